Background: an optimization exercise with open tools, aiming at small area and a short achievable clock period. Do not read the settings as production practice. Where RTL was checked, it was by simulation tests only, not by an equivalence proof against the original. Order is by start time. A run may have started before the one above it ended, and the first run may already hold edits. The series may have gaps, and a smaller design here may also do less where the tests do not look. Function not checked in runs 4, 5, 13, 14, 19 and 24: the RTL went through the layout flow alone. Power and IR drop assume default switching activity.

$ cat design/flow/constraint.sdc
create_clock -name core_clock -period 5.8 [get_ports {clk}]
set_input_delay 1.1600 -clock core_clock [delete_from_list [all_inputs] [get_ports {clk}]]
set_output_delay 1.1600 -clock core_clock [all_outputs]
set_load 0.01 [all_outputs]
$ cat design/flow/config.mk
export PLATFORM = sky130hd
export DESIGN_NAME = prefetcher
export DESIGN_NICKNAME = prefetcher
export VERILOG_FILES = /design/flow/design.v
export SDC_FILE = /design/flow/constraint.sdc
export NUM_CORES = 4
export LEC_CHECK = 0
export CAP_MARGIN = 20
export CORE_MARGIN = 2
export CORE_UTILIZATION = 40
export SETUP_SLACK_MARGIN = 0.3
export SLEW_MARGIN = 20
$ cat design/flow/run.sh
#!/bin/bash
# synth_recipe.tcl (not shown) runs the flow's synth.tcl, then flattens the netlist and writes it again
# the make line also repeats each setting of config.mk as NAME=value (left out here)
make -C /OpenROAD-flow-scripts/flow DESIGN_CONFIG=/design/flow/config.mk WORK_HOME=/design/flow/orfs CLKGATE_MAP_FILE= SYNTH_SCRIPT=/design/flow/synth_recipe.tcl finish
$ cat design/flow/design.v
`default_nettype none
package prefetch_pkg;
	localparam int ADDR_WIDTH = 32;
	localparam int LINE_WIDTH = 256;
	localparam int GRACE_WIDTH = 8;
	localparam int HIT_COUNT_WIDTH = 16;
	localparam int NUM_SLOTS = 4;
	typedef logic [ADDR_WIDTH-1:0] addr_t;
	typedef logic [LINE_WIDTH-1:0] line_t;
	typedef logic [$clog2(NUM_SLOTS)-1:0] slot_idx_t;
	typedef logic [GRACE_WIDTH-1:0] grace_t;
	typedef logic [HIT_COUNT_WIDTH-1:0] hit_count_t;
	localparam grace_t GRACE_DEFAULT = 8'd20;
	typedef struct packed {
		addr_t address;
		logic read;
		logic write;
		line_t wdata;
	} l2_req_t;
	typedef struct packed {
		line_t rdata;
		logic resp;
	} l2_rsp_t;
	typedef struct packed {
		addr_t address;
		logic read;
		logic write;
		line_t wdata;
	} mem_req_t;
	typedef struct packed {
		line_t rdata;
		logic resp;
	} mem_rsp_t;
	typedef struct packed {
		logic enable;
		grace_t grace_limit;
	} cfg_t;
	typedef enum logic [2:0] {
		idle,
		prefetch,
		check_hit,
		pass_through,
		hit_reply
	} engine_state_t;
endpackage
`default_nettype wire
`timescale 1ns/1ps
`default_nettype none
module prefetcher
(
	input wire clk,
	input wire prefetch_counter_reset,
	input wire [31:0] orb,
	input wire [31:0] l2_req_address,
	input wire l2_req_read,
	input wire l2_req_write,
	input wire [255:0] l2_req_wdata,
	output wire [255:0] l2_rsp_rdata,
	output wire l2_rsp_resp,
	output wire [31:0] mem_req_address,
	output wire mem_req_read,
	output wire mem_req_write,
	output wire [255:0] mem_req_wdata,
	input wire [255:0] mem_rsp_rdata,
	input wire mem_rsp_resp,
	input wire cfg_write,
	input wire cfg_wdata_enable,
	input wire [7:0] cfg_wdata_grace_limit,
	output wire cfg_enable,
	output wire [7:0] cfg_grace_limit,
	output wire [15:0] hit_count
);
	localparam int NS = 4;
	wire rst = prefetch_counter_reset;
	logic st_idle, st_pf, st_ch, st_pt, st_hr;
	logic [7:0] grace;
	logic [31:0] slot_address [0:NS-1];
	logic [255:0] slot_data [0:NS-1];
	logic [NS-1:0] slot_valid;
	logic [NS-1:0] slot_ready;
	logic [NS-1:0] wp;           
	logic [NS-1:0] l2_match;     
	logic [NS-1:0] hit_sel;      
	logic [NS-1:0] pf_sel;       
	logic cfg_en;
	logic [7:0] cfg_gl;
	logic [15:0] hcnt;
	wire l2_active = l2_req_read | l2_req_write;
	wire resp = mem_rsp_resp;
	logic within_grace;
	always_comb
	begin
		logic gt, eq;
		gt = 1'b0;
		eq = 1'b1;
		for (int i = 7; i >= 0; i--)
		begin
			gt = gt | (eq & grace[i] & ~cfg_gl[i]);
			eq = eq & ~(grace[i] ^ cfg_gl[i]);
		end
		within_grace = ~gt;
	end
	logic [NS-1:0] orb_match;
	logic [NS-1:0] l2_match_d;
	always_comb
	begin
		for (int i = 0; i < NS; i++)
		begin
			orb_match[i] = slot_valid[i] && (slot_address[i] == orb);
			l2_match_d[i] = slot_valid[i] && (slot_address[i] == l2_req_address);
		end
	end
	wire hint_present = |orb_match;
	wire load_hint = st_idle & ~l2_active & cfg_en & ~hint_present;
	wire [NS-1:0] load_ptr = {wp[NS-2:0], wp[NS-1]};
	wire fill_pending = |(wp & slot_valid & ~slot_ready);
	wire fill = st_pf & resp;
	wire [NS-1:0] hit_ready_v = l2_match & slot_ready;
	wire hit_ready = |hit_ready_v;
	wire abandon = l2_active & within_grace;
	wire idle_n = (st_idle & ~l2_active & ~load_hint & ~fill_pending)
		| (st_pf & ~abandon & resp)
		| (st_pt & resp)
		| st_hr;
	wire pf_n = (st_idle & ~l2_active & (load_hint | fill_pending))
		| (st_pf & ~abandon & ~resp);
	wire ch_n = (st_idle | (st_pf & within_grace)) & l2_active;
	wire pt_n = (st_ch & ~(hit_ready & l2_req_read)) | (st_pt & ~resp);
	wire hr_n = st_ch & hit_ready & l2_req_read;
	wire [NS-1:0] wp_n = load_hint ? load_ptr : wp;
	always_ff @(posedge clk)
	begin
		if (rst)
		begin
			st_idle <= 1'b1;
			st_pf <= 1'b0;
			st_ch <= 1'b0;
			st_pt <= 1'b0;
			st_hr <= 1'b0;
			pf_sel <= '0;
		end
		else
		begin
			st_idle <= idle_n;
			st_pf <= pf_n;
			st_ch <= ch_n;
			st_pt <= pt_n;
			st_hr <= hr_n;
			pf_sel <= pf_n ? wp_n : '0;
		end
	end
	logic [7:0] grace_carry;
	always_comb
	begin
		grace_carry[0] = 1'b1;
		for (int i = 1; i < 8; i++)
			grace_carry[i] = grace_carry[i-1] & grace[i-1];
	end
	always_ff @(posedge clk)
	begin
		if (rst || !st_pf)
			grace <= '0;
		else if (!(&grace))
			grace <= grace ^ grace_carry;
	end
	always_ff @(posedge clk)
	begin
		l2_match <= l2_match_d;
		hit_sel <= (st_ch & l2_req_read) ? hit_ready_v : '0;
	end
	always_ff @(posedge clk)
	begin
		if (rst)
		begin
			slot_valid <= '0;
			slot_ready <= '0;
			wp <= 4'b0001;
		end
		else
		begin
			wp <= wp_n;
			for (int i = 0; i < NS; i++)
			begin
				if (load_hint && load_ptr[i])
				begin
					slot_valid[i] <= 1'b1;
					slot_ready[i] <= 1'b0;
				end
				if (fill && wp[i])
					slot_ready[i] <= 1'b1;
				if (st_ch && l2_req_write && hit_ready_v[i])
					slot_ready[i] <= 1'b0;
			end
		end
	end
	always_ff @(posedge clk)
	begin
		for (int i = 0; i < NS; i++)
		begin
			if (load_hint && load_ptr[i])
				slot_address[i] <= orb;
			if (fill && wp[i])
				slot_data[i] <= mem_rsp_rdata;
		end
	end
	always_ff @(posedge clk)
	begin
		if (rst)
		begin
			cfg_en <= 1'b0;
			cfg_gl <= 8'd20;
		end
		else if (cfg_write)
		begin
			cfg_en <= cfg_wdata_enable;
			cfg_gl <= cfg_wdata_grace_limit;
		end
	end
	logic [15:0] hcnt_carry;
	always_comb
	begin
		hcnt_carry[0] = 1'b1;
		for (int i = 1; i < 16; i++)
			hcnt_carry[i] = hcnt_carry[i-1] & hcnt[i-1];
	end
	always_ff @(posedge clk)
	begin
		if (rst)
			hcnt <= '0;
		else if (st_hr && !(&hcnt))
			hcnt <= hcnt ^ hcnt_carry;
	end
	logic [255:0] rdata;
	logic [31:0] maddr;
	always_comb
	begin
		rdata = {256{st_pt}} & mem_rsp_rdata;
		maddr = {32{st_pt}} & l2_req_address;
		for (int i = 0; i < NS; i++)
		begin
			rdata = rdata | ({256{hit_sel[i]}} & slot_data[i]);
			maddr = maddr | ({32{pf_sel[i]}} & slot_address[i]);
		end
	end
	assign l2_rsp_rdata = rdata;
	assign l2_rsp_resp = (st_pt & resp) | st_hr;
	assign mem_req_address = maddr;
	assign mem_req_read = st_pf | (st_pt & l2_req_read);
	assign mem_req_write = st_pt & l2_req_write;
	assign mem_req_wdata = l2_req_wdata;
	assign cfg_enable = cfg_en;
	assign cfg_grace_limit = cfg_gl;
	assign hit_count = hcnt;
endmodule
`default_nettype wire
==> out/qor.txt, run 1 <==
Synth Instances: 3098
Root Driver: clkbuf_16
R2R Path Start: hcnt[0]
DRC: 0
asr flop ratio synth: 0%
worst vdd ir: 0.259 mV
Placed Instances: 4966
Post-Syn Area: 0.0489 mm2
drt wl/cell: 40.9 um
Worst Skew: 0.0270 ns
syn nets: 3710
drt total wl: 213 mm
status: timing/DRC/antenna clean
fmax: 225 MHz
hold_ws: 0.446 ns
crit path cell chain: buf_4 > a222oi_1 > nand2_1 > clkdlybuf4s50_1
Worst R2R End: hcnt[14]
vias in the first global route: 29.8k
Vert. Die Dim: 354 um
crit path DAT: 3.29 ns
Worst Setup SP: hit_sel[3]
critical path type: register to output pin
final worst path period need: 4.45 ns
Slew headroom: 32.7%
total grt overflow: 0
Post-CTS Setup Inserts: 0
Non-Filler Instances: 5223
Max Slew Vio Count: 0
CTS tree: done
largest net degree at the start of global routing: 87
DRT iter0 DRCs: 5674
Crit path max-delay family: buffers and inverters
total power: 18.2 mW
CTS sink count: 1214
crit path to: l2_rsp_rdata[167]
most common cell after layout, fill and taps aside: edfxtp_1
Clock Latency Late Sink: 0.74 ns
R2R setup slack: 2.45 ns
Final setup viols: 0
CP endpoint kind: output pin
total CTS buffers: 121
worst slew pin tran: 1.01 ns
setup ws final: 1.35 ns
Buffers on Ports: 650
Tcrit/Tclk final: 76.6%
H-tree depth: 3
Worst Path Required: 4.64 ns
Seq/Total Area, Yosys: 73.3%
Mapped Avg Cell Area: 15.8 um2
Worst path slowest cell: dfxtp_4
fin nets: 4076
RSZ-0062 raised after global routing: false
clock slew at reported path FFs: 0.06 ns
global-route wire length before repair: 280 mm
Hold Fails Final Rpt: 0
Cell Pwr Density: 307 mW/mm2
antenna violations before repair: 102
Total Routing Usage GR: 33.0%
# resized after CTS: 0
WP buf/inv: 2
register bit total from synthesis: 1214
most frequent cells in the layout: edfxtp_1 (1152), clkdlybuf4s50_1 (650), nand2_1 (309)
setup TNS: 0 ns
hold crit path type: register to register
Synth cell types: 46
DR vias: 32.1k
area grow syn2layout: 21.5%
Die X: 354 um
Via density: 6.14
I/O pins: 1163
core area: 0.122 mm2
ys flop type: edfxtp_1
share of cells above drive strength 1: 6.45%
Max Fanout on Critical Path: 62
Stages on worst setup path: 4
TritonRoute pass-1 iters: 10
Leak Pwr: 19.6 nW
R2R cell count: 16
Die Area: 0.125 mm2
Place WS: 1.17 ns
Hold Crit Start: l2_match[1]
Final ANT Viol Nets: 0
Initial Utilization: 40.2%
Rows: 128
GPL Wtd Cong: 1.04
Hold Buf Count CTS: 0
Setup crit start kind: register
Synth Warn #: 3
Max Buffers Root-to-Sink: 3
Max-cap violations: 0
EDFF count, synth: 1152
DP HPWL: 160 mm
crit-path max cell delay: 0.96 ns
[kinds of logic after synthesis]
group | after synthesis | synth area share (%)
DFF | 1214 | 73.3
muxes | 29 | 0.594
AOI/OAI and AO/OA | 626 | 11.0
xor gates and xnor gates | 257 | 4.61
buffers and inverters | 473 | 5.65
adders and majority gates | 22 | 0.558
and+or+nand+nor | 477 | 4.24
[registers in the layout, indices dropped and copies added (netlist names)]
register      cells
slot_valid        4
hit_sel           4
slot_data      1024
cfg_en            1
l2_match          4
wp                4
slot_address    128
grace             8
slot_ready        4
st_pt             1
st_ch             1
st_pf             1
st_idle           1
hcnt             16
st_hr             1
pf_sel            4
cfg_gl            8
[layout make-up]
type,instances,area [um2]
fill,10200,62200
multi-input combinational,1411,10300
sequential,1214,35900
timing repair buffer,702,7250
inverter,14,52.6
antenna,32,80.1
clock inverter,67,634
clock buffer,158,3180
tap,1625,2030
[Yosys cell counts, types with 2 or more instances]
| cell | count | area share, % |
|---|---|---|
| a21oi_1 | 9 | 0.092 |
| buf_6 | 3 | 0.069 |
| nor3_1 | 5 | 0.051 |
| and2_1 | 5 | 0.064 |
| o211ai_1 | 3 | 0.046 |
| ha_1 | 21 | 0.54 |
| a222oi_1 | 289 | 5.9 |
| o22ai_1 | 3 | 0.038 |
| nand3_1 | 13 | 0.13 |
| buf_1 | 17 | 0.13 |
| nand4_1 | 49 | 0.63 |
| nor2_1 | 50 | 0.38 |
| xor2_1 | 79 | 1.4 |
| buf_4 | 256 | 3.9 |
| a22oi_1 | 289 | 4.4 |
| o21bai_1 | 4 | 0.061 |
| dfxtp_1 | 62 | 2.5 |
| xnor2_1 | 178 | 3.2 |
| and4_1 | 2 | 0.036 |
| mux2i_1 | 29 | 0.59 |
| or4_1 | 2 | 0.031 |
| nor4_1 | 28 | 0.36 |
| nand2_1 | 309 | 2.4 |
| inv_1 | 14 | 0.11 |
| o2bb2ai_1 | 5 | 0.090 |
| nor2b_1 | 6 | 0.077 |
| o21ai_1 | 2 | 0.020 |
| a31oi_1 | 5 | 0.064 |
| edfxtp_1 | 1152 | 71 |
| clkbuf_1 | 182 | 1.4 |
| o21ai_0 | 7 | 0.072 |
| nand2b_1 | 2 | 0.026 |
| and3_1 | 5 | 0.064 |
[power breakdown]
group | internal (mW) | total, mW | switching, mW | leakage, nW
clock | 4.18 | 7.59 | 3.40 | 1.83
sequential | 9.60 | 9.62 | 0.0238 | 10.9
combinational | 0.476 | 1.01 | 0.530 | 6.88
total | 14.3 | 18.2 | 3.96 | 19.6
[stage by stage]
step	area, um2	util (%)
2_1_floorplan	48900	-
3_3_place_gp	55500	45.7
3_5_place_dp	55500	45.7
4_1_cts	59300	48.8
5_1_grt	59300	48.8
6_report	59400	48.9
[worst min-delay path by stage]
stage                             to  slack (ns)  cells past startpoint
after global routing      hit_sel[1]        0.48                      2
final                     hit_sel[1]        0.45                      2
after floorplan           hit_sel[2]        0.43                      2
after detailed placement  hit_sel[1]        0.45                      2
after global placement    hit_sel[1]        0.44                      2
after CTS                 hit_sel[1]        0.44                      2
[routing by layer]
layer	global-route usage, %	wire (um)	up-vias
met3	25.1	43600	400
li1	-	-	13000
met1	41.0	76500	16100
met5	6.75	1710	-
met2	43.5	85100	2551
met4	9.80	6450	102
[worst min-delay path, stage by stage (launching register included)]
cell,delay (ns)
dfxtp_1,0.31
nand2_1,0.08
nor2_1,0.04
==> run 2, diff against run 1 <==
--- a/design/flow/config.mk
+++ b/design/flow/config.mk
@@ -8,5 +8,5 @@
 export CAP_MARGIN = 20
 export CORE_MARGIN = 2
-export CORE_UTILIZATION = 40
-export SETUP_SLACK_MARGIN = 0.3
+export CORE_UTILIZATION = 55
+export SETUP_SLACK_MARGIN = 2.5
 export SLEW_MARGIN = 20
==> run 2 against run 1 <==
  * The run now fails in 3_2_place_iop
  * Synthesized area unchanged
  * Synthesized cell count unchanged
==> out/qor.txt, run 2 <==
Vert. Die Dim: 302 um
syn nets: 3710
Synth Instances: 3098
Synth cell types: 46
status: did not finish
commonest cells in the netlist: edfxtp_1 (1152), nand2_1 (309), a222oi_1 (289), a22oi_1 (289), buf_4 (256)
Initial Utilization: 55.4%
Seq/Total Area, Yosys: 73.3%
register bit total from synthesis: 1214
Synth area leaders: edfxtp_1 (71%), a222oi_1 (5.9%), a22oi_1 (4.4%)
Mapped Avg Cell Area: 15.8 um2
share of Yosys cell area claimed by the top area cell type: 70.8%
Rows: 109
asr flop ratio synth: 0%
EDFF count, synth: 1152
Synth Warn #: 3
cell taking the most area after synthesis: edfxtp_1
most instantiated library cell after synthesis: edfxtp_1
failing step: 3_2_place_iop
Post-Syn Area: 0.0489 mm2
Die X: 302 um
stop err: [ERROR PPL-0024] Number of IO pins (1163) exceeds maximum number of available positions (1090). Increase the die perimeter from 1208.46um to 1581.68um.
ys flop type: edfxtp_1
[run 2: cell counts after synthesis]
No cell type changed its count.
[run 2: kinds of logic after synthesis]
group	count (synthesis)	synth area share [%]
DFF	1214	73.3
AOI/OAI and AO/OA	626	11.0
and+or+nand+nor	477	4.24
buffers and inverters	473	5.65
xor gates and xnor gates	257	4.61
muxes	29	0.594
adders and majority gates	22	0.558
==> run 3, diff against run 2 <==
--- a/design/flow/config.mk
+++ b/design/flow/config.mk
@@ -7,6 +7,6 @@
 export LEC_CHECK = 0
 export CAP_MARGIN = 20
-export CORE_MARGIN = 2
-export CORE_UTILIZATION = 55
+export CORE_AREA = 5 5 395 395
+export DIE_AREA = 0 0 400 400
 export SETUP_SLACK_MARGIN = 2.5
 export SLEW_MARGIN = 20
==> run 3 against run 2 <==
  * The run now finishes clean
  * Synthesized area stayed put
  * Synthesized cell count stayed put
==> out/qor.txt, run 3 <==
R2R setup slack: 2.62 ns
Multi-input gate area: 0.0106 mm2
antenna violations before repair: 101
Clk network pwr share: 43.1%
R2R Path Start: hcnt[0]
worst vdd ir: 0.264 mV
Worst Path Required: 4.64 ns
commonest cells in the netlist: edfxtp_1 (1152), nand2_1 (309), a222oi_1 (289), a22oi_1 (289), buf_4 (256)
Mapped Avg Cell Area: 15.8 um2
setup TNS: 0 ns
total CTS buffers: 133
critical path type: register to output pin
Via density: 5.63
DRC: 0
CTS tree: done
Synth area leaders: edfxtp_1 (71%), a222oi_1 (5.9%), a22oi_1 (4.4%)
Fill cells: 13.8k
total power: 18.9 mW
CP endpoint kind: output pin
Max-cap violations: 0
share of Yosys cell area claimed by the top area cell type: 70.8%
final worst path period need: 3.62 ns
hold_ws: 0.461 ns
Cell Pwr Density: 299 mW/mm2
Comb power frac: 6.0%
Root Driver: clkbuf_16
cell taking the most area after synthesis: edfxtp_1
Post-Syn Area: 0.0489 mm2
Synth Instances: 3098
H-tree depth: 4
core area: 0.152 mm2
Final setup viols: 0
Leak Pwr: 22.3 nW
clock slew at reported path FFs: 0.06 ns
register bit total from synthesis: 1214
max reg flops: 1024
ys flop type: edfxtp_1
Sw Ratio: 21.9%
RSZ-0062 raised after global routing: true
most instantiated library cell after synthesis: edfxtp_1
Hold Buf Count CTS: 0
Clock Latency Late Sink: 0.76 ns
largest net degree at the start of global routing: 63
Total Routing Usage GR: 26.3%
Final ANT Viol Nets: 0
register area: 0.0359 mm2
Synth cell types: 46
crit path DAT: 2.46 ns
area grow syn2layout: 29.0%
Hold Fails Final Rpt: 0
largest registers: slot_data: 1024 flops, slot_address: 128 flops, hcnt: 16 flops
CTS sink count: 1214
most frequent cells in the layout: edfxtp_1 (1152), a222oi_1 (289), a22oi_1 (289)
total grt overflow: 0
Die Area: 0.160 mm2
asr flop ratio synth: 0%
I/O pins: 1163
Tcrit/Tclk final: 62.3%
Vert. Die Dim: 400 um
Seq/Total Area, Yosys: 73.3%
vias in the first global route: 30.9k
status: timing/DRC/antenna clean
crit path to: l2_rsp_rdata[84]
fmax: 277 MHz
R2R cell count: 16
Rows: 143
GPL Wtd Cong: 0.958
Synth Warn #: 3
Die X: 400 um
EDFF count, synth: 1152
share of cells above drive strength 1: 20.7%
Sequential Power Share: 50.9%
Worst R2R End: hcnt[14]
global-route wire length before repair: 286 mm
DP HPWL: 153 mm
Buffers on Ports: 650
Slew headroom: 31.3%
hold crit path type: register to register
DR vias: 32.8k
Initial Utilization: 32.3%
largest reg by FF count: slot_data
fin nets: 4251
Max Buffers Root-to-Sink: 3
Max Slew Vio Count: 0
drt wl/cell: 38.4 um
DRT iter0 DRCs: 5198
worst slew pin tran: 1.03 ns
Max Fanout on Critical Path: 10
Net Sw Power: 4.14 mW
drt total wl: 223 mm
Setup crit start kind: register
total internal power: 14.7 mW
Worst Skew: 0.0293 ns
Worst Setup SP: st_pt
most common cell after layout, fill and taps aside: edfxtp_1
syn nets: 3710
TritonRoute pass-1 iters: 10
[run 3: worst max-delay path, stage by stage (launching register included)]
cell and delay, ns:
dfxtp_4 0.39, buf_12 0.17, bufbuf_16 0.28, a222oi_1 0.38, nand2_2 0.25, buf_6 0.20
[run 3: how the worst min path moves through the flow]
stage,startpoint,to,slack (ns),cells past startpoint
floorplan,l2_match[2],hit_sel[2],0.43,2
global placement,l2_match[1],hit_sel[1],0.45,2
detailed placement,l2_match[1],hit_sel[1],0.46,2
CTS,l2_match[1],hit_sel[1],0.46,2
global route,l2_match[1],hit_sel[1],0.48,2
finish,l2_match[1],hit_sel[1],0.46,2
[run 3: per-layer routing]
layer	vias up	global-route usage (%)	routed length, um	share of wire, %
met5	-	0.954	554	0.25
met4	56	8.94	8740	3.9
met3	438	17.2	38600	17
met2	2457	40.0	99700	45
met1	16400	29.8	75800	34
li1	13400	-	-	-
[run 3: cell families after synthesis]
group                    after synthesis  synth area share (%)
flip-flops                          1214                  73.3
AO/OA/AOI/OAI                        626                  11.0
AND/OR/NAND/NOR                      477                  4.24
buffers and inverters                473                  5.65
XOR/XNOR                             257                  4.61
multiplexers                          29                 0.594
adder cells (fa/ha/maj)               22                 0.558
[run 3: power by group through the flow]
stage	sequential (mW)	combinational, mW	clock, mW
global placement	9.81	0.983	0
finish	9.61	1.13	8.12
CTS	9.61	1.10	8.24
global route	9.61	1.18	8.62
floorplan	9.80	0.491	0
detailed placement	9.81	0.997	0
[run 3: what timing repair did]
item / 4_1_cts / 5_1_grt
setup buffers: 77 / 17
setup endpoints to repair: 429 / 416
cloned: 45 / 17
pin swaps: 434 / 407
resized for setup: 1698 / 202
[run 3: final cells by class]
type	instances	share of cell area, %
antenna	54	0.214
clock buffer	178	5.65
clock inverter	54	0.897
inverter	14	0.0834
multi-input combinational	1414	16.7
sequential	1214	56.9
tap	2030	4.03
timing repair buffer	862	15.5
[run 3: through the flow]
stage          setup slack (ns)  cells  util [%]  instance area (um2)
2_1_floorplan              2.32   3098         -                48900
3_3_place_gp               1.25   5378      37.0                56100
3_5_place_dp               1.17   5378      37.0                56100
4_1_cts                    2.17   5732      41.0                62100
5_1_grt                    2.09   5777      41.5                62900
6_report                   2.18   5820      41.6                63000
==> run 4, diff against run 3 <==
--- a/design/flow/design.v
+++ b/design/flow/design.v
@@ -153,7 +153,6 @@
 	always_comb
 	begin
-		grace_carry[0] = 1'b1;
-		for (int i = 1; i < 8; i++)
-			grace_carry[i] = grace_carry[i-1] & grace[i-1];
+		for (int i = 0; i < 8; i++)
+			grace_carry[i] = &(grace | (8'hff << i));
 	end
 	always_ff @(posedge clk)
@@ -220,7 +219,6 @@
 	always_comb
 	begin
-		hcnt_carry[0] = 1'b1;
-		for (int i = 1; i < 16; i++)
-			hcnt_carry[i] = hcnt_carry[i-1] & hcnt[i-1];
+		for (int i = 0; i < 16; i++)
+			hcnt_carry[i] = &(hcnt | (16'hffff << i));
 	end
 	always_ff @(posedge clk)
==> design/flow/flow/run.sh (new file) <==
#!/bin/bash
# Standard ORFS layout, with plain buffers on the ports instead of the delay
# cells that buffer_ports picks by default. Each ORFS step writes its own log
# under orfs/logs; make's own output goes to make.log.
set -euo pipefail
export BUFFER_PORTS_ARGS="-buffer_cell sky130_fd_sc_hd__buf_1"
export DONT_USE_CELLS="sky130_fd_sc_hd__clkdlybuf4s15_1 sky130_fd_sc_hd__clkdlybuf4s15_2 sky130_fd_sc_hd__clkdlybuf4s18_1 sky130_fd_sc_hd__clkdlybuf4s18_2 sky130_fd_sc_hd__clkdlybuf4s25_1 sky130_fd_sc_hd__clkdlybuf4s25_2 sky130_fd_sc_hd__clkdlybuf4s50_1 sky130_fd_sc_hd__clkdlybuf4s50_2 sky130_fd_sc_hd__dlygate4sd1_1 sky130_fd_sc_hd__dlygate4sd2_1 sky130_fd_sc_hd__dlygate4sd3_1 sky130_fd_sc_hd__dlymetal6s2s_1 sky130_fd_sc_hd__dlymetal6s4s_1 sky130_fd_sc_hd__dlymetal6s6s_1"
bash standard.sh > make.log 2>&1
==> design/flow/standard.sh (new file) <==
#!/bin/bash
# synth_recipe.tcl (not shown) runs the flow's synth.tcl, then flattens the netlist and writes it again
# the make line also repeats each setting of config.mk as NAME=value (left out here)
make -C /OpenROAD-flow-scripts/flow DESIGN_CONFIG=/design/flow/config.mk WORK_HOME=/design/flow/orfs CLKGATE_MAP_FILE= SYNTH_SCRIPT=/design/flow/synth_recipe.tcl "${@:-finish}"
removed: design/flow/run.sh
==> run 4 against run 3 <==
  * Global-route usage increased by 0.41 points
  * Routed wire length increased by 1.6%
  * First-iteration DRC count increased by 2.3%
  * Largest power group unchanged
==> out/qor.txt, run 4 <==
status: timing/DRC/antenna clean
final worst path period need: 3.60 ns
Max Buffers Root-to-Sink: 3
Worst Path Required: 4.64 ns
hold crit path type: register to register
asr flop ratio synth: 0%
vias in the first global route: 31.1k
Hold Fails Final Rpt: 0
critical path type: register to output pin
Cell Pwr Density: 309 mW/mm2
fin nets: 4232
Comb power frac: 5.3%
global-route wire length before repair: 289 mm
clock slew at reported path FFs: 0.06 ns
antenna violations before repair: 77
Synth cell types: 49
worst vdd ir: 0.242 mV
share of cells above drive strength 1: 18.2%
DP HPWL: 153 mm
R2R setup slack: 2.81 ns
most instantiated library cell after synthesis: edfxtp_1
area grow syn2layout: 24.3%
Worst Skew: 0.0491 ns
commonest cells in the netlist: edfxtp_1 (1152), nand2_1 (316), a222oi_1 (288), a22oi_1 (288), buf_4 (256)
Hold Crit Start: l2_match[2]
drt total wl: 227 mm
hold_ws: 0.456 ns
core area: 0.152 mm2
Via density: 5.68
largest reg by FF count: slot_data
Hold Buf Count CTS: 0
Max Fanout on Critical Path: 8
share of Yosys cell area claimed by the top area cell type: 70.8%
Max-cap violations: 0
Mapped Avg Cell Area: 15.7 um2
Clock Latency Late Sink: 0.77 ns
Final setup viols: 0
Seq/Total Area, Yosys: 73.3%
total internal power: 14.5 mW
most common cell after layout, fill and taps aside: edfxtp_1
Sw Ratio: 22.6%
fmax: 278 MHz
Vert. Die Dim: 400 um
EDFF count, synth: 1152
Leak Pwr: 20.4 nW
DR vias: 32.9k
Worst Setup SP: st_pt
Synth Warn #: 3
max reg flops: 1024
setup TNS: 0 ns
fin area: 0.0608 mm2
Max Slew Vio Count: 0
RSZ-0062 raised after global routing: true
most frequent cells in the layout: edfxtp_1 (1152), buf_1 (422), a222oi_1 (288), a22oi_1 (288), nand2_1 (286)
GPL Wtd Cong: 0.977
H-tree depth: 4
largest net degree at the start of global routing: 116
Post-Syn Area: 0.0489 mm2
Buffers on Ports: 650
Die X: 400 um
total grt overflow: 0
syn nets: 3710
Final ANT Viol Nets: 0
I/O pins: 1163
Root Driver: clkbuf_16
Synth Instances: 3111
Sequential Power Share: 51.2%
drt wl/cell: 39.1 um
crit path DAT: 2.44 ns
largest registers: slot_data: 1024 flops, slot_address: 128 flops, hcnt: 16 flops
DRC: 0
CP endpoint kind: output pin
Rows: 143
ys flop type: edfxtp_1
Net Sw Power: 4.24 mW
TritonRoute pass-1 iters: 9
Slew headroom: 28.6%
CTS sink count: 1214
Clk network pwr share: 43.5%
Initial Utilization: 32.3%
total CTS buffers: 130
register bit total from synthesis: 1214
CTS tree: done
Setup crit start kind: register
Total Routing Usage GR: 26.7%
DRT iter0 DRCs: 5317
Tcrit/Tclk final: 62.0%
dpl cell area: 0.0518 mm2
Synth area leaders: edfxtp_1 (71%), a222oi_1 (5.9%), a22oi_1 (4.4%)
worst slew pin tran: 1.06 ns
Die Area: 0.160 mm2
cell taking the most area after synthesis: edfxtp_1
R2R Path Start: slot_address[2][29]
[run 4: cell types whose count changed in the layout (fill, tap and decap cells not counted), sizes merged, moves of 19 or more]
cell	previous run	this run
dlymetal6s2s	28	0
xnor2	178	206
buf	465	808
diode	54	35
clkdlybuf4s50	128	0
clkinv	42	66
clkdlybuf4s15	23	0
dlygate4sd2	181	0
[run 4: per-stage QoR]
step / total power, mW / std cells / util, % / setup WS (ns)
global placement: 10.5 / 5363 / 34.2 / 1.41
detailed placement: 10.5 / 5363 / 34.2 / 1.33
CTS: 18.8 / 5731 / 39.5 / 2.20
global route: 19.3 / 5774 / 40.1 / 2.12
finish: 18.8 / 5801 / 40.1 / 2.20
floorplan: 10.3 / 3111 / - / 2.32
[run 4: metal layers]
layer	GRT usage [%]	routed length (um)
met5	0	244
met4	12.1	12500
met3	17.6	41200
met2	39.0	97700
met1	30.4	75400
[run 4: cells by family (layout without fill, tap and decap cells)]
kind of cell | after synthesis | after routing | synth area share (%)
other | 0 | 35 | 0
multiplexers | 20 | 20 | 0.410
AO/OA/AOI/OAI | 620 | 620 | 10.9
XOR/XNOR | 271 | 271 | 4.90
buffers and inverters | 489 | 1113 | 5.82
AND/OR/NAND/NOR | 487 | 488 | 4.41
flip-flops | 1214 | 1214 | 73.3
adder cells (fa/ha/maj) | 10 | 10 | 0.246
[run 4: what timing repair did]
item / CTS / global route
setup buffers: 71 / 16
gates resized for setup: 482 / 164
pin swaps: 291 / 222
gates cloned: 62 / 18
setup endpoints to repair: 387 / 385
[run 4: final timing paths]
path,to,cells past startpoint
setup reg to reg,slot_address[3][11],7
hold reg to reg,hit_sel[2],2
setup / recovery,l2_rsp_rdata[178],6
hold / removal,hit_sel[2],2
[run 4: worst max-delay path, stage by stage (launching register included)]
cell      delay (ns)
dfxtp_4         0.37
buf_4           0.14
buf_12          0.15
buf_8           0.14
a222oi_1        0.46
nand2_2         0.22
buf_1           0.18
[run 4: area by class of cell]
type,count,area (um2)
multi-input combinational,1409,10300
clock buffer,155,3400
tap,2030,2540
clock inverter,80,812
fill,13900,90800
antenna,35,87.6
sequential,1214,35900
inverter,18,71.3
timing repair buffer,859,7640
timing repair inverter,1,7.51
[run 4: power groups by stage]
| stage | Clock, mW | Combinational, mW | Sequential [mW] |
|---|---|---|---|
| floorplan | 0 | 0.511 | 9.80 |
| global placement | 0 | 0.716 | 9.81 |
| detailed placement | 0 | 0.734 | 9.81 |
| CTS | 8.29 | 0.942 | 9.61 |
| global route | 8.69 | 1.04 | 9.60 |
| finish | 8.17 | 0.992 | 9.61 |
==> run 5, diff against run 4 <==
--- a/design/flow/config.mk
+++ b/design/flow/config.mk
@@ -8,4 +8,5 @@
 export CAP_MARGIN = 20
 export CORE_AREA = 5 5 395 395
+export CTS_BUF_LIST = sky130_fd_sc_hd__clkbuf_8
 export DIE_AREA = 0 0 400 400
 export SETUP_SLACK_MARGIN = 2.5
==> run 5 against run 4 <==
  * Power is 6.1% lower
  * Clock power down 12%
  * First-iteration DRC count shrank 2.7%
  * Sequential share of layout area rose by 2.4 points
  * Worst setup slack got worse by 0.065 ns
  * Final cell count grew 1.0%
  * Largest cell class unchanged
  * Critical path depth is 1 lower
  * Synthesized area did not move
  * Combinational power down 15%
  * Global-route usage down 1.0 points
==> out/qor.txt, run 5 <==
status: timing/DRC/antenna clean
final worst path period need: 3.66 ns
drt wl/cell: 37.6 um
GPL Wtd Cong: 0.977
Final ANT Viol Nets: 0
DR vias: 32.6k
antenna violations before repair: 87
Worst Skew: 0.0363 ns
fraction of the mapped netlist area in adder cells: 0.246%
asr flop ratio synth: 0%
Max Fanout on Critical Path: 10
most frequent CP cell: buf_12
Final setup viols: 0
simple-gate share of the synthesized area: 4.41%
share of Yosys cell area claimed by the top area cell type: 70.8%
Sw Ratio: 23.7%
register bit total from synthesis: 1214
Leak Pwr: 19.6 nW
most instantiated library cell after synthesis: edfxtp_1
RSZ-0062 raised after global routing: true
TritonRoute pass-1 iters: 10
Fill cells: 14.2k
compound-gate portion of the synthesized area: 10.9%
largest registers: slot_data: 1024 flops, slot_address: 128 flops, hcnt: 16 flops
vias in the first global route: 31.2k
total internal power: 13.4 mW
global-route wire length before repair: 280 mm
Worst Path Required: 4.64 ns
Sequential Power Share: 54.5%
max reg flops: 1024
Tcrit/Tclk final: 63.2%
Synth cell types: 49
ys flop type: edfxtp_1
Via density: 5.56
Cell Pwr Density: 302 mW/mm2
core area: 0.152 mm2
hold crit path type: register to register
DRC: 0
CTS tree: done
Placed Instances: 5363
Seq/Total Area, Yosys: 73.3%
Clk network pwr share: 40.7%
cell taking the most area after synthesis: edfxtp_1
I/O pins: 1163
hold_ws: 0.463 ns
Root Driver: clkbuf_8
critical path type: register to output pin
Vert. Die Dim: 400 um
Total Routing Usage GR: 25.7%
largest net degree at the start of global routing: 116
drt total wl: 220 mm
Comb power frac: 4.8%
setup TNS: 0 ns
largest reg by FF count: slot_data
Max Slew Vio Count: 0
Hold Fails Final Rpt: 0
area grow syn2layout: 19.4%
CTS sink count: 1214
Worst path slowest cell: dfxtp_4
most common cell after layout, fill and taps aside: edfxtp_1
Die X: 400 um
mux contribution to synthesized area: 0.410%
XOR/XNOR Fraction of Synth Area: 4.90%
total CTS buffers: 197
Non-Filler Instances: 5860
Synth Warn #: 3
Rows: 143
crit path cell chain: buf_12 > buf_12 > a222oi_1 > nand2_1 > buf_6
Mapped Avg Cell Area: 15.7 um2
syn nets: 3710
crit path DAT: 2.50 ns
share of cells above drive strength 1: 16.9%
Die Area: 0.160 mm2
total grt overflow: 0
worst slew pin tran: 1.11 ns
crit-path max cell delay: 0.44 ns
H-tree depth: 4
Clock Latency Late Sink: 0.92 ns
Post-Syn Area: 0.0489 mm2
fmax: 273 MHz
Buffers on Ports: 650
DP HPWL: 153 mm
EDFF count, synth: 1152
Max-cap violations: 0
CP endpoint kind: output pin
most frequent cells in the layout: edfxtp_1 (1152), buf_1 (451), nand2_1 (289)
Net Sw Power: 4.18 mW
worst vdd ir: 0.213 mV
Setup crit start kind: register
Synth Instances: 3111
commonest cells in the netlist: edfxtp_1 (1152), nand2_1 (316), a222oi_1 (288), a22oi_1 (288), buf_4 (256)
largest family of logic cells by synthesized area: compound AO/OA/AOI/OAI gates
clock slew at reported path FFs: 0.06 ns
DRT iter0 DRCs: 5175
Synth area leaders: edfxtp_1 (71%), a222oi_1 (5.9%), a22oi_1 (4.4%)
Slew headroom: 25.4%
final core utilization: 38.5%
fin nets: 4228
total power: 17.6 mW
Max Buffers Root-to-Sink: 3
Initial Utilization: 32.3%
[run 5: cell counts after synthesis]
No cell type changed its count.
[run 5: power by group through the flow]
stage / registers, mW / logic [mW] / clock network, mW
after floorplan: 9.80 / 0.511 / 0
after global placement: 9.81 / 0.716 / 0
after detailed placement: 9.81 / 0.734 / 0
after CTS: 9.62 / 0.801 / 7.30
after global routing: 9.61 / 0.892 / 7.71
final: 9.62 / 0.841 / 7.17
[run 5: timing repair]
action / in CTS / in global routing
pin swaps: 208 / 229
setup endpoints to repair: 323 / 355
gates resized for setup: 246 / 215
hold buffers: 0 / 0
setup buffers: 41 / 18
gates cloned: 23 / 14
[run 5: kinds of logic after synthesis]
family | Yosys count
AO/OA/AOI/OAI | 620
XOR/XNOR | 271
adder cells (fa/ha/maj) | 10
buffers and inverters | 489
flip-flops | 1214
multiplexers | 20
AND/OR/NAND/NOR | 487
[run 5: worst max-delay path: cells and delay by family (launching register included)]
family | cells | cell delay [ns]
and+or+nand+nor | 1 | 0.26
AOI/OAI and AO/OA | 1 | 0.36
buffers and inverters | 3 | 0.55
DFF | 1 | 0.44
[run 5: per-layer routing]
metal  up-vias  part of all wire (%)  global-route usage [%]
li1      13400                     -                       -
met1     16200                    33                    28.9
met3       418                    18                    17.3
met2      2564                    44                    37.6
met4        40                   5.0                    11.6
met5         -                  0.12                       0
[run 5: worst paths after layout]
kind,startpoint,endpoint,slack (ns),cells after the start
hold / removal,l2_match[2],hit_sel[2],0.46,2
setup / recovery,st_pt,l2_rsp_rdata[185],2.14,5
setup reg to reg,slot_address[0][0],slot_address[2][14],2.64,7
hold reg to reg,l2_match[2],hit_sel[2],0.46,2
[run 5: final cells by class]
class                           instances  area (um2)  area share (%)
Timing Repair Buffer                  789        5700            9.76
Inverter                               18        71.3           0.122
Clock inverter                        153         912            1.56
Multi-Input combinational cell       1408       10300            17.7
Clock buffer                          208        2860            4.90
Tap cell                             2030        2540            4.35
Timing Repair inverter                  1        7.51          0.0129
Sequential cell                      1214       35900            61.4
Antenna cell                           39        97.6           0.167
[run 5: per-stage QoR]
step                setup WS (ns)  area [um2]
detailed placement           1.33       51800
finish                       2.14       58400
global route                 1.98       58300
CTS                          2.03       57300
floorplan                    2.32       49000
global placement             1.41       51800
==> run 6, diff against run 5 <==
--- a/design/flow/design.v
+++ b/design/flow/design.v
@@ -81,5 +81,4 @@
 	logic [NS-1:0] wp;           
 	logic [NS-1:0] l2_match;     
-	logic [NS-1:0] hit_sel;      
 	logic [NS-1:0] pf_sel;       
 	logic cfg_en;
@@ -166,5 +165,4 @@
 	begin
 		l2_match <= l2_match_d;
-		hit_sel <= (st_ch & l2_req_read) ? hit_ready_v : '0;
 	end
 	always_ff @(posedge clk)
@@ -229,15 +227,46 @@
 			hcnt <= hcnt ^ hcnt_carry;
 	end
+	localparam int NG = 8;
+	localparam int NG_BITS = 256 / NG;
+	function automatic logic and4(input logic a, input logic b, input logic c, input logic d,
+		input int k);
+		case (k % 8)
+			0: and4 = ((a & b) & c) & d;
+			1: and4 = ((a & b) & d) & c;
+			2: and4 = ((a & c) & b) & d;
+			3: and4 = ((a & c) & d) & b;
+			4: and4 = ((a & d) & b) & c;
+			5: and4 = ((b & c) & a) & d;
+			6: and4 = (a & b) & (c & d);
+			default: and4 = (a & c) & (b & d);
+		endcase
+	endfunction
+	logic [NS-1:0] hsel [0:NG-1];    
+	logic [NG-1:0] msel;             
+	always_ff @(posedge clk)
+	begin
+		for (int g = 0; g < NG; g++)
+		begin
+			logic [NS-1:0] h;
+			for (int i = 0; i < NS; i++)
+				h[i] = and4(st_ch, l2_req_read, l2_match[i], slot_ready[i], g);
+			hsel[g] <= h;
+			msel[g] <= ~|h;
+		end
+	end
 	logic [255:0] rdata;
 	logic [31:0] maddr;
 	always_comb
 	begin
-		rdata = {256{st_pt}} & mem_rsp_rdata;
+		for (int g = 0; g < NG; g++)
+		begin
+			rdata[g*NG_BITS +: NG_BITS] = {NG_BITS{msel[g]}} & mem_rsp_rdata[g*NG_BITS +: NG_BITS];
+			for (int i = 0; i < NS; i++)
+				rdata[g*NG_BITS +: NG_BITS] = rdata[g*NG_BITS +: NG_BITS]
+					| ({NG_BITS{hsel[g][i]}} & slot_data[i][g*NG_BITS +: NG_BITS]);
+		end
 		maddr = {32{st_pt}} & l2_req_address;
 		for (int i = 0; i < NS; i++)
-		begin
-			rdata = rdata | ({256{hit_sel[i]}} & slot_data[i]);
 			maddr = maddr | ({32{pf_sel[i]}} & slot_address[i]);
-		end
 	end
 	assign l2_rsp_rdata = rdata;
==> run 6 against run 5 <==
  * Via count up 4.8%
  * Core utilization grew 0.96 points
  * Maximum frequency is 3.9% higher
  * Clock power decreased by 2%
  * Synthesized area is 1.5% higher
  * Worst setup slack improved by 0.14 ns
  * Power grew 1.1%
  * Critical path depth is 1 lower
  * Register-to-register slack better by 0.15 ns
  * Global-route usage grew 2.7 points
  * Highest routed layer unchanged
==> out/qor.txt, run 6 <==
status: timing/DRC/antenna clean
crit path DAT: 2.37 ns
Worst path slowest cell: dfxtp_4
crit path cell chain: buf_12 > a222oi_1 > nand2_2 > buf_6
Sw Ratio: 23.6%
critical path type: register to output pin
R2R cell count: 7
commonest cells in the netlist: edfxtp_1 (1152), nand2_1 (315), a222oi_1 (289)
Met2 Wirelength: 101 mm
cell taking the most area after synthesis: edfxtp_1
largest reg by FF count: slot_data
Setup crit start kind: register
DP HPWL: 175 mm
most common cell after layout, fill and taps aside: edfxtp_1
Worst R2R End: slot_address[3][29]
CP endpoint kind: output pin
H-tree depth: 4
Max Slew Vio Count: 0
DR vias: 34.1k
Synth Instances: 3159
Clock Latency Late Sink: 0.93 ns
share of Yosys cell area claimed by the top area cell type: 69.7%
share of cells above drive strength 1: 17.9%
final worst path period need: 3.53 ns
total internal power: 13.6 mW
Tcrit/Tclk final: 60.8%
most frequent cells in the layout: edfxtp_1 (1152), buf_1 (441), nand2_1 (299)
Die Area: 0.160 mm2
WP buf/inv: 2
hold_ws: 0.500 ns
worst slew pin tran: 0.953 ns
final core utilization: 39.5%
setup TNS: 0 ns
global-route wire length before repair: 304 mm
uppermost layer routed: met5
max reg flops: 1024
R2R setup slack: 2.79 ns
Max Buffers Root-to-Sink: 3
largest net degree at the start of global routing: 89
hold crit path type: input pin to register
Hold Crit Start: cfg_wdata_grace_limit[2]
EDFF count, synth: 1152
Root Driver: clkbuf_8
CTS sink count: 1250
DRT iter0 DRCs: 6224
core area: 0.152 mm2
most instantiated library cell after synthesis: edfxtp_1
Buffers on Ports: 650
Clk network pwr share: 39.6%
total grt overflow: 0
vias in the first global route: 31.9k
Max Fanout on Critical Path: 6
Place WS: 1.51 ns
Worst Skew: 0.0471 ns
setup ws final: 2.27 ns
Slew headroom: 35.9%
Max-cap violations: 0
Vert. Die Dim: 400 um
DRC: 0
Comb power frac: 5.2%
total CTS buffers: 199
antenna violations before repair: 102
register bit total from synthesis: 1250
area grow syn2layout: 20.6%
R2R Path Start: slot_address[3][20]
TritonRoute pass-1 iters: 14
CTS tree: done
Net Sw Power: 4.21 mW
Cell Pwr Density: 298 mW/mm2
worst vdd ir: 0.219 mV
largest registers: slot_data: 1024 flops, slot_address: 128 flops, hsel: 32 flops
Sequential Power Share: 55.3%
syn nets: 3758
Synth area leaders: edfxtp_1 (70%), a222oi_1 (5.8%), a22oi_1 (4.4%)
asr flop ratio synth: 0%
Hold Path Cell Cnt: 3
ys flop type: edfxtp_1
Initial Utilization: 32.8%
Hold Buf Count CTS: 0
Synth Warn #: 4
fmax: 284 MHz
Total Routing Usage GR: 28.4%
I/O pins: 1163
Final ANT Viol Nets: 0
Synth cell types: 47
RSZ-0062 raised after global routing: true
Post-Syn Area: 0.0496 mm2
met3 WL: 49.3 mm
Mapped Avg Cell Area: 15.7 um2
Leak Pwr: 19.7 nW
GPL Wtd Cong: 0.977
crit-path max cell delay: 0.42 ns
clock slew at reported path FFs: 0.06 ns
Rows: 143
Via density: 5.69
Seq/Total Area, Yosys: 73.6%
Die X: 400 um
drt wl/cell: 40.2 um
met1 wire length: 80.6 mm
Hold Fails Final Rpt: 0
Final setup viols: 0
Worst Path Required: 4.64 ns
fin nets: 4352
Worst Hold End: cfg_gl[2]
Worst Setup SP: msel[7]
drt total wl: 241 mm
Crit path max-delay family: flip-flops
[run 6: per-stage QoR]
stage / cell area, um2 / total power [mW] / std cells
after detailed placement: 52600 / 10.9 / 5454
after CTS: 58700 / 17.9 / 5897
after global routing: 59700 / 18.4 / 5957
after global placement: 52600 / 10.8 / 5454
after floorplan: 49700 / 10.6 / 3159
final: 59800 / 17.8 / 5998
[run 6: repair_timing]
item / 4_1_cts / 5_1_grt
pin swaps: 270 / 192
setup endpoints to repair: 288 / 415
setup buffers: 63 / 31
resized for setup: 475 / 183
cloned: 20 / 14
[run 6: final cells by class]
class | count | area (um2)
Fill cell | 14100 | 91700
Sequential cell | 1250 | 36700
Multi-Input combinational cell | 1451 | 10500
Timing Repair Buffer | 835 | 6310
Clock buffer | 212 | 2920
Tap cell | 2030 | 2540
Clock inverter | 148 | 744
Antenna cell | 56 | 140
Inverter | 16 | 60.1
[run 6: tightest hold or removal path, delay by kind of cell]
kind / cells / cell delay [ns]
and+or+nand+nor: 1 / 0.06
buffers and inverters: 1 / 0.07
muxes: 1 / 0.07
[run 6: per-layer routing]
| layer | vias up | global-route usage [%] |
|---|---|---|
| li1 | 13700 | - |
| met1 | 17000 | 32.6 |
| met2 | 2840 | 40.0 |
| met3 | 441 | 22.0 |
| met4 | 54 | 9.88 |
| met5 | - | 1.02 |
[run 6: worst max-delay path by stage]
stage | to | cells after the start
after floorplan | slot_data[0][0] | 1
after global placement | slot_address[0][11] | 8
after detailed placement | slot_address[0][29] | 8
after CTS | l2_rsp_rdata[247] | 4
after global routing | l2_rsp_rdata[80] | 4
final | l2_rsp_rdata[247] | 4
[run 6: power groups by stage]
stage	combinational, mW	sequential, mW	clock, mW
2_1_floorplan	0.513	10.1	0
3_3_place_gp	0.793	10.1	0
3_5_place_dp	0.811	10.1	0
4_1_cts	0.892	9.85	7.15
5_1_grt	0.976	9.84	7.57
6_report	0.921	9.85	7.06
[run 6: kinds of logic (layout without fill, tap and decap cells)]
logic type	after synthesis	after routing	synth area share, %
mux	21	21	0.444
flops	1250	1250	73.6
fa+ha+maj	9	9	0.222
compound gates	629	629	10.9
simple gates	527	527	4.70
xor+xnor	265	265	4.69
other cells	0	56	0
buf+inv	458	1211	5.45
==> run 7, diff against run 6 <==
--- a/design/flow/config.mk
+++ b/design/flow/config.mk
@@ -8,5 +8,7 @@
 export CAP_MARGIN = 20
 export CORE_AREA = 5 5 395 395
-export CTS_BUF_LIST = sky130_fd_sc_hd__clkbuf_8
+export CTS_BUF_LIST = sky130_fd_sc_hd__clkbuf_16
+export CTS_CLUSTER_DIAMETER = 100
+export CTS_CLUSTER_SIZE = 28
 export DIE_AREA = 0 0 400 400
 export SETUP_SLACK_MARGIN = 2.5
==> run 7 against run 6 <==
  * Still clean
  * Synthesized area is the same
  * Register-to-register slack gained 0.06 ns
  * Final cell count down 6.2%
  * Via count down 5.6%
  * Clock-buffer cell count fell by 155
  * Critical path depth unchanged
  * Sequential cell count is the same
  * Maximum frequency is 4.7% higher
  * Sequential power about the same
  * Routed wire length down 5.1%
  * Sequential share of layout area increased by 4.9 points
  * Worst setup slack improved by 0.16 ns
  * Critical path type is now input pin to output pin
  * Critical endpoint is now mem_req_address[22]
==> out/qor.txt, run 7 <==
status: timing/DRC/antenna clean
Worst R2R End: slot_address[3][29]
area grow syn2layout: 11.5%
met3 usage: 20.1%
Max Slew Vio Count: 0
most instantiated library cell after synthesis: edfxtp_1
crit-path max cell delay: 0.40 ns
Post-Syn Area: 0.0496 mm2
CTS sink count: 1250
vias in the first global route: 29.9k
crit path cell chain: buf_1 > a222oi_1 > nand2_1 > buf_1
TritonRoute pass-1 iters: 10
DRT iter0 DRCs: 5877
Die Area: 0.160 mm2
Slew headroom: 30.3%
GRT Max-Usage Layer: met2
CP endpoint kind: output pin
H-tree depth: 2
Buffers on Ports: 650
Cell Pwr Density: 281 mW/mm2
Die X: 400 um
Initial Utilization: 32.8%
met1 Track Usage GR: 32.2%
final worst path period need: 3.37 ns
met2 usage: 38.4%
Leak Pwr: 17.0 nW
Mapped Avg Cell Area: 15.7 um2
Hold Fails Final Rpt: 0
total CTS buffers: 55
core area: 0.152 mm2
ys flop type: edfxtp_1
Rows: 143
RSZ-0062 raised after global routing: true
share of Yosys cell area claimed by the top area cell type: 69.7%
crit path DAT: 2.21 ns
Vert. Die Dim: 400 um
critical path type: input pin to output pin
EDFF count, synth: 1152
Root Driver: clkbuf_16
R2R Path Start: slot_address[2][22]
DR vias: 32.2k
Seq/Total Area, Yosys: 73.6%
drt total wl: 229 mm
setup TNS: 0 ns
asr flop ratio synth: 0%
DRC: 0
Max Fanout on Critical Path: 5
Setup crit start kind: input pin
most common cell after layout, fill and taps aside: edfxtp_1
I/O pins: 1163
Max Buffers Root-to-Sink: 3
Hold Buf Count CTS: 0
Tcrit/Tclk final: 58.1%
hold_ws: 0.521 ns
fmax: 297 MHz
Worst Skew: 0.0337 ns
Via density: 5.72
register bit total from synthesis: 1250
most frequent cells in the layout: edfxtp_1 (1152), buf_1 (551), nand2_1 (300)
antenna violations before repair: 105
worst slew pin tran: 1.04 ns
largest net degree at the start of global routing: 89
Synth Instances: 3159
Hold Crit Start: st_ch
Final ANT Viol Nets: 0
hold crit path type: register to register
largest reg by FF count: slot_data
Crit path max-delay family: buffers and inverters
clock slew at reported path FFs: 0.11 ns
cell taking the most area after synthesis: edfxtp_1
syn nets: 3758
Synth area leaders: edfxtp_1 (70%), a222oi_1 (5.8%), a22oi_1 (4.4%)
WP buf/inv: 2
Worst path slowest cell: a222oi_1
Final setup viols: 0
Total Routing Usage GR: 27.1%
R2R setup slack: 2.85 ns
share of cells above drive strength 1: 8.94%
largest registers: slot_data: 1024 flops, slot_address: 128 flops, hsel: 32 flops
Hold Path Cell Cnt: 2
Worst Path Required: 4.64 ns
CTS tree: done
GPL Wtd Cong: 0.977
commonest cells in the netlist: edfxtp_1 (1152), nand2_1 (315), a222oi_1 (289)
most frequent CP cell: buf_1
worst vdd ir: 0.264 mV
max reg flops: 1024
drt wl/cell: 40.7 um
Clock Latency Late Sink: 0.70 ns
fin nets: 4105
global-route wire length before repair: 292 mm
DP HPWL: 175 mm
Synth cell types: 47
Worst Hold End: st_pt
Synth Warn #: 4
R2R cell count: 6
Max-cap violations: 0
total grt overflow: 0
-- run 7: cell counts after synthesis --
No cell type changed its count.
-- run 7: area by class of cell --
cell class	count	area [um2]
diodes	50	125
clock buffers	57	1430
clock inverters	41	352
fillers	14500	96200
inverters	16	60.1
multi-input cells	1451	10500
flip-flops and latches	1250	36700
well taps	2030	2540
repair buffers	732	3740
-- run 7: logic make-up after synthesis --
group | Yosys count | synth area share (%)
adders and majority gates | 9 | 0.222
xor gates and xnor gates | 265 | 4.69
buffers and inverters | 458 | 5.45
and+or+nand+nor | 527 | 4.70
muxes | 21 | 0.444
AOI/OAI and AO/OA | 629 | 10.9
DFF | 1250 | 73.6
-- run 7: per-stage QoR --
stage / cell area [um2] / utilization, % / setup WS (ns) / total power [mW] / instances
CTS: 54800 / 36.2 / 2.34 / 15.6 / 5563
floorplan: 49700 / - / 2.32 / 10.6 / 3159
detailed placement: 52600 / 34.7 / 1.51 / 10.9 / 5454
global placement: 52600 / 34.7 / 1.54 / 10.8 / 5454
global route: 55300 / 36.5 / 2.41 / 16.0 / 5586
finish: 55400 / 36.5 / 2.43 / 15.5 / 5627
-- run 7: how the worst max path moves through the flow --
| stage | from | depth (start not counted) | slack, ns | to |
|---|---|---|---|---|
| after floorplan | mem_rsp_resp | 1 | 2.32 | slot_data[0][0] |
| after global placement | orb[5] | 8 | 1.54 | slot_address[0][11] |
| after detailed placement | orb[5] | 8 | 1.51 | slot_address[0][29] |
| after CTS | hsel[5][1] | 4 | 2.34 | l2_rsp_rdata[165] |
| after global routing | st_pt | 4 | 2.41 | mem_req_address[25] |
| final | l2_req_address[22] | 4 | 2.43 | mem_req_address[22] |
-- run 7: repair_timing --
action                     in CTS  in global routing
setup buffers                   9                 12
pin swaps                      20                 64
gates resized for setup       134                118
hold endpoints to repair        0                  0
setup endpoints to repair     378                199
cloned                          2                  2
-- run 7: per-layer routing --
layer	wire length [um]	part of all wire, %
met4	7610	3.3
met2	96100	42
met5	475	0.21
met3	45800	20
met1	78700	34
-- run 7: tightest hold or removal path, stage by stage, from the launching register on --
cell	delay [ns]
dfxtp_1	0.34
o21ai_0	0.07
a21oi_1	0.07
-- run 7: power breakdown --
group / total [mW] / internal [mW] / leakage, nW / switching [mW]
logic: 0.853 / 0.274 / 4.89 / 0.579
clock network: 4.85 / 1.92 / 0.952 / 2.94
registers: 9.83 / 9.82 / 11.2 / 0.0160
==> run 8, diff against run 7 <==
--- a/design/flow/flow/run.sh
+++ b/design/flow/flow/run.sh
@@ -4,5 +4,5 @@
 # under orfs/logs; make's own output goes to make.log.
 set -euo pipefail
-export BUFFER_PORTS_ARGS="-buffer_cell sky130_fd_sc_hd__buf_1"
+export BUFFER_PORTS_ARGS="-buffer_cell sky130_fd_sc_hd__buf_2"
 export DONT_USE_CELLS="sky130_fd_sc_hd__clkdlybuf4s15_1 sky130_fd_sc_hd__clkdlybuf4s15_2 sky130_fd_sc_hd__clkdlybuf4s18_1 sky130_fd_sc_hd__clkdlybuf4s18_2 sky130_fd_sc_hd__clkdlybuf4s25_1 sky130_fd_sc_hd__clkdlybuf4s25_2 sky130_fd_sc_hd__clkdlybuf4s50_1 sky130_fd_sc_hd__clkdlybuf4s50_2 sky130_fd_sc_hd__dlygate4sd1_1 sky130_fd_sc_hd__dlygate4sd2_1 sky130_fd_sc_hd__dlygate4sd3_1 sky130_fd_sc_hd__dlymetal6s2s_1 sky130_fd_sc_hd__dlymetal6s4s_1 sky130_fd_sc_hd__dlymetal6s6s_1"
 bash standard.sh > make.log 2>&1
==> run 8 against run 7 <==
  * Via count down 0.12%
  * Sequential share of layout area is 1.4 points lower
  * Final cell count rose by 0.48%
  * Cell area grew 2.0%
  * Sequential cell count did not move
  * Clock skew increased by 0.022 ns
  * Global-route usage increased by 0.082 points
==> out/qor.txt, run 8 <==
status: timing/DRC/antenna clean
TritonRoute pass-1 iters: 10
fin nets: 4126
worst slew pin tran: 1.09 ns
Crit path max-delay family: compound AO/OA/AOI/OAI gates
fmax: 291 MHz
Total Routing Usage GR: 27.2%
R2R setup slack: 2.87 ns
Synth cell types: 47
cell taking the most area after synthesis: edfxtp_1
Post-Syn Area: 0.0496 mm2
Vert. Die Dim: 400 um
H-tree depth: 2
Die X: 400 um
hold crit path type: register to register
Slew headroom: 26.4%
total power: 15.5 mW
register bit total from synthesis: 1250
largest registers: slot_data: 1024 flops, slot_address: 128 flops, hsel: 32 flops
Worst Setup SP: mem_rsp_rdata[251]
ys flop type: edfxtp_1
most instantiated library cell after synthesis: edfxtp_1
critical path type: input pin to output pin
Die Area: 0.160 mm2
I/O pins: 1163
area grow syn2layout: 13.8%
Rows: 143
global-route wire length before repair: 291 mm
largest net degree at the start of global routing: 87
total CTS buffers: 54
Hold Crit Start: hcnt[15]
drt wl/cell: 40.7 um
Root Driver: clkbuf_16
Mapped Avg Cell Area: 15.7 um2
setup ws final: 2.36 ns
Max Buffers Root-to-Sink: 3
Synth area leaders: edfxtp_1 (70%), a222oi_1 (5.8%), a22oi_1 (4.4%)
max reg flops: 1024
hold_ws: 0.513 ns
Leak Pwr: 18.8 nW
total grt overflow: 0
Initial Utilization: 32.8%
share of cells above drive strength 1: 25.0%
setup TNS: 0 ns
CTS tree: done
Final setup viols: 0
Final ANT Viol Nets: 0
syn nets: 3758
crit path DAT: 2.28 ns
drt total wl: 230 mm
Place WS: 1.63 ns
commonest cells in the netlist: edfxtp_1 (1152), nand2_1 (315), a222oi_1 (289)
CP endpoint kind: output pin
share of Yosys cell area claimed by the top area cell type: 69.7%
Max Slew Vio Count: 0
EDFF count, synth: 1152
Max-cap violations: 0
asr flop ratio synth: 0%
most common cell after layout, fill and taps aside: edfxtp_1
Tcrit/Tclk final: 59.3%
final worst path period need: 3.44 ns
Clock Latency Late Sink: 0.71 ns
Worst path slowest cell: a222oi_1
Fill cells: 14.3k
final core utilization: 37.3%
most frequent cells in the layout: edfxtp_1 (1152), buf_2 (599), a222oi_1 (289)
RSZ-0062 raised after global routing: true
GPL Wtd Cong: 0.960
Cell Pwr Density: 274 mW/mm2
Via density: 5.69
R2R Path Start: slot_address[1][5]
core area: 0.152 mm2
DRT iter0 DRCs: 5356
CTS sink count: 1250
crit path cell chain: buf_8 > a222oi_1 > nand2_2 > buf_6
Seq/Total Area, Yosys: 73.6%
Buffers on Ports: 650
Setup crit start kind: input pin
Multi-input gate area: 0.0105 mm2
crit-path max cell delay: 0.46 ns
DR vias: 32.2k
antenna violations before repair: 134
register area: 0.0367 mm2
vias in the first global route: 29.9k
Synth Instances: 3159
WP buf/inv: 2
clock slew at reported path FFs: 0.11 ns
worst vdd ir: 0.230 mV
Worst Skew: 0.0560 ns
Worst Path Required: 4.64 ns
Max Fanout on Critical Path: 4
Hold Fails Final Rpt: 0
DP HPWL: 173 mm
largest reg by FF count: slot_data
DRC: 0
Synth Warn #: 4
[run 8: cell counts after synthesis]
No cell type changed its count.
[run 8: timing repair]
item	CTS	global route
cloned	4	3
resized for setup	103	110
endpoints found under the hold margin	0	0
pin swaps	40	89
endpoints found under the setup margin	294	64
setup buffers	23	16
hold buffers	0	0
[run 8: kinds of logic after synthesis]
logic type      count (synthesis)  share of synthesized area [%]
fa+ha+maj                       9                          0.222
compound gates                629                           10.9
simple gates                  527                           4.70
mux                            21                          0.444
flops                        1250                           73.6
xor+xnor                      265                           4.69
buf+inv                       458                           5.45
[run 8: worst paths after layout]
check | end | cells after the start
max reg2reg | slot_address[3][6] | 7
min | hcnt[15] | 2
min reg2reg | hcnt[15] | 2
max | l2_rsp_rdata[251] | 4
[run 8: power breakdown]
group | internal [mW] | switching, mW | leakage, nW
Clock | 1.85 | 2.90 | 0.917
Combinational | 0.338 | 0.578 | 6.74
Sequential | 9.82 | 0.0146 | 11.2
Total | 12.0 | 3.49 | 18.8
[run 8: worst reg2reg max path, cell delays in order, from the launching register on]
cell and delay (ns):
edfxtp_1 0.55, xnor2_1 0.21, nand4_1 0.13, nor4_1 0.32
nand4_1 0.11, or4_1 0.45, and3b_2 0.40, and2_4 0.42
[run 8: metrics by stage]
stage | area (um2) | std cells
floorplan | 49700 | 3159
global placement | 53400 | 5455
detailed placement | 53400 | 5455
CTS | 55700 | 5575
global route | 56400 | 5601
finish | 56500 | 5654
[run 8: final cells by class]
class	count	share of cell area, %
multi-input combinational	1451	18.5
clock inverter	37	0.487
sequential	1250	64.9
timing repair buffer	754	8.76
antenna	60	0.266
inverter	16	0.106
tap	2030	4.50
clock buffer	56	2.48
[run 8: layer usage]
layer | track usage, % | vias up | wire, um
met1 | 32.7 | 16100 | 80900
met2 | 38.9 | 2427 | 96600
li1 | - | 13200 | -
met4 | 7.13 | 66 | 7640
met5 | 0.924 | - | 610
met3 | 19.5 | 381 | 44400
==> run 9, diff against run 8 <==
--- a/design/flow/flow/run.sh
+++ b/design/flow/flow/run.sh
@@ -4,5 +4,5 @@
 # under orfs/logs; make's own output goes to make.log.
 set -euo pipefail
-export BUFFER_PORTS_ARGS="-buffer_cell sky130_fd_sc_hd__buf_2"
+export BUFFER_PORTS_ARGS="-buffer_cell sky130_fd_sc_hd__buf_1"
 export DONT_USE_CELLS="sky130_fd_sc_hd__clkdlybuf4s15_1 sky130_fd_sc_hd__clkdlybuf4s15_2 sky130_fd_sc_hd__clkdlybuf4s18_1 sky130_fd_sc_hd__clkdlybuf4s18_2 sky130_fd_sc_hd__clkdlybuf4s25_1 sky130_fd_sc_hd__clkdlybuf4s25_2 sky130_fd_sc_hd__clkdlybuf4s50_1 sky130_fd_sc_hd__clkdlybuf4s50_2 sky130_fd_sc_hd__dlygate4sd1_1 sky130_fd_sc_hd__dlygate4sd2_1 sky130_fd_sc_hd__dlygate4sd3_1 sky130_fd_sc_hd__dlymetal6s2s_1 sky130_fd_sc_hd__dlymetal6s4s_1 sky130_fd_sc_hd__dlymetal6s6s_1"
 bash standard.sh > make.log 2>&1
--- a/design/flow/config.mk
+++ b/design/flow/config.mk
@@ -12,4 +12,4 @@
 export CTS_CLUSTER_SIZE = 28
 export DIE_AREA = 0 0 400 400
-export SETUP_SLACK_MARGIN = 2.5
+export SETUP_SLACK_MARGIN = 3.0
 export SLEW_MARGIN = 20
==> run 9 against run 8 <==
  * Non-clock buffer count is 53 higher
  * Largest power group unchanged
  * Via count is 0.82% higher
  * Clock skew is 0.020 ns lower
  * Still clean
  * Critical path type unchanged
  * Worst hold slack worse by 0.0080 ns
==> out/qor.txt, run 9 <==
most frequent cells in the layout: edfxtp_1 (1152), buf_1 (291), a222oi_1 (289)
Worst Skew: 0.0358 ns
Vert. Die Dim: 400 um
area grow syn2layout: 17.3%
DRT iter0 DRCs: 5526
Leak Pwr: 18.8 nW
largest net degree at the start of global routing: 125
Initial Utilization: 32.8%
cell taking the most area after synthesis: edfxtp_1
RSZ-0062 raised after global routing: true
Worst Path Required: 4.64 ns
share of cells above drive strength 1: 19.1%
core area: 0.152 mm2
WP buf/inv: 2
vias in the first global route: 30.5k
Synth cell types: 47
Synth Instances: 3159
crit-path max cell delay: 0.45 ns
worst vdd ir: 0.293 mV
final worst path period need: 3.38 ns
syn nets: 3758
Worst path slowest cell: a222oi_1
largest registers: slot_data: 1024 flops, slot_address: 128 flops, hsel: 32 flops
Post-Syn Area: 0.0496 mm2
Seq/Total Area, Yosys: 73.6%
total CTS buffers: 53
I/O pins: 1163
total grt overflow: 0
DRC: 0
asr flop ratio synth: 0%
Final setup viols: 0
most common cell after layout, fill and taps aside: edfxtp_1
global-route wire length before repair: 296 mm
Multi-input gate area: 0.0107 mm2
Synth area leaders: edfxtp_1 (70%), a222oi_1 (5.8%), a22oi_1 (4.4%)
DP HPWL: 172 mm
max reg flops: 1024
Placed Instances: 5451
worst slew pin tran: 1.05 ns
Slew headroom: 29.6%
antenna violations before repair: 88
Clock Latency Late Sink: 0.70 ns
Hold Buf Count CTS: 0
Die X: 400 um
hold_ws: 0.505 ns
CTS tree: done
share of Yosys cell area claimed by the top area cell type: 69.7%
GPL Wtd Cong: 0.976
Synth Warn #: 4
Mapped Avg Cell Area: 15.7 um2
Non-Filler Instances: 5704
Setup crit start kind: input pin
fmax: 296 MHz
total power: 15.5 mW
DR vias: 32.4k
H-tree depth: 2
Crit path max-delay family: compound AO/OA/AOI/OAI gates
CP endpoint kind: output pin
crit path cell chain: clkbuf_2 > a222oi_1 > nand2_2 > buf_6
drt total wl: 232 mm
most instantiated library cell after synthesis: edfxtp_1
Place WS: 1.52 ns
commonest cells in the netlist: edfxtp_1 (1152), nand2_1 (315), a222oi_1 (289)
setup TNS: 0 ns
Tcrit/Tclk final: 58.3%
drt wl/cell: 40.8 um
EDFF count, synth: 1152
register bit total from synthesis: 1250
TritonRoute pass-1 iters: 10
Total Routing Usage GR: 27.5%
Cell Pwr Density: 267 mW/mm2
clock slew at reported path FFs: 0.11 ns
Root Driver: clkbuf_16
register area: 0.0367 mm2
Buffers on Ports: 650
crit path DAT: 2.22 ns
largest reg by FF count: slot_data
fin nets: 4189
Fill cells: 14.2k
Die Area: 0.160 mm2
ys flop type: edfxtp_1
Rows: 143
Max Slew Vio Count: 0
setup ws final: 2.42 ns
Max-cap violations: 0
Hold Fails Final Rpt: 0
hold crit path type: register to register
Max Fanout on Critical Path: 5
Via density: 5.68
Final ANT Viol Nets: 0
CTS sink count: 1250
status: timing/DRC/antenna clean
Max Buffers Root-to-Sink: 3
critical path type: input pin to output pin
[run 9: changes by cell type in the layout (fill, tap and decap cells not counted), moves of 8 or more]
cell / delta
buf_2: -469
buf_1: +291
buf_6: +141
clkbuf_2: +34
nand2_1: -28
nand2_2: +28
diode_2: -20
buf_12: +16
buf_16: +16
buf_8: +15
inv_1: +13
and2_4: +8
[run 9: cell families (layout without fill, tap and decap cells)]
family	Yosys count	in the layout	share of synthesized area, %
simple gates	527	538	4.70
fa+ha+maj	9	9	0.222
other cells	0	40	0
mux	21	21	0.444
compound gates	629	629	10.9
xor+xnor	265	265	4.69
buf+inv	458	922	5.45
flops	1250	1250	73.6
[run 9: power by group]
group	switching, mW	internal [mW]	total (mW)
clock	2.88	1.80	4.68
combinational	0.608	0.401	1.01
sequential	0.0148	9.82	9.83
total	3.51	12.0	15.5
[run 9: repair_timing]
action / in CTS / in global routing
gates cloned: 22 / 10
pin swaps: 323 / 246
setup endpoints to repair: 433 / 420
resized for setup: 698 / 294
setup buffers: 62 / 20
[run 9: layout make-up]
class / count / area share, %
Sequential cell: 1250 / 63.0
Multi-Input combinational cell: 1462 / 18.4
Tap cell: 2030 / 4.36
Clock buffer: 54 / 2.32
Antenna cell: 40 / 0.172
Inverter: 16 / 0.103
Clock inverter: 45 / 0.492
Timing Repair Buffer: 807 / 11.1
[run 9: final timing paths]
kind / startpoint / endpoint / slack [ns] / cells past startpoint
max: mem_rsp_rdata[165] / l2_rsp_rdata[165] / 2.42 / 4
min: st_ch / st_pt / 0.51 / 2
max reg2reg: slot_address[1][13] / pf_sel[1] / 3.03 / 8
min reg2reg: st_ch / st_pt / 0.51 / 2
[run 9: metal layers]
metal	GRT usage, %	share of wire [%]
met2	39.6	42
met3	18.8	19
met5	0.154	0.15
met1	33.3	35
met4	7.62	3.6
[run 9: worst min-delay path: cells and delay by family, from the launching register on]
family	cells	cell delay [ns]
AO/OA/AOI/OAI	2	0.13
flip-flops	1	0.34
[run 9: per-stage QoR]
stage          util (%)  cell area (um2)
2_1_floorplan         -            49700
3_3_place_gp       34.7            52600
4_1_cts            37.7            57100
6_report           38.4            58200
5_1_grt            38.4            58100
3_5_place_dp       34.7            52600
==> run 10, diff against run 9 <==
--- a/design/flow/config.mk
+++ b/design/flow/config.mk
@@ -12,4 +12,5 @@
 export CTS_CLUSTER_SIZE = 28
 export DIE_AREA = 0 0 400 400
-export SETUP_SLACK_MARGIN = 3.0
+export PLACE_DENSITY = 0.8
+export SETUP_SLACK_MARGIN = 2.5
 export SLEW_MARGIN = 20
==> run 10 against run 9 <==
  * Clock skew up 0.013 ns
  * Global-route usage down 1.9 points
  * Clock-buffer cell count up 2
  * Critical path depth unchanged
  * Non-clock buffer count down 59
  * Clock power up 3%
  * Register-to-register slack worse by 0.23 ns
  * Routed wire length down 6.6%
  * Sequential power about the same
  * Final cell count down 1.0%
  * Critical endpoint is now l2_rsp_rdata[65]
  * Sequential share of layout area up 3.0 points
==> out/qor.txt, run 10 <==
crit path DAT: 2.15 ns
Post-Syn Area: 0.0496 mm2
Synth Instances: 3159
TritonRoute pass-1 iters: 10
DP HPWL: 162 mm
Final setup viols: 0
status: timing/DRC/antenna clean
EDFF count, synth: 1152
worst slew pin tran: 1.04 ns
Final ANT Viol Nets: 0
most instantiated library cell after synthesis: edfxtp_1
ys flop type: edfxtp_1
Synth cell types: 47
most frequent cells in the layout: edfxtp_1 (1152), buf_1 (571), nand2_1 (304)
hold_ws: 0.510 ns
cell taking the most area after synthesis: edfxtp_1
crit path cell chain: buf_1 > a222oi_1 > nand2_1 > buf_1
I/O pins: 1163
Hold Crit Start: hcnt[15]
Initial Utilization: 32.8%
DRT iter0 DRCs: 6098
Worst Setup SP: mem_rsp_rdata[65]
Placed Instances: 5451
Hold Fails Final Rpt: 0
Synth Warn #: 4
Mapped Avg Cell Area: 15.7 um2
worst vdd ir: 0.256 mV
Vert. Die Dim: 400 um
core area: 0.152 mm2
largest reg by FF count: slot_data
CTS tree: done
R2R Path Start: slot_address[0][9]
total CTS buffers: 56
Seq/Total Area, Yosys: 73.6%
fin nets: 4122
share of Yosys cell area claimed by the top area cell type: 69.7%
largest net degree at the start of global routing: 93
syn nets: 3758
Buffers on Ports: 650
Die X: 400 um
CTS sink count: 1250
R2R cell count: 7
asr flop ratio synth: 0%
Rows: 143
critical path type: input pin to output pin
Max-cap violations: 0
most frequent CP cell: buf_1
GPL Wtd Cong: 1.03
Max Fanout on Critical Path: 5
Hold Path Cell Cnt: 2
Leak Pwr: 17.1 nW
Worst Path Required: 4.64 ns
RSZ-0062 raised after global routing: true
setup ws final: 2.49 ns
CP endpoint kind: output pin
commonest cells in the netlist: edfxtp_1 (1152), nand2_1 (315), a222oi_1 (289)
largest registers: slot_data: 1024 flops, slot_address: 128 flops, hsel: 32 flops
fin area: 0.0556 mm2
register bit total from synthesis: 1250
antenna violations before repair: 128
clock slew at reported path FFs: 0.11 ns
Worst path slowest cell: a222oi_1
fmax: 302 MHz
Die Area: 0.160 mm2
Place WS: 1.62 ns
Cell Pwr Density: 278 mW/mm2
Slew headroom: 30.3%
DR vias: 32.8k
share of cells above drive strength 1: 8.56%
DRC: 0
Hold Buf Count CTS: 0
Synth area leaders: edfxtp_1 (70%), a222oi_1 (5.8%), a22oi_1 (4.4%)
Max Buffers Root-to-Sink: 3
Clock Latency Late Sink: 0.74 ns
Non-Filler Instances: 5647
max reg flops: 1024
crit-path max cell delay: 0.43 ns
H-tree depth: 2
Fill cells: 14.2k
setup TNS: 0 ns
area grow syn2layout: 11.9%
final worst path period need: 3.31 ns
dpl cell area: 0.0526 mm2
Via density: 5.81
register area: 0.0367 mm2
Worst Skew: 0.0489 ns
Total Routing Usage GR: 25.6%
Multi-input gate area: 0.0104 mm2
drt wl/cell: 38.5 um
Max Slew Vio Count: 0
hold crit path type: register to register
Setup crit start kind: input pin
Root Driver: clkbuf_16
drt total wl: 217 mm
global-route wire length before repair: 279 mm
most common cell after layout, fill and taps aside: edfxtp_1
total grt overflow: 0
vias in the first global route: 30.4k
Tcrit/Tclk final: 57.0%
run 10: cell types whose count changed in the layout (fill, tap and decap cells not counted), moves of 17 or more:
cell     change
buf_8       -22
nand2_1     +44
buf_12      -22
buf_1      +280
buf_16      -17
buf_6      -153
buf_2      -104
nand2_2     -44
run 10: stage by stage:
step | power [mW] | utilization [%]
3_5_place_dp | 10.8 | 34.7
5_1_grt | 15.9 | 36.6
6_report | 15.5 | 36.7
2_1_floorplan | 10.6 | -
4_1_cts | 15.5 | 36.2
3_3_place_gp | 10.8 | 34.7
run 10: worst max-delay path, delay by kind of cell:
| family | cells | cell delay [ns] |
|---|---|---|
| AOI/OAI and AO/OA | 1 | 0.43 |
| buffers and inverters | 2 | 0.31 |
| and+or+nand+nor | 1 | 0.23 |
run 10: final timing paths:
check / slack [ns] / endpoint
min reg2reg: 0.51 / hcnt[15]
max: 2.49 / l2_rsp_rdata[65]
min: 0.51 / hcnt[15]
max reg2reg: 2.80 / slot_address[1][22]
run 10: area by class of cell:
| class | instances | area share, % |
|---|---|---|
| timing repair buffer | 748 | 7.17 |
| clock buffer | 56 | 2.52 |
| inverter | 16 | 0.108 |
| antenna | 52 | 0.234 |
| sequential | 1250 | 66.0 |
| multi-input combinational | 1451 | 18.8 |
| clock inverter | 44 | 0.633 |
| tap | 2030 | 4.57 |
run 10: logic make-up after synthesis:
group                    share of synthesized area [%]
AO/OA/AOI/OAI                                     10.9
XOR/XNOR                                          4.69
adder cells (fa/ha/maj)                          0.222
buffers and inverters                             5.45
flip-flops                                        73.6
multiplexers                                     0.444
AND/OR/NAND/NOR                                   4.70
run 10: where the power goes:
part	total (mW)	leakage [nW]	internal [mW]	switching, mW
Clock	4.80	0.945	1.86	2.94
Combinational	0.822	5.00	0.277	0.545
Sequential	9.83	11.2	9.82	0.0145
Total	15.5	17.1	12.0	3.50
run 10: what timing repair did:
item	in CTS	in global routing
setup endpoints to repair	380	185
setup buffers	15	23
gates cloned	2	4
pin swaps	29	65
resized for setup	126	127
run 10: layer usage:
metal,part of all wire [%],routed length [um],global-route usage (%)
met1,32,68500,28.6
met2,43,94300,37.7
met3,20,44400,18.6
met4,4.4,9600,9.57
met5,0.25,553,0
==> run 11, diff against run 10 <==
--- a/design/flow/config.mk
+++ b/design/flow/config.mk
@@ -12,5 +12,4 @@
 export CTS_CLUSTER_SIZE = 28
 export DIE_AREA = 0 0 400 400
-export PLACE_DENSITY = 0.8
-export SETUP_SLACK_MARGIN = 2.5
+export SETUP_SLACK_MARGIN = 2.0
 export SLEW_MARGIN = 20
==> run 11 against run 10 <==
  * Register-to-register slack got worse by 0.40 ns
  * Maximum frequency shrank 10%
  * Highest routed layer unchanged
  * Worst hold slack better by 0.0038 ns
  * Via count is 2.6% lower
  * Critical endpoint is now slot_address[3][23]
  * Clock skew down 0.020 ns
==> out/qor.txt, run 11 <==
status: timing/DRC/antenna clean
global-route wire length before repair: 284 mm
hold_ws: 0.514 ns
Synth Instances: 3159
DP HPWL: 167 mm
fmax: 272 MHz
syn nets: 3758
dpl cell area: 0.0527 mm2
DRC: 0
EDFF count, synth: 1152
Hold Path Cell Cnt: 2
Total Routing Usage GR: 26.1%
Buffers on Ports: 650
asr flop ratio synth: 0%
Max Buffers Root-to-Sink: 3
Net Sw Power: 3.44 mW
Post-CTS Setup Inserts: 0
Final setup viols: 0
Comb power frac: 5.5%
worst vdd ir: 0.262 mV
CTS sink count: 1250
critical path type: input pin to register
antenna violations before repair: 134
setup ws final: 2.13 ns
commonest cells in the netlist: edfxtp_1 (1152), nand2_1 (315), a222oi_1 (289)
largest registers: slot_data: 1024 flops, slot_address: 128 flops, hsel: 32 flops
Synth cell types: 47
most frequent cells in the layout: edfxtp_1 (1152), buf_1 (647), nand2_1 (314)
Hold Fails Final Rpt: 0
most frequent CP cell: nand4_1
crit-path max cell delay: 0.56 ns
largest reg by FF count: slot_data
share of Yosys cell area claimed by the top area cell type: 69.7%
Max Slew Vio Count: 0
simple-gate share of the synthesized area: 4.70%
clock slew at reported path FFs: 0.11 ns
Max Fanout on Critical Path: 18
most instantiated library cell after synthesis: edfxtp_1
CP endpoint kind: register
drt total wl: 219 mm
fraction of the mapped netlist area in adder cells: 0.222%
drt wl/cell: 39.0 um
largest net degree at the start of global routing: 86
Post-Syn Area: 0.0496 mm2
Leak Pwr: 16.5 nW
total internal power: 11.9 mW
Mapped Avg Cell Area: 15.7 um2
CTS tree: done
Tcrit/Tclk final: 63.3%
total CTS buffers: 53
Final ANT Viol Nets: 0
Placed Instances: 5471
core area: 0.152 mm2
DR vias: 32.0k
Setup crit start kind: input pin
Via density: 5.70
area grow syn2layout: 9.75%
mux contribution to synthesized area: 0.444%
H-tree depth: 2
DRT iter0 DRCs: 5410
compound-gate portion of the synthesized area: 10.9%
TritonRoute pass-1 iters: 10
fin nets: 4095
Worst Path Required: 6.22 ns
worst slew pin tran: 0.925 ns
Die Area: 0.160 mm2
share of cells above drive strength 1: 4.82%
crit path DAT: 4.10 ns
XOR/XNOR Fraction of Synth Area: 4.69%
cell taking the most area after synthesis: edfxtp_1
final core utilization: 35.9%
Fill cells: 14.5k
register bit total from synthesis: 1250
most common cell after layout, fill and taps aside: edfxtp_1
crit path cell chain: buf_1 > xnor2_1 > nand4_1 > nor4_1 > nand4_1 > or4_1 > and3b_1 > and2_4 > buf_4
hold crit path type: register to register
final worst path period need: 3.67 ns
Worst path slowest cell: or4_1
Root Driver: clkbuf_16
R2R setup slack: 2.40 ns
Cell Pwr Density: 281 mW/mm2
Place WS: 1.09 ns
Synth Warn #: 4
Die X: 400 um
Clk network pwr share: 30.1%
RSZ-0062 raised after global routing: false
Non-Filler Instances: 5613
total power: 15.3 mW
I/O pins: 1163
GPL Wtd Cong: 1.01
max reg flops: 1024
Initial Utilization: 32.8%
Slew headroom: 38.3%
Sw Ratio: 22.5%
Seq/Total Area, Yosys: 73.6%
total grt overflow: 0
Clock Latency Late Sink: 0.70 ns
vias in the first global route: 30.0k
Worst Skew: 0.0284 ns
setup TNS: 0 ns
fin area: 0.0545 mm2
Max-cap violations: 0
R2R cell count: 8
Sequential Power Share: 64.4%
Rows: 143
Vert. Die Dim: 400 um
largest family of logic cells by synthesized area: compound AO/OA/AOI/OAI gates
ys flop type: edfxtp_1
Synth area leaders: edfxtp_1 (70%), a222oi_1 (5.8%), a22oi_1 (4.4%)
## run 11: area by class of cell
class | count | area [um2] | share of cell area (%)
diodes | 53 | 133 | 0.243
clock buffers | 55 | 1380 | 2.53
clock inverters | 34 | 214 | 0.393
inverters | 16 | 60.1 | 0.110
multi-input cells | 1451 | 10400 | 19.1
flip-flops and latches | 1250 | 36600 | 67.2
well taps | 2030 | 2540 | 4.66
repair buffers | 724 | 3170 | 5.81
## run 11: kinds of logic (layout without fill, tap and decap cells)
group / after synthesis / after routing
buffers and inverters: 458 / 829
XOR/XNOR: 265 / 265
other: 0 / 53
adder cells (fa/ha/maj): 9 / 9
multiplexers: 21 / 21
flip-flops: 1250 / 1250
AND/OR/NAND/NOR: 527 / 527
AO/OA/AOI/OAI: 629 / 629
## run 11: final timing paths
kind                  startpoint                  end
min reg2reg             hcnt[10]             hcnt[10]
max reg2reg  slot_address[1][13]  slot_address[3][23]
max                       orb[1]  slot_address[3][23]
min                     hcnt[10]             hcnt[10]
## run 11: power groups by stage
stage / clock [mW] / sequential [mW] / combinational [mW]
finish: 4.61 / 9.84 / 0.841
global route: 5.01 / 9.84 / 0.899
CTS: 4.70 / 9.84 / 0.837
detailed placement: 0 / 10.0 / 0.832
global placement: 0 / 10.0 / 0.815
floorplan: 0 / 10.1 / 0.513
## run 11: critical path: cells and delay by family
family	cells	cell delay, ns
XOR/XNOR	1	0.18
AND/OR/NAND/NOR	6	2.05
buffers and inverters	2	0.68
## run 11: per-layer routing
metal  track usage (%)  vias to the layer above  routed length [um]
li1                  -                    13100                   -
met3              18.8                      359               42900
met5              1.26                        -                 700
met1              31.9                    16100               78000
met4              5.60                       74                5680
met2              37.1                     2342               91800
## run 11: timing repair
action / 4_1_cts / 5_1_grt
setup endpoints to repair: 31 / 27
hold buffers: 0 / 0
gates cloned: 0 / 0
gates resized for setup: 9 / 6
==> run 12, diff against run 11 <==
--- a/design/flow/design.v
+++ b/design/flow/design.v
@@ -111,5 +111,7 @@
 	end
 	wire hint_present = |orb_match;
-	wire load_hint = st_idle & ~l2_active & cfg_en & ~hint_present;
+	logic [NS-1:0] ld_try;
+	wire [NS-1:0] load_en = ld_try & {NS{~l2_active & ~hint_present}};
+	wire load_hint = |load_en;
 	wire [NS-1:0] load_ptr = {wp[NS-2:0], wp[NS-1]};
 	wire fill_pending = |(wp & slot_valid & ~slot_ready);
@@ -138,4 +140,5 @@
 			st_hr <= 1'b0;
 			pf_sel <= '0;
+			ld_try <= '0;
 		end
 		else
@@ -147,4 +150,6 @@
 			st_hr <= hr_n;
 			pf_sel <= pf_n ? wp_n : '0;
+			ld_try <= (idle_n & (cfg_write ? cfg_wdata_enable : cfg_en))
+				? {wp_n[NS-2:0], wp_n[NS-1]} : '0;
 		end
 	end
@@ -179,5 +184,5 @@
 			for (int i = 0; i < NS; i++)
 			begin
-				if (load_hint && load_ptr[i])
+				if (load_en[i])
 				begin
 					slot_valid[i] <= 1'b1;
@@ -195,5 +200,5 @@
 		for (int i = 0; i < NS; i++)
 		begin
-			if (load_hint && load_ptr[i])
+			if (load_en[i])
 				slot_address[i] <= orb;
 			if (fill && wp[i])
@@ -255,4 +260,25 @@
 		end
 	end
+	logic [255:0] rdata_n012;
+	logic [31:0] maddr_n012;
+	for (genvar g = 0; g < NG; g++)
+	begin : g_rpick
+		prefetcher_pick3n #(.W(NG_BITS)) pick_i
+		(
+			.sel(hsel[g][2:0]),
+			.d0(slot_data[0][g*NG_BITS +: NG_BITS]),
+			.d1(slot_data[1][g*NG_BITS +: NG_BITS]),
+			.d2(slot_data[2][g*NG_BITS +: NG_BITS]),
+			.y_n(rdata_n012[g*NG_BITS +: NG_BITS])
+		);
+	end
+	prefetcher_pick3n #(.W(32)) apick_i
+	(
+		.sel(pf_sel[2:0]),
+		.d0(slot_address[0]),
+		.d1(slot_address[1]),
+		.d2(slot_address[2]),
+		.y_n(maddr_n012)
+	);
 	logic [255:0] rdata;
 	logic [31:0] maddr;
@@ -260,13 +286,9 @@
 	begin
 		for (int g = 0; g < NG; g++)
-		begin
-			rdata[g*NG_BITS +: NG_BITS] = {NG_BITS{msel[g]}} & mem_rsp_rdata[g*NG_BITS +: NG_BITS];
-			for (int i = 0; i < NS; i++)
-				rdata[g*NG_BITS +: NG_BITS] = rdata[g*NG_BITS +: NG_BITS]
-					| ({NG_BITS{hsel[g][i]}} & slot_data[i][g*NG_BITS +: NG_BITS]);
-		end
-		maddr = {32{st_pt}} & l2_req_address;
-		for (int i = 0; i < NS; i++)
-			maddr = maddr | ({32{pf_sel[i]}} & slot_address[i]);
+			rdata[g*NG_BITS +: NG_BITS] = ~rdata_n012[g*NG_BITS +: NG_BITS]
+				| ({NG_BITS{hsel[g][3]}} & slot_data[3][g*NG_BITS +: NG_BITS])
+				| ({NG_BITS{msel[g]}} & mem_rsp_rdata[g*NG_BITS +: NG_BITS]);
+		maddr = ~maddr_n012 | ({32{pf_sel[3]}} & slot_address[3])
+			| ({32{st_pt}} & l2_req_address);
 	end
 	assign l2_rsp_rdata = rdata;
@@ -280,3 +302,13 @@
 	assign hit_count = hcnt;
 endmodule
+module prefetcher_pick3n #(parameter int W = 16)
+(
+	input wire [2:0] sel,
+	input wire [W-1:0] d0,
+	input wire [W-1:0] d1,
+	input wire [W-1:0] d2,
+	output wire [W-1:0] y_n
+);
+	assign y_n = ~(({W{sel[0]}} & d0) | ({W{sel[1]}} & d1) | ({W{sel[2]}} & d2));
+endmodule
 `default_nettype wire
--- a/design/flow/config.mk
+++ b/design/flow/config.mk
@@ -12,4 +12,7 @@
 export CTS_CLUSTER_SIZE = 28
 export DIE_AREA = 0 0 400 400
-export SETUP_SLACK_MARGIN = 2.0
+export PLACE_DENSITY = 0.8
+export SETUP_SLACK_MARGIN = 2.5
 export SLEW_MARGIN = 20
+export SYNTH_HIERARCHICAL = 1
+export SYNTH_MINIMUM_KEEP_SIZE = 0
==> run 12 against run 11 <==
  * Synthesized cell count rose by 0.41%
  * Power fell by 1.6%
  * Critical path depth fell by 5
  * Sequential cell count rose by 4
  * Cell area rose by 1.4%
  * Synthesized area rose by 1.0%
  * Clock power fell by 3%
  * Clock-buffer cell count fell by 2
  * Critical endpoint is now l2_rsp_rdata[131]
  * Largest cell class unchanged
==> out/qor.txt, run 12 <==
Worst Path Required: 4.64 ns
setup TNS: 0 ns
Seq/Total Area, Yosys: 73.1%
commonest cells in the netlist: edfxtp_1 (1152), nand2_1 (318), a222oi_1 (288), a22oi_1 (288), buf_4 (256)
Place WS: 1.65 ns
vias in the first global route: 30.4k
critical path type: register to output pin
WP buf/inv: 2
ys flop type: edfxtp_1
Tcrit/Tclk final: 56.2%
Setup crit start kind: register
drt wl/cell: 32.5 um
Comb power frac: 5.0%
cell taking the most area after synthesis: edfxtp_1
CP endpoint kind: output pin
share of cells above drive strength 1: 7.12%
Multi-input gate area: 0.0105 mm2
fmax: 307 MHz
DR vias: 31.4k
worst vdd ir: 0.258 mV
GPL Wtd Cong: 0.981
Sequential Power Share: 65.5%
crit-path max cell delay: 0.44 ns
worst slew pin tran: 1.03 ns
Final ANT Viol Nets: 0
asr flop ratio synth: 0%
most common cell after layout, fill and taps aside: edfxtp_1
CTS tree: done
antenna violations before repair: 93
Mapped Avg Cell Area: 15.8 um2
area grow syn2layout: 10.2%
CTS sink count: 1254
Die Area: 0.160 mm2
hold crit path type: register to register
setup ws final: 2.54 ns
global-route wire length before repair: 245 mm
Slew headroom: 29.4%
largest net degree at the start of global routing: 95
Worst path slowest cell: dfxtp_4
DRT iter0 DRCs: 5241
register bit total from synthesis: 1254
total grt overflow: 0
Fill cells: 14.2k
EDFF count, synth: 1152
Cell Pwr Density: 272 mW/mm2
core area: 0.152 mm2
clock slew at reported path FFs: 0.10 ns
largest reg by FF count: slot_data
Max Slew Vio Count: 0
Final setup viols: 0
Leak Pwr: 17.7 nW
Rows: 143
crit path DAT: 2.10 ns
Post-Syn Area: 0.0501 mm2
register area: 0.0367 mm2
Hold Buf Count CTS: 0
Synth cell types: 47
Synth Warn #: 13
RSZ-0062 raised after global routing: true
Root Driver: clkbuf_16
Clk network pwr share: 29.5%
final worst path period need: 3.26 ns
fin nets: 4138
total internal power: 11.8 mW
H-tree depth: 2
drt total wl: 184 mm
Die X: 400 um
Net Sw Power: 3.27 mW
DRC: 0
Synth Instances: 3172
largest registers: slot_data: 1024 flops, slot_address: 128 flops, hsel: 32 flops
status: timing/DRC/antenna clean
syn nets: 3771
Buffers on Ports: 650
Via density: 5.56
Max-cap violations: 0
DP HPWL: 133 mm
TritonRoute pass-1 iters: 9
Synth area leaders: edfxtp_1 (69%), a222oi_1 (5.7%), a22oi_1 (4.3%)
most frequent cells in the layout: edfxtp_1 (1152), buf_1 (627), a22oi_1 (288), a222oi_1 (288), nand2_1 (286)
crit path cell chain: buf_8 > a222oi_1 > nand2_2 > buf_6
Hold Fails Final Rpt: 0
Crit path max-delay family: flip-flops
max reg flops: 1024
most instantiated library cell after synthesis: edfxtp_1
Max Buffers Root-to-Sink: 3
I/O pins: 1163
total CTS buffers: 52
Vert. Die Dim: 400 um
Total Routing Usage GR: 21.6%
Max Fanout on Critical Path: 8
Initial Utilization: 33.1%
share of Yosys cell area claimed by the top area cell type: 69.0%
Clock Latency Late Sink: 0.67 ns
Worst Skew: 0.0438 ns
Sw Ratio: 21.7%
-- run 12: cell count changes after synthesis, sizes merged, moves of 6 or more --
| cell | before | now |
|---|---|---|
| mux2i | 19 | 7 |
| clkbuf | 179 | 98 |
| buf | 263 | 338 |
| nor2b | 13 | 5 |
| xor2 | 109 | 140 |
| xnor2 | 156 | 127 |
| nand3 | 16 | 25 |
| a21oi | 14 | 20 |
| nand4 | 41 | 34 |
-- run 12: per-layer routing --
layer | track usage, % | vias up | wire length, um | share of wire (%)
li1 | - | 13200 | - | -
met1 | 25.9 | 15500 | 64000 | 35
met2 | 33.6 | 2319 | 83700 | 46
met3 | 11.1 | 344 | 28500 | 16
met4 | 7.26 | 42 | 7020 | 3.8
met5 | 0.462 | - | 371 | 0.20
-- run 12: final timing paths --
kind | startpoint | endpoint | slack [ns] | cells past startpoint
worst max-delay path | hsel[4][0] | l2_rsp_rdata[131] | 2.54 | 4
worst min-delay path | hcnt[1] | hcnt[1] | 0.49 | 2
worst max register to register | cfg_gl[7] | pf_sel[1] | 2.84 | 8
worst min register to register | hcnt[1] | hcnt[1] | 0.49 | 2
-- run 12: area by class of cell --
type	count	area share [%]
Clock inverter	44	0.466
Inverter	19	0.156
Multi-Input combinational cell	1463	19.1
Timing Repair Buffer	749	6.73
Sequential cell	1254	66.4
Antenna cell	44	0.199
Tap cell	2030	4.60
Clock buffer	53	2.40
-- run 12: cell families (layout without fill, tap and decap cells) --
kind of cell,count (synthesis),after routing,share of synthesized area [%]
AOI/OAI and AO/OA,641,641,10.9
buffers and inverters,455,865,6.21
other,0,44,0
DFF,1254,1254,73.1
and+or+nand+nor,540,540,4.82
xor gates and xnor gates,267,267,4.66
adders and majority gates,8,8,0.200
muxes,7,7,0.140
-- run 12: stage by stage --
stage               instance area [um2]  power (mW)  hold WS, ns  util, %  instances
finish                            55300        15.0        0.489     36.5       5656
global route                      55200        15.5        0.525     36.4       5627
CTS                               54800        15.1        0.489     36.2       5598
detailed placement                52800        10.8        0.474     34.9       5483
global placement                  52800        10.8        0.463     34.9       5483
floorplan                         50200        10.5        0.452        -       3172
-- run 12: timing repair --
action                     4_1_cts  5_1_grt
hold endpoints to repair         0        0
pin swaps                       13       31
setup endpoints to repair      204      110
gates cloned                     0        3
resized for setup               64       73
setup buffers                   18       11
-- run 12: tightest hold or removal path: stages (launching register included) --
cell and delay, ns:
dfxtp_1 0.34, nand2_1 0.06, a21oi_1 0.05
-- run 12: power groups by stage --
| stage | sequential, mW | combinational (mW) | clock [mW] |
|---|---|---|---|
| final | 9.85 | 0.752 | 4.45 |
| after global routing | 9.85 | 0.819 | 4.86 |
| after CTS | 9.85 | 0.750 | 4.53 |
| after detailed placement | 10.1 | 0.744 | 0 |
| after global placement | 10.1 | 0.720 | 0 |
| after floorplan | 10.1 | 0.469 | 0 |
==> run 13, diff against run 12 <==
--- a/design/flow/design.v
+++ b/design/flow/design.v
@@ -260,24 +260,36 @@
 		end
 	end
-	logic [255:0] rdata_n012;
-	logic [31:0] maddr_n012;
+	logic [255:0] rdata_n01, rdata_n23;
+	logic [31:0] maddr_n01, maddr_n23;
 	for (genvar g = 0; g < NG; g++)
 	begin : g_rpick
-		prefetcher_pick3n #(.W(NG_BITS)) pick_i
+		prefetcher_pick2n #(.W(NG_BITS)) pick01_i
 		(
-			.sel(hsel[g][2:0]),
+			.sel(hsel[g][1:0]),
 			.d0(slot_data[0][g*NG_BITS +: NG_BITS]),
 			.d1(slot_data[1][g*NG_BITS +: NG_BITS]),
-			.d2(slot_data[2][g*NG_BITS +: NG_BITS]),
-			.y_n(rdata_n012[g*NG_BITS +: NG_BITS])
+			.y_n(rdata_n01[g*NG_BITS +: NG_BITS])
+		);
+		prefetcher_pick2n #(.W(NG_BITS)) pick23_i
+		(
+			.sel(hsel[g][3:2]),
+			.d0(slot_data[2][g*NG_BITS +: NG_BITS]),
+			.d1(slot_data[3][g*NG_BITS +: NG_BITS]),
+			.y_n(rdata_n23[g*NG_BITS +: NG_BITS])
 		);
 	end
-	prefetcher_pick3n #(.W(32)) apick_i
+	prefetcher_pick2n #(.W(32)) apick01_i
 	(
-		.sel(pf_sel[2:0]),
+		.sel(pf_sel[1:0]),
 		.d0(slot_address[0]),
 		.d1(slot_address[1]),
-		.d2(slot_address[2]),
-		.y_n(maddr_n012)
+		.y_n(maddr_n01)
+	);
+	prefetcher_pick2n #(.W(32)) apick23_i
+	(
+		.sel(pf_sel[3:2]),
+		.d0(slot_address[2]),
+		.d1(slot_address[3]),
+		.y_n(maddr_n23)
 	);
 	logic [255:0] rdata;
@@ -286,9 +298,8 @@
 	begin
 		for (int g = 0; g < NG; g++)
-			rdata[g*NG_BITS +: NG_BITS] = ~rdata_n012[g*NG_BITS +: NG_BITS]
-				| ({NG_BITS{hsel[g][3]}} & slot_data[3][g*NG_BITS +: NG_BITS])
+			rdata[g*NG_BITS +: NG_BITS] = ~rdata_n01[g*NG_BITS +: NG_BITS]
+				| ~rdata_n23[g*NG_BITS +: NG_BITS]
 				| ({NG_BITS{msel[g]}} & mem_rsp_rdata[g*NG_BITS +: NG_BITS]);
-		maddr = ~maddr_n012 | ({32{pf_sel[3]}} & slot_address[3])
-			| ({32{st_pt}} & l2_req_address);
+		maddr = ~maddr_n01 | ~maddr_n23 | ({32{st_pt}} & l2_req_address);
 	end
 	assign l2_rsp_rdata = rdata;
@@ -302,13 +313,12 @@
 	assign hit_count = hcnt;
 endmodule
-module prefetcher_pick3n #(parameter int W = 16)
+module prefetcher_pick2n #(parameter int W = 16)
 (
-	input wire [2:0] sel,
+	input wire [1:0] sel,
 	input wire [W-1:0] d0,
 	input wire [W-1:0] d1,
-	input wire [W-1:0] d2,
 	output wire [W-1:0] y_n
 );
-	assign y_n = ~(({W{sel[0]}} & d0) | ({W{sel[1]}} & d1) | ({W{sel[2]}} & d2));
+	assign y_n = ~(({W{sel[0]}} & d0) | ({W{sel[1]}} & d1));
 endmodule
 `default_nettype wire
--- a/design/flow/flow/run.sh
+++ b/design/flow/flow/run.sh
@@ -6,3 +6,4 @@
 export BUFFER_PORTS_ARGS="-buffer_cell sky130_fd_sc_hd__buf_1"
 export DONT_USE_CELLS="sky130_fd_sc_hd__clkdlybuf4s15_1 sky130_fd_sc_hd__clkdlybuf4s15_2 sky130_fd_sc_hd__clkdlybuf4s18_1 sky130_fd_sc_hd__clkdlybuf4s18_2 sky130_fd_sc_hd__clkdlybuf4s25_1 sky130_fd_sc_hd__clkdlybuf4s25_2 sky130_fd_sc_hd__clkdlybuf4s50_1 sky130_fd_sc_hd__clkdlybuf4s50_2 sky130_fd_sc_hd__dlygate4sd1_1 sky130_fd_sc_hd__dlygate4sd2_1 sky130_fd_sc_hd__dlygate4sd3_1 sky130_fd_sc_hd__dlymetal6s2s_1 sky130_fd_sc_hd__dlymetal6s4s_1 sky130_fd_sc_hd__dlymetal6s6s_1"
+export POST_GLOBAL_PLACE_TCL="$PWD/flow/post_gpl.tcl"
 bash standard.sh > make.log 2>&1
==> design/flow/flow/post_gpl.tcl (new file) <==
# After global placement: the port buffers of the prefetch and L2 addresses
# each drive several compare gates, so give them a stronger buffer.
foreach inst [[ord::get_db_block] getInsts] {
  set name [$inst getName]
  if { ![string match "input*" $name] } { continue }
  set iterm [$inst findITerm A]
  if { $iterm == "NULL" } { continue }
  set net [$iterm getNet]
  if { $net == "NULL" } { continue }
  set nname [$net getName]
  if { [string match "orb*" $nname] || [string match "l2_req_address*" $nname] } {
    puts "upsizing $name ($nname)"
    replace_cell $name sky130_fd_sc_hd__buf_4
  }
}
--- a/design/flow/config.mk
+++ b/design/flow/config.mk
@@ -10,5 +10,5 @@
 export CTS_BUF_LIST = sky130_fd_sc_hd__clkbuf_16
 export CTS_CLUSTER_DIAMETER = 100
-export CTS_CLUSTER_SIZE = 28
+export CTS_CLUSTER_SIZE = 24
 export DIE_AREA = 0 0 400 400
 export PLACE_DENSITY = 0.8
==> run 13 against run 12 <==
  * Still clean
  * Sequential share of layout area shrank 1.2 points
  * Die area is the same
  * Core utilization grew 0.66 points
  * Combinational power shrank 3.2%
  * Sequential power is essentially flat
  * Via count grew 0.66%
  * Register-to-register slack lost 0.41 ns
  * Global-route usage shrank 2.9 points
  * Clock-buffer cell count grew 20
  * Maximum frequency shrank 9.5%
  * Synthesized cell count grew 8.5%
  * Worst hold slack gained 0.017 ns
==> out/qor.txt, run 13 <==
met2 usage: 30.4%
Max Fanout on Critical Path: 34
Max Slew Vio Count: 0
largest net degree at the start of global routing: 90
Root Driver: clkbuf_16
R2R cell count: 7
R2R Path Start: slot_address[0][2]
Place WS: 1.53 ns
Synth cell types: 40
EDFF count, synth: 1152
drt total wl: 158 mm
largest reg by FF count: slot_data
compound-gate portion of the synthesized area: 9.09%
met1 Track Usage GR: 23.1%
total grt overflow: 0
Final setup viols: 0
antenna violations before repair: 27
hold_ws: 0.507 ns
XOR/XNOR Fraction of Synth Area: 4.59%
Synth Warn #: 13
global-route wire length before repair: 218 mm
Synth area leaders: edfxtp_1 (68%), a22oi_1 (8.5%), dfxtp_1 (4.0%)
GRT Max-Usage Layer: met2
fin nets: 4416
Mapped Avg Cell Area: 14.8 um2
Worst R2R End: slot_address[3][0]
final core utilization: 37.1%
met3 usage: 6.55%
Buffers on Ports: 650
I/O pins: 1163
drt wl/cell: 26.8 um
Hold Buf Count CTS: 0
core area: 0.152 mm2
Max Buffers Root-to-Sink: 3
worst vdd ir: 0.251 mV
most instantiated library cell after synthesis: edfxtp_1
total CTS buffers: 71
Slew headroom: 25.5%
H-tree depth: 3
Die X: 400 um
most frequent cells in the layout: edfxtp_1 (1152), buf_1 (582), a22oi_1 (576)
Setup crit start kind: input pin
Clock Latency Late Sink: 0.70 ns
crit path DAT: 3.92 ns
Rows: 143
Synth Instances: 3441
CTS tree: done
syn nets: 4040
Cell Pwr Density: 286 mW/mm2
DP HPWL: 107 mm
Die Area: 0.160 mm2
Seq/Total Area, Yosys: 72.2%
Worst Skew: 0.0413 ns
Worst Path Required: 6.12 ns
Final ANT Viol Nets: 0
largest family of logic cells by synthesized area: compound AO/OA/AOI/OAI gates
CTS sink count: 1254
share of Yosys cell area claimed by the top area cell type: 68.1%
Via density: 5.37
DRC: 0
TritonRoute pass-1 iters: 5
Total Routing Usage GR: 18.7%
commonest cells in the netlist: edfxtp_1 (1152), a22oi_1 (577), nand2_1 (316), nand3_1 (316), buf_4 (256)
DRT iter0 DRCs: 3374
Initial Utilization: 33.5%
asr flop ratio synth: 0%
setup ws final: 2.20 ns
setup TNS: 0 ns
Tcrit/Tclk final: 62.1%
simple-gate share of the synthesized area: 7.38%
status: timing/DRC/antenna clean
fraction of the mapped netlist area in adder cells: 0.237%
Post-Syn Area: 0.0508 mm2
Fill cells: 14.0k
Hold Fails Final Rpt: 0
ys flop type: edfxtp_1
most common cell after layout, fill and taps aside: edfxtp_1
Worst Setup SP: orb[2]
register bit total from synthesis: 1254
final worst path period need: 3.60 ns
RSZ-0062 raised after global routing: true
Max-cap violations: 0
Placed Instances: 5767
DR vias: 31.7k
mux contribution to synthesized area: 0.318%
clock slew at reported path FFs: 0.09 ns
R2R setup slack: 2.43 ns
CP endpoint kind: register
largest registers: slot_data: 1024 flops, slot_address: 128 flops, hsel: 32 flops
vias in the first global route: 30.8k
Non-Filler Instances: 5897
Leak Pwr: 17.6 nW
fmax: 278 MHz
cell taking the most area after synthesis: edfxtp_1
worst slew pin tran: 1.12 ns
max reg flops: 1024
Vert. Die Dim: 400 um
crit path to: slot_address[3][0]
hold crit path type: register to register
share of cells above drive strength 1: 7.45%
area grow syn2layout: 10.8%
critical path type: input pin to register
[run 13: cell types whose count changed in the layout (fill, tap and decap cells not counted), moves of 18 or more]
cell / delta
diode_2: -31
a222oi_1: -287
buf_1: -45
nand3_1: +290
inv_1: -18
nand2_2: -32
a22oi_1: +288
nand2_1: +30
buf_4: +68
[run 13: routing by layer]
| metal | wire (um) | vias up |
|---|---|---|
| li1 | - | 13600 |
| met1 | 58500 | 15700 |
| met2 | 75300 | 1950 |
| met3 | 18400 | 303 |
| met4 | 5770 | 18 |
| met5 | 207 | - |
[run 13: worst min-delay path by stage]
stage | start | cells after the start | end
floorplan | grace[5] | 1 | grace[5]
detailed placement | grace[5] | 1 | grace[5]
finish | grace[5] | 1 | grace[5]
global route | hcnt[13] | 2 | hcnt[13]
global placement | grace[5] | 1 | grace[5]
CTS | grace[5] | 1 | grace[5]
[run 13: cell type report]
cell class / count / area [um2] / share of cell area (%)
Sequential cell: 1254 / 36700 / 65.2
Multi-Input combinational cell: 1728 / 11100 / 19.6
Timing Repair Buffer: 740 / 3620 / 6.43
Tap cell: 2030 / 2540 / 4.51
Clock buffer: 73 / 1830 / 3.25
Clock inverter: 37 / 424 / 0.754
Inverter: 22 / 97.6 / 0.173
Antenna cell: 13 / 32.5 / 0.0578
[run 13: kinds of logic (layout without fill, tap and decap cells)]
group | count (synthesis) | count (layout)
buf+inv | 459 | 872
flops | 1254 | 1254
xor+xnor | 266 | 266
simple gates | 815 | 815
compound gates | 621 | 621
mux | 16 | 16
fa+ha+maj | 10 | 10
other cells | 0 | 13
[run 13: critical path, cell delays in order]
cell     delay, ns
buf_4         0.08
buf_4         0.19
xor2_1        0.27
nor4_1        0.12
nand4_1       0.17
nor3_1        0.09
or4_4         0.53
nor3_1        0.30
and2_2        0.94
[run 13: per-stage QoR]
step | total power, mW | instance area [um2]
2_1_floorplan | 10.5 | 50800
3_3_place_gp | 10.7 | 53500
6_report | 16.1 | 56300
4_1_cts | 16.2 | 56200
3_5_place_dp | 10.8 | 53700
5_1_grt | 16.6 | 56300
[run 13: power breakdown]
group / internal (mW) / total, mW / leakage (nW) / switching [mW]
combinational: 0.230 / 0.728 / 5.32 / 0.498
sequential: 9.84 / 9.86 / 11.2 / 0.0124
clock: 2.41 / 5.49 / 1.14 / 3.08
[run 13: timing repair]
| item | in CTS | in global routing |
|---|---|---|
| endpoints found under the setup margin | 256 | 146 |
| gates resized for setup | 40 | 10 |
| setup buffers | 7 | 0 |
| gates cloned | 0 | 0 |
==> run 14, diff against run 13 <==
--- a/design/flow/flow/run.sh
+++ b/design/flow/flow/run.sh
@@ -7,3 +7,4 @@
 export DONT_USE_CELLS="sky130_fd_sc_hd__clkdlybuf4s15_1 sky130_fd_sc_hd__clkdlybuf4s15_2 sky130_fd_sc_hd__clkdlybuf4s18_1 sky130_fd_sc_hd__clkdlybuf4s18_2 sky130_fd_sc_hd__clkdlybuf4s25_1 sky130_fd_sc_hd__clkdlybuf4s25_2 sky130_fd_sc_hd__clkdlybuf4s50_1 sky130_fd_sc_hd__clkdlybuf4s50_2 sky130_fd_sc_hd__dlygate4sd1_1 sky130_fd_sc_hd__dlygate4sd2_1 sky130_fd_sc_hd__dlygate4sd3_1 sky130_fd_sc_hd__dlymetal6s2s_1 sky130_fd_sc_hd__dlymetal6s4s_1 sky130_fd_sc_hd__dlymetal6s6s_1"
 export POST_GLOBAL_PLACE_TCL="$PWD/flow/post_gpl.tcl"
+export PRE_RESIZE_TCL="$PWD/flow/pre_resize.tcl"
 bash standard.sh > make.log 2>&1
==> design/flow/flow/pre_resize.tcl (new file) <==
# Before the placement repair: cap the fanout, so that the select and enable
# nets that reach many flip-flops are buffered as trees.
set_max_fanout 16 [current_design]
==> run 14 against run 13 <==
  * Synthesized cell count unchanged
  * Global-route usage up 1.7 points
  * Non-clock buffer count increased by 159
  * Sequential power about the same
  * Core utilization increased by 1.1 points
  * Register-to-register slack better by 0.27 ns
  * Critical path depth is 2 higher
  * Sequential cell count unchanged
  * Combinational power increased by 2%
  * Still clean on timing, DRC and antenna
  * Largest power group unchanged
  * Power is 0.89% lower
==> out/qor.txt, run 14 <==
area grow syn2layout: 14.2%
Total Routing Usage GR: 20.4%
TritonRoute pass-1 iters: 6
EDFF count, synth: 1152
most common cell after layout, fill and taps aside: edfxtp_1
hold crit path type: register to register
Worst Skew: 0.0352 ns
Place WS: -1.17 ns
Rows: 143
fin area: 0.0580 mm2
asr flop ratio synth: 0%
Via density: 5.45
vias in the first global route: 32.3k
Setup crit start kind: input pin
Final setup viols: 0
Tcrit/Tclk final: 57.3%
H-tree depth: 3
Die X: 400 um
Leak Pwr: 18.7 nW
fmax: 301 MHz
Final ANT Viol Nets: 0
Root Driver: clkbuf_16
largest net degree at the start of global routing: 26
Sequential Power Share: 61.9%
setup ws final: 2.48 ns
commonest cells in the netlist: edfxtp_1 (1152), a22oi_1 (577), nand2_1 (316), nand3_1 (316), buf_4 (256)
worst slew pin tran: 1.03 ns
crit path cell chain: buf_4 > buf_4 > xor2_1 > nor4_1 > nand4_1 > nor3_1 > or4_4 > nor3_2 > and2_2 > buf_6 > buf_6
Sw Ratio: 22.2%
Synth cell types: 40
dpl cell area: 0.0553 mm2
final worst path period need: 3.32 ns
largest reg by FF count: slot_data
most frequent cells in the layout: edfxtp_1 (1152), a22oi_1 (567), buf_1 (551)
DP HPWL: 124 mm
Buffers on Ports: 650
critical path type: input pin to register
total grt overflow: 0
share of cells above drive strength 1: 11.9%
Slew headroom: 31.4%
drt wl/cell: 28.3 um
Comb power frac: 4.7%
clock slew at reported path FFs: 0.09 ns
Initial Utilization: 33.5%
CTS sink count: 1254
Max Slew Vio Count: 0
syn nets: 4040
Net Sw Power: 3.54 mW
Die Area: 0.160 mm2
DRT iter0 DRCs: 3602
ys flop type: edfxtp_1
core area: 0.152 mm2
worst vdd ir: 0.304 mV
Worst Path Required: 6.19 ns
drt total wl: 171 mm
Cell Pwr Density: 275 mW/mm2
Seq/Total Area, Yosys: 72.2%
Synth Warn #: 13
status: timing/DRC/antenna clean
total internal power: 12.4 mW
hold_ws: 0.504 ns
Crit path max-delay family: simple AND/OR/NAND/NOR gates
most instantiated library cell after synthesis: edfxtp_1
setup TNS: 0 ns
Vert. Die Dim: 400 um
cell taking the most area after synthesis: edfxtp_1
largest registers: slot_data: 1024 flops, slot_address: 128 flops, hsel: 32 flops
share of Yosys cell area claimed by the top area cell type: 68.1%
Hold Fails Final Rpt: 0
Synth Instances: 3441
global-route wire length before repair: 235 mm
I/O pins: 1163
Fill cells: 14.0k
DR vias: 33.0k
Mapped Avg Cell Area: 14.8 um2
Clk network pwr share: 33.5%
Max Buffers Root-to-Sink: 3
RSZ-0062 raised after global routing: true
Max Fanout on Critical Path: 16
antenna violations before repair: 31
Clock Latency Late Sink: 0.68 ns
crit path DAT: 3.71 ns
register bit total from synthesis: 1254
CTS tree: done
Max-cap violations: 0
Worst path slowest cell: or4_4
Post-Syn Area: 0.0508 mm2
WP buf/inv: 4
max reg flops: 1024
crit-path max cell delay: 0.54 ns
fin nets: 4573
CP endpoint kind: register
DRC: 0
total CTS buffers: 69
Synth area leaders: edfxtp_1 (68%), a22oi_1 (8.5%), dfxtp_1 (4.0%)
-- run 14: cell counts after synthesis --
Identical to the previous run, type by type.
-- run 14: worst paths after layout --
kind	cells after the start	to	slack [ns]	from
hold reg to reg	1	grace[5]	0.50	grace[5]
setup / recovery	11	slot_address[2][14]	2.48	orb[2]
setup reg to reg	5	slot_data[2][216]	2.70	st_pf
hold / removal	1	grace[5]	0.50	grace[5]
-- run 14: cells by family (layout without fill, tap and decap cells) --
logic type / count (synthesis) / count (layout) / synth area share (%)
AOI/OAI and AO/OA: 621 / 621 / 9.09
xor gates and xnor gates: 266 / 266 / 4.59
adders and majority gates: 10 / 10 / 0.237
buffers and inverters: 459 / 1025 / 6.22
DFF: 1254 / 1254 / 72.2
muxes: 16 / 16 / 0.318
other: 0 / 24 / 0
and+or+nand+nor: 815 / 815 / 7.38
-- run 14: cell type report --
type	instances	area, um2	share of cell area (%)
Multi-Input combinational cell	1728	11200	19.3
Antenna cell	24	60.1	0.104
Timing Repair Buffer	899	5300	9.15
Tap cell	2030	2540	4.38
Clock buffer	70	1750	3.02
Inverter	22	97.6	0.168
Sequential cell	1254	36700	63.3
Clock inverter	34	350	0.604
-- run 14: metal layers --
| metal | GRT usage, % | part of all wire (%) | vias to the layer above |
|---|---|---|---|
| met5 | 0.954 | 0.16 | - |
| met4 | 8.77 | 4.4 | 14 |
| met3 | 6.84 | 12 | 352 |
| met2 | 32.7 | 47 | 2196 |
| met1 | 25.1 | 36 | 16500 |
| li1 | - | - | 14000 |
-- run 14: repair_timing --
action | in CTS | in global routing
pin swaps | 7 | 7
hold endpoints to repair | 0 | 0
gates resized for setup | 818 | 84
hold buffers | 0 | 0
endpoints found under the setup margin | 1207 | 615
setup buffers | 6 | 0
-- run 14: worst register-to-register path, stage by stage (launching register included) --
cell             delay (ns)
dfxtp_2                0.56
nand3_4                0.13
clkinvlp_4             0.41
buf_4                  0.20
clkdlybuf4s50_1        0.88
clkbuf_2               0.56
-- run 14: stage by stage --
| stage | power [mW] | util (%) | std cells |
|---|---|---|---|
| 6_report | 15.9 | 38.2 | 6061 |
| 5_1_grt | 16.5 | 38.2 | 6051 |
| 4_1_cts | 16.0 | 38.2 | 6037 |
| 3_5_place_dp | 10.8 | 36.5 | 5927 |
| 3_3_place_gp | 10.7 | 35.3 | 5767 |
| 2_1_floorplan | 10.5 | - | 3441 |
-- run 14: power by group through the flow --
stage / sequential, mW / combinational [mW] / clock [mW]
final: 9.86 / 0.744 / 5.33
after global routing: 9.86 / 0.799 / 5.81
after CTS: 9.86 / 0.737 / 5.45
after detailed placement: 10.1 / 0.728 / 0
after global placement: 10.1 / 0.678 / 0
after floorplan: 10.1 / 0.466 / 0
==> run 15, diff against run 14 <==
--- a/design/flow/design.v
+++ b/design/flow/design.v
@@ -260,36 +260,24 @@
 		end
 	end
-	logic [255:0] rdata_n01, rdata_n23;
-	logic [31:0] maddr_n01, maddr_n23;
+	logic [255:0] rdata_n012;
+	logic [31:0] maddr_n012;
 	for (genvar g = 0; g < NG; g++)
 	begin : g_rpick
-		prefetcher_pick2n #(.W(NG_BITS)) pick01_i
+		prefetcher_pick3n #(.W(NG_BITS)) pick_i
 		(
-			.sel(hsel[g][1:0]),
+			.sel(hsel[g][2:0]),
 			.d0(slot_data[0][g*NG_BITS +: NG_BITS]),
 			.d1(slot_data[1][g*NG_BITS +: NG_BITS]),
-			.y_n(rdata_n01[g*NG_BITS +: NG_BITS])
-		);
-		prefetcher_pick2n #(.W(NG_BITS)) pick23_i
-		(
-			.sel(hsel[g][3:2]),
-			.d0(slot_data[2][g*NG_BITS +: NG_BITS]),
-			.d1(slot_data[3][g*NG_BITS +: NG_BITS]),
-			.y_n(rdata_n23[g*NG_BITS +: NG_BITS])
+			.d2(slot_data[2][g*NG_BITS +: NG_BITS]),
+			.y_n(rdata_n012[g*NG_BITS +: NG_BITS])
 		);
 	end
-	prefetcher_pick2n #(.W(32)) apick01_i
+	prefetcher_pick3n #(.W(32)) apick_i
 	(
-		.sel(pf_sel[1:0]),
+		.sel(pf_sel[2:0]),
 		.d0(slot_address[0]),
 		.d1(slot_address[1]),
-		.y_n(maddr_n01)
-	);
-	prefetcher_pick2n #(.W(32)) apick23_i
-	(
-		.sel(pf_sel[3:2]),
-		.d0(slot_address[2]),
-		.d1(slot_address[3]),
-		.y_n(maddr_n23)
+		.d2(slot_address[2]),
+		.y_n(maddr_n012)
 	);
 	logic [255:0] rdata;
@@ -298,8 +286,9 @@
 	begin
 		for (int g = 0; g < NG; g++)
-			rdata[g*NG_BITS +: NG_BITS] = ~rdata_n01[g*NG_BITS +: NG_BITS]
-				| ~rdata_n23[g*NG_BITS +: NG_BITS]
+			rdata[g*NG_BITS +: NG_BITS] = ~rdata_n012[g*NG_BITS +: NG_BITS]
+				| ({NG_BITS{hsel[g][3]}} & slot_data[3][g*NG_BITS +: NG_BITS])
 				| ({NG_BITS{msel[g]}} & mem_rsp_rdata[g*NG_BITS +: NG_BITS]);
-		maddr = ~maddr_n01 | ~maddr_n23 | ({32{st_pt}} & l2_req_address);
+		maddr = ~maddr_n012 | ({32{pf_sel[3]}} & slot_address[3])
+			| ({32{st_pt}} & l2_req_address);
 	end
 	assign l2_rsp_rdata = rdata;
@@ -313,12 +302,13 @@
 	assign hit_count = hcnt;
 endmodule
-module prefetcher_pick2n #(parameter int W = 16)
+module prefetcher_pick3n #(parameter int W = 16)
 (
-	input wire [1:0] sel,
+	input wire [2:0] sel,
 	input wire [W-1:0] d0,
 	input wire [W-1:0] d1,
+	input wire [W-1:0] d2,
 	output wire [W-1:0] y_n
 );
-	assign y_n = ~(({W{sel[0]}} & d0) | ({W{sel[1]}} & d1));
+	assign y_n = ~(({W{sel[0]}} & d0) | ({W{sel[1]}} & d1) | ({W{sel[2]}} & d2));
 endmodule
 `default_nettype wire
--- a/design/flow/flow/run.sh
+++ b/design/flow/flow/run.sh
@@ -6,5 +6,4 @@
 export BUFFER_PORTS_ARGS="-buffer_cell sky130_fd_sc_hd__buf_1"
 export DONT_USE_CELLS="sky130_fd_sc_hd__clkdlybuf4s15_1 sky130_fd_sc_hd__clkdlybuf4s15_2 sky130_fd_sc_hd__clkdlybuf4s18_1 sky130_fd_sc_hd__clkdlybuf4s18_2 sky130_fd_sc_hd__clkdlybuf4s25_1 sky130_fd_sc_hd__clkdlybuf4s25_2 sky130_fd_sc_hd__clkdlybuf4s50_1 sky130_fd_sc_hd__clkdlybuf4s50_2 sky130_fd_sc_hd__dlygate4sd1_1 sky130_fd_sc_hd__dlygate4sd2_1 sky130_fd_sc_hd__dlygate4sd3_1 sky130_fd_sc_hd__dlymetal6s2s_1 sky130_fd_sc_hd__dlymetal6s4s_1 sky130_fd_sc_hd__dlymetal6s6s_1"
-export POST_GLOBAL_PLACE_TCL="$PWD/flow/post_gpl.tcl"
 export PRE_RESIZE_TCL="$PWD/flow/pre_resize.tcl"
 bash standard.sh > make.log 2>&1
removed: design/flow/flow/post_gpl.tcl
==> run 15 against run 14 <==
  * Still clean
  * Cell area rose by 1.6%
  * Combinational power rose by 7.4%
  * Maximum frequency fell by 1.6%
  * Clock-buffer cell count fell by 10
  * Clock power fell by 11%
  * Worst hold slack got worse by 0.015 ns
  * Via count rose by 0.72%
  * Routed wire length rose by 14%
  * Largest power group unchanged
==> out/qor.txt, run 15 <==
DRT iter0 DRCs: 6049
Hold Fails Final Rpt: 0
R2R cell count: 8
met3 usage: 11.4%
status: timing/DRC/antenna clean
Clk network pwr share: 30.8%
total power: 15.4 mW
most common cell after layout, fill and taps aside: edfxtp_1
Hold Crit Start: hcnt[1]
share of cells above drive strength 1: 16.0%
drt total wl: 196 mm
area grow syn2layout: 17.4%
fin nets: 4371
register bit total from synthesis: 1254
ys flop type: edfxtp_1
global-route wire length before repair: 258 mm
Cell Pwr Density: 262 mW/mm2
worst slew pin tran: 1.03 ns
setup TNS: 0 ns
Slew headroom: 29.5%
total CTS buffers: 60
Buffers on Ports: 650
Comb power frac: 5.2%
Net Sw Power: 3.38 mW
largest registers: slot_data: 1024 flops, slot_address: 128 flops, hsel: 32 flops
syn nets: 3771
Vert. Die Dim: 400 um
DRC: 0
Die Area: 0.160 mm2
total internal power: 12.0 mW
antenna violations before repair: 89
Fill cells: 13.9k
Mapped Avg Cell Area: 15.8 um2
Synth Warn #: 13
largest reg by FF count: slot_data
GPL Wtd Cong: 0.981
DP HPWL: 148 mm
H-tree depth: 2
Via density: 5.63
Worst R2R End: slot_address[2][31]
final worst path period need: 3.37 ns
Sequential Power Share: 64.0%
Root Driver: clkbuf_16
CTS tree: done
most instantiated library cell after synthesis: edfxtp_1
GRT Max-Usage Layer: met2
Synth area leaders: edfxtp_1 (69%), a222oi_1 (5.7%), a22oi_1 (4.3%)
Seq/Total Area, Yosys: 73.1%
Tcrit/Tclk final: 58.2%
most frequent cells in the layout: edfxtp_1 (1152), buf_1 (514), a222oi_1 (288)
Worst Skew: 0.0422 ns
Setup crit start kind: register
CTS sink count: 1254
drt wl/cell: 33.1 um
critical path type: register to output pin
crit path DAT: 2.21 ns
Max Slew Vio Count: 0
Hold Path Cell Cnt: 2
crit path to: l2_rsp_rdata[35]
Post-Syn Area: 0.0501 mm2
max reg flops: 1024
RSZ-0062 raised after global routing: true
DR vias: 33.3k
EDFF count, synth: 1152
Synth Instances: 3172
met1 Track Usage GR: 27.6%
largest net degree at the start of global routing: 26
Worst Path Required: 4.64 ns
Initial Utilization: 33.1%
Max Buffers Root-to-Sink: 3
R2R setup slack: 2.59 ns
Total Routing Usage GR: 22.9%
Rows: 143
Sw Ratio: 21.9%
cell taking the most area after synthesis: edfxtp_1
total grt overflow: 0
Max-cap violations: 0
Max Fanout on Critical Path: 9
share of Yosys cell area claimed by the top area cell type: 69.0%
R2R Path Start: slot_address[0][0]
Placed Instances: 5655
fmax: 296 MHz
Synth cell types: 47
hold crit path type: register to register
commonest cells in the netlist: edfxtp_1 (1152), nand2_1 (318), a222oi_1 (288), a22oi_1 (288), buf_4 (256)
Final setup viols: 0
asr flop ratio synth: 0%
vias in the first global route: 31.7k
Leak Pwr: 19.9 nW
TritonRoute pass-1 iters: 10
met2 usage: 35.4%
clock slew at reported path FFs: 0.10 ns
I/O pins: 1163
Final ANT Viol Nets: 0
Clock Latency Late Sink: 0.70 ns
CP endpoint kind: output pin
worst vdd ir: 0.277 mV
core area: 0.152 mm2
Non-Filler Instances: 5907
Die X: 400 um
Worst Setup SP: hsel[1][2]
## run 15: cell types whose count changed in the layout (fill, tap and decap cells not counted), moves of 30 or more
cell	delta
nand2_1	-49
buf_4	-65
diode_2	+30
buf_12	+42
buf_2	+31
a22oi_1	-289
a222oi_1	+287
buf_6	+56
nand2_2	+51
buf_1	-37
nand3_1	-277
## run 15: logic make-up (layout without fill, tap and decap cells)
group / Yosys count / after routing / share of synthesized area, %
flops: 1254 / 1254 / 73.1
fa+ha+maj: 8 / 8 / 0.200
other cells: 0 / 54 / 0
mux: 7 / 7 / 0.140
xor+xnor: 267 / 267 / 4.66
buf+inv: 455 / 1106 / 6.21
compound gates: 641 / 641 / 10.9
simple gates: 540 / 540 / 4.82
## run 15: final cells by class
class | count | area, um2 | share of cell area, %
Timing Repair Buffer | 974 | 6940 | 11.8
Tap cell | 2030 | 2540 | 4.31
Sequential cell | 1254 | 36700 | 62.4
Clock buffer | 60 | 1500 | 2.55
Multi-Input combinational cell | 1463 | 10700 | 18.1
Clock inverter | 53 | 302 | 0.512
Antenna cell | 54 | 135 | 0.230
Inverter | 19 | 86.3 | 0.147
## run 15: repair_timing
item / 4_1_cts / 5_1_grt
endpoints found under the setup margin: 1335 / 839
pin swaps: 52 / 166
setup buffers: 25 / 38
resized for setup: 913 / 428
cloned: 7 / 15
hold buffers: 0 / 0
## run 15: routing by layer
layer | share of wire [%] | vias to the layer above | routed length [um]
li1 | - | 13700 | -
met1 | 34 | 16400 | 67300
met2 | 45 | 2676 | 88500
met3 | 16 | 445 | 31500
met4 | 4.2 | 34 | 8160
met5 | 0.13 | - | 260
## run 15: worst min-delay path by stage
stage,to
after floorplan,grace[5]
after global placement,hcnt[1]
after detailed placement,hcnt[1]
after CTS,hcnt[1]
after global routing,hcnt[4]
final,hcnt[1]
## run 15: power by group through the flow
stage / combinational (mW) / clock (mW) / sequential [mW]
after floorplan: 0.469 / 0 / 10.1
after global placement: 0.720 / 0 / 10.1
after detailed placement: 0.753 / 0 / 10.1
after CTS: 0.774 / 4.80 / 9.85
after global routing: 0.863 / 5.15 / 9.85
final: 0.799 / 4.75 / 9.85
## run 15: metrics by stage
step	instance area [um2]	util, %	setup slack (ns)	hold WS (ns)
6_report	58900	38.8	2.43	0.489
5_1_grt	58800	38.8	2.35	0.524
4_1_cts	57200	37.8	2.28	0.489
3_5_place_dp	54500	36.0	-1.35	0.476
3_3_place_gp	52800	34.9	1.65	0.463
2_1_floorplan	50200	-	0.200	0.452
## run 15: critical path, cell delays in order (launching register included)
cell and delay [ns]:
dfxtp_2 0.33, buf_6 0.13, buf_12 0.14, buf_4 0.18, buf_4 0.14, a222oi_1 0.27
nand2_1 0.12, buf_1 0.20
==> run 16, diff against run 15 <==
--- a/design/flow/flow/run.sh
+++ b/design/flow/flow/run.sh
@@ -6,4 +6,3 @@
 export BUFFER_PORTS_ARGS="-buffer_cell sky130_fd_sc_hd__buf_1"
 export DONT_USE_CELLS="sky130_fd_sc_hd__clkdlybuf4s15_1 sky130_fd_sc_hd__clkdlybuf4s15_2 sky130_fd_sc_hd__clkdlybuf4s18_1 sky130_fd_sc_hd__clkdlybuf4s18_2 sky130_fd_sc_hd__clkdlybuf4s25_1 sky130_fd_sc_hd__clkdlybuf4s25_2 sky130_fd_sc_hd__clkdlybuf4s50_1 sky130_fd_sc_hd__clkdlybuf4s50_2 sky130_fd_sc_hd__dlygate4sd1_1 sky130_fd_sc_hd__dlygate4sd2_1 sky130_fd_sc_hd__dlygate4sd3_1 sky130_fd_sc_hd__dlymetal6s2s_1 sky130_fd_sc_hd__dlymetal6s4s_1 sky130_fd_sc_hd__dlymetal6s6s_1"
-export PRE_RESIZE_TCL="$PWD/flow/pre_resize.tcl"
 bash standard.sh > make.log 2>&1
--- a/design/flow/config.mk
+++ b/design/flow/config.mk
@@ -13,5 +13,5 @@
 export DIE_AREA = 0 0 400 400
 export PLACE_DENSITY = 0.8
-export SETUP_SLACK_MARGIN = 2.5
+export SETUP_SLACK_MARGIN = 2.7
 export SLEW_MARGIN = 20
 export SYNTH_HIERARCHICAL = 1
removed: design/flow/flow/pre_resize.tcl
==> run 16 against run 15 <==
  * Sequential power about the same
  * Worst setup slack better by 0.057 ns
  * Sequential cell count unchanged
  * Worst hold slack gained 0.0079 ns
  * Register-to-register slack better by 0.30 ns
  * Core utilization is 0.93 points lower
  * First-iteration DRC count down 10%
  * Power is essentially flat
  * Critical path depth down 3
  * Combinational power increased by 0.6%
  * Still clean
  * Maximum frequency up 1.7%
==> out/qor.txt, run 16 <==
Mapped Avg Cell Area: 15.8 um2
Seq/Total Area, Yosys: 73.1%
dpl cell area: 0.0527 mm2
DRT iter0 DRCs: 5414
DR vias: 32.1k
Die Area: 0.160 mm2
Buffers on Ports: 650
asr flop ratio synth: 0%
simple-gate share of the synthesized area: 4.82%
DRC: 0
Synth Instances: 3172
area grow syn2layout: 14.6%
Max Slew Vio Count: 0
fin nets: 4209
final core utilization: 37.9%
Leak Pwr: 18.9 nW
Sequential Power Share: 63.9%
R2R Path Start: slot_address[0][17]
Synth area leaders: edfxtp_1 (69%), a222oi_1 (5.7%), a22oi_1 (4.3%)
Sw Ratio: 22.0%
share of cells above drive strength 1: 13.7%
mux contribution to synthesized area: 0.140%
worst slew pin tran: 1.04 ns
Slew headroom: 30.1%
Synth Warn #: 13
Post-Syn Area: 0.0501 mm2
Final setup viols: 0
largest net degree at the start of global routing: 98
TritonRoute pass-1 iters: 11
compound-gate portion of the synthesized area: 10.9%
Clk network pwr share: 30.9%
ys flop type: edfxtp_1
hold crit path type: register to register
most instantiated library cell after synthesis: edfxtp_1
Hold Path Cell Cnt: 2
largest reg by FF count: slot_data
R2R setup slack: 2.89 ns
total internal power: 12.0 mW
drt wl/cell: 33.2 um
fin area: 0.0575 mm2
fraction of the mapped netlist area in adder cells: 0.200%
Via density: 5.59
crit path DAT: 2.16 ns
core area: 0.152 mm2
total CTS buffers: 60
Net Sw Power: 3.40 mW
Worst R2R End: slot_address[1][16]
share of Yosys cell area claimed by the top area cell type: 69.0%
Max Buffers Root-to-Sink: 3
Clock Latency Late Sink: 0.70 ns
drt total wl: 190 mm
Rows: 143
Comb power frac: 5.2%
max reg flops: 1024
critical path type: register to output pin
Max-cap violations: 0
Final ANT Viol Nets: 0
Synth cell types: 47
status: timing/DRC/antenna clean
register bit total from synthesis: 1254
Worst Path Required: 4.64 ns
Non-Filler Instances: 5735
EDFF count, synth: 1152
global-route wire length before repair: 252 mm
Max Fanout on Critical Path: 4
Placed Instances: 5470
Tcrit/Tclk final: 57.2%
Worst Setup SP: hsel[2][0]
Root Driver: clkbuf_16
commonest cells in the netlist: edfxtp_1 (1152), nand2_1 (318), a222oi_1 (288), a22oi_1 (288), buf_4 (256)
Initial Utilization: 33.1%
cell taking the most area after synthesis: edfxtp_1
Worst Skew: 0.0295 ns
I/O pins: 1163
H-tree depth: 2
CTS tree: done
CTS sink count: 1254
XOR/XNOR Fraction of Synth Area: 4.66%
fmax: 301 MHz
vias in the first global route: 30.8k
Cell Pwr Density: 268 mW/mm2
final worst path period need: 3.32 ns
worst vdd ir: 0.325 mV
largest family of logic cells by synthesized area: compound AO/OA/AOI/OAI gates
RSZ-0062 raised after global routing: true
most frequent cells in the layout: edfxtp_1 (1152), buf_1 (493), a22oi_1 (288), a222oi_1 (288), nand2_1 (257)
Vert. Die Dim: 400 um
total grt overflow: 0
Hold Fails Final Rpt: 0
setup TNS: 0 ns
R2R cell count: 7
clock slew at reported path FFs: 0.10 ns
syn nets: 3771
GPL Wtd Cong: 0.928
DP HPWL: 133 mm
most common cell after layout, fill and taps aside: edfxtp_1
Hold Crit Start: st_ch
largest registers: slot_data: 1024 flops, slot_address: 128 flops, hsel: 32 flops
Die X: 400 um
Total Routing Usage GR: 22.4%
antenna violations before repair: 84
total power: 15.4 mW
Setup crit start kind: register
Worst Hold End: st_pt
Hold Buf Count CTS: 0
CP endpoint kind: output pin
[run 16: cell type report]
cell class | count | area [um2]
Fill cell | 14000 | 94100
Sequential cell | 1254 | 36700
Multi-Input combinational cell | 1463 | 10600
Timing Repair Buffer | 812 | 5570
Tap cell | 2030 | 2540
Clock buffer | 60 | 1500
Clock inverter | 53 | 290
Antenna cell | 44 | 110
Inverter | 19 | 86.3
[run 16: per-stage QoR]
stage	hold WS, ns	setup WS [ns]
after floorplan	0.452	0.200
after global placement	0.463	1.90
after detailed placement	0.490	1.88
after CTS	0.501	2.44
after global routing	0.534	2.36
final	0.497	2.48
[run 16: worst max path at each step]
stage	endpoint	slack, ns	depth (start not counted)
floorplan	slot_data[2][0]	0.20	3
global placement	slot_address[1][10]	1.90	7
detailed placement	slot_address[1][12]	1.88	7
CTS	l2_rsp_rdata[90]	2.44	4
global route	l2_rsp_rdata[68]	2.36	4
finish	l2_rsp_rdata[93]	2.48	4
[run 16: kinds of logic after synthesis]
family                   count (synthesis)
XOR/XNOR                               267
adder cells (fa/ha/maj)                  8
AND/OR/NAND/NOR                        540
flip-flops                            1254
buffers and inverters                  455
AO/OA/AOI/OAI                          641
multiplexers                             7
[run 16: critical path, stage by stage, from the launching register on]
cell	delay, ns
dfxtp_4	0.38
bufbuf_16	0.26
a222oi_1	0.37
nand2_2	0.24
clkbuf_2	0.20
[run 16: layer usage]
metal	up-vias	global-route usage, %	share of wire [%]
met3	419	10.7	15
met4	40	8.37	4.0
met1	15800	27.3	36
li1	13400	-	-
met2	2444	34.6	45
met5	-	0	0.13
[run 16: power groups by stage]
| stage | clock network, mW | registers (mW) | logic, mW |
|---|---|---|---|
| 6_report | 4.77 | 9.84 | 0.804 |
| 4_1_cts | 4.84 | 9.84 | 0.786 |
| 3_5_place_dp | 0 | 10.1 | 0.748 |
| 3_3_place_gp | 0 | 10.1 | 0.722 |
| 5_1_grt | 5.20 | 9.84 | 0.865 |
| 2_1_floorplan | 0 | 10.1 | 0.469 |
[run 16: repair_timing]
action | in CTS | in global routing
gates cloned | 5 | 8
endpoints found under the hold margin | 0 | 0
setup buffers | 82 | 13
resized for setup | 352 | 150
endpoints found under the setup margin | 413 | 379
pin swaps | 216 | 172
==> run 17, diff against run 16 <==
--- a/design/flow/config.mk
+++ b/design/flow/config.mk
@@ -12,6 +12,6 @@
 export CTS_CLUSTER_SIZE = 24
 export DIE_AREA = 0 0 400 400
-export PLACE_DENSITY = 0.8
-export SETUP_SLACK_MARGIN = 2.7
+export PLACE_DENSITY = 0.9
+export SETUP_SLACK_MARGIN = 2.5
 export SLEW_MARGIN = 20
 export SYNTH_HIERARCHICAL = 1
==> run 17 against run 16 <==
  * Critical path depth did not move
  * Sequential power barely moved
  * Cell area fell by 3.0%
  * Core utilization fell by 1.2 points
  * Largest cell class unchanged
  * Worst hold slack got worse by 0.0074 ns
  * Clock-buffer cell count rose by 7
  * Register-to-register slack improved by 0.05 ns
  * Non-clock buffer count fell by 66
==> out/qor.txt, run 17 <==
Rows: 143
Total Routing Usage GR: 22.2%
commonest cells in the netlist: edfxtp_1 (1152), nand2_1 (318), a222oi_1 (288), a22oi_1 (288), buf_4 (256)
Met2 Wirelength: 85.7 mm
CTS tree: done
Root Driver: clkbuf_16
Buffers on Ports: 650
Leak Pwr: 17.9 nW
Setup crit start kind: register
core area: 0.152 mm2
max reg flops: 1024
Worst path slowest cell: a222oi_1
CTS sink count: 1254
drt total wl: 187 mm
Mapped Avg Cell Area: 15.8 um2
Max Buffers Root-to-Sink: 3
Final ANT Viol Nets: 0
hold crit path type: register to register
most instantiated library cell after synthesis: edfxtp_1
DRT iter0 DRCs: 5606
vias in the first global route: 31.1k
CP endpoint kind: output pin
GPL Wtd Cong: 1.00
largest registers: slot_data: 1024 flops, slot_address: 128 flops, hsel: 32 flops
crit-path max cell delay: 0.44 ns
most common cell after layout, fill and taps aside: edfxtp_1
Worst Path Required: 4.64 ns
crit path DAT: 2.10 ns
DRC: 0
Hold Buf Count CTS: 0
Seq/Total Area, Yosys: 73.1%
global-route wire length before repair: 249 mm
Synth area leaders: edfxtp_1 (69%), a222oi_1 (5.7%), a22oi_1 (4.3%)
final worst path period need: 3.26 ns
Post-Syn Area: 0.0501 mm2
Initial Utilization: 33.1%
cell taking the most area after synthesis: edfxtp_1
RSZ-0062 raised after global routing: true
Tcrit/Tclk final: 56.2%
register bit total from synthesis: 1254
H-tree depth: 3
total CTS buffers: 66
Die Area: 0.160 mm2
Final setup viols: 0
largest net degree at the start of global routing: 89
largest reg by FF count: slot_data
area grow syn2layout: 11.1%
Synth cell types: 47
fmax: 307 MHz
EDFF count, synth: 1152
fin nets: 4149
I/O pins: 1163
setup TNS: 0 ns
Fill cells: 14.0k
status: timing/DRC/antenna clean
critical path type: register to output pin
clock slew at reported path FFs: 0.09 ns
most frequent cells in the layout: edfxtp_1 (1152), buf_1 (608), nand2_1 (300)
total power: 15.8 mW
syn nets: 3771
Synth Instances: 3172
drt wl/cell: 33.1 um
met1 wire length: 62.8 mm
share of cells above drive strength 1: 8.01%
Hold Fails Final Rpt: 0
Clock Latency Late Sink: 0.69 ns
total grt overflow: 0
Cell Pwr Density: 283 mW/mm2
Slew headroom: 27.8%
asr flop ratio synth: 0%
R2R setup slack: 2.94 ns
Placed Instances: 5473
met3 WL: 29.0 mm
Max Slew Vio Count: 0
crit path cell chain: buf_12 > a222oi_1 > nand2_2 > clkbuf_4
share of Yosys cell area claimed by the top area cell type: 69.0%
DR vias: 32.3k
TritonRoute pass-1 iters: 9
Via density: 5.72
Max Fanout on Critical Path: 13
worst slew pin tran: 1.07 ns
worst vdd ir: 0.345 mV
Synth Warn #: 13
Die X: 400 um
ys flop type: edfxtp_1
Non-Filler Instances: 5651
Vert. Die Dim: 400 um
Max-cap violations: 0
Worst Skew: 0.0308 ns
antenna violations before repair: 60
DP HPWL: 133 mm
uppermost layer routed: met5
[run 17: cell counts after synthesis]
No cell type changed its count.
[run 17: timing repair]
item | 4_1_cts | 5_1_grt
resized for setup | 89 | 39
cloned | 1 | 1
pin swaps | 13 | 15
setup endpoints to repair | 276 | 47
setup buffers | 25 | 12
[run 17: through the flow]
step | util, % | worst slack (ns) | hold WS, ns | instance area (um2)
after detailed placement | 34.8 | 1.69 | 0.482 | 52700
after global placement | 34.8 | 1.72 | 0.466 | 52700
after floorplan | - | 0.200 | 0.452 | 50200
after global routing | 36.7 | 2.47 | 0.536 | 55700
after CTS | 36.5 | 2.39 | 0.495 | 55400
final | 36.8 | 2.54 | 0.489 | 55700
[run 17: path summary, 6_finish.rpt]
check / start / endpoint / depth (start not counted)
setup / recovery: hsel[2][0] / l2_rsp_rdata[70] / 4
hold / removal: st_ch / st_pt / 2
setup reg to reg: slot_address[0][0] / slot_address[2][31] / 6
hold reg to reg: st_ch / st_pt / 2
[run 17: critical path, delay by kind of cell, from the launching register on]
kind | cells | cell delay [ns]
AOI/OAI and AO/OA | 1 | 0.44
buffers and inverters | 2 | 0.41
DFF | 1 | 0.37
and+or+nand+nor | 1 | 0.19
[run 17: layout make-up]
class / count / area [um2] / share of cell area [%]
sequential: 1254 / 36700 / 65.9
multi-input combinational: 1463 / 10500 / 18.8
timing repair buffer: 746 / 3740 / 6.72
tap: 2030 / 2540 / 4.56
clock buffer: 67 / 1680 / 3.01
clock inverter: 36 / 347 / 0.622
antenna: 36 / 90.1 / 0.162
inverter: 19 / 86.3 / 0.155
[run 17: power breakdown]
group	switching, mW	internal (mW)
Sequential	0.0173	9.84
Combinational	0.543	0.216
Clock	2.94	2.21
[run 17: logic make-up (layout without fill, tap and decap cells)]
logic type               Yosys count  count (layout)  synth area share [%]
XOR/XNOR                         267             267                  4.66
adder cells (fa/ha/maj)            8               8                 0.200
multiplexers                       7               7                 0.140
other                              0              36                     0
buffers and inverters            455             868                  6.21
AND/OR/NAND/NOR                  540             540                  4.82
AO/OA/AOI/OAI                    641             641                  10.9
flip-flops                      1254            1254                  73.1
[run 17: routing by layer]
metal | vias up | GRT usage [%]
li1 | 13200 | -
met1 | 15800 | 25.6
met2 | 2748 | 34.8
met3 | 465 | 10.9
met4 | 38 | 9.98
met5 | - | 0.523
==> run 18, diff against run 17 <==
--- a/design/flow/config.mk
+++ b/design/flow/config.mk
@@ -12,5 +12,6 @@
 export CTS_CLUSTER_SIZE = 24
 export DIE_AREA = 0 0 400 400
-export PLACE_DENSITY = 0.9
+export GPL_ROUTABILITY_DRIVEN = 0
+export PLACE_DENSITY = 0.8
 export SETUP_SLACK_MARGIN = 2.5
 export SLEW_MARGIN = 20
==> run 18 against run 17 <==
  * Sequential cell count unchanged
  * Critical path type unchanged
  * Synthesized area unchanged
  * Routed wire length down 2.0%
  * Clock power down 8.2%
  * First-iteration DRC count down 8.1%
  * Largest power group unchanged
  * Register-to-register slack worse by 0.02 ns
  * Still clean on timing, DRC and antenna
  * Largest cell class unchanged
  * Critical endpoint is now l2_rsp_rdata[8]
  * Combinational power down 0.7%
  * Worst hold slack better by 0.0047 ns
  * Clock-buffer cell count down 6
==> out/qor.txt, run 18 <==
status: timing/DRC/antenna clean
setup ws final: 2.55 ns
Hold Buf Count CTS: 0
CP endpoint kind: output pin
antenna violations before repair: 94
I/O pins: 1163
most common cell after layout, fill and taps aside: edfxtp_1
Place WS: 1.75 ns
largest net degree at the start of global routing: 106
Seq/Total Area, Yosys: 73.1%
CTS sink count: 1254
fraction of the mapped netlist area in adder cells: 0.200%
Die Area: 0.160 mm2
vias in the first global route: 30.6k
Max-cap violations: 0
R2R setup slack: 2.92 ns
Mapped Avg Cell Area: 15.8 um2
core area: 0.152 mm2
setup TNS: 0 ns
Via density: 5.62
Final setup viols: 0
Setup crit start kind: register
cell taking the most area after synthesis: edfxtp_1
mux contribution to synthesized area: 0.140%
share of Yosys cell area claimed by the top area cell type: 69.0%
final worst path period need: 3.25 ns
Worst Skew: 0.0425 ns
CTS tree: done
Max Fanout on Critical Path: 23
DRC: 0
Rows: 143
Total Routing Usage GR: 21.7%
Worst Path Required: 4.64 ns
ys flop type: edfxtp_1
Buffers on Ports: 650
Leak Pwr: 17.8 nW
largest registers: slot_data: 1024 flops, slot_address: 128 flops, hsel: 32 flops
compound-gate portion of the synthesized area: 10.9%
global-route wire length before repair: 246 mm
DRT iter0 DRCs: 5152
Max Slew Vio Count: 0
area grow syn2layout: 10.8%
most frequent cells in the layout: edfxtp_1 (1152), buf_1 (614), a22oi_1 (288), a222oi_1 (288), nand2_1 (277)
fmax: 307 MHz
largest family of logic cells by synthesized area: compound AO/OA/AOI/OAI gates
TritonRoute pass-1 iters: 12
Cell Pwr Density: 276 mW/mm2
most instantiated library cell after synthesis: edfxtp_1
total CTS buffers: 60
Tcrit/Tclk final: 56.1%
worst slew pin tran: 1.10 ns
DP HPWL: 133 mm
crit path DAT: 2.09 ns
max reg flops: 1024
Hold Fails Final Rpt: 0
Clock Latency Late Sink: 0.70 ns
Die X: 400 um
commonest cells in the netlist: edfxtp_1 (1152), nand2_1 (318), a222oi_1 (288), a22oi_1 (288), buf_4 (256)
simple-gate share of the synthesized area: 4.82%
critical path type: register to output pin
worst vdd ir: 0.343 mV
RSZ-0062 raised after global routing: true
total grt overflow: 0
Synth area leaders: edfxtp_1 (69%), a222oi_1 (5.7%), a22oi_1 (4.3%)
register bit total from synthesis: 1254
Initial Utilization: 33.1%
EDFF count, synth: 1152
Synth Warn #: 13
drt wl/cell: 32.4 um
DR vias: 31.8k
hold crit path type: register to register
Final ANT Viol Nets: 0
share of cells above drive strength 1: 7.62%
Synth cell types: 47
largest reg by FF count: slot_data
Vert. Die Dim: 400 um
Post-Syn Area: 0.0501 mm2
clock slew at reported path FFs: 0.09 ns
Synth Instances: 3172
fin nets: 4131
Root Driver: clkbuf_16
Fill cells: 14.2k
drt total wl: 183 mm
syn nets: 3771
asr flop ratio synth: 0%
Slew headroom: 26.3%
Max Buffers Root-to-Sink: 3
XOR/XNOR Fraction of Synth Area: 4.66%
H-tree depth: 2
==> run 18: cell counts after synthesis <==
No cell type changed its count.
==> run 18: worst paths after layout <==
| kind | startpoint | to | cells after the start |
|---|---|---|---|
| setup / recovery | msel[0] | l2_rsp_rdata[8] | 4 |
| hold / removal | hcnt[1] | hcnt[1] | 2 |
| setup reg to reg | grace[5] | pf_sel[3] | 7 |
| hold reg to reg | hcnt[1] | hcnt[1] | 2 |
==> run 18: per-stage QoR <==
step           instances  hold slack [ns]  total power, mW  util, %  area (um2)
6_report            5660            0.494             15.3     36.7       55500
3_5_place_dp        5478            0.479             10.8     34.8       52800
4_1_cts             5602            0.493             15.4     36.4       55100
3_3_place_gp        5478            0.464             10.8     34.8       52800
5_1_grt             5636            0.517             15.9     36.6       55500
2_1_floorplan       3172            0.452             10.5        -       50200
==> run 18: cells by family after synthesis <==
group	after synthesis
buffers and inverters	455
and+or+nand+nor	540
AOI/OAI and AO/OA	641
adders and majority gates	8
DFF	1254
muxes	7
xor gates and xnor gates	267
==> run 18: routing by layer <==
metal / wire (um) / global-route usage [%] / up-vias / share of wire, %
met5: 322 / 0.431 / - / 0.18
met4: 8030 / 8.27 / 36 / 4.4
met3: 28300 / 10.7 / 422 / 15
met2: 81800 / 32.9 / 2444 / 45
met1: 64700 / 26.5 / 15700 / 35
li1: - / - / 13200 / -
==> run 18: power by group <==
| group | total (mW) | switching [mW] | internal, mW |
|---|---|---|---|
| sequential | 9.85 | 0.00848 | 9.84 |
| clock | 4.73 | 2.78 | 1.95 |
| combinational | 0.754 | 0.536 | 0.218 |
==> run 18: worst max-delay path, stage by stage, from the launching register on <==
cell     delay [ns]
dfxtp_2        0.60
buf_6          0.30
a22oi_1        0.12
nand2_1        0.12
buf_1          0.26
==> run 18: final cells by class <==
class                      instances  area (um2)  share of cell area [%]
sequential                      1254       36700                    66.1
multi-input combinational       1463       10600                    19.0
antenna                           47         118                   0.212
timing repair buffer             734        3740                    6.73
inverter                          19        86.3                   0.155
tap                             2030        2540                    4.57
clock inverter                    52         282                   0.507
clock buffer                      61        1530                    2.75
==> run 18: repair_timing <==
action,in CTS,in global routing
resized for setup,96,77
setup endpoints to repair,174,152
hold endpoints to repair,0,0
cloned,2,2
setup buffers,9,9
pin swaps,17,51
==> run 19, diff against run 18 <==
--- a/design/flow/design.v
+++ b/design/flow/design.v
@@ -232,9 +232,9 @@
 			hcnt <= hcnt ^ hcnt_carry;
 	end
-	localparam int NG = 8;
+	localparam int NG = 16;
 	localparam int NG_BITS = 256 / NG;
 	function automatic logic and4(input logic a, input logic b, input logic c, input logic d,
 		input int k);
-		case (k % 8)
+		case (k)
 			0: and4 = ((a & b) & c) & d;
 			1: and4 = ((a & b) & d) & c;
@@ -242,7 +242,14 @@
 			3: and4 = ((a & c) & d) & b;
 			4: and4 = ((a & d) & b) & c;
-			5: and4 = ((b & c) & a) & d;
-			6: and4 = (a & b) & (c & d);
-			default: and4 = (a & c) & (b & d);
+			5: and4 = ((a & d) & c) & b;
+			6: and4 = ((b & c) & a) & d;
+			7: and4 = ((b & c) & d) & a;
+			8: and4 = ((b & d) & a) & c;
+			9: and4 = ((b & d) & c) & a;
+			10: and4 = ((c & d) & a) & b;
+			11: and4 = ((c & d) & b) & a;
+			12: and4 = (a & b) & (c & d);
+			13: and4 = (a & c) & (b & d);
+			default: and4 = (a & d) & (b & c);
 		endcase
 	endfunction
@@ -255,5 +262,6 @@
 			logic [NS-1:0] h;
 			for (int i = 0; i < NS; i++)
-				h[i] = and4(st_ch, l2_req_read, l2_match[i], slot_ready[i], g);
+				h[i] = (g == NG - 1) ? (hr_n & hit_ready_v[i])
+					: and4(st_ch, l2_req_read, l2_match[i], slot_ready[i], g);
 			hsel[g] <= h;
 			msel[g] <= ~|h;
==> run 19 against run 18 <==
  * Still clean
  * Critical path depth unchanged
  * Routed wire length decreased by 7.5%
  * Non-clock buffer count decreased by 39
  * Power increased by 5.2%
  * Final cell count increased by 0.58%
  * Sequential cell count increased by 40
  * Clock-buffer cell count increased by 7
  * Register-to-register slack about the same
  * Sequential share of layout area increased by 1.1 points
  * Largest cell class unchanged
==> out/qor.txt, run 19 <==
status: timing/DRC/antenna clean
vias in the first global route: 31.1k
asr flop ratio synth: 0%
EDFF count, synth: 1152
Total Routing Usage GR: 20.1%
Synth cell types: 47
max reg flops: 1024
worst slew pin tran: 0.865 ns
DR vias: 32.4k
final worst path period need: 3.24 ns
Max-cap violations: 0
setup TNS: 0 ns
Synth Instances: 3257
total grt overflow: 0
Buffers on Ports: 650
Mapped Avg Cell Area: 15.7 um2
total power: 16.1 mW
Hold Crit Start: hcnt[1]
CTS sink count: 1294
dpl cell area: 0.0535 mm2
Hold Path Cell Cnt: 2
R2R setup slack: 2.92 ns
I/O pins: 1163
largest registers: slot_data: 1024 flops, slot_address: 128 flops, hsel: 64 flops
Worst Hold End: hcnt[1]
Root Driver: clkbuf_16
Seq/Total Area, Yosys: 73.4%
most frequent cells in the layout: edfxtp_1 (1152), buf_1 (636), nand2_1 (302)
RSZ-0062 raised after global routing: false
worst vdd ir: 0.260 mV
share of Yosys cell area claimed by the top area cell type: 67.9%
Synth Warn #: 13
Non-Filler Instances: 5693
met1 Track Usage GR: 24.8%
Worst Path Required: 4.64 ns
commonest cells in the netlist: edfxtp_1 (1152), nand2_1 (321), a22oi_1 (293)
critical path type: input pin to output pin
Clock Latency Late Sink: 0.71 ns
met2 usage: 32.0%
Synth area leaders: edfxtp_1 (68%), a222oi_1 (5.7%), dfxtp_1 (5.6%)
core area: 0.152 mm2
Tcrit/Tclk final: 55.9%
Max Fanout on Critical Path: 5
Setup crit start kind: input pin
met3 usage: 7.48%
cell taking the most area after synthesis: edfxtp_1
Worst Skew: 0.0591 ns
fin area: 0.0559 mm2
Vert. Die Dim: 400 um
ys flop type: edfxtp_1
fin nets: 4179
largest reg by FF count: slot_data
Hold Fails Final Rpt: 0
DRT iter0 DRCs: 5105
area grow syn2layout: 9.74%
Worst R2R End: slot_address[0][18]
DRC: 0
CTS tree: done
crit path DAT: 2.08 ns
GRT Max-Usage Layer: met2
final core utilization: 36.9%
most common cell after layout, fill and taps aside: edfxtp_1
global-route wire length before repair: 231 mm
clock slew at reported path FFs: 0.07 ns
setup ws final: 2.56 ns
Place WS: 1.62 ns
hold crit path type: register to register
Final setup viols: 0
antenna violations before repair: 57
Final ANT Viol Nets: 0
Max Buffers Root-to-Sink: 3
Die Area: 0.160 mm2
R2R Path Start: slot_address[1][16]
Post-Syn Area: 0.0510 mm2
Max Slew Vio Count: 0
Placed Instances: 5538
Via density: 5.68
syn nets: 3856
total CTS buffers: 67
Hold Buf Count CTS: 0
Leak Pwr: 17.9 nW
TritonRoute pass-1 iters: 12
drt wl/cell: 29.8 um
Initial Utilization: 33.6%
Slew headroom: 41.7%
share of cells above drive strength 1: 7.14%
fmax: 309 MHz
drt total wl: 169 mm
Die X: 400 um
DP HPWL: 121 mm
H-tree depth: 3
largest net degree at the start of global routing: 105
Rows: 143
most instantiated library cell after synthesis: edfxtp_1
register bit total from synthesis: 1294
hold_ws: 0.492 ns
Cell Pwr Density: 288 mW/mm2
R2R cell count: 6
CP endpoint kind: output pin
==> run 19: final cells by class <==
type                       count  area, um2
timing repair buffer         695       2940
antenna                       34       85.1
sequential                  1294      37600
clock buffer                  68       1700
multi-input combinational   1504      10600
inverter                      18       78.8
tap                         2030       2540
clock inverter                50        402
fill                       14100      95600
==> run 19: worst max-delay path: stages <==
cell	delay (ns)
buf_1	0.42
a22oi_1	0.13
nand2_1	0.19
buf_1	0.17
==> run 19: logic make-up (layout without fill, tap and decap cells) <==
group	count (synthesis)	count (layout)	synth area share, %
xor gates and xnor gates	265	265	4.57
adders and majority gates	11	11	0.263
other	0	34	0
muxes	7	7	0.137
buffers and inverters	459	831	5.89
and+or+nand+nor	575	575	4.97
AOI/OAI and AO/OA	646	646	10.7
DFF	1294	1294	73.4
==> run 19: per-layer routing <==
| metal | vias up | share of wire, % |
|---|---|---|
| met1 | 16100 | 36 |
| met3 | 424 | 13 |
| met4 | 20 | 4.2 |
| li1 | 13400 | - |
| met2 | 2435 | 47 |
| met5 | - | 0.13 |
==> run 19: worst max-delay path by stage <==
| stage | startpoint | endpoint | slack (ns) | cells past startpoint |
|---|---|---|---|---|
| after global placement | orb[11] | slot_address[0][14] | 1.71 | 7 |
| after floorplan | mem_rsp_resp | slot_data[0][0] | 0.35 | 2 |
| after CTS | msel[11] | l2_rsp_rdata[185] | 2.50 | 3 |
| final | l2_req_address[2] | mem_req_address[2] | 2.56 | 4 |
| after detailed placement | orb[11] | slot_address[0][18] | 1.62 | 7 |
| after global routing | hsel[8][1] | l2_rsp_rdata[138] | 2.50 | 4 |
==> run 19: timing repair <==
action	in CTS	in global routing
pin swaps	9	7
setup endpoints to repair	301	106
setup buffers	1	2
gates resized for setup	95	22
==> run 19: where the power goes <==
group | leakage [nW] | switching [mW] | internal, mW
combinational | 5.22 | 0.540 | 0.212
sequential | 11.5 | 0.0116 | 10.1
clock | 1.14 | 2.99 | 2.27
total | 17.9 | 3.54 | 12.6
==> run 20, diff against run 19 <==
--- a/design/flow/design.v
+++ b/design/flow/design.v
@@ -232,9 +232,9 @@
 			hcnt <= hcnt ^ hcnt_carry;
 	end
-	localparam int NG = 16;
+	localparam int NG = 8;
 	localparam int NG_BITS = 256 / NG;
 	function automatic logic and4(input logic a, input logic b, input logic c, input logic d,
 		input int k);
-		case (k)
+		case (k % 8)
 			0: and4 = ((a & b) & c) & d;
 			1: and4 = ((a & b) & d) & c;
@@ -242,14 +242,7 @@
 			3: and4 = ((a & c) & d) & b;
 			4: and4 = ((a & d) & b) & c;
-			5: and4 = ((a & d) & c) & b;
-			6: and4 = ((b & c) & a) & d;
-			7: and4 = ((b & c) & d) & a;
-			8: and4 = ((b & d) & a) & c;
-			9: and4 = ((b & d) & c) & a;
-			10: and4 = ((c & d) & a) & b;
-			11: and4 = ((c & d) & b) & a;
-			12: and4 = (a & b) & (c & d);
-			13: and4 = (a & c) & (b & d);
-			default: and4 = (a & d) & (b & c);
+			5: and4 = ((b & c) & a) & d;
+			6: and4 = (a & b) & (c & d);
+			default: and4 = (a & c) & (b & d);
 		endcase
 	endfunction
@@ -262,6 +255,5 @@
 			logic [NS-1:0] h;
 			for (int i = 0; i < NS; i++)
-				h[i] = (g == NG - 1) ? (hr_n & hit_ready_v[i])
-					: and4(st_ch, l2_req_read, l2_match[i], slot_ready[i], g);
+				h[i] = and4(st_ch, l2_req_read, l2_match[i], slot_ready[i], g);
 			hsel[g] <= h;
 			msel[g] <= ~|h;
--- a/design/flow/config.mk
+++ b/design/flow/config.mk
@@ -13,5 +13,5 @@
 export DIE_AREA = 0 0 400 400
 export GPL_ROUTABILITY_DRIVEN = 0
-export PLACE_DENSITY = 0.8
+export PLACE_DENSITY = 0.45
 export SETUP_SLACK_MARGIN = 2.5
 export SLEW_MARGIN = 20
==> run 20 against run 19 <==
  * Still clean
  * Power down 3.8%
  * Core utilization is 0.37 points lower
  * Sequential power about the same
  * Clock skew shrank 0.030 ns
  * First-iteration DRC count down 30%
  * Synthesized cell count decreased by 2.6%
  * Clock-buffer cell count fell by 7
  * Critical endpoint is now l2_rsp_rdata[205]
  * Highest routed layer unchanged
==> out/qor.txt, run 20 <==
status: timing/DRC/antenna clean
fin area: 0.0554 mm2
Net Sw Power: 3.44 mW
Hold Path Cell Cnt: 2
Worst Setup SP: hsel[6][1]
Clock Latency Late Sink: 0.70 ns
Die X: 400 um
Hold Fails Final Rpt: 0
CTS tree: done
R2R setup slack: 2.90 ns
commonest cells in the netlist: edfxtp_1 (1152), nand2_1 (318), a222oi_1 (288), a22oi_1 (288), buf_4 (256)
drt total wl: 198 mm
Worst Path Required: 4.64 ns
DP HPWL: 140 mm
vias in the first global route: 29.9k
Worst Skew: 0.0292 ns
register area: 0.0367 mm2
cell taking the most area after synthesis: edfxtp_1
Leak Pwr: 17.8 nW
crit path cell chain: buf_12 > buf_12 > a222oi_1 > nand2_1 > buf_6
max reg flops: 1024
Fill cells: 14.6k
Final ANT Viol Nets: 0
Multi-input gate area: 0.0105 mm2
Sw Ratio: 22.2%
most instantiated library cell after synthesis: edfxtp_1
Comb power frac: 4.7%
Worst path slowest cell: dfxtp_4
hold_ws: 0.492 ns
Synth cell types: 47
Slew headroom: 28.8%
I/O pins: 1163
TritonRoute pass-1 iters: 8
Synth area leaders: edfxtp_1 (69%), a222oi_1 (5.7%), a22oi_1 (4.3%)
clock slew at reported path FFs: 0.10 ns
fmax: 306 MHz
Synth Instances: 3172
dpl cell area: 0.0527 mm2
share of Yosys cell area claimed by the top area cell type: 69.0%
syn nets: 3771
share of cells above drive strength 1: 6.88%
Hold Crit Start: hcnt[1]
worst vdd ir: 0.219 mV
most common cell after layout, fill and taps aside: edfxtp_1
fin nets: 4122
crit-path max cell delay: 0.37 ns
total grt overflow: 0
Mapped Avg Cell Area: 15.8 um2
global-route wire length before repair: 262 mm
Rows: 143
total CTS buffers: 60
EDFF count, synth: 1152
total power: 15.5 mW
antenna violations before repair: 84
Die Area: 0.160 mm2
core area: 0.152 mm2
asr flop ratio synth: 0%
setup TNS: 0 ns
hold crit path type: register to register
CP endpoint kind: output pin
Max Buffers Root-to-Sink: 3
Placed Instances: 5470
critical path type: register to output pin
largest net degree at the start of global routing: 133
DR vias: 30.5k
Final setup viols: 0
CTS sink count: 1254
largest reg by FF count: slot_data
R2R cell count: 6
Total Routing Usage GR: 23.5%
Worst R2R End: slot_address[3][19]
Max Fanout on Critical Path: 9
Max Slew Vio Count: 0
DRT iter0 DRCs: 3588
Tcrit/Tclk final: 56.3%
drt wl/cell: 35.1 um
Setup crit start kind: register
largest registers: slot_data: 1024 flops, slot_address: 128 flops, hsel: 32 flops
Seq/Total Area, Yosys: 73.1%
final worst path period need: 3.27 ns
Root Driver: clkbuf_16
Worst Hold End: hcnt[1]
Max-cap violations: 0
total internal power: 12.1 mW
register bit total from synthesis: 1254
Non-Filler Instances: 5633
crit path DAT: 2.11 ns
most frequent cells in the layout: edfxtp_1 (1152), buf_1 (619), nand2_1 (294)
Post-Syn Area: 0.0501 mm2
Buffers on Ports: 650
H-tree depth: 2
ys flop type: edfxtp_1
worst slew pin tran: 1.07 ns
Initial Utilization: 33.1%
Via density: 5.42
Sequential Power Share: 63.4%
DRC: 0
area grow syn2layout: 10.5%
RSZ-0062 raised after global routing: true
Synth Warn #: 13
Vert. Die Dim: 400 um
most frequent CP cell: buf_12
R2R Path Start: slot_address[0][8]
Cell Pwr Density: 280 mW/mm2
Clk network pwr share: 31.9%
## run 20: cell count changes in the layout (fill, tap and decap cells not counted), moves of 6 or more
cell / before / now
dfxtp_2: 71 / 1
nor2_1: 96 / 65
buf_6: 3 / 32
buf_1: 636 / 619
nand3_1: 37 / 20
dfxtp_1: 64 / 79
dfxtp_4: 7 / 22
buf_12: 10 / 23
nor4_1: 37 / 47
nand2_1: 302 / 294
diode_2: 34 / 28
## run 20: worst max path at each step
stage                                endpoint
after CTS                   l2_rsp_rdata[203]
after detailed placement  slot_address[1][19]
after global placement    slot_address[0][15]
final                       l2_rsp_rdata[205]
after floorplan               slot_data[2][0]
after global routing        l2_rsp_rdata[203]
## run 20: metrics by stage
step           setup WS, ns  utilization, %
6_report               2.53            36.5
5_1_grt                2.37            36.5
4_1_cts                2.43            36.4
3_5_place_dp           1.57            34.8
3_3_place_gp           1.59            34.8
2_1_floorplan         0.200               -
## run 20: area by class of cell
type	count	share of cell area [%]
Multi-Input combinational cell	1463	19.0
Timing Repair Buffer	725	6.54
Antenna cell	28	0.127
Sequential cell	1254	66.3
Clock buffer	61	2.76
Inverter	19	0.156
Clock inverter	53	0.560
Tap cell	2030	4.59
## run 20: what timing repair did
| item | 4_1_cts | 5_1_grt |
|---|---|---|
| hold buffers | 0 | 0 |
| gates resized for setup | 128 | 41 |
| gates cloned | 4 | 2 |
| endpoints found under the setup margin | 317 | 62 |
| setup buffers | 10 | 5 |
| pin swaps | 31 | 51 |
## run 20: kinds of logic after synthesis
logic type	after synthesis	share of synthesized area, %
compound gates	641	10.9
fa+ha+maj	8	0.200
simple gates	540	4.82
mux	7	0.140
flops	1254	73.1
xor+xnor	267	4.66
buf+inv	455	6.21
## run 20: layer usage
metal  GRT usage (%)  routed length (um)  share of wire [%]
met2            35.7               88800                 45
met4            6.11                5530                2.8
met5           0.462                 415               0.21
met1            29.5               76800                 39
met3            12.3               26300                 13
## run 20: power by group through the flow
| stage | clock (mW) | sequential [mW] | combinational (mW) |
|---|---|---|---|
| after floorplan | 0 | 10.1 | 0.469 |
| after global placement | 0 | 10.1 | 0.719 |
| after detailed placement | 0 | 10.1 | 0.727 |
| after CTS | 5.14 | 9.85 | 0.738 |
| after global routing | 5.46 | 9.85 | 0.799 |
| final | 4.95 | 9.85 | 0.733 |
## run 20: critical path: cells and delay by family (launching register included)
family	cells	cell delay, ns
AO/OA/AOI/OAI	1	0.32
buffers and inverters	3	0.48
flip-flops	1	0.37
AND/OR/NAND/NOR	1	0.23
==> run 21, diff against run 20 <==
--- a/design/flow/config.mk
+++ b/design/flow/config.mk
@@ -13,5 +13,5 @@
 export DIE_AREA = 0 0 400 400
 export GPL_ROUTABILITY_DRIVEN = 0
-export PLACE_DENSITY = 0.45
+export PLACE_DENSITY = 0.6
 export SETUP_SLACK_MARGIN = 2.5
 export SLEW_MARGIN = 20
==> run 21 against run 20 <==
  * Still clean on timing, DRC and antenna
  * Largest cell class unchanged
  * Maximum frequency rose by 0.34%
  * Core utilization rose by 0.080 points
  * Critical path depth fell by 1
  * Critical endpoint is now l2_rsp_resp
  * Power fell by 0.12%
  * Synthesized area did not move
  * Final cell count rose by 0.41%
==> out/qor.txt, run 21 <==
Rows: 143
Clock Latency Late Sink: 0.72 ns
Die X: 400 um
hold crit path type: register to register
Crit path max-delay family: buffers and inverters
largest registers: slot_data: 1024 flops, slot_address: 128 flops, hsel: 32 flops
syn nets: 3771
global-route wire length before repair: 270 mm
CTS sink count: 1254
crit-path max cell delay: 0.44 ns
worst slew pin tran: 1.03 ns
final worst path period need: 3.26 ns
most instantiated library cell after synthesis: edfxtp_1
Placed Instances: 5467
Buffers on Ports: 650
Max Slew Vio Count: 0
total CTS buffers: 61
status: timing/DRC/antenna clean
largest net degree at the start of global routing: 129
Synth Warn #: 13
most common cell after layout, fill and taps aside: edfxtp_1
share of cells above drive strength 1: 7.29%
Die Area: 0.160 mm2
DRC: 0
Vert. Die Dim: 400 um
largest reg by FF count: slot_data
fin nets: 4128
Mapped Avg Cell Area: 15.8 um2
share of Yosys cell area claimed by the top area cell type: 69.0%
Initial Utilization: 33.1%
RSZ-0062 raised after global routing: true
ys flop type: edfxtp_1
Hold Buf Count CTS: 0
DR vias: 31.6k
DP HPWL: 150 mm
Max-cap violations: 0
crit path cell chain: clkdlybuf4s18_2 > a21oi_1 > inv_1 > buf_1
Cell Pwr Density: 279 mW/mm2
Total Routing Usage GR: 24.4%
Synth area leaders: edfxtp_1 (69%), a222oi_1 (5.7%), a22oi_1 (4.3%)
area grow syn2layout: 10.7%
WP buf/inv: 3
Worst Path Required: 4.64 ns
Non-Filler Instances: 5656
Synth cell types: 47
core area: 0.152 mm2
Tcrit/Tclk final: 56.1%
I/O pins: 1163
Max Fanout on Critical Path: 8
hold_ws: 0.494 ns
crit path DAT: 2.10 ns
Place WS: 1.66 ns
Synth Instances: 3172
Hold Fails Final Rpt: 0
max reg flops: 1024
drt wl/cell: 36.6 um
critical path type: input pin to output pin
R2R setup slack: 2.85 ns
Seq/Total Area, Yosys: 73.1%
most frequent cells in the layout: edfxtp_1 (1152), buf_1 (614), nand2_1 (294)
Setup crit start kind: input pin
Slew headroom: 30.5%
CTS tree: done
CP endpoint kind: output pin
vias in the first global route: 30.2k
fmax: 307 MHz
setup ws final: 2.54 ns
DRT iter0 DRCs: 4906
worst vdd ir: 0.240 mV
Leak Pwr: 17.8 nW
total grt overflow: 0
asr flop ratio synth: 0%
clock slew at reported path FFs: 0.09 ns
setup TNS: 0 ns
dpl cell area: 0.0527 mm2
Post-Syn Area: 0.0501 mm2
Fill cells: 14.5k
cell taking the most area after synthesis: edfxtp_1
Via density: 5.59
fin area: 0.0555 mm2
Worst Skew: 0.0336 ns
Max Buffers Root-to-Sink: 3
H-tree depth: 2
Final setup viols: 0
Root Driver: clkbuf_16
EDFF count, synth: 1152
TritonRoute pass-1 iters: 10
register bit total from synthesis: 1254
Worst path slowest cell: clkdlybuf4s18_2
drt total wl: 207 mm
commonest cells in the netlist: edfxtp_1 (1152), nand2_1 (318), a222oi_1 (288), a22oi_1 (288), buf_4 (256)
antenna violations before repair: 88
Final ANT Viol Nets: 0
==> run 21: final timing paths <==
path,cells after the start,to,start
min reg2reg,2,hcnt[1],hcnt[1]
max reg2reg,6,slot_address[2][19],slot_address[0][29]
max,4,l2_rsp_resp,mem_rsp_resp
min,2,hcnt[1],hcnt[1]
==> run 21: worst reg2reg max path, stage by stage (launching register included) <==
cell      delay [ns]
edfxtp_1        0.49
xor2_1          0.21
nor4_1          0.46
nand4_1         0.20
or4_4           0.58
and3_4          0.24
and3_4          0.39
==> run 21: repair_timing <==
action	in CTS	in global routing
setup buffers	13	15
endpoints found under the setup margin	283	68
gates cloned	1	0
pin swaps	12	37
gates resized for setup	107	71
==> run 21: metrics by stage <==
stage	utilization [%]	power, mW
CTS	36.3	15.6
floorplan	-	10.5
global route	36.6	16.0
finish	36.6	15.5
detailed placement	34.8	10.8
global placement	34.8	10.8
==> run 21: layout make-up <==
cell class / count / area (um2) / share of cell area, %
repair buffers: 730 / 3690 / 6.64
flip-flops and latches: 1254 / 36700 / 66.2
clock buffers: 61 / 1530 / 2.75
multi-input cells: 1463 / 10500 / 18.9
diodes: 44 / 110 / 0.198
well taps: 2030 / 2540 / 4.58
clock inverters: 55 / 313 / 0.564
inverters: 19 / 86.3 / 0.156
==> run 21: per-layer routing <==
metal  vias up  track usage [%]  part of all wire, %
met5         -             1.60                 0.31
met1     15900             30.1                   37
met3       364             15.3                   17
met2      2053             35.2                   43
met4        52             7.52                  3.6
li1      13200                -                    -
==> run 21: kinds of logic after synthesis <==
group | count (synthesis) | synth area share, %
AOI/OAI and AO/OA | 641 | 10.9
xor gates and xnor gates | 267 | 4.66
adders and majority gates | 8 | 0.200
buffers and inverters | 455 | 6.21
DFF | 1254 | 73.1
muxes | 7 | 0.140
and+or+nand+nor | 540 | 4.82
==> run 21: power breakdown <==
part | total (mW) | switching (mW) | internal, mW
clock network | 4.90 | 2.93 | 1.97
registers | 9.85 | 0.0113 | 9.84
logic | 0.768 | 0.550 | 0.219
==> run 22, diff against run 21 <==
--- a/design/flow/config.mk
+++ b/design/flow/config.mk
@@ -9,9 +9,9 @@
 export CORE_AREA = 5 5 395 395
 export CTS_BUF_LIST = sky130_fd_sc_hd__clkbuf_16
-export CTS_CLUSTER_DIAMETER = 100
-export CTS_CLUSTER_SIZE = 24
+export CTS_CLUSTER_DIAMETER = 60
+export CTS_CLUSTER_SIZE = 20
 export DIE_AREA = 0 0 400 400
 export GPL_ROUTABILITY_DRIVEN = 0
-export PLACE_DENSITY = 0.6
+export PLACE_DENSITY = 0.8
 export SETUP_SLACK_MARGIN = 2.5
 export SLEW_MARGIN = 20
==> run 22 against run 21 <==
  * Still clean on timing, DRC and antenna
  * Final cell count up 0.69%
  * Clock skew rose by 0.0050 ns
  * Power rose by 8.7%
  * Critical endpoint is now mem_req_address[22]
  * Largest power group unchanged
==> out/qor.txt, run 22 <==
Worst Path Required: 4.64 ns
Via density: 5.63
worst slew pin tran: 1.06 ns
final worst path period need: 3.29 ns
Initial Utilization: 33.1%
Setup crit start kind: register
total internal power: 13.1 mW
Total Routing Usage GR: 21.8%
register bit total from synthesis: 1254
DP HPWL: 133 mm
setup TNS: 0 ns
Worst path slowest cell: a222oi_1
Buffers on Ports: 650
met1 wire length: 65.5 mm
Stages on worst setup path: 4
share of cells above drive strength 1: 8.36%
Mapped Avg Cell Area: 15.8 um2
status: timing/DRC/antenna clean
Vert. Die Dim: 400 um
Comb power frac: 4.5%
largest registers: slot_data: 1024 flops, slot_address: 128 flops, hsel: 32 flops
Crit path max-delay family: compound AO/OA/AOI/OAI gates
DR vias: 32.1k
uppermost layer routed: met5
Seq/Total Area, Yosys: 73.1%
Max Buffers Root-to-Sink: 3
Rows: 143
Cell Pwr Density: 299 mW/mm2
Sw Ratio: 22.2%
Worst Setup SP: pf_sel[1]
Tcrit/Tclk final: 56.7%
TritonRoute pass-1 iters: 11
critical path type: register to output pin
Worst Skew: 0.0386 ns
crit path cell chain: buf_6 > a222oi_1 > nand2_1 > buf_1
most common cell after layout, fill and taps aside: edfxtp_1
R2R cell count: 7
crit-path max cell delay: 0.51 ns
Final ANT Viol Nets: 0
largest net degree at the start of global routing: 106
ys flop type: edfxtp_1
syn nets: 3771
Clk network pwr share: 37.1%
Hold Buf Count CTS: 0
antenna violations before repair: 98
largest reg by FF count: slot_data
WP buf/inv: 2
CTS sink count: 1254
most instantiated library cell after synthesis: edfxtp_1
Synth cell types: 47
Synth area leaders: edfxtp_1 (69%), a222oi_1 (5.7%), a22oi_1 (4.3%)
share of Yosys cell area claimed by the top area cell type: 69.0%
Slew headroom: 28.8%
Max Fanout on Critical Path: 21
DRT iter0 DRCs: 5095
max reg flops: 1024
total CTS buffers: 85
Post-Syn Area: 0.0501 mm2
crit path to: mem_req_address[22]
Max-cap violations: 0
Die X: 400 um
CP endpoint kind: output pin
vias in the first global route: 30.7k
Final setup viols: 0
worst vdd ir: 0.301 mV
H-tree depth: 3
Hold Fails Final Rpt: 0
commonest cells in the netlist: edfxtp_1 (1152), nand2_1 (318), a222oi_1 (288), a22oi_1 (288), buf_4 (256)
drt total wl: 184 mm
Met2 Wirelength: 82.3 mm
Root Driver: clkbuf_16
final core utilization: 37.3%
fmax: 304 MHz
hold crit path type: register to register
most frequent cells in the layout: edfxtp_1 (1152), buf_1 (621), nand2_1 (291)
CTS tree: done
core area: 0.152 mm2
met3 WL: 27.9 mm
drt wl/cell: 32.2 um
DRC: 0
global-route wire length before repair: 247 mm
Worst R2R End: pf_sel[1]
total grt overflow: 0
clock slew at reported path FFs: 0.08 ns
Sequential Power Share: 58.4%
area grow syn2layout: 12.6%
R2R setup slack: 2.88 ns
Leak Pwr: 18.2 nW
RSZ-0062 raised after global routing: true
Die Area: 0.160 mm2
I/O pins: 1163
Net Sw Power: 3.75 mW
Synth Instances: 3172
Synth Warn #: 13
EDFF count, synth: 1152
Clock Latency Late Sink: 0.71 ns
crit path DAT: 2.13 ns
asr flop ratio synth: 0%
Max Slew Vio Count: 0
R2R Path Start: grace[5]
fin nets: 4153
cell taking the most area after synthesis: edfxtp_1
run 22: cell count changes in the layout (fill, tap and decap cells not counted), sizes merged:
| cell | delta |
|---|---|
| clkinvlp | +1 |
| buf | +4 |
| diode | +8 |
| bufinv | +4 |
| clkbuf | +26 |
| bufbuf | -1 |
| clkdlybuf4s18 | -1 |
| inv | -13 |
| clkinv | +11 |
run 22: worst min-delay path: cells and delay by family (launching register included):
| family | cells | cell delay, ns |
|---|---|---|
| flops | 1 | 0.33 |
| simple gates | 1 | 0.06 |
| compound gates | 1 | 0.05 |
run 22: final cells by class:
cell class,instances,area (um2)
Tap cell,2030,2540
Sequential cell,1254,36700
Multi-Input combinational cell,1463,10500
Fill cell,14100,95100
Antenna cell,52,130
Clock inverter,58,648
Timing Repair Buffer,731,3640
Clock buffer,88,2200
Inverter,19,86.3
run 22: stage by stage:
stage / instance area, um2 / hold slack, ns / total power, mW / std cells / setup slack, ns
after floorplan: 50200 / 0.452 / 10.5 / 3172 / 0.200
after global placement: 52800 / 0.464 / 10.8 / 5478 / 1.75
after detailed placement: 52800 / 0.479 / 10.8 / 5478 / 1.75
after CTS: 56100 / 0.491 / 17.0 / 5634 / 2.45
after global routing: 56400 / 0.514 / 17.4 / 5669 / 2.43
final: 56500 / 0.491 / 16.9 / 5695 / 2.51
run 22: layer usage:
| layer | vias up | GRT usage [%] |
|---|---|---|
| li1 | 13300 | - |
| met1 | 15900 | 26.7 |
| met2 | 2508 | 33.0 |
| met3 | 418 | 10.5 |
| met4 | 28 | 8.91 |
| met5 | - | 0.431 |
run 22: timing repair:
item	4_1_cts	5_1_grt
cloned	2	1
endpoints found under the setup margin	180	82
resized for setup	89	45
setup buffers	8	8
pin swaps	13	20
hold endpoints to repair	0	0
run 22: worst min path at each step:
stage / slack, ns / endpoint / depth (start not counted) / from
after detailed placement: 0.48 / hcnt[1] / 2 / hcnt[1]
after floorplan: 0.45 / grace[5] / 1 / grace[5]
final: 0.49 / hcnt[1] / 2 / hcnt[1]
after global routing: 0.51 / hcnt[1] / 2 / hcnt[1]
after global placement: 0.46 / hcnt[1] / 2 / hcnt[1]
after CTS: 0.49 / hcnt[1] / 2 / hcnt[1]
run 22: cell families (layout without fill, tap and decap cells):
kind of cell,after synthesis,after routing,share of synthesized area (%)
buffers and inverters,455,896,6.21
muxes,7,7,0.140
AOI/OAI and AO/OA,641,641,10.9
and+or+nand+nor,540,540,4.82
DFF,1254,1254,73.1
xor gates and xnor gates,267,267,4.66
other,0,52,0
adders and majority gates,8,8,0.200
run 22: power groups by stage:
stage / combinational, mW / sequential, mW / clock (mW)
3_3_place_gp: 0.716 / 10.1 / 0
4_1_cts: 0.748 / 9.85 / 6.37
3_5_place_dp: 0.740 / 10.1 / 0
5_1_grt: 0.814 / 9.85 / 6.75
2_1_floorplan: 0.469 / 10.1 / 0
6_report: 0.752 / 9.85 / 6.27
==> run 23, diff against run 22 <==
--- a/design/flow/config.mk
+++ b/design/flow/config.mk
@@ -9,6 +9,6 @@
 export CORE_AREA = 5 5 395 395
 export CTS_BUF_LIST = sky130_fd_sc_hd__clkbuf_16
-export CTS_CLUSTER_DIAMETER = 60
-export CTS_CLUSTER_SIZE = 20
+export CTS_CLUSTER_DIAMETER = 200
+export CTS_CLUSTER_SIZE = 24
 export DIE_AREA = 0 0 400 400
 export GPL_ROUTABILITY_DRIVEN = 0
==> run 23 against run 22 <==
  * Still clean on timing, DRC and antenna
  * Cell area is 1.7% lower
  * Clock power down 26%
  * Via count shrank 0.92%
  * Non-clock buffer count grew 5
  * Critical path depth unchanged
  * Critical path type unchanged
  * Largest power group unchanged
==> out/qor.txt, run 23 <==
global-route wire length before repair: 247 mm
total grt overflow: 0
Setup crit start kind: register
Final ANT Viol Nets: 0
Max-cap violations: 0
total CTS buffers: 58
final core utilization: 36.6%
I/O pins: 1163
hold crit path type: register to register
Total Routing Usage GR: 21.7%
CTS sink count: 1254
Worst Hold End: hcnt[1]
crit path DAT: 2.09 ns
Comb power frac: 4.9%
most frequent cells in the layout: edfxtp_1 (1152), buf_1 (608), a22oi_1 (288), a222oi_1 (288), nand2_1 (279)
Leak Pwr: 17.8 nW
largest registers: slot_data: 1024 flops, slot_address: 128 flops, hsel: 32 flops
worst slew pin tran: 1.08 ns
Synth Warn #: 13
share of Yosys cell area claimed by the top area cell type: 69.0%
register bit total from synthesis: 1254
drt total wl: 184 mm
R2R cell count: 7
EDFF count, synth: 1152
Buffers on Ports: 650
most instantiated library cell after synthesis: edfxtp_1
CP endpoint kind: output pin
TritonRoute pass-1 iters: 13
antenna violations before repair: 94
Hold Buf Count CTS: 0
R2R setup slack: 2.79 ns
setup TNS: 0 ns
Worst Skew: 0.0387 ns
worst vdd ir: 0.268 mV
fin nets: 4131
syn nets: 3771
vias in the first global route: 30.4k
Sw Ratio: 21.8%
Max Buffers Root-to-Sink: 3
Synth Instances: 3172
Sequential Power Share: 64.5%
Via density: 5.61
DP HPWL: 133 mm
largest net degree at the start of global routing: 106
Max Slew Vio Count: 0
Rows: 143
Slew headroom: 27.6%
Hold Path Cell Cnt: 2
Root Driver: clkbuf_16
Vert. Die Dim: 400 um
DRT iter0 DRCs: 5589
DRC: 0
Net Sw Power: 3.33 mW
core area: 0.152 mm2
Seq/Total Area, Yosys: 73.1%
drt wl/cell: 32.5 um
area grow syn2layout: 10.7%
RSZ-0062 raised after global routing: true
status: timing/DRC/antenna clean
R2R Path Start: grace[5]
Cell Pwr Density: 275 mW/mm2
DR vias: 31.8k
Clk network pwr share: 30.6%
Tcrit/Tclk final: 56.1%
fmax: 307 MHz
ys flop type: edfxtp_1
Worst Path Required: 4.64 ns
Mapped Avg Cell Area: 15.8 um2
Final setup viols: 0
largest reg by FF count: slot_data
cell taking the most area after synthesis: edfxtp_1
Worst R2R End: pf_sel[1]
Die X: 400 um
Synth cell types: 47
commonest cells in the netlist: edfxtp_1 (1152), nand2_1 (318), a222oi_1 (288), a22oi_1 (288), buf_4 (256)
Initial Utilization: 33.1%
share of cells above drive strength 1: 7.62%
asr flop ratio synth: 0%
H-tree depth: 2
CTS tree: done
Hold Fails Final Rpt: 0
max reg flops: 1024
final worst path period need: 3.25 ns
Synth area leaders: edfxtp_1 (69%), a222oi_1 (5.7%), a22oi_1 (4.3%)
Die Area: 0.160 mm2
Fill cells: 14.2k
most common cell after layout, fill and taps aside: edfxtp_1
total internal power: 11.9 mW
clock slew at reported path FFs: 0.10 ns
Post-Syn Area: 0.0501 mm2
Clock Latency Late Sink: 0.69 ns
Max Fanout on Critical Path: 8
Hold Crit Start: hcnt[1]
critical path type: register to output pin
## run 23: cell counts after synthesis
No cell type changed its count.
## run 23: kinds of logic (layout without fill, tap and decap cells)
kind of cell,Yosys count,count (layout),share of synthesized area (%)
AOI/OAI and AO/OA,641,641,10.9
adders and majority gates,8,8,0.200
xor gates and xnor gates,267,267,4.66
and+or+nand+nor,540,540,4.82
buffers and inverters,455,865,6.21
other,0,51,0
DFF,1254,1254,73.1
muxes,7,7,0.140
## run 23: power by group through the flow
stage	combinational, mW	clock, mW	sequential [mW]
2_1_floorplan	0.469	0	10.1
3_3_place_gp	0.716	0	10.1
3_5_place_dp	0.740	0	10.1
4_1_cts	0.748	4.77	9.85
5_1_grt	0.817	5.12	9.85
6_report	0.753	4.67	9.85
## run 23: worst max-delay path by stage
| stage | depth (start not counted) | start | slack, ns | endpoint |
|---|---|---|---|---|
| after floorplan | 3 | mem_rsp_resp | 0.20 | slot_data[2][0] |
| after global placement | 7 | orb[8] | 1.75 | slot_address[1][15] |
| after detailed placement | 7 | orb[8] | 1.75 | slot_address[1][16] |
| after CTS | 4 | hsel[2][0] | 2.44 | l2_rsp_rdata[86] |
| after global routing | 4 | hsel[2][0] | 2.41 | l2_rsp_rdata[72] |
| final | 4 | hsel[2][0] | 2.55 | l2_rsp_rdata[72] |
## run 23: cell type report
type / instances / area, um2 / share of cell area, %
Sequential cell: 1254 / 36700 / 66.1
Multi-Input combinational cell: 1463 / 10500 / 19.0
Timing Repair Buffer: 736 / 3750 / 6.76
Tap cell: 2030 / 2540 / 4.58
Clock buffer: 59 / 1480 / 2.66
Clock inverter: 51 / 260 / 0.469
Antenna cell: 51 / 128 / 0.230
Inverter: 19 / 86.3 / 0.156
## run 23: stage by stage
stage | setup slack, ns | area, um2 | instances | total power [mW] | hold slack, ns
after CTS | 2.44 | 55000 | 5599 | 15.4 | 0.494
after global placement | 1.75 | 52800 | 5478 | 10.8 | 0.464
after floorplan | 0.200 | 50200 | 3172 | 10.5 | 0.452
final | 2.55 | 55500 | 5663 | 15.3 | 0.493
after global routing | 2.41 | 55400 | 5637 | 15.8 | 0.517
after detailed placement | 1.75 | 52800 | 5478 | 10.8 | 0.479
## run 23: what timing repair did
item	CTS	global route
pin swaps	19	54
gates cloned	2	2
gates resized for setup	97	86
setup buffers	9	11
endpoints found under the setup margin	198	119
## run 23: routing by layer
metal,wire length (um),up-vias,GRT usage [%]
met2,83100,2483,33.3
met3,28200,392,10.8
met4,7210,28,8.07
li1,-,13200,-
met5,270,-,0.493
met1,65200,15700,26.5
## run 23: critical path: stages, from the launching register on
cell and delay, ns:
dfxtp_4 0.41, buf_12 0.16, a222oi_1 0.35, nand2_2 0.25
buf_1 0.20
==> run 24, diff against run 23 <==
--- a/design/flow/design.v
+++ b/design/flow/design.v
@@ -260,24 +260,36 @@
 		end
 	end
-	logic [255:0] rdata_n012;
-	logic [31:0] maddr_n012;
+	logic [255:0] rdata_n01, rdata_n23;
+	logic [31:0] maddr_n01, maddr_n23;
 	for (genvar g = 0; g < NG; g++)
 	begin : g_rpick
-		prefetcher_pick3n #(.W(NG_BITS)) pick_i
+		prefetcher_pick2n #(.W(NG_BITS)) pick01_i
 		(
-			.sel(hsel[g][2:0]),
+			.sel(hsel[g][1:0]),
 			.d0(slot_data[0][g*NG_BITS +: NG_BITS]),
 			.d1(slot_data[1][g*NG_BITS +: NG_BITS]),
-			.d2(slot_data[2][g*NG_BITS +: NG_BITS]),
-			.y_n(rdata_n012[g*NG_BITS +: NG_BITS])
+			.y_n(rdata_n01[g*NG_BITS +: NG_BITS])
+		);
+		prefetcher_pick2n #(.W(NG_BITS)) pick23_i
+		(
+			.sel(hsel[g][3:2]),
+			.d0(slot_data[2][g*NG_BITS +: NG_BITS]),
+			.d1(slot_data[3][g*NG_BITS +: NG_BITS]),
+			.y_n(rdata_n23[g*NG_BITS +: NG_BITS])
 		);
 	end
-	prefetcher_pick3n #(.W(32)) apick_i
+	prefetcher_pick2n #(.W(32)) apick01_i
 	(
-		.sel(pf_sel[2:0]),
+		.sel(pf_sel[1:0]),
 		.d0(slot_address[0]),
 		.d1(slot_address[1]),
-		.d2(slot_address[2]),
-		.y_n(maddr_n012)
+		.y_n(maddr_n01)
+	);
+	prefetcher_pick2n #(.W(32)) apick23_i
+	(
+		.sel(pf_sel[3:2]),
+		.d0(slot_address[2]),
+		.d1(slot_address[3]),
+		.y_n(maddr_n23)
 	);
 	logic [255:0] rdata;
@@ -286,9 +298,8 @@
 	begin
 		for (int g = 0; g < NG; g++)
-			rdata[g*NG_BITS +: NG_BITS] = ~rdata_n012[g*NG_BITS +: NG_BITS]
-				| ({NG_BITS{hsel[g][3]}} & slot_data[3][g*NG_BITS +: NG_BITS])
+			rdata[g*NG_BITS +: NG_BITS] = ~rdata_n01[g*NG_BITS +: NG_BITS]
+				| ~rdata_n23[g*NG_BITS +: NG_BITS]
 				| ({NG_BITS{msel[g]}} & mem_rsp_rdata[g*NG_BITS +: NG_BITS]);
-		maddr = ~maddr_n012 | ({32{pf_sel[3]}} & slot_address[3])
-			| ({32{st_pt}} & l2_req_address);
+		maddr = ~maddr_n01 | ~maddr_n23 | ({32{st_pt}} & l2_req_address);
 	end
 	assign l2_rsp_rdata = rdata;
@@ -302,13 +313,12 @@
 	assign hit_count = hcnt;
 endmodule
-module prefetcher_pick3n #(parameter int W = 16)
+module prefetcher_pick2n #(parameter int W = 16)
 (
-	input wire [2:0] sel,
+	input wire [1:0] sel,
 	input wire [W-1:0] d0,
 	input wire [W-1:0] d1,
-	input wire [W-1:0] d2,
 	output wire [W-1:0] y_n
 );
-	assign y_n = ~(({W{sel[0]}} & d0) | ({W{sel[1]}} & d1) | ({W{sel[2]}} & d2));
+	assign y_n = ~(({W{sel[0]}} & d0) | ({W{sel[1]}} & d1));
 endmodule
 `default_nettype wire
--- a/design/flow/config.mk
+++ b/design/flow/config.mk
@@ -9,5 +9,5 @@
 export CORE_AREA = 5 5 395 395
 export CTS_BUF_LIST = sky130_fd_sc_hd__clkbuf_16
-export CTS_CLUSTER_DIAMETER = 200
+export CTS_CLUSTER_DIAMETER = 100
 export CTS_CLUSTER_SIZE = 24
 export DIE_AREA = 0 0 400 400
==> run 24 against run 23 <==
  * Still clean on timing, DRC and antenna
  * Via count increased by 0.87%
  * Non-clock buffer count up 7
  * Maximum frequency shrank 4.5%
  * Critical endpoint is now slot_address[1][24]
==> out/qor.txt, run 24 <==
status: timing/DRC/antenna clean
Final ANT Viol Nets: 0
total CTS buffers: 70
Total Routing Usage GR: 18.0%
Post-Syn Area: 0.0508 mm2
most frequent cells in the layout: edfxtp_1 (1152), buf_1 (646), a22oi_1 (577)
CP endpoint kind: register
core area: 0.152 mm2
DR vias: 32.1k
global-route wire length before repair: 213 mm
Tcrit/Tclk final: 58.7%
share of cells above drive strength 1: 5.73%
antenna violations before repair: 29
commonest cells in the netlist: edfxtp_1 (1152), a22oi_1 (577), nand2_1 (316), nand3_1 (316), buf_4 (256)
largest net degree at the start of global routing: 118
syn nets: 4040
worst vdd ir: 0.327 mV
ys flop type: edfxtp_1
most instantiated library cell after synthesis: edfxtp_1
DP HPWL: 102 mm
cell taking the most area after synthesis: edfxtp_1
Worst Path Required: 6.12 ns
Hold Buf Count CTS: 0
Buffers on Ports: 650
R2R setup slack: 2.86 ns
Clock Latency Late Sink: 0.68 ns
Initial Utilization: 33.5%
Placed Instances: 5765
R2R cell count: 7
drt wl/cell: 25.8 um
share of Yosys cell area claimed by the top area cell type: 68.1%
RSZ-0062 raised after global routing: true
critical path type: input pin to register
worst slew pin tran: 1.25 ns
H-tree depth: 3
CTS tree: done
most common cell after layout, fill and taps aside: edfxtp_1
Die Area: 0.160 mm2
final worst path period need: 3.41 ns
Non-Filler Instances: 5909
fin nets: 4419
final core utilization: 37.0%
I/O pins: 1163
register bit total from synthesis: 1254
Worst Hold End: grace[5]
hold crit path type: register to register
CTS sink count: 1254
vias in the first global route: 31.2k
Max Slew Vio Count: 0
Final setup viols: 0
area grow syn2layout: 10.5%
Synth area leaders: edfxtp_1 (68%), a22oi_1 (8.5%), dfxtp_1 (4.0%)
R2R Path Start: slot_address[1][10]
largest registers: slot_data: 1024 flops, slot_address: 128 flops, hsel: 32 flops
Synth cell types: 40
Synth Instances: 3441
setup TNS: 0 ns
Max Fanout on Critical Path: 34
EDFF count, synth: 1152
Seq/Total Area, Yosys: 72.2%
Max Buffers Root-to-Sink: 3
max reg flops: 1024
Vert. Die Dim: 400 um
DRC: 0
Root Driver: clkbuf_16
DRT iter0 DRCs: 3591
drt total wl: 152 mm
total grt overflow: 0
fmax: 294 MHz
Synth Warn #: 13
largest reg by FF count: slot_data
Hold Crit Start: grace[5]
Worst Skew: 0.0305 ns
Hold Fails Final Rpt: 0
Worst R2R End: slot_address[1][24]
asr flop ratio synth: 0%
Slew headroom: 16.5%
Cell Pwr Density: 285 mW/mm2
Rows: 143
clock slew at reported path FFs: 0.09 ns
Leak Pwr: 17.4 nW
Mapped Avg Cell Area: 14.8 um2
TritonRoute pass-1 iters: 6
Hold Path Cell Cnt: 1
Max-cap violations: 0
crit path DAT: 3.73 ns
Die X: 400 um
Setup crit start kind: input pin
Via density: 5.43
## run 24: changes by cell type after synthesis, sizes merged, moves of 9 or more
cell,before,now
a22oi,288,577
o21ai,15,6
nor3,10,20
nand3,25,316
buf,338,365
a222oi,288,1
clkbuf,98,72
## run 24: cells by family after synthesis
kind of cell | synth area share, %
DFF | 72.2
and+or+nand+nor | 7.38
AOI/OAI and AO/OA | 9.09
buffers and inverters | 6.22
xor gates and xnor gates | 4.59
muxes | 0.318
adders and majority gates | 0.237
## run 24: worst max path at each step
stage                          end  slack [ns]  cells past startpoint    startpoint
6_report       slot_address[1][24]        2.39                      8        orb[0]
3_3_place_gp    slot_address[1][1]        1.67                      8       orb[17]
5_1_grt        slot_address[0][10]        2.43                      8        orb[2]
3_5_place_dp   slot_address[2][20]        1.54                      8       orb[27]
2_1_floorplan      slot_data[0][0]        0.34                      2  mem_rsp_resp
4_1_cts        slot_address[2][27]        2.34                      8       orb[27]
## run 24: area by class of cell
| type | count | area [um2] |
|---|---|---|
| well taps | 2030 | 2540 |
| clock inverters | 37 | 498 |
| clock buffers | 70 | 1750 |
| fillers | 14100 | 95500 |
| multi-input cells | 1729 | 11100 |
| diodes | 24 | 60.1 |
| inverters | 22 | 97.6 |
| repair buffers | 743 | 3420 |
| flip-flops and latches | 1254 | 36700 |
## run 24: repair_timing
item | CTS | global route
endpoints found under the setup margin | 235 | 150
endpoints found under the hold margin | 0 | 0
gates cloned | 0 | 1
setup buffers | 12 | 0
resized for setup | 27 | 25
## run 24: through the flow
stage | area (um2) | total power, mW | hold WS (ns) | worst slack (ns)
finish | 56100 | 16.0 | 0.493 | 2.39
global route | 56100 | 16.5 | 0.525 | 2.43
CTS | 56000 | 16.1 | 0.490 | 2.34
detailed placement | 53500 | 10.7 | 0.473 | 1.54
global placement | 53500 | 10.7 | 0.461 | 1.67
floorplan | 50800 | 10.5 | 0.445 | 0.343
## run 24: critical path, stage by stage
cell     delay [ns]
buf_1          0.54
xor2_1         0.20
nor4_1         0.07
nand4_1        0.11
nor3_1         0.07
or4_4          0.59
nor3_2         0.35
and2_4         0.61
## run 24: per-layer routing
layer,vias to the layer above,GRT usage [%],share of wire (%)
li1,13700,-,-
met1,15800,21.3,35
met2,2142,29.4,48
met3,446,5.95,12
met4,6,8.47,5.0
met5,-,0.523,0.097
## run 24: power by group
group / internal, mW / leakage (nW) / total, mW / switching [mW]
Sequential: 9.84 / 11.2 / 9.86 / 0.0118
Clock: 2.42 / 1.13 / 5.43 / 3.01
Combinational: 0.208 / 5.11 / 0.691 / 0.482
Total: 12.5 / 17.4 / 16.0 / 3.50

[static timing again, ports no longer ideal]
The flow's constraints put no driver on any port. The routed layouts listed below were extracted and timed again, unchanged, in two steps. Step 1: set_driving_cell puts a clkbuf_16 on clk and a buf_2 on each other input, an assumption about the parent block. Step 2 moves the port delays by t, midway between the first and last clock arrival at a register: inputs arrive t later, outputs are due t later. That takes back most of the time a late clock gives input paths. Slacks: no drivers / after step 1 / after step 2; pairs: no drivers / after step 1.
run	t, ns	setup WS [ns]	worst setup path at the end	worst register clock-pin slew, ns
run 1	0.788	1.355 / 1.295 / 1.009	input to register	0.07 / 0.07
run 3	0.825	2.185 / 2.110 / 1.752	input to register	0.06 / 0.06
run 4	0.836	2.201 / 2.118 / 1.707	input to register	0.07 / 0.07
run 5	0.986	2.136 / 2.057 / 1.579	input to register	0.07 / 0.07
run 6	0.990	2.273 / 2.205 / 1.697	input to register	0.08 / 0.08
run 7	0.772	2.432 / 2.387 / 1.762	input to register	0.12 / 0.12
run 8	0.760	2.361 / 2.304 / 1.912	input to register	0.12 / 0.12
run 9	0.752	2.416 / 2.312 / 2.143	input to register	0.12 / 0.12
run 10	0.785	2.494 / 2.325 / 1.692	input to register	0.12 / 0.12
run 11	0.754	2.126 / 2.065 / 1.398	input to register	0.12 / 0.12
run 12	0.713	2.538 / 2.475 / 1.866	input to register	0.12 / 0.12
run 13	0.740	2.197 / 2.231 / 1.491	input to register	0.10 / 0.10
run 14	0.744	2.479 / 2.467 / 1.778	input to register	0.10 / 0.10
run 15	0.736	2.425 / 2.360 / 1.779	input to register	0.12 / 0.12
run 16	0.759	2.482 / 2.413 / 1.937	input to register	0.11 / 0.11
run 17	0.736	2.542 / 2.442 / 1.896	input to register	0.11 / 0.11
run 18	0.750	2.548 / 2.482 / 1.940	input to register	0.11 / 0.11
run 19	0.742	2.559 / 2.449 / 1.857	input to register	0.10 / 0.10
run 20	0.766	2.534 / 2.456 / 1.780	input to register	0.10 / 0.10
run 21	0.766	2.545 / 2.484 / 1.746	input to register	0.11 / 0.11
run 22	0.754	2.514 / 2.454 / 1.905	input to register	0.09 / 0.09
run 23	0.746	2.546 / 2.477 / 1.885	input to register	0.11 / 0.11
run 24	0.742	2.393 / 2.358 / 1.616	input to register	0.10 / 0.10
After both steps every run listed still meets setup and hold. For run 10, which loses most, drivers alone change the setup slack by -0.169 ns; drivers and shift together by -0.802 ns.
